From an optimization exercise on the open Yosys and OpenROAD flow, aimed at small area and a short achievable clock period; shortcuts taken in it are not production practice. In this exercise RTL edits were held to simulation tests only and were not proved equivalent to the original. Runs are listed by start time; runs that overlapped did not see each other's results, and the first one shown may already differ from the original design. Not every run is shown, and edits may drop behaviour that the tests do not exercise. Power is estimated from default activity; no workload was simulated.

`flow/run.sh`:
```
#!/bin/bash
# synth_recipe.tcl (not shown) runs the flow's synth.tcl, then flattens the netlist and writes it again
# the make line also repeats each setting of config.mk as NAME=value (left out here)
make -C /OpenROAD-flow-scripts/flow DESIGN_CONFIG=/design/flow/config.mk WORK_HOME=/design/flow/orfs CLKGATE_MAP_FILE= SYNTH_SCRIPT=/design/flow/synth_recipe.tcl finish
```
`flow/config.mk`:
```
export PLATFORM = sky130hd
export DESIGN_NAME = approx_err_monitor
export DESIGN_NICKNAME = approx_err_monitor
export VERILOG_FILES = /design/flow/design.v
export SDC_FILE = /design/flow/constraint.sdc
export NUM_CORES = 4
export LEC_CHECK = 0
export CAP_MARGIN = 20
export CORE_MARGIN = 2
export CORE_UTILIZATION = 40
export SLEW_MARGIN = 20
```
`flow/constraint.sdc`:
```
create_clock -name core_clock -period 10.0 [get_ports {clk}]
set_input_delay 2.0000 -clock core_clock [delete_from_list [all_inputs] [get_ports {clk}]]
set_output_delay 2.0000 -clock core_clock [all_outputs]
set_load 0.01 [all_outputs]
```
`flow/design.v`:
```
package approx_err_pkg;
  localparam int OP_W   = 32;
  localparam int PROD_W = 64;
  typedef logic [1:0] state_t;
  localparam state_t IDLE   = 2'd0;
  localparam state_t ACCUM  = 2'd1;
  localparam state_t DRAIN  = 2'd2;
  localparam state_t REPORT = 2'd3;
endpackage
module approx_err_pipe
(
  input  logic              clk,
  input  logic              rst_n,
  input  logic              in_fire,
  input  logic [approx_err_pkg::OP_W-1:0]   a,
  input  logic [approx_err_pkg::OP_W-1:0]   b,
  input  logic [approx_err_pkg::PROD_W-1:0] approx_y,
  output logic              s1_vld,
  output logic              s2_vld,
  output logic [approx_err_pkg::PROD_W-1:0] d,
  output logic [approx_err_pkg::OP_W-1:0]   d_a,
  output logic [approx_err_pkg::OP_W-1:0]   d_b
);
  logic [approx_err_pkg::PROD_W-1:0] s1_exact;
  logic [approx_err_pkg::PROD_W-1:0] s1_approx;
  logic [approx_err_pkg::OP_W-1:0]   s1_a;
  logic [approx_err_pkg::OP_W-1:0]   s1_b;
  logic [approx_err_pkg::PROD_W:0]   diff;
  logic [approx_err_pkg::PROD_W-1:0] mag;
  assign diff = {1'b0, s1_approx} - {1'b0, s1_exact};
  assign mag  = diff[approx_err_pkg::PROD_W] ? (~diff[approx_err_pkg::PROD_W-1:0] + 64'd1) : diff[approx_err_pkg::PROD_W-1:0];
  always_ff @(posedge clk) begin
    if (!rst_n) begin
      s1_vld <= 1'b0;
      s2_vld <= 1'b0;
    end else begin
      s1_vld <= in_fire;
      s2_vld <= s1_vld;
    end
  end
  always_ff @(posedge clk) begin
    if (in_fire) begin
      s1_exact  <= approx_err_pkg::PROD_W'(a) * approx_err_pkg::PROD_W'(b);
      s1_approx <= approx_y;
      s1_a      <= a;
      s1_b      <= b;
    end
    if (s1_vld) begin
      d   <= mag;
      d_a <= s1_a;
      d_b <= s1_b;
    end
  end
endmodule
module approx_err_monitor
#(
  parameter int WINDOW = 1024,
  parameter int CNT_W  = 32,
  parameter int SUM_W  = 80
) (
  input  logic              clk,
  input  logic              rst_n,
  input  logic              start,
  input  logic              in_valid,
  output logic              in_ready,
  input  logic [approx_err_pkg::OP_W-1:0]   a,
  input  logic [approx_err_pkg::OP_W-1:0]   b,
  input  logic [approx_err_pkg::PROD_W-1:0] approx_y,
  output logic              busy,
  output logic              rpt_valid,
  input  logic              rpt_ready,
  output logic [CNT_W-1:0]  err_count,
  output logic [SUM_W-1:0]  err_sum,
  output logic [approx_err_pkg::PROD_W-1:0] err_max,
  output logic [approx_err_pkg::OP_W-1:0]   err_max_a,
  output logic [approx_err_pkg::OP_W-1:0]   err_max_b,
  output logic [CNT_W-1:0]  sample_count
);
  approx_err_pkg::state_t            state;
  logic              in_fire;
  logic              last_smp;
  logic              s1_vld;
  logic              s2_vld;
  logic [approx_err_pkg::PROD_W-1:0] d;
  logic [approx_err_pkg::OP_W-1:0]   d_a;
  logic [approx_err_pkg::OP_W-1:0]   d_b;
  logic [SUM_W:0]    sum_ext;
  assign in_ready  = (state == approx_err_pkg::ACCUM);
  assign busy      = (state != approx_err_pkg::IDLE);
  assign rpt_valid = (state == approx_err_pkg::REPORT);
  assign in_fire   = in_valid & in_ready;
  assign last_smp  = in_fire && (sample_count == CNT_W'(WINDOW - 1));
  assign sum_ext   = {1'b0, err_sum} + (SUM_W + 1)'(d);
  approx_err_pipe u_pipe (
    .clk      (clk),
    .rst_n    (rst_n),
    .in_fire  (in_fire),
    .a        (a),
    .b        (b),
    .approx_y (approx_y),
    .s1_vld   (s1_vld),
    .s2_vld   (s2_vld),
    .d        (d),
    .d_a      (d_a),
    .d_b      (d_b)
  );
  always_ff @(posedge clk) begin
    if (!rst_n) begin
      state <= approx_err_pkg::IDLE;
    end else begin
      case (state)
        approx_err_pkg::IDLE:    if (start) state <= approx_err_pkg::ACCUM;
        approx_err_pkg::ACCUM:   if (last_smp) state <= approx_err_pkg::DRAIN;
        approx_err_pkg::DRAIN:   if (!s1_vld) state <= approx_err_pkg::REPORT;
        approx_err_pkg::REPORT:  if (rpt_ready) state <= approx_err_pkg::IDLE;
        default: state <= approx_err_pkg::IDLE;
      endcase
    end
  end
  always_ff @(posedge clk) begin
    if (!rst_n || (state == approx_err_pkg::IDLE && start)) begin
      err_count    <= '0;
      err_sum      <= '0;
      err_max      <= '0;
      err_max_a    <= '0;
      err_max_b    <= '0;
      sample_count <= '0;
    end else begin
      if (in_fire) sample_count <= sample_count + 1'b1;
      if (s2_vld) begin
        err_count <= err_count + CNT_W'(d != '0);
        err_sum   <= sum_ext[SUM_W] ? '1 : sum_ext[SUM_W-1:0];
        if (d > err_max) begin
          err_max   <= d;
          err_max_a <= d_a;
          err_max_b <= d_b;
        end
      end
    end
  end
endmodule
```
==> impl_metrics.ini, run 1 <==
[critical_path]
critPathKind = in -> reg
reg2reg_to = u_pipe.d[38]
crit_start = b[3]
cp_data_required_time_ps = 10390
path_max_fanout = 14
crit_arrival_ps = 10100
regToRegSetupSlack_ps = 4520
reg2reg_from = u_pipe.s1_approx[0]
worstRegToRegCells = 16
endpoint_kind = register
worstSetupEndpoint = u_pipe.s1_exact[62]
start_kind = input pin

[timing]
slew_headroom = 0.292
worstMarginPinSlew_ps = 1060
maxSlewViolCount = 0
max_freq_ghz = 0.103
setup_violations = 0
hold_viol = 0
final.setup.worst_slack_ps = 289
timing.final.crit_share = 0.971
fin_crit_ps = 9710
skew_ps = 40.3

[floorplanning]
dieArea_mm2 = 0.164
initial_core_util = 0.401
num_io_pins = 408
core_mm2 = 0.160
rows = 147
die_h_um = 405
die_w_um = 405

[clock_tree]
cts.sinks = 596
h-tree-depth = 3
cts_tree = built
path_clk_slew_ps = 60
clk_path_buf_depth = 3
numCtsBuffers = 66
cts_root_buffer = clkbuf_16
clk_latency_ps = 660

[routing]
routed_wl_um = 195000
dr.pass1.iters = 6
avgViaCountPerCell = 5.27
drc = 0
drt_iter0_drc = 3429
wl_per_cell_um = 20.6
ant_nets = 0
routed-via-count = 50000

[layout]
final_net_count = 8845
drive_gt1_frac = 0.0754
multi_input_comb_area_mm2 = 0.0439
seq_area_mm2 = 0.0151
syn_to_final_growth_pct = 17.3
final.fill_count = 15100

[synthesis]
yosysWarnings = 2
avgSynthCellArea_um2 = 9.37
synth_edf_count = 320
ys_async_sr_fraction = 0
ys_seq_elements = 596
syn_area_mm2 = 0.0642
synthFlopType = edfxtp_1
synth_cells = 6855
ys_types = 97
ys_seq_area_frac = 0.236

[placement]
dp_hpwl_um = 162000
gp_congestion = 0.939
numPortBuffers = 407
pre_cts_ws_ps = -616

[global_routing]
grt_pass1_wl_um = 303000
grt_overflow = 0
first_global_vias = 51400
track_usage = 0.240
antenna_found_initial = 20
grt_max_degree = 233

[min_path]
hp-class = reg -> reg

[outcome]
status = no timing/DRC/antenna violations

[job]
maxCapViolCount = 0
kinds of logic (layout without fill, tap and decap cells):
| logic type | after synthesis | after routing | synth area share |
|---|---|---|---|
| AND/OR/NAND/NOR | 2104 | 2104 | 0.165 |
| buffers and inverters | 1413 | 1957 | 0.0831 |
| adder cells (fa/ha/maj) | 1361 | 1361 | 0.370 |
| AO/OA/AOI/OAI | 1089 | 1089 | 0.106 |
| flip-flops | 596 | 596 | 0.236 |
| XOR/XNOR | 286 | 286 | 0.0390 |
| multiplexers | 6 | 6 | 0.000935 |
| other | 0 | 6 | 0 |
stage by stage:
stage | setup TNS (ps) | hold slack [ps] | instances | cell area [µm²] | utilization
floorplan | 0 | 400 | 6855 | 64200 | -
global placement | -6280 | 402 | 9367 | 73000 | 0.456
detailed placement | -7630 | 405 | 9367 | 73000 | 0.456
CTS | 0 | 419 | 9483 | 75200 | 0.470
global route | -2.69 | 421 | 9488 | 75300 | 0.471
finish | 0 | 417 | 9491 | 75400 | 0.471
routing by layer:
metal	vias up	GRT usage	wire [µm]
li1	23200	-	-
met4	6	0.0721	5890
met2	1484	0.400	93100
met1	25100	0.325	83700
met3	259	0.0296	12300
met5	-	0	40
timing repair:
action,4_1_cts,5_1_grt
setup endpoints to repair,0,14
setup buffers,0,1
gates resized for setup,0,18
hold buffers,0,0
Yosys cell counts (all sizes together), types with 156 or more instances:
master | number | share of area
inv | 1051 | 0.061
and2 | 598 | 0.058
clkbuf | 342 | 0.020
nand2 | 770 | 0.045
a21o | 156 | 0.018
nand3 | 199 | 0.016
a21oi | 284 | 0.023
dfxtp | 276 | 0.086
nor2 | 204 | 0.012
fa | 898 | 0.28
xnor2 | 158 | 0.022
o21ai | 339 | 0.027
edfxtp | 320 | 0.15
ha | 463 | 0.090
state kept, by name, summed over array words and instances (netlist names), 2 cells and up:
signal and count:
u_pipe.s1_b 32, err_count 32, u_pipe.s1_exact 64, u_pipe.d_a 32, u_pipe.s1_a 32, u_pipe.d 64
err_max_b 32, err_max_a 32, u_pipe.s1_approx 64, u_pipe.d_b 32, err_sum 80, sample_count 32
err_max 64, state 2
worst max-delay path: stages:
cell and delay, ps:
clkdlybuf4s50_1 400, buf_4 170, buf_4 190, and2_1 160, fa_1 510, inv_1 50, fa_1 500, fa_1 450
fa_1 550, inv_1 50, fa_1 490, fa_1 570, fa_1 430, fa_1 440, ha_1 300, nand4_1 160
or4_1 590, a311o_1 330, a41oi_2 250, a211o_1 200, a21oi_1 130, o221ai_2 220, a31oi_1 130, nand3b_1 190
a211o_1 290, a41oi_1 240, xnor2_1 80
worst min path at each step:
stage                      to  depth (start not counted)            start
2_1_floorplan   u_pipe.d_a[0]                          0   u_pipe.s1_a[0]
3_3_place_gp    u_pipe.d_a[3]                          0   u_pipe.s1_a[3]
3_5_place_dp    u_pipe.d_a[4]                          0   u_pipe.s1_a[4]
4_1_cts        u_pipe.d_a[23]                          0  u_pipe.s1_a[23]
5_1_grt        u_pipe.d_a[19]                          0  u_pipe.s1_a[19]
6_report       u_pipe.d_a[23]                          0  u_pipe.s1_a[23]
final cells by class:
class                      count  share of cell area
multi-input combinational   4846               0.582
antenna                        6            0.000199
clock buffer                  80              0.0239
inverter                    1051              0.0525
tap                         2086              0.0346
timing repair buffer         790               0.100
clock inverter                36             0.00573
sequential                   596               0.201
placed cells by master, fill, tap and decap left out, drive strengths merged, types with 9 or more instances in the layout:
| cell type | Yosys | layout |
|---|---|---|
| o21a | 24 | 24 |
| and2 | 598 | 598 |
| clkinv | 0 | 17 |
| a31oi | 83 | 83 |
| a211oi | 13 | 13 |
| or3 | 19 | 19 |
| a21o | 156 | 156 |
| or2 | 10 | 10 |
| nor2 | 204 | 204 |
| nand4 | 77 | 77 |
| nor3 | 46 | 46 |
| dfxtp | 276 | 276 |
| a21boi | 11 | 11 |
| nand2b | 21 | 21 |
| a21oi | 284 | 284 |
| a31o | 9 | 9 |
| nand3 | 199 | 199 |
| clkdlybuf4s50 | 0 | 404 |
| buf | 20 | 383 |
| o21ai | 339 | 339 |
| o21bai | 42 | 42 |
| nand2 | 770 | 770 |
| o31ai | 17 | 17 |
| ha | 463 | 463 |
| nor4 | 33 | 33 |
| nor2b | 37 | 37 |
| fa | 898 | 898 |
| and3 | 47 | 47 |
| clkbuf | 342 | 80 |
| xnor2 | 158 | 158 |
| inv | 1051 | 1056 |
| xor2 | 128 | 128 |
| edfxtp | 320 | 320 |
Power of run 1 is not shown: default switching activity piles up to over one toggle a cycle in this logic, so the estimate is an artifact.
==> run 2: too many edits to list; what changed since run 1 <==
flow/design.v: 141 -> 2421 lines; modules unchanged: 0
  approx_err_mul_a: new, 1896 lines, shown in part
  approx_err_mul_b: new, 345 lines, not shown
  approx_err_add: new, 27 lines
  approx_err_monitor: edited, 87 -> 148 lines
  removed: approx_err_pipe
  code outside the modules changed too, not shown
==> module approx_err_mul_a as of run 2, first 36 of 1896 lines <==
module approx_err_mul_a (
  input  logic [31:0] a,
  input  logic [31:0] b,
  input  logic [63:0] y,
  output logic [191:0] h
);
  logic [15:0] one, two, neg;
  logic [32:0] pp0;
  logic [32:0] pp1;
  logic [32:0] pp2;
  logic [32:0] pp3;
  logic [32:0] pp4;
  logic [32:0] pp5;
  logic [32:0] pp6;
  logic [32:0] pp7;
  logic [32:0] pp8;
  logic [32:0] pp9;
  logic [32:0] pp10;
  logic [32:0] pp11;
  logic [32:0] pp12;
  logic [32:0] pp13;
  logic [32:0] pp14;
  logic [32:0] pp15;
  logic [31:0] pp16;
  logic hs0, hc0, hs1, hc1, fs2, fc2, hs3, hc3, fs4, fc4, hs5, hc5, fs6, fc6, fs7, fc7;
  logic hs8, hc8, fs9, fc9, fs10, fc10, hs11, hc11, fs12, fc12, fs13, fc13, fs14, fc14, hs15, hc15;
  logic fs16, fc16, fs17, fc17, fs18, fc18, hs19, hc19, fs20, fc20, fs21, fc21, fs22, fc22, fs23, fc23;
  logic hs24, hc24, fs25, fc25, fs26, fc26, fs27, fc27, fs28, fc28, hs29, hc29, fs30, fc30, fs31, fc31;
  logic fs32, fc32, fs33, fc33, fs34, fc34, hs35, hc35, fs36, fc36, fs37, fc37, fs38, fc38, fs39, fc39;
  logic fs40, fc40, fs41, fc41, fs42, fc42, fs43, fc43, fs44, fc44, fs45, fc45, fs46, fc46, fs47, fc47;
  logic fs48, fc48, fs49, fc49, fs50, fc50, fs51, fc51, fs52, fc52, fs53, fc53, fs54, fc54, fs55, fc55;
  logic fs56, fc56, fs57, fc57, fs58, fc58, fs59, fc59, fs60, fc60, fs61, fc61, fs62, fc62, fs63, fc63;
  logic fs64, fc64, fs65, fc65, fs66, fc66, fs67, fc67, fs68, fc68, fs69, fc69, fs70, fc70, fs71, fc71;
  logic fs72, fc72, fs73, fc73, fs74, fc74, fs75, fc75, fs76, fc76, fs77, fc77, fs78, fc78, fs79, fc79;
  logic fs80, fc80, fs81, fc81, fs82, fc82, fs83, fc83, fs84, fc84, fs85, fc85, fs86, fc86, fs87, fc87;
  logic fs88, fc88, fs89, fc89, hs90, hc90, fs91, fc91, fs92, fc92, fs93, fc93, fs94, fc94, fs95, fc95;
==> module approx_err_add as of run 2 <==
module approx_err_add #(parameter int N = 16, parameter int L = 4) (
  input  logic [N-1:0] x,
  input  logic [N-1:0] y,
  input  logic         ci,
  output logic [N-1:0] s,
  output logic         co
);
  logic [N-1:0] g [0:L];
  logic [N-1:0] p [0:L];
  logic [N-1:0] h;
  assign h    = x ^ y;
  assign g[0] = (x & y) | {{(N-1){1'b0}}, h[0] & ci};
  assign p[0] = h;
  for (genvar l = 0; l < L; l++) begin : lvl
    for (genvar i = 0; i < N; i++) begin : bitl
      if (i >= (1 << l)) begin : m
        assign g[l+1][i] = g[l][i] | (p[l][i] & g[l][i-(1<<l)]);
        assign p[l+1][i] = p[l][i] & p[l][i-(1<<l)];
      end else begin : k
        assign g[l+1][i] = g[l][i];
        assign p[l+1][i] = p[l][i];
      end
    end
  end
  assign s  = h ^ {g[L][N-2:0], ci};
  assign co = g[L][N-1];
endmodule
==> module approx_err_monitor as of run 2 <==
module approx_err_monitor
#(
  parameter int WINDOW = 1024,
  parameter int CNT_W  = 32,
  parameter int SUM_W  = 80
) (
  input  logic              clk,
  input  logic              rst_n,
  input  logic              start,
  input  logic              in_valid,
  output logic              in_ready,
  input  logic [approx_err_pkg::OP_W-1:0]   a,
  input  logic [approx_err_pkg::OP_W-1:0]   b,
  input  logic [approx_err_pkg::PROD_W-1:0] approx_y,
  output logic              busy,
  output logic              rpt_valid,
  input  logic              rpt_ready,
  output logic [CNT_W-1:0]  err_count,
  output logic [SUM_W-1:0]  err_sum,
  output logic [approx_err_pkg::PROD_W-1:0] err_max,
  output logic [approx_err_pkg::OP_W-1:0]   err_max_a,
  output logic [approx_err_pkg::OP_W-1:0]   err_max_b,
  output logic [CNT_W-1:0]  sample_count
);
  localparam int IDX_W = 10;   
  localparam int HI_W  = IDX_W;
  localparam int FLUSH = 7;
  logic             acc_q;       
  logic             busy_q;
  logic             rv_q;        
  logic             clr_q;       
  logic             v0, v1, v2;  
  logic [FLUSH-1:0] fin;         
  logic [IDX_W-1:0] cnt;         
  logic             fire, last;
  assign in_ready  = acc_q;
  assign busy      = busy_q;
  assign rpt_valid = rv_q;
  assign fire      = in_valid & acc_q;
  assign last      = fire & (cnt == IDX_W'(WINDOW - 1));
  always_ff @(posedge clk) begin
    if (!rst_n) begin
      acc_q  <= 1'b0;
      busy_q <= 1'b0;
      rv_q   <= 1'b0;
      clr_q  <= 1'b0;
      v0     <= 1'b0;
      v1     <= 1'b0;
      v2     <= 1'b0;
      fin    <= '0;
    end else begin
      clr_q <= ~busy_q & start;
      v0    <= fire;
      v1    <= v0;
      v2    <= v1;
      fin   <= {fin[FLUSH-2:0], last};
      if (~busy_q & start) begin
        acc_q  <= 1'b1;
        busy_q <= 1'b1;
      end
      if (last) acc_q <= 1'b0;
      if (fin[FLUSH-1]) rv_q <= 1'b1;
      if (rv_q & rpt_ready) begin
        rv_q   <= 1'b0;
        busy_q <= 1'b0;
      end
    end
  end
  always_ff @(posedge clk) begin
    if (!acc_q) cnt <= '0;
    else if (in_valid) cnt <= cnt + 1'b1;
  end
  logic [31:0] a0, b0;
  logic [63:0] y0;
  always_ff @(posedge clk) begin
    a0 <= a;
    b0 <= b;
    y0 <= approx_y;
  end
  logic [approx_err_pkg::HEAP_W-1:0] h0, h1;
  logic [31:0] a1, b1;
  approx_err_mul_a u_mul_a (.a(a0), .b(b0), .y(y0), .h(h0));
  always_ff @(posedge clk) begin
    h1 <= h0;
    a1 <= a0;
    b1 <= b0;
  end
  logic [64:0] ps, pc, t1, t2;
  logic [31:0] a2, b2;
  logic        t_co;
  approx_err_mul_b u_mul_b (.h(h1), .s(ps), .c(pc));
  approx_err_add #(.N(65), .L(7)) u_cpa (.x(ps), .y(pc), .ci(1'b0), .s(t1), .co(t_co));
  always_ff @(posedge clk) begin
    t2 <= t1;
    a2 <= a1;
    b2 <= b1;
  end
  logic        neg;
  logic [63:0] d;
  assign neg = t2[64];
  assign d   = neg ? (t2[63:0] + 64'd1) : ~t2[63:0];
  logic [IDX_W:0] ec;
  logic [63:0]    mx;
  logic [31:0]    ma, mb;
  logic [63:0]    lo;       
  logic [3:1]     cy;       
  logic           cy_hi;    
  logic [HI_W-1:0] hi;
  logic [63:0]    dv;
  logic [63:0]    lo_n;
  logic [3:0]     co;
  assign dv = v2 ? d : 64'd0;
  approx_err_add #(.N(16), .L(4)) u_ch0 (.x(lo[15:0]),  .y(dv[15:0]),  .ci(1'b0),  .s(lo_n[15:0]),  .co(co[0]));
  approx_err_add #(.N(16), .L(4)) u_ch1 (.x(lo[31:16]), .y(dv[31:16]), .ci(cy[1]), .s(lo_n[31:16]), .co(co[1]));
  approx_err_add #(.N(16), .L(4)) u_ch2 (.x(lo[47:32]), .y(dv[47:32]), .ci(cy[2]), .s(lo_n[47:32]), .co(co[2]));
  approx_err_add #(.N(16), .L(4)) u_ch3 (.x(lo[63:48]), .y(dv[63:48]), .ci(cy[3]), .s(lo_n[63:48]), .co(co[3]));
  always_ff @(posedge clk) begin
    if (clr_q) begin
      ec    <= '0;
      mx    <= '0;
      ma    <= '0;
      mb    <= '0;
      lo    <= '0;
      cy    <= '0;
      cy_hi <= 1'b0;
      hi    <= '0;
    end else begin
      lo    <= lo_n;
      cy    <= co[2:0];
      cy_hi <= co[3];
      hi    <= hi + HI_W'(cy_hi);
      if (v2) begin
        ec <= ec + (IDX_W+1)'(d != 64'd0);
        if (d > mx) begin
          mx <= d;
          ma <= a2;
          mb <= b2;
        end
      end
    end
  end
  assign err_count    = CNT_W'(ec);
  assign err_sum      = SUM_W'({hi, lo});
  assign err_max      = mx;
  assign err_max_a    = ma;
  assign err_max_b    = mb;
  assign sample_count = CNT_W'(WINDOW);
endmodule
==> impl_metrics.ini, run 2 <==
[layout]
drive_gt1_frac = 0.0569
finalInstanceArea_mm2 = 0.0609
final_net_count = 6673
syn_to_final_growth_pct = 15.1
final.fill_count = 12400
final_cell_mix = dfxtp_1 (741), inv_1 (710), fa_1 (533), xnor2_1 (484), a22oi_1 (479)
final_common_cell = dfxtp_1
reg.largest.list = h1 x192, t2 x65
largest_reg_flops = 192
largest-register = h1

[placement]
numPortBuffers = 348
gp_congestion = 0.901
dp_hpwl_um = 120000
placed_cell_area_mm2 = 0.0578

[clock_tree]
h-tree-depth = 3
ctsResizeCount = 0
cts_tree = built
clk_latency_ps = 750
cts.sinks = 754
cts_root_buffer = clkbuf_16
clk_path_buf_depth = 3
cts_hold_buf = 0
numCtsBuffers = 88
postCtsSetupBuffers = 0
path_clk_slew_ps = 60

[timing]
worstMarginPinSlew_ps = 1130
fin_setup_tns_ps = 0
rsz0062_at_grt = no
max_freq_ghz = 0.152
hold_viol = 0
skew_ps = 58.1
whs_ps = 309
slew_headroom = 0.243
maxSlewViolCount = 0
setup_violations = 0
timing.final.crit_share = 0.659
fin_crit_ps = 6590

[routing]
wl_per_cell_um = 24.0
routed-via-count = 42200
routed_wl_um = 181000
ant_nets = 0
drt_iter0_drc = 4430
dr.pass1.iters = 7
avgViaCountPerCell = 5.59
drc = 0

[synthesis]
syn_area_mm2 = 0.0530
synth_most_common_cell = dfxtp_1
synth_area_leaders = dfxtp_1 (28%), fa_1 (20%), xnor2_1 (8.0%), a22oi_1 (6.8%), ha_1 (6.7%)
yosysWarnings = 7
avgSynthCellArea_um2 = 9.46
ys_async_sr_fraction = 0
yosysTopAreaCell = dfxtp_1
ys_seq_elements = 754
synth_edf_count = 0
synthTopCellsByCount = dfxtp_1 (754), inv_1 (710), fa_1 (533)
synthFlopType = dfxtp_1
ys_types = 76
synth_cells = 5598
synth.top_cell.area_share = 0.285
ys_seq_area_frac = 0.285

[min_path]
min-delay-start = a1[9]
hp-class = reg -> reg

[floorplanning]
num_io_pins = 408
dieArea_mm2 = 0.135
die_h_um = 368
die_w_um = 368
rows = 133
initial_core_util = 0.403
core_mm2 = 0.131

[critical_path]
endpoint_kind = register
worstSetupEndpoint = ma[28]
reg2reg_to = ma[28]
crit_start = t2[3]
worstRegToRegCells = 16
start_kind = register
crit_arrival_ps = 7220
path_max_fanout = 50
cp_data_required_time_ps = 10640
regToRegSetupSlack_ps = 3410
critPathKind = reg -> reg
reg2reg_from = t2[3]

[global_routing]
first_global_vias = 42300
track_usage = 0.262
grt_pass1_wl_um = 270000
grt_max_degree = 94
antenna_found_initial = 4
grt_overflow = 0

[job]
maxCapViolCount = 0

[outcome]
status = no timing/DRC/antenna violations
==> run 2: cell types whose count changed in the layout (fill, tap and decap cells not counted), moves of 340 or more <==
cell | before | now
nand2_1 | 768 | 214
and2_1 | 597 | 101
a22oi_1 | 5 | 479
fa_1 | 898 | 533
inv_1 | 1050 | 710
dfxtp_1 | 274 | 741
==> run 2: logic make-up after synthesis <==
family,count (synthesis),share of synthesized area
flip-flops,754,0.285
multiplexers,32,0.00605
buffers and inverters,1182,0.0893
AO/OA/AOI/OAI,1227,0.151
XOR/XNOR,671,0.111
other,2,0.000142
AND/OR/NAND/NOR,913,0.0885
adder cells (fa/ha/maj),817,0.269
==> run 2: worst min path at each step <==
stage / slack, ps / to / depth (start not counted)
after global routing: 320 / a2[10] / 0
after floorplan: 310 / a2[0] / 0
final: 310 / a2[9] / 0
after detailed placement: 310 / a2[25] / 0
after global placement: 310 / a2[3] / 0
after CTS: 310 / a2[9] / 0
==> run 2: layout make-up <==
cell class	count	area [µm²]	area share
Clock inverter	49	653	0.0107
Sequential cell	754	15100	0.248
Antenna cell	1	2.50	0.0000411
Multi-Input combinational cell	3719	33600	0.552
Inverter	720	2700	0.0443
Tap cell	1755	2200	0.0360
Timing Repair Buffer	440	4190	0.0688
Clock buffer	113	2460	0.0403
==> run 2: routing by layer <==
metal  GRT usage  vias up  share of wire
met5     0.00142        -        0.00042
met4       0.118        7          0.051
met3      0.0845      607           0.11
met2       0.397     2448           0.43
met1       0.340    20500           0.41
li1            -    18700              -
==> run 2: worst max-delay path, cell delays in order (launching register included) <==
cell	delay, ps
dfxtp_1	420
nand4_1	180
or2_1	350
nor4_1	910
nand4_1	410
o21ai_0	320
xor2_1	360
ha_1	220
nand3_1	140
nor3_1	240
nand3_1	150
or4_4	500
o21ai_4	760
buf_4	570
buf_4	540
o21ai_0	190
a21oi_1	160
==> run 2: metrics by stage <==
step,setup WS (ps),utilization,std cells
floorplan,5540,-,5655
global placement,3530,0.440,7387
detailed placement,3370,0.440,7387
CTS,3330,0.463,7549
global route,2890,0.464,7550
finish,3410,0.464,7551
Power of run 2 is not shown: the default activity estimate is doubtful for this run.
--- run 3: outline of the changes from run 2 ---
flow/design.v: 2421 -> 2430 lines; modules unchanged: 1
  approx_err_mul_a: edited, 1896 -> 1900 lines, shown in part
  approx_err_mul_b: edited, 345 -> 345 lines
  approx_err_monitor: edited, 148 -> 153 lines
==> module approx_err_mul_a, changes in run 3, first 24 of 2735 lines <==
@@ -6,3 +6,3 @@
 );
-  logic [15:0] one, two, neg;
+  logic [15:0] one, two, sg;
   logic [32:0] pp0;
@@ -23,3 +23,3 @@
   logic [32:0] pp15;
-  logic [31:0] pp16;
+  logic [32:0] pp16;
   logic hs0, hc0, hs1, hc1, fs2, fc2, hs3, hc3, fs4, fc4, hs5, hc5, fs6, fc6, fs7, fc7;
@@ -68,6 +68,6 @@
   logic fs344, fc344, fs345, fc345, fs346, fc346, fs347, fc347, fs348, fc348, fs349, fc349, fs350, fc350, fs351, fc351;
-  logic fs352, fc352, fs353, fc353, fs354, fc354, fs355, fc355, fs356, fc356, fs357, fc357, hs358, hc358, fs359, fc359;
+  logic fs352, fc352, fs353, fc353, fs354, fc354, fs355, fc355, fs356, fc356, fs357, fc357, fs358, fc358, hs359, hc359;
   logic fs360, fc360, fs361, fc361, fs362, fc362, fs363, fc363, fs364, fc364, fs365, fc365, fs366, fc366, fs367, fc367;
   logic fs368, fc368, fs369, fc369, fs370, fc370, fs371, fc371, fs372, fc372, fs373, fc373, fs374, fc374, fs375, fc375;
-  logic fs376, fc376, fs377, fc377, fs378, fc378, hs379, hc379, fs380, fc380, fs381, fc381, fs382, fc382, fs383, fc383;
+  logic fs376, fc376, fs377, fc377, fs378, fc378, fs379, fc379, hs380, hc380, fs381, fc381, fs382, fc382, fs383, fc383;
   logic fs384, fc384, fs385, fc385, fs386, fc386, fs387, fc387, fs388, fc388, fs389, fc389, fs390, fc390, fs391, fc391;
@@ -75,5 +75,5 @@
   logic fs400, fc400, fs401, fc401, fs402, fc402, fs403, fc403, fs404, fc404, fs405, fc405, fs406, fc406, fs407, fc407;
-  logic hs408, hc408, fs409, fc409, fs410, fc410, fs411, fc411, fs412, fc412, fs413, fc413, fs414, fc414, fs415, fc415;
+  logic fs408, fc408, hs409, hc409, fs410, fc410, fs411, fc411, fs412, fc412, fs413, fc413, fs414, fc414, fs415, fc415;
   logic fs416, fc416, fs417, fc417, fs418, fc418, fs419, fc419, fs420, fc420, fs421, fc421, fs422, fc422, fs423, fc423;
==> module approx_err_mul_b, changes in run 3 <==
@@ -10,3 +10,3 @@
   logic hs32, hc32, fs33, fc33, fs34, fc34, hs35, hc35, fs36, fc36, fs37, fc37, hs38, hc38, fs39, fc39;
-  logic fs40, fc40, fs41, fc41, fs42, fc42, fs43, fc43, hs44, hc44, fs45, fc45, fs46, fc46, hs47, hc47;
+  logic fs40, fc40, hs41, hc41, fs42, fc42, fs43, fc43, fs44, fc44, fs45, fc45, fs46, fc46, hs47, hc47;
   logic fs48, fc48, fs49, fc49, fs50, fc50, fs51, fc51, fs52, fc52, hs53, hc53, fs54, fc54, fs55, fc55;
@@ -98,12 +98,12 @@
   assign fc39 = (h[88] & h[89]) | (h[88] & h[90]) | (h[89] & h[90]);
-  assign fs40 = h[91] ^ h[92] ^ fc36;
-  assign fc40 = (h[91] & h[92]) | (h[91] & fc36) | (h[92] & fc36);
-  assign fs41 = fs39 ^ fc37 ^ fs40;
-  assign fc41 = (fs39 & fc37) | (fs39 & fs40) | (fc37 & fs40);
-  assign fs42 = h[93] ^ h[94] ^ h[95];
-  assign fc42 = (h[93] & h[94]) | (h[93] & h[95]) | (h[94] & h[95]);
-  assign fs43 = h[96] ^ fc39 ^ fs42;
-  assign fc43 = (h[96] & fc39) | (h[96] & fs42) | (fc39 & fs42);
-  assign hs44 = fc40 ^ fs43;
-  assign hc44 = fc40 & fs43;
+  assign fs40 = h[91] ^ fc36 ^ fs39;
+  assign fc40 = (h[91] & fc36) | (h[91] & fs39) | (fc36 & fs39);
+  assign hs41 = fc37 ^ fs40;
+  assign hc41 = fc37 & fs40;
+  assign fs42 = h[92] ^ h[93] ^ h[94];
+  assign fc42 = (h[92] & h[93]) | (h[92] & h[94]) | (h[93] & h[94]);
+  assign fs43 = h[95] ^ h[96] ^ fc39;
+  assign fc43 = (h[95] & h[96]) | (h[95] & fc39) | (h[96] & fc39);
+  assign fs44 = fs42 ^ fc40 ^ fs43;
+  assign fc44 = (fs42 & fc40) | (fs42 & fs43) | (fc40 & fs43);
   assign fs45 = h[97] ^ h[98] ^ h[99];
@@ -279,6 +279,6 @@
   assign s[32] = hc38;
-  assign c[32] = fs41;
-  assign s[33] = fc41;
-  assign c[33] = hs44;
-  assign s[34] = hc44;
+  assign c[32] = hs41;
+  assign s[33] = hc41;
+  assign c[33] = fs44;
+  assign s[34] = fc44;
   assign c[34] = hs47;
==> module approx_err_monitor, changes in run 3 <==
@@ -97,6 +97,2 @@
   end
-  logic        neg;
-  logic [63:0] d;
-  assign neg = t2[64];
-  assign d   = neg ? (t2[63:0] + 64'd1) : ~t2[63:0];
   logic [IDX_W:0] ec;
@@ -104,2 +100,11 @@
   logic [31:0]    ma, mb;
+  logic        neg, nz, gt;
+  logic [63:0] x, d, inc, nmx;
+  assign neg = t2[64];
+  assign x   = t2[63:0] ^ {64{neg}};
+  assign inc = ~t2[63:0] + 64'd1;
+  assign d   = neg ? inc : t2[63:0];
+  assign nz  = |t2;
+  assign nmx = ~mx;
+  approx_err_add #(.N(64), .L(6)) u_cmp (.x(x), .y(nmx), .ci(neg), .s(), .co(gt));
   logic [63:0]    lo;       
@@ -108,10 +113,10 @@
   logic [HI_W-1:0] hi;
-  logic [63:0]    dv;
+  logic [63:0]    xv;
   logic [63:0]    lo_n;
   logic [3:0]     co;
-  assign dv = v2 ? d : 64'd0;
-  approx_err_add #(.N(16), .L(4)) u_ch0 (.x(lo[15:0]),  .y(dv[15:0]),  .ci(1'b0),  .s(lo_n[15:0]),  .co(co[0]));
-  approx_err_add #(.N(16), .L(4)) u_ch1 (.x(lo[31:16]), .y(dv[31:16]), .ci(cy[1]), .s(lo_n[31:16]), .co(co[1]));
-  approx_err_add #(.N(16), .L(4)) u_ch2 (.x(lo[47:32]), .y(dv[47:32]), .ci(cy[2]), .s(lo_n[47:32]), .co(co[2]));
-  approx_err_add #(.N(16), .L(4)) u_ch3 (.x(lo[63:48]), .y(dv[63:48]), .ci(cy[3]), .s(lo_n[63:48]), .co(co[3]));
+  assign xv = v2 ? x : 64'd0;
+  approx_err_add #(.N(16), .L(4)) u_ch0 (.x(lo[15:0]),  .y(xv[15:0]),  .ci(v2 & neg), .s(lo_n[15:0]),  .co(co[0]));
+  approx_err_add #(.N(16), .L(4)) u_ch1 (.x(lo[31:16]), .y(xv[31:16]), .ci(cy[1]),    .s(lo_n[31:16]), .co(co[1]));
+  approx_err_add #(.N(16), .L(4)) u_ch2 (.x(lo[47:32]), .y(xv[47:32]), .ci(cy[2]),    .s(lo_n[47:32]), .co(co[2]));
+  approx_err_add #(.N(16), .L(4)) u_ch3 (.x(lo[63:48]), .y(xv[63:48]), .ci(cy[3]),    .s(lo_n[63:48]), .co(co[3]));
   always_ff @(posedge clk) begin
@@ -132,4 +137,4 @@
       if (v2) begin
-        ec <= ec + (IDX_W+1)'(d != 64'd0);
-        if (d > mx) begin
+        ec <= ec + (IDX_W+1)'(nz);
+        if (gt) begin
           mx <= d;
--- a/flow/config.mk
+++ b/flow/config.mk
@@ -10,2 +10,3 @@
 export CORE_UTILIZATION = 40
+export SETUP_SLACK_MARGIN = 5
 export SLEW_MARGIN = 20
==> impl_metrics.ini, run 3 <==
[outcome]
status = no timing/DRC/antenna violations

[clock_tree]
cts_root_buffer = clkbuf_16
clk_latency_ps = 740
cts_tree = built
cts.sinks = 754
path_clk_slew_ps = 60
cts_hold_buf = 0
clk_path_buf_depth = 3
h-tree-depth = 3
numCtsBuffers = 89

[critical_path]
critPathKind = reg -> reg
start_kind = register
worstRegToRegCells = 11
reg2reg_to = h1[128]
crit_arrival_ps = 5490
regToRegSetupSlack_ps = 5140
crit_start = b0[11]
worstSetupEndpoint = h1[128]
reg2reg_from = b0[11]
endpoint_kind = register
cp_data_required_time_ps = 10630
path_max_fanout = 19

[placement]
dp_hpwl_um = 111000
gp_congestion = 0.879
numPortBuffers = 348

[synthesis]
synthTopCellsByCount = dfxtp_1 (754), inv_1 (748), xnor2_1 (551)
ys_seq_elements = 754
synth_most_common_cell = dfxtp_1
synth_edf_count = 0
yosysWarnings = 10
ys_types = 77
ys_seq_area_frac = 0.286
avgSynthCellArea_um2 = 9.70
synthFlopType = dfxtp_1
yosysTopAreaCell = dfxtp_1
syn_area_mm2 = 0.0528
ys_async_sr_fraction = 0
synth.top_cell.area_share = 0.286
synth_area_leaders = dfxtp_1 (29%), fa_1 (20%), xnor2_1 (9.1%), ha_1 (6.8%), a22oi_1 (6.6%)
synth_cells = 5441

[floorplanning]
rows = 133
die_h_um = 367
core_mm2 = 0.131
die_w_um = 367
num_io_pins = 408
dieArea_mm2 = 0.135
initial_core_util = 0.402

[layout]
syn_to_final_growth_pct = 15.3
multi_input_comb_area_mm2 = 0.0334
reg.largest.list = h1 x192, t2 x65
drive_gt1_frac = 0.0579
final_cell_mix = inv_1 (746), dfxtp_1 (735), xnor2_1 (551), fa_1 (533), a22oi_1 (467)
final_net_count = 6527
antenna_cells = 0
seq_area_mm2 = 0.0151
final_common_cell = inv_1
final.fill_count = 12400
largest-register = h1
largest_reg_flops = 192

[routing]
avgViaCountPerCell = 5.36
dr.pass1.iters = 7
routed-via-count = 39700
wl_per_cell_um = 22.6
ant_nets = 0
routed_wl_um = 167000
drc = 0
drt_iter0_drc = 3733

[global_routing]
grt_max_degree = 145
first_global_vias = 40800
grt_overflow = 0
track_usage = 0.244
grt_pass1_wl_um = 252000
antenna_found_initial = 7

[timing]
slew_headroom = 0.201
setup_violations = 0
hold_viol = 0
skew_ps = 53.0
whs_ps = 318
max_freq_ghz = 0.206
fin_setup_tns_ps = 0
worstMarginPinSlew_ps = 1200
rsz0062_at_grt = no
maxSlewViolCount = 0
timing.final.crit_share = 0.486
fin_crit_ps = 4860

[min_path]
hp-class = reg -> reg

[job]
maxCapViolCount = 0
==> run 3: through the flow <==
stage | setup slack, ps | std cells | cell area, µm² | util
final | 5140 | 7402 | 60900 | 0.464
after global routing | 5030 | 7402 | 60900 | 0.464
after CTS | 5060 | 7400 | 60800 | 0.464
after detailed placement | 4500 | 7238 | 57600 | 0.440
after global placement | 4620 | 7238 | 57600 | 0.440
after floorplan | 5830 | 5498 | 53000 | -
==> run 3: critical path: stages, from the launching register on <==
cell	delay, ps
dfxtp_1	510
inv_1	110
ha_2	210
nor2_4	740
inv_2	660
xnor2_1	340
fa_1	490
fa_1	540
inv_1	60
fa_1	380
fa_1	430
ha_1	290
==> run 3: worst min path at each step <==
| stage | start | end | slack, ps | cells after the start |
|---|---|---|---|---|
| 6_report | b1[11] | b2[11] | 320 | 0 |
| 5_1_grt | b1[7] | b2[7] | 320 | 0 |
| 4_1_cts | b1[11] | b2[11] | 320 | 0 |
| 3_5_place_dp | a1[18] | a2[18] | 310 | 0 |
| 3_3_place_gp | a1[14] | a2[14] | 310 | 0 |
| 2_1_floorplan | a1[0] | a2[0] | 310 | 0 |
==> run 3: cell type report <==
type | instances | area share
Sequential cell | 754 | 0.248
Inverter | 756 | 0.0466
Clock inverter | 41 | 0.0102
Tap cell | 1755 | 0.0361
Multi-Input combinational cell | 3551 | 0.549
Clock buffer | 121 | 0.0415
Timing Repair Buffer | 424 | 0.0677
==> run 3: timing repair <==
action | in CTS | in global routing
gates resized for setup | 3 | 5
setup buffers | 0 | 1
endpoints found under the setup margin | 98 | 83
==> run 3: per-layer routing <==
metal / wire (µm) / vias up / global-route usage
li1: - / 17900 / -
met4: 8110 / 8 / 0.109
met3: 17400 / 558 / 0.0679
met2: 71100 / 2149 / 0.368
met1: 70400 / 19000 / 0.325
met5: 50 / - / 0
==> run 3: cell families (layout without fill, tap and decap cells) <==
kind of cell	count (synthesis)	count (layout)	share of synthesized area
AO/OA/AOI/OAI	1018	1018	0.135
XOR/XNOR	758	758	0.126
AND/OR/NAND/NOR	799	799	0.0750
buffers and inverters	1193	1342	0.0891
other	2	59	0.000142
adder cells (fa/ha/maj)	818	818	0.270
multiplexers	99	99	0.0188
flip-flops	754	754	0.286
Power of run 3 is not shown: the default activity estimate is doubtful for this run.
==> run 4: changes to the inputs <==
==> flow/flow/run.sh (new file) <==
#!/bin/bash
# The standard layout (standard.sh), with the resizer's setup repair aiming for a margin of
# 6.2 ns below the 10 ns clock period instead of 0, so that it sizes and buffers the datapath
# for a period of about 3.8 ns. The make log goes to standard_flow.log; each ORFS step keeps its
# own log under orfs/logs/.
set -euo pipefail
bash standard.sh SETUP_SLACK_MARGIN=6.2 TNS_END_PERCENT=100 finish > standard_flow.log 2>&1
==> flow/standard.sh (new file) <==
#!/bin/bash
# synth_recipe.tcl (not shown) runs the flow's synth.tcl, then flattens the netlist and writes it again
# the make line also repeats each setting of config.mk as NAME=value (left out here)
make -C /OpenROAD-flow-scripts/flow DESIGN_CONFIG=/design/flow/config.mk WORK_HOME=/design/flow/orfs CLKGATE_MAP_FILE= SYNTH_SCRIPT=/design/flow/synth_recipe.tcl "${@:-finish}"
--- a/flow/config.mk
+++ b/flow/config.mk
@@ -10,3 +10,2 @@
 export CORE_UTILIZATION = 40
-export SETUP_SLACK_MARGIN = 5
 export SLEW_MARGIN = 20
removed: flow/run.sh
==> impl_metrics.ini, run 4 <==
[floorplanning]
initial_core_util = 0.402
die_w_um = 367
core_mm2 = 0.131
num_io_pins = 408
rows = 133
dieArea_mm2 = 0.135
die_h_um = 367

[routing]
routed-via-count = 40900
wl_per_cell_um = 23.2
avgViaCountPerCell = 5.42
routed_wl_um = 175000
drc = 0
dr.pass1.iters = 6
ant_nets = 0
drt_iter0_drc = 3700

[synthesis]
synth_most_common_cell = dfxtp_1
synthTopCellsByCount = dfxtp_1 (754), inv_1 (748), xnor2_1 (551)
synth_edf_count = 0
yosysWarnings = 10
ys_seq_area_frac = 0.286
avgSynthCellArea_um2 = 9.70
synthFlopType = dfxtp_1
yosysTopAreaCell = dfxtp_1
synth_area_leaders = dfxtp_1 (29%), fa_1 (20%), xnor2_1 (9.1%), ha_1 (6.8%), a22oi_1 (6.6%)
ys_types = 77
ys_seq_elements = 754
synth_cells = 5441
synth.top_cell.area_share = 0.286
syn_area_mm2 = 0.0528
ys_async_sr_fraction = 0

[layout]
reg.largest.list = h1 x192, t2 x65
multi_input_comb_area_mm2 = 0.0347
final.fill_count = 12100
largest_reg_flops = 192
syn_to_final_growth_pct = 21.3
final_cell_mix = inv_1 (735), dfxtp_1 (714), xnor2_1 (547), fa_1 (517), a22oi_1 (466)
largest-register = h1
seq_area_mm2 = 0.0152
final_common_cell = inv_1
drive_gt1_frac = 0.112
final_net_count = 6659

[timing]
skew_ps = 25.5
fin_setup_tns_ps = 0
max_freq_ghz = 0.256
setup_violations = 0
rsz0062_at_grt = yes
worstMarginPinSlew_ps = 1200
fin_crit_ps = 3910
hold_viol = 0
maxSlewViolCount = 0
slew_headroom = 0.203
timing.final.crit_share = 0.391

[global_routing]
first_global_vias = 41700
track_usage = 0.251
grt_max_degree = 154
grt_overflow = 0
grt_pass1_wl_um = 259000
antenna_found_initial = 2

[critical_path]
endpoint_kind = register
max_stage_delay_ps = 530
critPathTopFamily = simple AND/OR/NAND/NOR gates
worst_path_max_delay_cell = or4_4
cp_data_required_time_ps = 10580
path_max_fanout = 3
crit_arrival_ps = 4480
crit_chain = or4_4, or4b_4, or2_4, nor3_4, buf_12, nand4_4, or3_4, or4_4, ha_4, ha_4, and3_4, nand2_4, nor2_4, nand3_2, xor2_1, nor2_1
critPathKind = reg -> reg
critical_path.n_buffers_inverters = 1
start_kind = register

[clock_tree]
clk_path_buf_depth = 3
numCtsBuffers = 90
h-tree-depth = 3
clk_latency_ps = 720
cts_tree = built
cts_hold_buf = 0
cts_root_buffer = clkbuf_16
cts.sinks = 754
path_clk_slew_ps = 60

[placement]
dp_hpwl_um = 110000
gp_congestion = 0.893
numPortBuffers = 348

[min_path]
hp-class = reg -> reg

[job]
maxCapViolCount = 0

[outcome]
status = no timing/DRC/antenna violations
## run 4: cell families (layout without fill, tap and decap cells)
group / Yosys count / count (layout) / synth area share
AOI/OAI and AO/OA: 1018 / 1021 / 0.135
xor gates and xnor gates: 758 / 758 / 0.126
adders and majority gates: 818 / 818 / 0.270
buffers and inverters: 1193 / 1475 / 0.0891
DFF: 754 / 754 / 0.286
muxes: 99 / 99 / 0.0188
other: 2 / 61 / 0.000142
and+or+nand+nor: 799 / 799 / 0.0750
## run 4: path summary, 6_finish.rpt
kind / cells past startpoint / to / from / slack [ps]
setup reg to reg: 16 / ec[10] / t2[13] / 6090
hold / removal: 0 / b2[4] / b1[4] / 320
setup / recovery: 16 / ec[10] / t2[13] / 6090
hold reg to reg: 0 / b2[4] / b1[4] / 320
## run 4: metal layers
metal	vias to the layer above	global-route usage	wire, µm
li1	18200	-	-
met1	19800	0.325	72000
met2	2219	0.385	76000
met3	591	0.0726	17900
met4	2	0.118	8970
met5	-	0	13
## run 4: final cells by class
class / count / area share
Sequential cell: 754 / 0.237
Tap cell: 1755 / 0.0343
Antenna cell: 2 / 0.0000782
Timing Repair Buffer: 552 / 0.0918
Inverter: 756 / 0.0450
Multi-Input combinational cell: 3554 / 0.542
Clock buffer: 128 / 0.0412
Clock inverter: 39 / 0.00823
## run 4: per-stage QoR
step / setup slack (ps) / area [µm²] / utilization / hold slack, ps / std cells
detailed placement: 4160 / 57700 / 0.440 / 312 / 7234
CTS: 5970 / 62600 / 0.477 / 315 / 7465
floorplan: 6170 / 53100 / - / 310 / 5498
global placement: 4260 / 57700 / 0.440 / 310 / 7234
global route: 5960 / 64000 / 0.488 / 328 / 7538
finish: 6090 / 64000 / 0.488 / 315 / 7540
## run 4: timing repair
item / in CTS / in global routing
hold endpoints to repair: 0 / 0
setup buffers: 57 / 68
setup endpoints to repair: 352 / 199
pin swaps: 64 / 91
gates resized for setup: 208 / 162
gates cloned: 7 / 5
Power of run 4 is not shown: the default activity estimate is doubtful for this run.
==> run 5: changes to the inputs <==
--- a/flow/design.v
+++ b/flow/design.v
@@ -2384,4 +2384,9 @@
   assign nz  = |t2;
+  logic [63:0] nt;
+  logic        gt_p, gt_n;
   assign nmx = ~mx;
-  approx_err_add #(.N(64), .L(6)) u_cmp (.x(x), .y(nmx), .ci(neg), .s(), .co(gt));
+  assign nt  = ~t2[63:0];
+  approx_err_add #(.N(64), .L(6)) u_cmp_p (.x(t2[63:0]), .y(nmx), .ci(1'b0), .s(), .co(gt_p));
+  approx_err_add #(.N(64), .L(6)) u_cmp_n (.x(nt),       .y(nmx), .ci(1'b1), .s(), .co(gt_n));
+  assign gt = neg ? gt_n : gt_p;
   logic [63:0]    lo;       
==> impl_metrics.ini, run 5 <==
[critical_path]
cp_data_required_time_ps = 10610
start_kind = register
endpoint_kind = register
critPathKind = reg -> reg
path_max_fanout = 3
crit_arrival_ps = 4740

[clock_tree]
clk_path_buf_depth = 3
path_clk_slew_ps = 60
cts_tree = built
clk_latency_ps = 740
cts_hold_buf = 0
h-tree-depth = 3
numCtsBuffers = 89
cts_root_buffer = clkbuf_16
cts.sinks = 754

[timing]
fin_crit_ps = 4140
worstMarginPinSlew_ps = 985
slew_headroom = 0.343
setup_violations = 0
max_freq_ghz = 0.242
fin_setup_tns_ps = 0
maxSlewViolCount = 0
rsz0062_at_grt = yes
whs_ps = 317
timing.final.crit_share = 0.414
skew_ps = 50.5
hold_viol = 0

[min_path]
hp-class = reg -> reg

[outcome]
status = no timing/DRC/antenna violations

[routing]
wl_per_cell_um = 24.8
routed-via-count = 43700
drc = 0
avgViaCountPerCell = 5.55
ant_nets = 0
dr.pass1.iters = 7
drt_iter0_drc = 4723
routed_wl_um = 195000

[global_routing]
grt_pass1_wl_um = 283000
use_met2 = 0.413
grt_overflow = 0
busiest_layer = met2
first_global_vias = 43900
grtUsageMet1 = 0.339
antenna_found_initial = 8
track_usage = 0.268
grt_use_met3 = 0.0754
grt_max_degree = 86

[placement]
gp_congestion = 0.929
numPortBuffers = 348
dp_hpwl_um = 124000
dp.cells = 7556

[floorplanning]
rows = 135
initial_core_util = 0.403
num_io_pins = 408
core_mm2 = 0.135
dieArea_mm2 = 0.139
die_h_um = 373
die_w_um = 373

[layout]
final_common_cell = inv_1
final.fill_count = 12400
final_cells = 7867
final_cell_mix = inv_1 (820), dfxtp_1 (713), xnor2_1 (560), fa_1 (525), a22oi_1 (462)
syn_to_final_growth_pct = 20.6
reg.largest.list = h1 x192, t2 x65
largest-register = h1
drive_gt1_frac = 0.103
final_net_count = 7025
largest_reg_flops = 192

[synthesis]
synth_area_leaders = dfxtp_1 (28%), fa_1 (20%), xnor2_1 (9.1%), ha_1 (8.0%), a22oi_1 (6.4%)
ys_types = 71
synth.top_cell.area_share = 0.277
avgSynthCellArea_um2 = 9.48
ys_seq_elements = 754
ys_async_sr_fraction = 0
synth_most_common_cell = inv_1
yosysTopAreaCell = dfxtp_1
synth_edf_count = 0
synthFlopType = dfxtp_1
synthTopCellsByCount = inv_1 (828), dfxtp_1 (754), xnor2_1 (565)
ys_seq_area_frac = 0.277
yosysWarnings = 10
syn_area_mm2 = 0.0545
synth_cells = 5747

[job]
maxCapViolCount = 0
run 5: cell count changes in the layout (fill, tap and decap cells not counted), moves of 12 or more:
cell / before / now
ha_1: 237 / 312
mux2i_1: 97 / 35
buf_12: 32 / 47
o21ai_0: 78 / 134
inv_1: 735 / 820
xnor2_1: 547 / 560
o21bai_1: 14 / 43
or3_1: 18 / 6
buf_4: 125 / 139
nand3_1: 53 / 124
nor2_1: 255 / 165
a21oi_1: 103 / 270
run 5: worst paths after layout:
path                            startpoint     end  slack, ps  cells after the start
worst max-delay path                h1[74]  t2[62]       5860                     16
worst max register to register      h1[74]  t2[62]       5860                     16
worst min register to register      b1[30]  b2[30]        320                      0
worst min-delay path                b1[30]  b2[30]        320                      0
run 5: final cells by class:
cell class / count / area, µm² / share of cell area
clock inverter: 42 / 654 / 0.00995
clock buffer: 121 / 2500 / 0.0380
multi-input combinational: 3753 / 35800 / 0.545
antenna: 3 / 7.51 / 0.000114
timing repair buffer: 577 / 6190 / 0.0941
inverter: 836 / 3180 / 0.0483
tap: 1781 / 2230 / 0.0339
sequential: 754 / 15200 / 0.231
run 5: critical path, stage by stage, from the launching register on:
cell      delay [ps]
dfxtp_2          320
fa_1             520
inv_1             50
fa_1             490
inv_2             50
ha_4             210
ha_4             270
nand4_1          150
or3_4            370
nand2b_4         150
a311oi_2         220
or2_4            210
a41o_4           270
a41oi_4          140
or3_4            370
nor3_2           140
nor3_2            80
run 5: repair_timing:
action,in CTS,in global routing
resized for setup,216,160
endpoints found under the setup margin,363,219
setup buffers,61,72
hold endpoints to repair,0,0
pin swaps,51,60
cloned,4,8
run 5: cells by family after synthesis:
kind of cell,after synthesis,synth area share
and+or+nand+nor,760,0.0698
DFF,754,0.277
adders and majority gates,881,0.276
xor gates and xnor gates,765,0.123
other,2,0.000138
buffers and inverters,1300,0.0937
AOI/OAI and AO/OA,1249,0.154
muxes,36,0.00663
run 5: stage by stage:
stage          utilization  worst slack, ps  cell area, µm²
6_report             0.486             5860           65700
5_1_grt              0.486             5740           65700
4_1_cts              0.475             5820           64200
3_5_place_dp         0.439             5230           59400
3_3_place_gp         0.439             5270           59400
2_1_floorplan            -             6020           54800
run 5: metal layers:
metal | part of all wire | up-vias
met5 | 0.00056 | -
li1 | - | 19300
met2 | 0.43 | 2614
met4 | 0.071 | 8
met1 | 0.39 | 21000
met3 | 0.11 | 772
Power of run 5 is not shown: the default activity estimate is doubtful for this run.
==> run 6: too many edits to list; what changed since run 5 <==
flow/design.v: 2435 -> 2455 lines; modules unchanged: 1
  approx_err_booth_enc: new, 55 lines
  approx_err_mul_a: edited, 1900 -> 1850 lines, shown in part
  approx_err_mul_b: edited, 345 -> 345 lines, not shown
  approx_err_monitor: edited, 158 -> 173 lines
  code outside the modules changed too, not shown
==> module approx_err_booth_enc as of run 6 <==
module approx_err_booth_enc (
  input  logic [31:0] b,
  output logic [15:0] one,
  output logic [15:0] two,
  output logic [15:0] sg
);
  assign one[0] = b[0] ^ 1'b0;
  assign two[0] = (b[1] & ~b[0] & ~1'b0) | (~b[1] & b[0] & 1'b0);
  assign sg[0] = ~b[1] & (b[0] | 1'b0);
  assign one[1] = b[2] ^ b[1];
  assign two[1] = (b[3] & ~b[2] & ~b[1]) | (~b[3] & b[2] & b[1]);
  assign sg[1] = ~b[3] & (b[2] | b[1]);
  assign one[2] = b[4] ^ b[3];
  assign two[2] = (b[5] & ~b[4] & ~b[3]) | (~b[5] & b[4] & b[3]);
  assign sg[2] = ~b[5] & (b[4] | b[3]);
  assign one[3] = b[6] ^ b[5];
  assign two[3] = (b[7] & ~b[6] & ~b[5]) | (~b[7] & b[6] & b[5]);
  assign sg[3] = ~b[7] & (b[6] | b[5]);
  assign one[4] = b[8] ^ b[7];
  assign two[4] = (b[9] & ~b[8] & ~b[7]) | (~b[9] & b[8] & b[7]);
  assign sg[4] = ~b[9] & (b[8] | b[7]);
  assign one[5] = b[10] ^ b[9];
  assign two[5] = (b[11] & ~b[10] & ~b[9]) | (~b[11] & b[10] & b[9]);
  assign sg[5] = ~b[11] & (b[10] | b[9]);
  assign one[6] = b[12] ^ b[11];
  assign two[6] = (b[13] & ~b[12] & ~b[11]) | (~b[13] & b[12] & b[11]);
  assign sg[6] = ~b[13] & (b[12] | b[11]);
  assign one[7] = b[14] ^ b[13];
  assign two[7] = (b[15] & ~b[14] & ~b[13]) | (~b[15] & b[14] & b[13]);
  assign sg[7] = ~b[15] & (b[14] | b[13]);
  assign one[8] = b[16] ^ b[15];
  assign two[8] = (b[17] & ~b[16] & ~b[15]) | (~b[17] & b[16] & b[15]);
  assign sg[8] = ~b[17] & (b[16] | b[15]);
  assign one[9] = b[18] ^ b[17];
  assign two[9] = (b[19] & ~b[18] & ~b[17]) | (~b[19] & b[18] & b[17]);
  assign sg[9] = ~b[19] & (b[18] | b[17]);
  assign one[10] = b[20] ^ b[19];
  assign two[10] = (b[21] & ~b[20] & ~b[19]) | (~b[21] & b[20] & b[19]);
  assign sg[10] = ~b[21] & (b[20] | b[19]);
  assign one[11] = b[22] ^ b[21];
  assign two[11] = (b[23] & ~b[22] & ~b[21]) | (~b[23] & b[22] & b[21]);
  assign sg[11] = ~b[23] & (b[22] | b[21]);
  assign one[12] = b[24] ^ b[23];
  assign two[12] = (b[25] & ~b[24] & ~b[23]) | (~b[25] & b[24] & b[23]);
  assign sg[12] = ~b[25] & (b[24] | b[23]);
  assign one[13] = b[26] ^ b[25];
  assign two[13] = (b[27] & ~b[26] & ~b[25]) | (~b[27] & b[26] & b[25]);
  assign sg[13] = ~b[27] & (b[26] | b[25]);
  assign one[14] = b[28] ^ b[27];
  assign two[14] = (b[29] & ~b[28] & ~b[27]) | (~b[29] & b[28] & b[27]);
  assign sg[14] = ~b[29] & (b[28] | b[27]);
  assign one[15] = b[30] ^ b[29];
  assign two[15] = (b[31] & ~b[30] & ~b[29]) | (~b[31] & b[30] & b[29]);
  assign sg[15] = ~b[31] & (b[30] | b[29]);
endmodule
==> module approx_err_mul_a, changes in run 6, first 26 of 1331 lines <==
@@ -2,7 +2,9 @@
   input  logic [31:0] a,
-  input  logic [31:0] b,
+  input  logic [15:0] one,
+  input  logic [15:0] two,
+  input  logic [15:0] sg,
+  input  logic        b31,
   input  logic [63:0] y,
-  output logic [191:0] h
+  output logic [192:0] h
 );
-  logic [15:0] one, two, sg;
   logic [32:0] pp0;
@@ -68,13 +70,13 @@
   logic fs344, fc344, fs345, fc345, fs346, fc346, fs347, fc347, fs348, fc348, fs349, fc349, fs350, fc350, fs351, fc351;
-  logic fs352, fc352, fs353, fc353, fs354, fc354, fs355, fc355, fs356, fc356, fs357, fc357, fs358, fc358, hs359, hc359;
+  logic fs352, fc352, fs353, fc353, fs354, fc354, fs355, fc355, fs356, fc356, fs357, fc357, fs358, fc358, fs359, fc359;
   logic fs360, fc360, fs361, fc361, fs362, fc362, fs363, fc363, fs364, fc364, fs365, fc365, fs366, fc366, fs367, fc367;
   logic fs368, fc368, fs369, fc369, fs370, fc370, fs371, fc371, fs372, fc372, fs373, fc373, fs374, fc374, fs375, fc375;
-  logic fs376, fc376, fs377, fc377, fs378, fc378, fs379, fc379, hs380, hc380, fs381, fc381, fs382, fc382, fs383, fc383;
+  logic fs376, fc376, fs377, fc377, hs378, hc378, fs379, fc379, fs380, fc380, fs381, fc381, fs382, fc382, fs383, fc383;
   logic fs384, fc384, fs385, fc385, fs386, fc386, fs387, fc387, fs388, fc388, fs389, fc389, fs390, fc390, fs391, fc391;
   logic fs392, fc392, fs393, fc393, fs394, fc394, fs395, fc395, fs396, fc396, fs397, fc397, fs398, fc398, fs399, fc399;
-  logic fs400, fc400, fs401, fc401, fs402, fc402, fs403, fc403, fs404, fc404, fs405, fc405, fs406, fc406, fs407, fc407;
-  logic fs408, fc408, hs409, hc409, fs410, fc410, fs411, fc411, fs412, fc412, fs413, fc413, fs414, fc414, fs415, fc415;
+  logic fs400, fc400, fs401, fc401, fs402, fc402, fs403, fc403, fs404, fc404, fs405, fc405, fs406, fc406, hs407, hc407;
==> module approx_err_monitor, changes in run 6 <==
@@ -28,2 +28,3 @@
   logic             acc_q;       
+  logic             rdy_q;       
   logic             busy_q;
@@ -35,3 +36,3 @@
   logic             fire, last;
-  assign in_ready  = acc_q;
+  assign in_ready  = rdy_q;
   assign busy      = busy_q;
@@ -43,2 +44,3 @@
       acc_q  <= 1'b0;
+      rdy_q  <= 1'b0;
       busy_q <= 1'b0;
@@ -58,5 +60,9 @@
         acc_q  <= 1'b1;
+        rdy_q  <= 1'b1;
         busy_q <= 1'b1;
       end
-      if (last) acc_q <= 1'b0;
+      if (last) begin
+        acc_q <= 1'b0;
+        rdy_q <= 1'b0;
+      end
       if (fin[FLUSH-1]) rv_q <= 1'b1;
@@ -74,6 +80,11 @@
   logic [63:0] y0;
+  logic [15:0] one, two, sg, one0, two0, sg0;
+  approx_err_booth_enc u_enc (.b(b), .one(one), .two(two), .sg(sg));
   always_ff @(posedge clk) begin
-    a0 <= a;
-    b0 <= b;
-    y0 <= approx_y;
+    a0   <= a;
+    b0   <= b;
+    y0   <= approx_y;
+    one0 <= one;
+    two0 <= two;
+    sg0  <= sg;
   end
@@ -81,3 +92,3 @@
   logic [31:0] a1, b1;
-  approx_err_mul_a u_mul_a (.a(a0), .b(b0), .y(y0), .h(h0));
+  approx_err_mul_a u_mul_a (.a(a0), .one(one0), .two(two0), .sg(sg0), .b31(b0[31]), .y(y0), .h(h0));
   always_ff @(posedge clk) begin
@@ -90,2 +101,5 @@
   logic        t_co;
+  logic        nz2;
+  logic [64:0] zc;
+  assign zc = (ps ^ pc) ^ {ps[63:0] | pc[63:0], 1'b0};
   approx_err_mul_b u_mul_b (.h(h1), .s(ps), .c(pc));
@@ -93,4 +107,5 @@
   always_ff @(posedge clk) begin
-    t2 <= t1;
-    a2 <= a1;
+    t2  <= t1;
+    nz2 <= |zc;
+    a2  <= a1;
     b2 <= b1;
@@ -106,3 +121,3 @@
   assign d   = neg ? inc : t2[63:0];
-  assign nz  = |t2;
+  assign nz  = nz2;
   logic [63:0] nt;
==> flow/flow/run.sh (replaced) <==
#!/bin/bash
# The standard layout (standard.sh), with the resizer's setup repair aiming for a margin of
# 6.5 ns below the 10 ns clock period instead of 0, so that it sizes and buffers the datapath
# for a period of about 3.5 ns. The make log goes to standard_flow.log; each ORFS step keeps its
# own log under orfs/logs/.
set -euo pipefail
bash standard.sh SETUP_SLACK_MARGIN=6.5 TNS_END_PERCENT=100 finish > standard_flow.log 2>&1
==> impl_metrics.ini, run 6 <==
[synthesis]
synth_area_leaders = dfxtp_1 (28%), fa_1 (19%), xnor2_1 (9.2%), ha_1 (8.9%), a22oi_1 (6.6%)
synth_most_common_cell = inv_1
avgSynthCellArea_um2 = 9.56
ys_async_sr_fraction = 0
synth.top_cell.area_share = 0.281
synthTopCellsByCount = inv_1 (926), dfxtp_1 (803), xnor2_1 (601)
ys_types = 75
ys_seq_area_frac = 0.281
synth_cells = 5986
synthFlopType = dfxtp_1
yosysWarnings = 10
synth_edf_count = 0
ys_seq_elements = 803
yosysTopAreaCell = dfxtp_1
syn_area_mm2 = 0.0572

[layout]
final_cell_mix = inv_1 (911), dfxtp_1 (727), xnor2_1 (590), a22oi_1 (500), fa_1 (499)
seq_area_mm2 = 0.0163
drive_gt1_frac = 0.112
final_net_count = 7273
multi_input_comb_area_mm2 = 0.0375
largest-register = h1
final.fill_count = 13300
reg.largest.list = h1 x193, t2 x65
largest_reg_flops = 193
final_common_cell = inv_1
syn_to_final_growth_pct = 18.9

[clock_tree]
numCtsBuffers = 94
path_clk_slew_ps = 60
cts_root_buffer = clkbuf_16
cts.sinks = 803
clk_path_buf_depth = 3
clk_latency_ps = 760
cts_tree = built
cts_hold_buf = 0
h-tree-depth = 3

[global_routing]
first_global_vias = 44800
grt_pass1_wl_um = 288000
grt_max_degree = 81
track_usage = 0.260
grt_overflow = 0
antenna_found_initial = 9

[timing]
setup_violations = 0
worstMarginPinSlew_ps = 1050
skew_ps = 97.2
slew_headroom = 0.302
rsz0062_at_grt = yes
fin_crit_ps = 4170
timing.final.crit_share = 0.417
max_freq_ghz = 0.240
fin_setup_tns_ps = 0
maxSlewViolCount = 0
hold_viol = 0

[routing]
drt_iter0_drc = 3766
dr.pass1.iters = 6
routed_wl_um = 195000
routed-via-count = 43700
ant_nets = 0
avgViaCountPerCell = 5.34
drc = 0
wl_per_cell_um = 23.8

[critical_path]
start_kind = register
cp_data_required_time_ps = 10620
path_max_fanout = 3
endpoint_kind = register
critPathKind = reg -> reg
crit_arrival_ps = 4790

[placement]
numPortBuffers = 348
gp_congestion = 0.887
dp_hpwl_um = 134000

[floorplanning]
initial_core_util = 0.404
die_h_um = 382
num_io_pins = 408
die_w_um = 382
dieArea_mm2 = 0.146
rows = 138
core_mm2 = 0.142

[job]
maxCapViolCount = 0

[min_path]
hp-class = reg -> reg

[outcome]
status = no timing/DRC/antenna violations
run 6: changes by cell type after synthesis, sizes merged, moves of 16 or more:
cell and change:
xor2 +43, o22a -18, ha +60, nor2 +121
dfxtp +49, inv +98, o21bai -16, a21oi -128
nand3 -85, xnor2 +36, a22oi +34, o21ai -32
mux2i +35
run 6: stage by stage:
step                hold WS [ps]  cells  setup slack [ps]   util  area, µm²
floorplan                    310   6043              6160      -      57700
global placement             310   7876              5330  0.438      62000
detailed placement           312   7876              5200  0.438      62000
CTS                          317   8117              5940  0.472      66900
global route                 327   8167              5790  0.480      68000
finish                       320   8168              5830  0.480      68000
run 6: kinds of logic after synthesis:
family,synth area share
other cells,0.000131
fa+ha+maj,0.276
xor+xnor,0.129
mux,0.0122
compound gates,0.133
flops,0.281
simple gates,0.0718
buf+inv,0.0962
run 6: cell type report:
class | count | share of cell area
antenna | 3 | 0.000110
clock buffer | 123 | 0.0384
clock inverter | 50 | 0.0105
inverter | 935 | 0.0520
multi-input combinational | 3838 | 0.551
sequential | 803 | 0.239
tap | 1890 | 0.0348
timing repair buffer | 526 | 0.0744
run 6: worst max-delay path: stages, from the launching register on:
cell and delay (ps):
dfxtp_2 320, fa_2 560, inv_2 40, fa_2 340, fa_2 630, inv_2 70, ha_4 220, a21o_1 170
a21o_1 170, a21o_4 240, a41o_1 250, o31ai_4 90, a211oi_4 80, nor3b_4 200, buf_6 160, o21ai_4 60
a221oi_2 290, xnor2_1 190
run 6: path summary, 6_finish.rpt:
| check | startpoint | to | slack [ps] | cells past startpoint |
|---|---|---|---|---|
| setup / recovery | h1[106] | t2[62] | 5830 | 17 |
| hold / removal | b1[15] | b2[15] | 320 | 0 |
| setup reg to reg | h1[106] | t2[62] | 5830 | 17 |
| hold reg to reg | b1[15] | b2[15] | 320 | 0 |
run 6: routing by layer:
layer / track usage / part of all wire / up-vias
met3: 0.0627 / 0.096 / 532
met4: 0.108 / 0.047 / 4
li1: - / - / 19600
met5: 0 / 0.00012 / -
met2: 0.417 / 0.45 / 2171
met1: 0.335 / 0.41 / 21300
run 6: repair_timing:
item                                    4_1_cts  5_1_grt
setup buffers                                64       44
pin swaps                                   104      100
gates cloned                                  4        4
endpoints found under the setup margin      557      218
gates resized for setup                     496      161
Power of run 6 is left out: the tool's default activity adds up to more than one toggle a clock period on the data nets, which glitch-free logic cannot reach.
==> run 7: too many edits to list; what changed since run 6 <==
flow/design.v: 2455 -> 2424 lines; modules unchanged: 2
  approx_err_mul_a: edited, 1850 -> 1903 lines, shown in part
  approx_err_mul_b: edited, 345 -> 272 lines
  approx_err_monitor: edited, 173 -> 162 lines
  code outside the modules changed too, not shown
==> module approx_err_mul_a, changes in run 7, first 21 of 2311 lines <==
@@ -7,3 +7,3 @@
   input  logic [63:0] y,
-  output logic [192:0] h
+  output logic [162:0] h
 );
@@ -31,19 +31,19 @@
   logic fs32, fc32, fs33, fc33, fs34, fc34, hs35, hc35, fs36, fc36, fs37, fc37, fs38, fc38, fs39, fc39;
-  logic fs40, fc40, fs41, fc41, fs42, fc42, fs43, fc43, fs44, fc44, fs45, fc45, fs46, fc46, fs47, fc47;
-  logic fs48, fc48, fs49, fc49, fs50, fc50, fs51, fc51, fs52, fc52, fs53, fc53, fs54, fc54, fs55, fc55;
-  logic fs56, fc56, fs57, fc57, fs58, fc58, fs59, fc59, fs60, fc60, fs61, fc61, fs62, fc62, fs63, fc63;
-  logic fs64, fc64, fs65, fc65, fs66, fc66, fs67, fc67, fs68, fc68, fs69, fc69, fs70, fc70, fs71, fc71;
+  logic fs40, fc40, hs41, hc41, fs42, fc42, fs43, fc43, fs44, fc44, fs45, fc45, fs46, fc46, fs47, fc47;
+  logic hs48, hc48, fs49, fc49, fs50, fc50, fs51, fc51, fs52, fc52, fs53, fc53, fs54, fc54, hs55, hc55;
+  logic fs56, fc56, fs57, fc57, fs58, fc58, fs59, fc59, fs60, fc60, fs61, fc61, fs62, fc62, hs63, hc63;
+  logic fs64, fc64, fs65, fc65, fs66, fc66, fs67, fc67, fs68, fc68, fs69, fc69, fs70, fc70, hs71, hc71;
   logic fs72, fc72, fs73, fc73, fs74, fc74, fs75, fc75, fs76, fc76, fs77, fc77, fs78, fc78, fs79, fc79;
-  logic fs80, fc80, fs81, fc81, fs82, fc82, fs83, fc83, fs84, fc84, fs85, fc85, fs86, fc86, fs87, fc87;
-  logic fs88, fc88, fs89, fc89, hs90, hc90, fs91, fc91, fs92, fc92, fs93, fc93, fs94, fc94, fs95, fc95;
+  logic hs80, hc80, fs81, fc81, fs82, fc82, fs83, fc83, fs84, fc84, fs85, fc85, fs86, fc86, fs87, fc87;
+  logic fs88, fc88, fs89, fc89, fs90, fc90, fs91, fc91, fs92, fc92, fs93, fc93, fs94, fc94, fs95, fc95;
   logic fs96, fc96, fs97, fc97, fs98, fc98, fs99, fc99, fs100, fc100, fs101, fc101, fs102, fc102, fs103, fc103;
==> module approx_err_mul_b as of run 7 <==
module approx_err_mul_b (
  input  logic [162:0] h,
  output logic [64:0] s,
  output logic [64:0] c
);
  logic hs0, hc0, hs1, hc1, hs2, hc2, hs3, hc3, hs4, hc4, fs5, fc5, hs6, hc6, fs7, fc7;
  logic fs8, fc8, hs9, hc9, fs10, fc10, fs11, fc11, hs12, hc12, fs13, fc13, hs14, hc14, fs15, fc15;
  logic hs16, hc16, fs17, fc17, hs18, hc18, fs19, fc19, hs20, hc20, fs21, fc21, hs22, hc22, fs23, fc23;
  logic hs24, hc24, fs25, fc25, fs26, fc26, fs27, fc27, hs28, hc28, fs29, fc29, fs30, fc30, fs31, fc31;
  logic fs32, fc32, fs33, fc33, fs34, fc34, fs35, fc35, fs36, fc36, fs37, fc37, fs38, fc38, fs39, fc39;
  logic fs40, fc40, fs41, fc41, fs42, fc42, fs43, fc43, fs44, fc44, hs45, hc45, fs46, fc46, hs47, hc47;
  logic fs48, fc48, hs49, hc49, hs50, hc50, hs51, hc51, hs52, hc52, hs53, hc53, hs54, hc54, hs55, hc55;
  logic hs56, hc56, hs57, hc57, hs58, hc58, hs59, hc59, hs60, hc60, hs61, hc61, hs62, hc62, hs63, hc63;
  assign hs0 = h[34] ^ h[35];
  assign hc0 = h[34] & h[35];
  assign hs1 = h[37] ^ h[38];
  assign hc1 = h[37] & h[38];
  assign hs2 = h[39] ^ h[40];
  assign hc2 = h[39] & h[40];
  assign hs3 = h[41] ^ h[42];
  assign hc3 = h[41] & h[42];
  assign hs4 = h[43] ^ h[44];
  assign hc4 = h[43] & h[44];
  assign fs5 = h[45] ^ h[46] ^ h[47];
  assign fc5 = (h[45] & h[46]) | (h[45] & h[47]) | (h[46] & h[47]);
  assign hs6 = h[48] ^ hc4;
  assign hc6 = h[48] & hc4;
  assign fs7 = h[49] ^ h[50] ^ fc5;
  assign fc7 = (h[49] & h[50]) | (h[49] & fc5) | (h[50] & fc5);
  assign fs8 = h[51] ^ h[52] ^ h[53];
  assign fc8 = (h[51] & h[52]) | (h[51] & h[53]) | (h[52] & h[53]);
  assign hs9 = h[54] ^ fs8;
  assign hc9 = h[54] & fs8;
  assign fs10 = h[55] ^ h[56] ^ fc8;
  assign fc10 = (h[55] & h[56]) | (h[55] & fc8) | (h[56] & fc8);
  assign fs11 = h[57] ^ h[58] ^ h[59];
  assign fc11 = (h[57] & h[58]) | (h[57] & h[59]) | (h[58] & h[59]);
  assign hs12 = h[60] ^ fs11;
  assign hc12 = h[60] & fs11;
  assign fs13 = h[61] ^ h[62] ^ h[63];
  assign fc13 = (h[61] & h[62]) | (h[61] & h[63]) | (h[62] & h[63]);
  assign hs14 = fc11 ^ fs13;
  assign hc14 = fc11 & fs13;
  assign fs15 = h[64] ^ h[65] ^ h[66];
  assign fc15 = (h[64] & h[65]) | (h[64] & h[66]) | (h[65] & h[66]);
  assign hs16 = fc13 ^ fs15;
  assign hc16 = fc13 & fs15;
  assign fs17 = h[67] ^ h[68] ^ h[69];
  assign fc17 = (h[67] & h[68]) | (h[67] & h[69]) | (h[68] & h[69]);
  assign hs18 = fc15 ^ fs17;
  assign hc18 = fc15 & fs17;
  assign fs19 = h[70] ^ h[71] ^ h[72];
  assign fc19 = (h[70] & h[71]) | (h[70] & h[72]) | (h[71] & h[72]);
  assign hs20 = fc17 ^ fs19;
  assign hc20 = fc17 & fs19;
  assign fs21 = h[73] ^ h[74] ^ h[75];
  assign fc21 = (h[73] & h[74]) | (h[73] & h[75]) | (h[74] & h[75]);
  assign hs22 = fc19 ^ fs21;
  assign hc22 = fc19 & fs21;
  assign fs23 = h[76] ^ h[77] ^ h[78];
  assign fc23 = (h[76] & h[77]) | (h[76] & h[78]) | (h[77] & h[78]);
  assign hs24 = fc21 ^ fs23;
  assign hc24 = fc21 & fs23;
  assign fs25 = h[79] ^ h[80] ^ h[81];
  assign fc25 = (h[79] & h[80]) | (h[79] & h[81]) | (h[80] & h[81]);
  assign fs26 = h[82] ^ fc23 ^ fs25;
  assign fc26 = (h[82] & fc23) | (h[82] & fs25) | (fc23 & fs25);
  assign fs27 = h[83] ^ h[84] ^ h[85];
  assign fc27 = (h[83] & h[84]) | (h[83] & h[85]) | (h[84] & h[85]);
  assign hs28 = fc25 ^ fs27;
  assign hc28 = fc25 & fs27;
  assign fs29 = h[86] ^ h[87] ^ h[88];
  assign fc29 = (h[86] & h[87]) | (h[86] & h[88]) | (h[87] & h[88]);
  assign fs30 = h[89] ^ fc27 ^ fs29;
  assign fc30 = (h[89] & fc27) | (h[89] & fs29) | (fc27 & fs29);
  assign fs31 = h[90] ^ h[91] ^ fc29;
  assign fc31 = (h[90] & h[91]) | (h[90] & fc29) | (h[91] & fc29);
  assign fs32 = h[92] ^ h[93] ^ h[94];
  assign fc32 = (h[92] & h[93]) | (h[92] & h[94]) | (h[93] & h[94]);
  assign fs33 = h[95] ^ h[96] ^ fs32;
  assign fc33 = (h[95] & h[96]) | (h[95] & fs32) | (h[96] & fs32);
  assign fs34 = h[97] ^ h[98] ^ fc32;
  assign fc34 = (h[97] & h[98]) | (h[97] & fc32) | (h[98] & fc32);
  assign fs35 = h[99] ^ h[100] ^ h[101];
  assign fc35 = (h[99] & h[100]) | (h[99] & h[101]) | (h[100] & h[101]);
  assign fs36 = h[102] ^ h[103] ^ fs35;
  assign fc36 = (h[102] & h[103]) | (h[102] & fs35) | (h[103] & fs35);
  assign fs37 = h[104] ^ h[105] ^ fc35;
  assign fc37 = (h[104] & h[105]) | (h[104] & fc35) | (h[105] & fc35);
  assign fs38 = h[106] ^ h[107] ^ h[108];
  assign fc38 = (h[106] & h[107]) | (h[106] & h[108]) | (h[107] & h[108]);
  assign fs39 = h[109] ^ h[110] ^ fs38;
  assign fc39 = (h[109] & h[110]) | (h[109] & fs38) | (h[110] & fs38);
  assign fs40 = h[111] ^ h[112] ^ fc38;
  assign fc40 = (h[111] & h[112]) | (h[111] & fc38) | (h[112] & fc38);
  assign fs41 = h[113] ^ h[114] ^ h[115];
  assign fc41 = (h[113] & h[114]) | (h[113] & h[115]) | (h[114] & h[115]);
  assign fs42 = h[116] ^ h[117] ^ fs41;
  assign fc42 = (h[116] & h[117]) | (h[116] & fs41) | (h[117] & fs41);
  assign fs43 = h[118] ^ h[119] ^ fc41;
  assign fc43 = (h[118] & h[119]) | (h[118] & fc41) | (h[119] & fc41);
  assign fs44 = h[120] ^ h[121] ^ h[122];
  assign fc44 = (h[120] & h[121]) | (h[120] & h[122]) | (h[121] & h[122]);
  assign hs45 = h[123] ^ h[124];
  assign hc45 = h[123] & h[124];
  assign fs46 = h[125] ^ h[126] ^ h[127];
  assign fc46 = (h[125] & h[126]) | (h[125] & h[127]) | (h[126] & h[127]);
  assign hs47 = h[128] ^ h[129];
  assign hc47 = h[128] & h[129];
  assign fs48 = h[130] ^ h[131] ^ h[132];
  assign fc48 = (h[130] & h[131]) | (h[130] & h[132]) | (h[131] & h[132]);
  assign hs49 = h[133] ^ h[134];
  assign hc49 = h[133] & h[134];
  assign hs50 = h[135] ^ h[136];
  assign hc50 = h[135] & h[136];
  assign hs51 = h[137] ^ h[138];
  assign hc51 = h[137] & h[138];
  assign hs52 = h[139] ^ h[140];
  assign hc52 = h[139] & h[140];
  assign hs53 = h[141] ^ h[142];
  assign hc53 = h[141] & h[142];
  assign hs54 = h[143] ^ h[144];
  assign hc54 = h[143] & h[144];
  assign hs55 = h[145] ^ h[146];
  assign hc55 = h[145] & h[146];
  assign hs56 = h[147] ^ h[148];
  assign hc56 = h[147] & h[148];
  assign hs57 = h[149] ^ h[150];
  assign hc57 = h[149] & h[150];
  assign hs58 = h[151] ^ h[152];
  assign hc58 = h[151] & h[152];
  assign hs59 = h[153] ^ h[154];
  assign hc59 = h[153] & h[154];
  assign hs60 = h[155] ^ h[156];
  assign hc60 = h[155] & h[156];
  assign hs61 = h[157] ^ h[158];
  assign hc61 = h[157] & h[158];
  assign hs62 = h[159] ^ h[160];
  assign hc62 = h[159] & h[160];
  assign hs63 = h[161] ^ h[162];
  assign hc63 = h[161] & h[162];
  assign s[0] = h[0];
  assign c[0] = h[1];
  assign s[1] = h[2];
  assign c[1] = h[3];
  assign s[2] = h[4];
  assign c[2] = h[5];
  assign s[3] = h[6];
  assign c[3] = h[7];
  assign s[4] = h[8];
  assign c[4] = h[9];
  assign s[5] = h[10];
  assign c[5] = h[11];
  assign s[6] = h[12];
  assign c[6] = h[13];
  assign s[7] = h[14];
  assign c[7] = h[15];
  assign s[8] = h[16];
  assign c[8] = h[17];
  assign s[9] = h[18];
  assign c[9] = h[19];
  assign s[10] = h[20];
  assign c[10] = h[21];
  assign s[11] = h[22];
  assign c[11] = h[23];
  assign s[12] = h[24];
  assign c[12] = h[25];
  assign s[13] = h[26];
  assign c[13] = h[27];
  assign s[14] = h[28];
  assign c[14] = h[29];
  assign s[15] = h[30];
  assign c[15] = h[31];
  assign s[16] = h[32];
  assign c[16] = h[33];
  assign s[17] = h[36];
  assign c[17] = hs0;
  assign s[18] = hc0;
  assign c[18] = hs1;
  assign s[19] = hc1;
  assign c[19] = hs2;
  assign s[20] = hc2;
  assign c[20] = hs3;
  assign s[21] = hc3;
  assign c[21] = hs4;
  assign s[22] = fs5;
  assign c[22] = hs6;
  assign s[23] = hc6;
  assign c[23] = fs7;
  assign s[24] = fc7;
  assign c[24] = hs9;
  assign s[25] = hc9;
  assign c[25] = fs10;
  assign s[26] = fc10;
  assign c[26] = hs12;
  assign s[27] = hc12;
  assign c[27] = hs14;
  assign s[28] = hc14;
  assign c[28] = hs16;
  assign s[29] = hc16;
  assign c[29] = hs18;
  assign s[30] = hc18;
  assign c[30] = hs20;
  assign s[31] = hc20;
  assign c[31] = hs22;
  assign s[32] = hc22;
  assign c[32] = hs24;
  assign s[33] = hc24;
  assign c[33] = fs26;
  assign s[34] = fc26;
  assign c[34] = hs28;
  assign s[35] = hc28;
  assign c[35] = fs30;
  assign s[36] = fc30;
  assign c[36] = fs31;
  assign s[37] = fc31;
  assign c[37] = fs33;
  assign s[38] = fc33;
  assign c[38] = fs34;
  assign s[39] = fc34;
  assign c[39] = fs36;
  assign s[40] = fc36;
  assign c[40] = fs37;
  assign s[41] = fc37;
  assign c[41] = fs39;
  assign s[42] = fc39;
  assign c[42] = fs40;
  assign s[43] = fc40;
  assign c[43] = fs42;
  assign s[44] = fc42;
  assign c[44] = fs43;
  assign s[45] = fc43;
  assign c[45] = fs44;
  assign s[46] = fc44;
  assign c[46] = hs45;
  assign s[47] = hc45;
  assign c[47] = fs46;
  assign s[48] = fc46;
  assign c[48] = hs47;
  assign s[49] = hc47;
  assign c[49] = fs48;
  assign s[50] = fc48;
  assign c[50] = hs49;
  assign s[51] = hc49;
  assign c[51] = hs50;
  assign s[52] = hc50;
  assign c[52] = hs51;
  assign s[53] = hc51;
  assign c[53] = hs52;
  assign s[54] = hc52;
  assign c[54] = hs53;
  assign s[55] = hc53;
  assign c[55] = hs54;
  assign s[56] = hc54;
  assign c[56] = hs55;
  assign s[57] = hc55;
  assign c[57] = hs56;
  assign s[58] = hc56;
  assign c[58] = hs57;
  assign s[59] = hc57;
  assign c[59] = hs58;
  assign s[60] = hc58;
  assign c[60] = hs59;
  assign s[61] = hc59;
  assign c[61] = hs60;
  assign s[62] = hc60;
  assign c[62] = hs61;
  assign s[63] = hc61;
  assign c[63] = hs62;
  assign s[64] = hc62;
  assign c[64] = hs63;
endmodule
==> module approx_err_monitor, changes in run 7 <==
@@ -100,11 +100,6 @@
   logic [31:0] a2, b2;
-  logic        t_co;
-  logic        nz2;
-  logic [64:0] zc;
-  assign zc = (ps ^ pc) ^ {ps[63:0] | pc[63:0], 1'b0};
   approx_err_mul_b u_mul_b (.h(h1), .s(ps), .c(pc));
-  approx_err_add #(.N(65), .L(7)) u_cpa (.x(ps), .y(pc), .ci(1'b0), .s(t1), .co(t_co));
+  assign t1 = ps + pc;
   always_ff @(posedge clk) begin
     t2  <= t1;
-    nz2 <= |zc;
     a2  <= a1;
@@ -116,3 +111,3 @@
   logic        neg, nz, gt;
-  logic [63:0] x, d, inc, nmx;
+  logic [63:0] x, d, inc;
   assign neg = t2[64];
@@ -121,10 +116,4 @@
   assign d   = neg ? inc : t2[63:0];
-  assign nz  = nz2;
-  logic [63:0] nt;
-  logic        gt_p, gt_n;
-  assign nmx = ~mx;
-  assign nt  = ~t2[63:0];
-  approx_err_add #(.N(64), .L(6)) u_cmp_p (.x(t2[63:0]), .y(nmx), .ci(1'b0), .s(), .co(gt_p));
-  approx_err_add #(.N(64), .L(6)) u_cmp_n (.x(nt),       .y(nmx), .ci(1'b1), .s(), .co(gt_n));
-  assign gt = neg ? gt_n : gt_p;
+  assign nz  = |t2;
+  assign gt = {x, neg} > {mx, 1'b0};
   logic [63:0]    lo;       
@@ -156,4 +145,4 @@
       hi    <= hi + HI_W'(cy_hi);
+      if (v2 && nz) ec <= ec + 1'b1;
       if (v2) begin
-        ec <= ec + (IDX_W+1)'(nz);
         if (gt) begin
==> flow/flow/run.sh (replaced) <==
#!/bin/bash
# The standard layout (standard.sh), with the resizer's setup repair aiming for a margin of
# 6.4 ns below the 10 ns clock period instead of 0, so that it sizes and buffers the datapath
# for a period of about 3.6 ns. The make log goes to standard_flow.log; each ORFS step keeps its
# own log under orfs/logs/.
set -euo pipefail
bash standard.sh SETUP_SLACK_MARGIN=6.4 TNS_END_PERCENT=100 finish > standard_flow.log 2>&1
==> impl_metrics.ini, run 7 <==
[clock_tree]
cts_hold_buf = 0
cts_tree = built
h-tree-depth = 3
numCtsBuffers = 89
cts_root_buffer = clkbuf_16
clk_latency_ps = 730
path_clk_slew_ps = 70
cts.sinks = 772
clk_path_buf_depth = 3

[synthesis]
synth_edf_count = 0
synthTopCellsByCount = inv_1 (791), dfxtp_1 (772), xnor2_1 (557)
synthFlopType = dfxtp_1
syn_area_mm2 = 0.0533
ys_seq_elements = 772
synth_compound_area_frac = 0.136
avgSynthCellArea_um2 = 9.67
synth.top_cell.area_share = 0.290
yosys.area_share.simple = 0.0745
synth_most_common_cell = inv_1
yosysTopAreaCell = dfxtp_1
ys_async_sr_fraction = 0
synth_mux_area_frac = 0.0133
synth-xor-area-share = 0.126
ys_seq_area_frac = 0.290
ys_types = 74
synth_comb_area_leader = adder cells
synth_cells = 5510
synth_adder_area_share = 0.268
yosysWarnings = 4
synth_area_leaders = dfxtp_1 (29%), fa_1 (20%), xnor2_1 (9.2%), a22oi_1 (7.0%), ha_1 (6.7%)

[timing]
max_freq_ghz = 0.257
rsz0062_at_grt = yes
fin_crit_ps = 3890
hold_viol = 0
maxSlewViolCount = 0
final.setup.worst_slack_ps = 6110
setup_violations = 0
fin_setup_tns_ps = 0
slew_headroom = 0.232
timing.final.crit_share = 0.389
skew_ps = 49.5
worstMarginPinSlew_ps = 1150

[floorplanning]
die_h_um = 369
dieArea_mm2 = 0.136
initial_core_util = 0.404
rows = 133
core_mm2 = 0.132
num_io_pins = 408
die_w_um = 369

[global_routing]
grt_pass1_wl_um = 260000
track_usage = 0.253
grt_max_degree = 172
first_global_vias = 41600
antenna_found_initial = 9
grt_overflow = 0

[critical_path]
max_stage_delay_ps = 560
worst_path_max_delay_cell = fa_1
crit_arrival_ps = 4470
endpoint_kind = register
cp_data_required_time_ps = 10580
start_kind = register
critPathKind = reg -> reg
path_max_fanout = 4
regToRegSetupSlack_ps = 6110
critPathTopFamily = adder cells
crit_chain = fa_1, inv_2, fa_1, inv_2, ha_4, and3_4, and2_4, a221oi_2, o21ai_1, nor3_1, and3b_2, o31ai_4, a221o_1, nor4b_1, or3_1
critical_path.n_buffers_inverters = 2

[placement]
pre_cts_ws_ps = 4790
gp_congestion = 0.894
numPortBuffers = 348
dp.cells = 7286
dp_hpwl_um = 112000

[layout]
reg.largest.list = h1 x163, t2 x65
largest-register = h1
drive_gt1_frac = 0.111
final_cell_mix = inv_1 (783), dfxtp_1 (680), xnor2_1 (550), fa_1 (521), a22oi_1 (491)
largest_reg_flops = 163
syn_to_final_growth_pct = 21.8
final_net_count = 6758
final_cells = 7636
final_common_cell = inv_1

[min_path]
hp-class = reg -> reg

[pwr]
vdd_ir_drop_max_v = 0.000285
power.leakage_uw = 0.0287
powerDensity_mw_per_mm2 = 352

[routing]
routed-via-count = 42100
ant_nets = 0
drt_iter0_drc = 4868
dr.pass1.iters = 9
wl_per_cell_um = 24.8
avgViaCountPerCell = 5.52
routed_wl_um = 189000
drc = 0

[outcome]
status = no timing/DRC/antenna violations

[job]
maxCapViolCount = 0
-- run 7: repair_timing --
action                     CTS  global route
pin swaps                   35            55
gates cloned                 5            15
resized for setup          470           191
setup endpoints to repair  531           184
setup buffers               51           111
-- run 7: metal layers --
layer  up-vias  global-route usage  part of all wire
met1     20100               0.324              0.39
met5         -                   0           0.00083
li1      18500                   -                 -
met2      2721               0.386              0.42
met4        12               0.127             0.068
met3       814              0.0765              0.12
-- run 7: worst paths after layout --
kind,end,startpoint,depth (start not counted)
worst min-delay path,b1[16],b0[16],0
worst max register to register,t2[63],h1[86],15
worst min register to register,b1[16],b0[16],0
worst max-delay path,t2[63],h1[86],15
-- run 7: power breakdown --
group | internal (µW) | total (µW) | leakage [µW] | switching (µW)
sequential | 3960 | 4560 | 0.00646 | 595
combinational | 6390 | 14900 | 0.0207 | 8510
clock | 1990 | 3420 | 0.00151 | 1430
-- run 7: cell type report --
| type | instances | area, µm² |
|---|---|---|
| clock buffer | 113 | 2510 |
| multi-input combinational | 3555 | 34000 |
| clock inverter | 49 | 601 |
| antenna | 6 | 15.0 |
| sequential | 772 | 15700 |
| tap | 1755 | 2200 |
| fill | 12100 | 66900 |
| timing repair buffer | 582 | 6740 |
| inverter | 804 | 3110 |
-- run 7: cell families after synthesis --
group | Yosys count
other | 2
AND/OR/NAND/NOR | 801
AO/OA/AOI/OAI | 1035
flip-flops | 772
buffers and inverters | 1240
adder cells (fa/ha/maj) | 821
XOR/XNOR | 768
multiplexers | 71
-- run 7: stage by stage --
step,total power (µW),cell area (µm²),util,hold slack (ps)
6_report,22900,64900,0.492,322
5_1_grt,24600,64900,0.492,326
4_1_cts,21700,62400,0.473,320
3_5_place_dp,17600,57800,0.439,312
3_3_place_gp,17300,57800,0.439,310
2_1_floorplan,13400,53600,-,310
==> run 8: changes to the inputs <==
==> flow/flow/run.sh (replaced) <==
#!/bin/bash
# The standard layout (standard.sh), with the resizer's setup repair aiming for a margin of
# 6.1 ns below the 10 ns clock period instead of 0, so that it sizes and buffers the datapath
# for a period of about 3.9 ns. The make log goes to standard_flow.log; each ORFS step keeps its
# own log under orfs/logs/.
set -euo pipefail
bash standard.sh SETUP_SLACK_MARGIN=6.1 TNS_END_PERCENT=100 finish > standard_flow.log 2>&1
==> impl_metrics.ini, run 8 <==
[outcome]
status = no timing/DRC/antenna violations

[job]
maxCapViolCount = 0

[placement]
numPortBuffers = 348
placed_cell_area_mm2 = 0.0578
pre_cts_ws_ps = 4520
dp_hpwl_um = 112000
gp_congestion = 0.884
dp.cells = 7287

[global_routing]
first_global_vias = 40600
track_usage = 0.243
antenna_found_initial = 5
grt_overflow = 0
grt_pass1_wl_um = 252000
grt_max_degree = 80

[clock_tree]
path_clk_slew_ps = 70
cts.sinks = 772
clk_path_buf_depth = 3
cts_root_buffer = clkbuf_16
numCtsBuffers = 86
h-tree-depth = 3
clk_latency_ps = 720
cts_tree = built
cts_hold_buf = 0

[routing]
drt_iter0_drc = 3809
drc = 0
avgViaCountPerCell = 5.37
routed_wl_um = 168000
routed-via-count = 40100
ant_nets = 0
wl_per_cell_um = 22.5
dr.pass1.iters = 6

[pwr]
swShare = 0.461
vdd_ir_drop_max_v = 0.000280
power.leakage_uw = 0.0262
p_comb_frac = 0.639
p_seq_frac = 0.211
p_switching_uw = 10100
powerDensity_mw_per_mm2 = 354
clockPowerShare = 0.150
intPower_uw = 11800

[timing]
max_freq_ghz = 0.255
setup_violations = 0
hold_viol = 0
fin_crit_ps = 3920
fin_setup_tns_ps = 0
skew_ps = 34.6
timing.final.crit_share = 0.392
maxSlewViolCount = 0
final.setup.worst_slack_ps = 6080
worstMarginPinSlew_ps = 1010
slew_headroom = 0.328
rsz0062_at_grt = yes

[synthesis]
ys_seq_area_frac = 0.290
syn_area_mm2 = 0.0533
avgSynthCellArea_um2 = 9.67
ys_types = 74
ys_seq_elements = 772
yosysTopAreaCell = dfxtp_1
synth.top_cell.area_share = 0.290
synthTopCellsByCount = inv_1 (791), dfxtp_1 (772), xnor2_1 (557)
synth_cells = 5510
synthFlopType = dfxtp_1
synth_area_leaders = dfxtp_1 (29%), fa_1 (20%), xnor2_1 (9.2%), a22oi_1 (7.0%), ha_1 (6.7%)
yosysWarnings = 4
ys_async_sr_fraction = 0
synth_edf_count = 0
synth_most_common_cell = inv_1

[min_path]
whs_endpoint = a2[14]
min-delay-start = a1[14]
hp-class = reg -> reg
hold_depth = 0

[layout]
drive_gt1_frac = 0.0651
largest_reg_flops = 163
syn_to_final_growth_pct = 15.8
final_net_count = 6595
final_cell_mix = inv_1 (787), dfxtp_1 (714), xnor2_1 (557), fa_1 (533), a22oi_1 (496)
largest-register = h1
reg.largest.list = h1 x163, t2 x65
final_cells = 7469
finalInstanceArea_mm2 = 0.0617
final_common_cell = inv_1
final.fill_count = 12500

[critical_path]
cp_data_required_time_ps = 10570
regToRegSetupSlack_ps = 6080
worstRegToRegCells = 15
reg2reg_from = h1[88]
reg2reg_to = t2[63]
start_kind = register
crit_arrival_ps = 4490
endpoint_kind = register
critPathKind = reg -> reg
path_max_fanout = 8

[floorplanning]
num_io_pins = 408
dieArea_mm2 = 0.136
die_w_um = 369
initial_core_util = 0.404
rows = 133
die_h_um = 369
core_mm2 = 0.132
## run 8: cell counts after synthesis
Identical to the previous run, type by type.
## run 8: power groups by stage
stage | logic (µW) | clock network (µW) | registers (µW)
2_1_floorplan | 8960 | 0 | 4350
3_3_place_gp | 12700 | 0 | 4650
3_5_place_dp | 13000 | 0 | 4660
4_1_cts | 13300 | 3390 | 4590
5_1_grt | 15600 | 3510 | 4660
6_report | 14000 | 3280 | 4600
## run 8: metrics by stage
step | total power [µW] | util | hold slack, ps
2_1_floorplan | 13300 | - | 310
4_1_cts | 21300 | 0.464 | 305
5_1_grt | 23800 | 0.468 | 313
6_report | 21900 | 0.468 | 310
3_5_place_dp | 17600 | 0.439 | 312
3_3_place_gp | 17400 | 0.439 | 310
## run 8: worst max-delay path by stage
stage,start,to,cells past startpoint
2_1_floorplan,h1[86],t2[63],16
3_3_place_gp,t2[64],mb[28],16
3_5_place_dp,t2[64],mb[24],16
4_1_cts,h1[45],t2[54],16
5_1_grt,h1[88],t2[64],15
6_report,h1[88],t2[63],15
## run 8: cells by family (layout without fill, tap and decap cells)
| family | count (synthesis) | count (layout) | share of synthesized area |
|---|---|---|---|
| xor gates and xnor gates | 768 | 768 | 0.126 |
| DFF | 772 | 772 | 0.290 |
| adders and majority gates | 821 | 821 | 0.268 |
| buffers and inverters | 1240 | 1384 | 0.0915 |
| and+or+nand+nor | 801 | 801 | 0.0745 |
| AOI/OAI and AO/OA | 1035 | 1035 | 0.136 |
| muxes | 71 | 71 | 0.0133 |
| other | 2 | 62 | 0.000141 |
## run 8: area by class of cell
type | count | area (µm²) | area share
Sequential cell | 772 | 15600 | 0.253
Clock buffer | 110 | 2380 | 0.0386
Inverter | 804 | 3060 | 0.0496
Antenna cell | 3 | 7.51 | 0.000122
Timing Repair Buffer | 422 | 4260 | 0.0691
Tap cell | 1755 | 2200 | 0.0356
Multi-Input combinational cell | 3555 | 33600 | 0.544
Clock inverter | 48 | 584 | 0.00947
## run 8: critical path, cell delays in order (launching register included)
cell	delay (ps)
dfxtp_2	320
fa_1	580
inv_2	50
fa_1	490
inv_2	50
ha_4	300
and3_4	200
and2_4	160
nand2_1	60
nor2_2	120
a21boi_4	220
and3b_2	270
o31ai_4	260
a221o_1	270
nor4bb_1	70
or3_1	380
## run 8: routing by layer
metal | wire [µm] | global-route usage | part of all wire | vias up
met3 | 18100 | 0.0670 | 0.11 | 608
met2 | 71900 | 0.374 | 0.43 | 2337
met5 | 30 | 0 | 0.00018 | -
li1 | - | - | - | 18100
met1 | 69200 | 0.318 | 0.41 | 19100
met4 | 8480 | 0.106 | 0.051 | 4
## run 8: what timing repair did
action	in CTS	in global routing
gates cloned	2	0
setup buffers	4	15
resized for setup	87	97
setup endpoints to repair	275	156
pin swaps	8	14
==> run 9: changes to the inputs <==
==> flow/flow/run.sh (replaced) <==
#!/bin/bash
# The standard layout (standard.sh) with two changes to how it is made:
#  - the resizer's setup repair aims for a margin of 6.1 ns below the 10 ns clock period instead
#    of 0, so that it sizes and buffers the datapath for a period of about 3.9 ns;
#  - every input and output port still gets its own buffer, but a buf_1 instead of the
#    clkdlybuf4s50_1 that buffer_ports picks by default.
# The make log goes to standard_flow.log; each ORFS step keeps its own log under orfs/logs/.
set -euo pipefail
bash standard.sh SETUP_SLACK_MARGIN=6.1 TNS_END_PERCENT=100 \
  "BUFFER_PORTS_ARGS=-buffer_cell sky130_fd_sc_hd__buf_1" finish > standard_flow.log 2>&1
==> impl_metrics.ini, run 9 <==
[routing]
routed_wl_um = 167000
drc = 0
drt_iter0_drc = 3809
routed-via-count = 40200
wl_per_cell_um = 22.4
dr.pass1.iters = 7
avgViaCountPerCell = 5.37
ant_nets = 0

[timing]
fin_crit_ps = 3930
setup_violations = 0
worstMarginPinSlew_ps = 996
max_freq_ghz = 0.255
final.setup.worst_slack_ps = 6070
rsz0062_at_grt = yes
skew_ps = 24.7
fin_setup_tns_ps = 0
slew_headroom = 0.336
maxSlewViolCount = 0
timing.final.crit_share = 0.393
hold_viol = 0

[layout]
final_net_count = 6608
fin_util = 0.451
largest_reg_flops = 163
final_cells = 7480
largest-register = h1
final.fill_count = 12700
multi_input_comb_area_mm2 = 0.0335
reg.largest.list = h1 x163, t2 x65
drive_gt1_frac = 0.0641
seq_area_mm2 = 0.0156
finalInstanceArea_mm2 = 0.0595
antenna_cells = 0
final_cell_mix = inv_1 (788), dfxtp_1 (716), xnor2_1 (557), fa_1 (534), a22oi_1 (496)
syn_to_final_growth_pct = 11.6
final_common_cell = inv_1

[clock_tree]
clk_path_buf_depth = 3
cts.sinks = 772
cts_root_buffer = clkbuf_16
path_clk_slew_ps = 60
h-tree-depth = 3
clk_latency_ps = 710
cts_tree = built
numCtsBuffers = 86

[critical_path]
crit_arrival_ps = 4490
start_kind = register
worstRegToRegCells = 14
endpoint_kind = register
crit_chain = fa_1, inv_1, fa_1, inv_1, ha_2, and3_1, nand2_1, nor2_2, a21boi_4, and3b_2, o31ai_4, a221o_1, nor4bb_1, or3_1
reg2reg_from = h1[99]
cp_data_required_time_ps = 10570
max_stage_delay_ps = 570
crit_start = h1[99]
regToRegSetupSlack_ps = 6070
reg2reg_to = t2[63]
critPathKind = reg -> reg
path_max_fanout = 6
worst_path_max_delay_cell = fa_1

[min_path]
hold_depth = 0
whs_endpoint = b1[12]
min-delay-start = b0[12]
hp-class = reg -> reg

[synthesis]
synthFlopType = dfxtp_1
synth_edf_count = 0
syn_area_mm2 = 0.0533
synth_most_common_cell = inv_1
synth.top_cell.area_share = 0.290
synth_area_leaders = dfxtp_1 (29%), fa_1 (20%), xnor2_1 (9.2%), a22oi_1 (7.0%), ha_1 (6.7%)
ys_seq_elements = 772
ys_types = 74
ys_seq_area_frac = 0.290
synthTopCellsByCount = inv_1 (791), dfxtp_1 (772), xnor2_1 (557)
yosysWarnings = 4
avgSynthCellArea_um2 = 9.67
yosysTopAreaCell = dfxtp_1
ys_async_sr_fraction = 0
synth_cells = 5510

[floorplanning]
initial_core_util = 0.404
die_h_um = 369
rows = 133
die_w_um = 369
core_mm2 = 0.132
num_io_pins = 408
dieArea_mm2 = 0.136

[pwr]
power.leakage_uw = 0.0253
vdd_ir_drop_max_v = 0.000264
swShare = 0.465
p_switching_uw = 10000
intPower_uw = 11600
p_seq_frac = 0.212
powerDensity_mw_per_mm2 = 363
p_comb_frac = 0.640
clockPowerShare = 0.149

[placement]
dp_hpwl_um = 112000
gp_congestion = 0.911
numPortBuffers = 348
placed_cell_area_mm2 = 0.0557
pre_cts_ws_ps = 4300
dp.cells = 7293

[global_routing]
first_global_vias = 40400
antenna_found_initial = 9
grt_max_degree = 115
track_usage = 0.241
grt_overflow = 0
grt_pass1_wl_um = 249000

[outcome]
status = no timing/DRC/antenna violations

[job]
maxCapViolCount = 0
==> run 9: cell counts after synthesis <==
No cell type changed its count.
==> run 9: worst max-delay path: cells and delay by family, from the launching register on <==
| kind | cells | cell delay [ps] |
|---|---|---|
| buf+inv | 2 | 100 |
| fa+ha+maj | 3 | 1410 |
| simple gates | 6 | 1220 |
| compound gates | 3 | 730 |
| flops | 1 | 310 |
==> run 9: cells by family (layout without fill, tap and decap cells) <==
group	after synthesis	count (layout)	synth area share
and+or+nand+nor	801	801	0.0745
AOI/OAI and AO/OA	1035	1036	0.136
other	2	59	0.000141
buffers and inverters	1240	1397	0.0915
xor gates and xnor gates	768	768	0.126
muxes	71	71	0.0133
adders and majority gates	821	821	0.268
DFF	772	772	0.290
==> run 9: cell type report <==
type	instances	share of cell area
flip-flops and latches	772	0.263
clock inverters	41	0.00799
clock buffers	118	0.0402
well taps	1755	0.0369
multi-input cells	3556	0.564
repair buffers	434	0.0370
inverters	804	0.0515
==> run 9: worst max-delay path by stage <==
stage               slack, ps     end
floorplan                6110  t2[63]
global placement         4350  mb[20]
detailed placement       4300  mb[18]
CTS                      6050  t2[63]
global route             5910  t2[63]
finish                   6070  t2[63]
==> run 9: metrics by stage <==
stage                     hold WS [ps]  power [µW]
after floorplan                    310       13300
after global placement             310       17300
after detailed placement           312       17500
after CTS                          319       21100
after global routing               324       23500
final                              313       21600
==> run 9: power by group through the flow <==
stage / Combinational, µW / Clock [µW] / Sequential (µW)
global placement: 12600 / 0 / 4640
detailed placement: 12900 / 0 / 4640
global route: 15400 / 3430 / 4640
finish: 13800 / 3210 / 4580
floorplan: 8960 / 0 / 4350
CTS: 13200 / 3310 / 4560
==> run 9: per-layer routing <==
metal,routed length (µm),global-route usage
met4,8370,0.114
met1,69300,0.316
met2,71500,0.363
met5,41,0
met3,18100,0.0684
==> run 9: repair_timing <==
action | in CTS | in global routing
hold buffers | 0 | 0
resized for setup | 85 | 77
endpoints found under the setup margin | 283 | 158
pin swaps | 7 | 11
cloned | 3 | 2
setup buffers | 10 | 13
## Run 10: large edit since run 9, in outline
flow/design.v: 2424 -> 2454 lines; modules unchanged: 2
  approx_err_mul_a: edited, 1903 -> 1850 lines, shown in part
  approx_err_mul_b: edited, 272 -> 345 lines
  approx_err_monitor: edited, 162 -> 172 lines
  code outside the modules changed too, not shown
==> module approx_err_mul_a, changes in run 10, first 21 of 2311 lines <==
@@ -7,3 +7,3 @@
   input  logic [63:0] y,
-  output logic [162:0] h
+  output logic [192:0] h
 );
@@ -31,19 +31,19 @@
   logic fs32, fc32, fs33, fc33, fs34, fc34, hs35, hc35, fs36, fc36, fs37, fc37, fs38, fc38, fs39, fc39;
-  logic fs40, fc40, hs41, hc41, fs42, fc42, fs43, fc43, fs44, fc44, fs45, fc45, fs46, fc46, fs47, fc47;
-  logic hs48, hc48, fs49, fc49, fs50, fc50, fs51, fc51, fs52, fc52, fs53, fc53, fs54, fc54, hs55, hc55;
-  logic fs56, fc56, fs57, fc57, fs58, fc58, fs59, fc59, fs60, fc60, fs61, fc61, fs62, fc62, hs63, hc63;
-  logic fs64, fc64, fs65, fc65, fs66, fc66, fs67, fc67, fs68, fc68, fs69, fc69, fs70, fc70, hs71, hc71;
+  logic fs40, fc40, fs41, fc41, fs42, fc42, fs43, fc43, fs44, fc44, fs45, fc45, fs46, fc46, fs47, fc47;
+  logic fs48, fc48, fs49, fc49, fs50, fc50, fs51, fc51, fs52, fc52, fs53, fc53, fs54, fc54, fs55, fc55;
+  logic fs56, fc56, fs57, fc57, fs58, fc58, fs59, fc59, fs60, fc60, fs61, fc61, fs62, fc62, fs63, fc63;
+  logic fs64, fc64, fs65, fc65, fs66, fc66, fs67, fc67, fs68, fc68, fs69, fc69, fs70, fc70, fs71, fc71;
   logic fs72, fc72, fs73, fc73, fs74, fc74, fs75, fc75, fs76, fc76, fs77, fc77, fs78, fc78, fs79, fc79;
-  logic hs80, hc80, fs81, fc81, fs82, fc82, fs83, fc83, fs84, fc84, fs85, fc85, fs86, fc86, fs87, fc87;
-  logic fs88, fc88, fs89, fc89, fs90, fc90, fs91, fc91, fs92, fc92, fs93, fc93, fs94, fc94, fs95, fc95;
+  logic fs80, fc80, fs81, fc81, fs82, fc82, fs83, fc83, fs84, fc84, fs85, fc85, fs86, fc86, fs87, fc87;
+  logic fs88, fc88, fs89, fc89, hs90, hc90, fs91, fc91, fs92, fc92, fs93, fc93, fs94, fc94, fs95, fc95;
   logic fs96, fc96, fs97, fc97, fs98, fc98, fs99, fc99, fs100, fc100, fs101, fc101, fs102, fc102, fs103, fc103;
==> module approx_err_mul_b as of run 10 <==
module approx_err_mul_b (
  input  logic [192:0] h,
  output logic [64:0] s,
  output logic [64:0] c
);
  logic hs0, hc0, hs1, hc1, hs2, hc2, hs3, hc3, hs4, hc4, hs5, hc5, fs6, fc6, hs7, hc7;
  logic fs8, fc8, fs9, fc9, hs10, hc10, fs11, fc11, fs12, fc12, hs13, hc13, fs14, fc14, fs15, fc15;
  logic hs16, hc16, fs17, fc17, hs18, hc18, fs19, fc19, hs20, hc20, fs21, fc21, fs22, fc22, hs23, hc23;
  logic fs24, fc24, fs25, fc25, hs26, hc26, fs27, fc27, fs28, fc28, hs29, hc29, fs30, fc30, fs31, fc31;
  logic hs32, hc32, fs33, fc33, fs34, fc34, hs35, hc35, fs36, fc36, fs37, fc37, hs38, hc38, fs39, fc39;
  logic fs40, fc40, hs41, hc41, fs42, fc42, fs43, fc43, fs44, fc44, fs45, fc45, fs46, fc46, hs47, hc47;
  logic fs48, fc48, fs49, fc49, fs50, fc50, fs51, fc51, fs52, fc52, hs53, hc53, fs54, fc54, fs55, fc55;
  logic fs56, fc56, fs57, fc57, fs58, fc58, hs59, hc59, fs60, fc60, fs61, fc61, fs62, fc62, fs63, fc63;
  logic fs64, fc64, hs65, hc65, fs66, fc66, fs67, fc67, fs68, fc68, fs69, fc69, hs70, hc70, fs71, fc71;
  logic hs72, hc72, fs73, fc73, fs74, fc74, fs75, fc75, fs76, fc76, fs77, fc77, fs78, fc78, fs79, fc79;
  logic fs80, fc80, fs81, fc81, fs82, fc82, fs83, fc83, fs84, fc84, hs85, hc85, fs86, fc86, hs87, hc87;
  logic fs88, fc88, hs89, hc89, hs90, hc90, hs91, hc91, hs92, hc92, hs93, hc93, hs94, hc94, hs95, hc95;
  logic hs96, hc96, hs97, hc97;
  assign hs0 = h[22] ^ h[23];
  assign hc0 = h[22] & h[23];
  assign hs1 = h[25] ^ h[26];
  assign hc1 = h[25] & h[26];
  assign hs2 = h[27] ^ h[28];
  assign hc2 = h[27] & h[28];
  assign hs3 = h[29] ^ h[30];
  assign hc3 = h[29] & h[30];
  assign hs4 = h[31] ^ h[32];
  assign hc4 = h[31] & h[32];
  assign hs5 = h[33] ^ h[34];
  assign hc5 = h[33] & h[34];
  assign fs6 = h[35] ^ h[36] ^ h[37];
  assign fc6 = (h[35] & h[36]) | (h[35] & h[37]) | (h[36] & h[37]);
  assign hs7 = h[38] ^ hc5;
  assign hc7 = h[38] & hc5;
  assign fs8 = h[39] ^ h[40] ^ fc6;
  assign fc8 = (h[39] & h[40]) | (h[39] & fc6) | (h[40] & fc6);
  assign fs9 = h[41] ^ h[42] ^ h[43];
  assign fc9 = (h[41] & h[42]) | (h[41] & h[43]) | (h[42] & h[43]);
  assign hs10 = h[44] ^ fs9;
  assign hc10 = h[44] & fs9;
  assign fs11 = h[45] ^ h[46] ^ fc9;
  assign fc11 = (h[45] & h[46]) | (h[45] & fc9) | (h[46] & fc9);
  assign fs12 = h[47] ^ h[48] ^ h[49];
  assign fc12 = (h[47] & h[48]) | (h[47] & h[49]) | (h[48] & h[49]);
  assign hs13 = h[50] ^ fs12;
  assign hc13 = h[50] & fs12;
  assign fs14 = h[51] ^ h[52] ^ fc12;
  assign fc14 = (h[51] & h[52]) | (h[51] & fc12) | (h[52] & fc12);
  assign fs15 = h[53] ^ h[54] ^ h[55];
  assign fc15 = (h[53] & h[54]) | (h[53] & h[55]) | (h[54] & h[55]);
  assign hs16 = h[56] ^ fs15;
  assign hc16 = h[56] & fs15;
  assign fs17 = h[57] ^ h[58] ^ h[59];
  assign fc17 = (h[57] & h[58]) | (h[57] & h[59]) | (h[58] & h[59]);
  assign hs18 = fc15 ^ fs17;
  assign hc18 = fc15 & fs17;
  assign fs19 = h[60] ^ h[61] ^ h[62];
  assign fc19 = (h[60] & h[61]) | (h[60] & h[62]) | (h[61] & h[62]);
  assign hs20 = fc17 ^ fs19;
  assign hc20 = fc17 & fs19;
  assign fs21 = h[63] ^ h[64] ^ h[65];
  assign fc21 = (h[63] & h[64]) | (h[63] & h[65]) | (h[64] & h[65]);
  assign fs22 = h[66] ^ h[67] ^ fc19;
  assign fc22 = (h[66] & h[67]) | (h[66] & fc19) | (h[67] & fc19);
  assign hs23 = fs21 ^ hc20;
  assign hc23 = fs21 & hc20;
  assign fs24 = h[68] ^ h[69] ^ h[70];
  assign fc24 = (h[68] & h[69]) | (h[68] & h[70]) | (h[69] & h[70]);
  assign fs25 = h[71] ^ fc21 ^ fs24;
  assign fc25 = (h[71] & fc21) | (h[71] & fs24) | (fc21 & fs24);
  assign hs26 = fc22 ^ hc23;
  assign hc26 = fc22 & hc23;
  assign fs27 = h[72] ^ h[73] ^ h[74];
  assign fc27 = (h[72] & h[73]) | (h[72] & h[74]) | (h[73] & h[74]);
  assign fs28 = h[75] ^ fc24 ^ fs27;
  assign fc28 = (h[75] & fc24) | (h[75] & fs27) | (fc24 & fs27);
  assign hs29 = fc25 ^ fs28;
  assign hc29 = fc25 & fs28;
  assign fs30 = h[76] ^ h[77] ^ h[78];
  assign fc30 = (h[76] & h[77]) | (h[76] & h[78]) | (h[77] & h[78]);
  assign fs31 = h[79] ^ fc27 ^ fs30;
  assign fc31 = (h[79] & fc27) | (h[79] & fs30) | (fc27 & fs30);
  assign hs32 = fc28 ^ fs31;
  assign hc32 = fc28 & fs31;
  assign fs33 = h[80] ^ h[81] ^ h[82];
  assign fc33 = (h[80] & h[81]) | (h[80] & h[82]) | (h[81] & h[82]);
  assign fs34 = h[83] ^ fc30 ^ fs33;
  assign fc34 = (h[83] & fc30) | (h[83] & fs33) | (fc30 & fs33);
  assign hs35 = fc31 ^ fs34;
  assign hc35 = fc31 & fs34;
  assign fs36 = h[84] ^ h[85] ^ h[86];
  assign fc36 = (h[84] & h[85]) | (h[84] & h[86]) | (h[85] & h[86]);
  assign fs37 = h[87] ^ fc33 ^ fs36;
  assign fc37 = (h[87] & fc33) | (h[87] & fs36) | (fc33 & fs36);
  assign hs38 = fc34 ^ fs37;
  assign hc38 = fc34 & fs37;
  assign fs39 = h[88] ^ h[89] ^ h[90];
  assign fc39 = (h[88] & h[89]) | (h[88] & h[90]) | (h[89] & h[90]);
  assign fs40 = h[91] ^ fc36 ^ fs39;
  assign fc40 = (h[91] & fc36) | (h[91] & fs39) | (fc36 & fs39);
  assign hs41 = fc37 ^ fs40;
  assign hc41 = fc37 & fs40;
  assign fs42 = h[92] ^ h[93] ^ h[94];
  assign fc42 = (h[92] & h[93]) | (h[92] & h[94]) | (h[93] & h[94]);
  assign fs43 = h[95] ^ h[96] ^ fc39;
  assign fc43 = (h[95] & h[96]) | (h[95] & fc39) | (h[96] & fc39);
  assign fs44 = fs42 ^ fc40 ^ fs43;
  assign fc44 = (fs42 & fc40) | (fs42 & fs43) | (fc40 & fs43);
  assign fs45 = h[97] ^ h[98] ^ h[99];
  assign fc45 = (h[97] & h[98]) | (h[97] & h[99]) | (h[98] & h[99]);
  assign fs46 = h[100] ^ fc42 ^ fs45;
  assign fc46 = (h[100] & fc42) | (h[100] & fs45) | (fc42 & fs45);
  assign hs47 = fc43 ^ fs46;
  assign hc47 = fc43 & fs46;
  assign fs48 = h[101] ^ h[102] ^ h[103];
  assign fc48 = (h[101] & h[102]) | (h[101] & h[103]) | (h[102] & h[103]);
  assign fs49 = h[104] ^ h[105] ^ fc45;
  assign fc49 = (h[104] & h[105]) | (h[104] & fc45) | (h[105] & fc45);
  assign fs50 = fs48 ^ fc46 ^ fs49;
  assign fc50 = (fs48 & fc46) | (fs48 & fs49) | (fc46 & fs49);
  assign fs51 = h[106] ^ h[107] ^ h[108];
  assign fc51 = (h[106] & h[107]) | (h[106] & h[108]) | (h[107] & h[108]);
  assign fs52 = h[109] ^ fc48 ^ fs51;
  assign fc52 = (h[109] & fc48) | (h[109] & fs51) | (fc48 & fs51);
  assign hs53 = fc49 ^ fs52;
  assign hc53 = fc49 & fs52;
  assign fs54 = h[110] ^ h[111] ^ h[112];
  assign fc54 = (h[110] & h[111]) | (h[110] & h[112]) | (h[111] & h[112]);
  assign fs55 = h[113] ^ h[114] ^ fc51;
  assign fc55 = (h[113] & h[114]) | (h[113] & fc51) | (h[114] & fc51);
  assign fs56 = fs54 ^ fc52 ^ fs55;
  assign fc56 = (fs54 & fc52) | (fs54 & fs55) | (fc52 & fs55);
  assign fs57 = h[115] ^ h[116] ^ h[117];
  assign fc57 = (h[115] & h[116]) | (h[115] & h[117]) | (h[116] & h[117]);
  assign fs58 = h[118] ^ fc54 ^ fs57;
  assign fc58 = (h[118] & fc54) | (h[118] & fs57) | (fc54 & fs57);
  assign hs59 = fc55 ^ fs58;
  assign hc59 = fc55 & fs58;
  assign fs60 = h[119] ^ h[120] ^ h[121];
  assign fc60 = (h[119] & h[120]) | (h[119] & h[121]) | (h[120] & h[121]);
  assign fs61 = h[122] ^ h[123] ^ fc57;
  assign fc61 = (h[122] & h[123]) | (h[122] & fc57) | (h[123] & fc57);
  assign fs62 = fs60 ^ fc58 ^ fs61;
  assign fc62 = (fs60 & fc58) | (fs60 & fs61) | (fc58 & fs61);
  assign fs63 = h[124] ^ h[125] ^ h[126];
  assign fc63 = (h[124] & h[125]) | (h[124] & h[126]) | (h[125] & h[126]);
  assign fs64 = h[127] ^ fc60 ^ fs63;
  assign fc64 = (h[127] & fc60) | (h[127] & fs63) | (fc60 & fs63);
  assign hs65 = fc61 ^ fs64;
  assign hc65 = fc61 & fs64;
  assign fs66 = h[128] ^ h[129] ^ h[130];
  assign fc66 = (h[128] & h[129]) | (h[128] & h[130]) | (h[129] & h[130]);
  assign fs67 = fc63 ^ fs66 ^ fc64;
  assign fc67 = (fc63 & fs66) | (fc63 & fc64) | (fs66 & fc64);
  assign fs68 = h[131] ^ h[132] ^ h[133];
  assign fc68 = (h[131] & h[132]) | (h[131] & h[133]) | (h[132] & h[133]);
  assign fs69 = h[134] ^ h[135] ^ fc66;
  assign fc69 = (h[134] & h[135]) | (h[134] & fc66) | (h[135] & fc66);
  assign hs70 = fs68 ^ fs69;
  assign hc70 = fs68 & fs69;
  assign fs71 = h[136] ^ h[137] ^ fc68;
  assign fc71 = (h[136] & h[137]) | (h[136] & fc68) | (h[137] & fc68);
  assign hs72 = fc69 ^ fs71;
  assign hc72 = fc69 & fs71;
  assign fs73 = h[138] ^ h[139] ^ h[140];
  assign fc73 = (h[138] & h[139]) | (h[138] & h[140]) | (h[139] & h[140]);
  assign fs74 = h[141] ^ fs73 ^ fc71;
  assign fc74 = (h[141] & fs73) | (h[141] & fc71) | (fs73 & fc71);
  assign fs75 = h[142] ^ h[143] ^ h[144];
  assign fc75 = (h[142] & h[143]) | (h[142] & h[144]) | (h[143] & h[144]);
  assign fs76 = h[145] ^ fc73 ^ fs75;
  assign fc76 = (h[145] & fc73) | (h[145] & fs75) | (fc73 & fs75);
  assign fs77 = h[146] ^ h[147] ^ fc75;
  assign fc77 = (h[146] & h[147]) | (h[146] & fc75) | (h[147] & fc75);
  assign fs78 = h[148] ^ h[149] ^ h[150];
  assign fc78 = (h[148] & h[149]) | (h[148] & h[150]) | (h[149] & h[150]);
  assign fs79 = h[151] ^ h[152] ^ fs78;
  assign fc79 = (h[151] & h[152]) | (h[151] & fs78) | (h[152] & fs78);
  assign fs80 = h[153] ^ h[154] ^ fc78;
  assign fc80 = (h[153] & h[154]) | (h[153] & fc78) | (h[154] & fc78);
  assign fs81 = h[155] ^ h[156] ^ h[157];
  assign fc81 = (h[155] & h[156]) | (h[155] & h[157]) | (h[156] & h[157]);
  assign fs82 = h[158] ^ h[159] ^ fs81;
  assign fc82 = (h[158] & h[159]) | (h[158] & fs81) | (h[159] & fs81);
  assign fs83 = h[160] ^ h[161] ^ fc81;
  assign fc83 = (h[160] & h[161]) | (h[160] & fc81) | (h[161] & fc81);
  assign fs84 = h[162] ^ h[163] ^ h[164];
  assign fc84 = (h[162] & h[163]) | (h[162] & h[164]) | (h[163] & h[164]);
  assign hs85 = h[165] ^ h[166];
  assign hc85 = h[165] & h[166];
  assign fs86 = h[167] ^ h[168] ^ h[169];
  assign fc86 = (h[167] & h[168]) | (h[167] & h[169]) | (h[168] & h[169]);
  assign hs87 = h[170] ^ h[171];
  assign hc87 = h[170] & h[171];
  assign fs88 = h[172] ^ h[173] ^ h[174];
  assign fc88 = (h[172] & h[173]) | (h[172] & h[174]) | (h[173] & h[174]);
  assign hs89 = h[175] ^ h[176];
  assign hc89 = h[175] & h[176];
  assign hs90 = h[177] ^ h[178];
  assign hc90 = h[177] & h[178];
  assign hs91 = h[179] ^ h[180];
  assign hc91 = h[179] & h[180];
  assign hs92 = h[181] ^ h[182];
  assign hc92 = h[181] & h[182];
  assign hs93 = h[183] ^ h[184];
  assign hc93 = h[183] & h[184];
  assign hs94 = h[185] ^ h[186];
  assign hc94 = h[185] & h[186];
  assign hs95 = h[187] ^ h[188];
  assign hc95 = h[187] & h[188];
  assign hs96 = h[189] ^ h[190];
  assign hc96 = h[189] & h[190];
  assign hs97 = h[191] ^ h[192];
  assign hc97 = h[191] & h[192];
  assign s[0] = h[0];
  assign c[0] = h[1];
  assign s[1] = h[2];
  assign c[1] = h[3];
  assign s[2] = h[4];
  assign c[2] = h[5];
  assign s[3] = h[6];
  assign c[3] = h[7];
  assign s[4] = h[8];
  assign c[4] = h[9];
  assign s[5] = h[10];
  assign c[5] = h[11];
  assign s[6] = h[12];
  assign c[6] = h[13];
  assign s[7] = h[14];
  assign c[7] = h[15];
  assign s[8] = h[16];
  assign c[8] = h[17];
  assign s[9] = h[18];
  assign c[9] = h[19];
  assign s[10] = h[20];
  assign c[10] = h[21];
  assign s[11] = h[24];
  assign c[11] = hs0;
  assign s[12] = hc0;
  assign c[12] = hs1;
  assign s[13] = hc1;
  assign c[13] = hs2;
  assign s[14] = hc2;
  assign c[14] = hs3;
  assign s[15] = hc3;
  assign c[15] = hs4;
  assign s[16] = hc4;
  assign c[16] = hs5;
  assign s[17] = fs6;
  assign c[17] = hs7;
  assign s[18] = hc7;
  assign c[18] = fs8;
  assign s[19] = fc8;
  assign c[19] = hs10;
  assign s[20] = hc10;
  assign c[20] = fs11;
  assign s[21] = fc11;
  assign c[21] = hs13;
  assign s[22] = hc13;
  assign c[22] = fs14;
  assign s[23] = fc14;
  assign c[23] = hs16;
  assign s[24] = hc16;
  assign c[24] = hs18;
  assign s[25] = hc18;
  assign c[25] = hs20;
  assign s[26] = fs22;
  assign c[26] = hs23;
  assign s[27] = fs25;
  assign c[27] = hs26;
  assign s[28] = hc26;
  assign c[28] = hs29;
  assign s[29] = hc29;
  assign c[29] = hs32;
  assign s[30] = hc32;
  assign c[30] = hs35;
  assign s[31] = hc35;
  assign c[31] = hs38;
  assign s[32] = hc38;
  assign c[32] = hs41;
  assign s[33] = hc41;
  assign c[33] = fs44;
  assign s[34] = fc44;
  assign c[34] = hs47;
  assign s[35] = hc47;
  assign c[35] = fs50;
  assign s[36] = fc50;
  assign c[36] = hs53;
  assign s[37] = hc53;
  assign c[37] = fs56;
  assign s[38] = fc56;
  assign c[38] = hs59;
  assign s[39] = hc59;
  assign c[39] = fs62;
  assign s[40] = fc62;
  assign c[40] = hs65;
  assign s[41] = hc65;
  assign c[41] = fs67;
  assign s[42] = fc67;
  assign c[42] = hs70;
  assign s[43] = hc70;
  assign c[43] = hs72;
  assign s[44] = hc72;
  assign c[44] = fs74;
  assign s[45] = fc74;
  assign c[45] = fs76;
  assign s[46] = fc76;
  assign c[46] = fs77;
  assign s[47] = fc77;
  assign c[47] = fs79;
  assign s[48] = fc79;
  assign c[48] = fs80;
  assign s[49] = fc80;
  assign c[49] = fs82;
  assign s[50] = fc82;
  assign c[50] = fs83;
  assign s[51] = fc83;
  assign c[51] = fs84;
  assign s[52] = fc84;
  assign c[52] = hs85;
  assign s[53] = hc85;
  assign c[53] = fs86;
  assign s[54] = fc86;
  assign c[54] = hs87;
  assign s[55] = hc87;
  assign c[55] = fs88;
  assign s[56] = fc88;
  assign c[56] = hs89;
  assign s[57] = hc89;
  assign c[57] = hs90;
  assign s[58] = hc90;
  assign c[58] = hs91;
  assign s[59] = hc91;
  assign c[59] = hs92;
  assign s[60] = hc92;
  assign c[60] = hs93;
  assign s[61] = hc93;
  assign c[61] = hs94;
  assign s[62] = hc94;
  assign c[62] = hs95;
  assign s[63] = hc95;
  assign c[63] = hs96;
  assign s[64] = hc96;
  assign c[64] = hs97;
endmodule
==> module approx_err_monitor, changes in run 10 <==
@@ -26,3 +26,3 @@
   localparam int HI_W  = IDX_W;
-  localparam int FLUSH = 7;
+  localparam int FLUSH = 8;
   logic             acc_q;       
@@ -32,3 +32,3 @@
   logic             clr_q;       
-  logic             v0, v1, v2;  
+  logic             v0, v1, v2, v3;  
   logic [FLUSH-1:0] fin;         
@@ -51,2 +51,3 @@
       v2     <= 1'b0;
+      v3     <= 1'b0;
       fin    <= '0;
@@ -57,2 +58,3 @@
       v2    <= v1;
+      v3    <= v2;
       fin   <= {fin[FLUSH-2:0], last};
@@ -98,10 +100,21 @@
   end
-  logic [64:0] ps, pc, t1, t2;
+  logic [64:0] ps, pc, s2, c2;
   logic [31:0] a2, b2;
   approx_err_mul_b u_mul_b (.h(h1), .s(ps), .c(pc));
-  assign t1 = ps + pc;
   always_ff @(posedge clk) begin
-    t2  <= t1;
-    a2  <= a1;
+    s2 <= ps;
+    c2 <= pc;
+    a2 <= a1;
     b2 <= b1;
+  end
+  logic [64:0] t;
+  logic [63:0] x3;
+  logic        neg3;
+  logic [31:0] a3, b3;
+  assign t = s2 + c2;
+  always_ff @(posedge clk) begin
+    x3   <= t[63:0] ^ {64{t[64]}};
+    neg3 <= t[64];
+    a3   <= a2;
+    b3   <= b2;
   end
@@ -110,10 +123,7 @@
   logic [31:0]    ma, mb;
-  logic        neg, nz, gt;
-  logic [63:0] x, d, inc;
-  assign neg = t2[64];
-  assign x   = t2[63:0] ^ {64{neg}};
-  assign inc = ~t2[63:0] + 64'd1;
-  assign d   = neg ? inc : t2[63:0];
-  assign nz  = |t2;
-  assign gt = {x, neg} > {mx, 1'b0};
+  logic           nz, gt;
+  logic [63:0]    d;
+  assign d  = x3 + {63'd0, neg3};
+  assign nz = neg3 | (|x3);
+  assign gt = {x3, neg3} > {mx, 1'b0};
   logic [63:0]    lo;       
@@ -125,4 +135,4 @@
   logic [3:0]     co;
-  assign xv = v2 ? x : 64'd0;
-  approx_err_add #(.N(16), .L(4)) u_ch0 (.x(lo[15:0]),  .y(xv[15:0]),  .ci(v2 & neg), .s(lo_n[15:0]),  .co(co[0]));
+  assign xv = v3 ? x3 : 64'd0;
+  approx_err_add #(.N(16), .L(4)) u_ch0 (.x(lo[15:0]),  .y(xv[15:0]),  .ci(v3 & neg3), .s(lo_n[15:0]),  .co(co[0]));
   approx_err_add #(.N(16), .L(4)) u_ch1 (.x(lo[31:16]), .y(xv[31:16]), .ci(cy[1]),    .s(lo_n[31:16]), .co(co[1]));
@@ -145,8 +155,8 @@
       hi    <= hi + HI_W'(cy_hi);
-      if (v2 && nz) ec <= ec + 1'b1;
-      if (v2) begin
+      if (v3 && nz) ec <= ec + 1'b1;
+      if (v3) begin
         if (gt) begin
           mx <= d;
-          ma <= a2;
-          mb <= b2;
+          ma <= a3;
+          mb <= b3;
         end
==> flow/flow/run.sh (replaced) <==
#!/bin/bash
# The standard layout (standard.sh) with two changes to how it is made:
#  - the resizer's setup repair aims for a margin of 6.5 ns below the 10 ns clock period instead
#    of 0, so that it sizes and buffers the datapath for a period of about 3.5 ns;
#  - every input and output port still gets its own buffer, but a buf_1 instead of the
#    clkdlybuf4s50_1 that buffer_ports picks by default.
# The make log goes to standard_flow.log; each ORFS step keeps its own log under orfs/logs/.
set -euo pipefail
bash standard.sh SETUP_SLACK_MARGIN=6.5 TNS_END_PERCENT=100 \
  "BUFFER_PORTS_ARGS=-buffer_cell sky130_fd_sc_hd__buf_1" finish > standard_flow.log 2>&1
==> impl_metrics.ini, run 10 <==
[clock_tree]
path_clk_slew_ps = 60
clk_latency_ps = 770
h-tree-depth = 3
cts_tree = built
cts.sinks = 998
numCtsBuffers = 109
clk_path_buf_depth = 3
cts_hold_buf = 0
cts_root_buffer = clkbuf_16

[floorplanning]
die_w_um = 384
rows = 139
initial_core_util = 0.403
die_h_um = 384
num_io_pins = 408
core_mm2 = 0.143
dieArea_mm2 = 0.148

[layout]
drive_gt1_frac = 0.0751
syn_to_final_growth_pct = 13.6
final_net_count = 6914
reg.largest.list = h1 x193, c2 x65, s2 x65
final_cell_mix = dfxtp_1 (939), inv_1 (722), xnor2_1 (631), fa_1 (531), a22oi_1 (497)
final_common_cell = dfxtp_1
largest_reg_flops = 193
largest-register = h1
final.fill_count = 13500

[routing]
routed_wl_um = 191000
routed-via-count = 43500
drt_iter0_drc = 4598
ant_nets = 0
avgViaCountPerCell = 5.46
dr.pass1.iters = 8
wl_per_cell_um = 23.9
drc = 0

[synthesis]
ys_seq_elements = 998
ys_seq_area_frac = 0.345
ys_types = 72
synth_cells = 5796
yosysTopAreaCell = dfxtp_1
synth_area_leaders = dfxtp_1 (35%), fa_1 (18%), xnor2_1 (9.6%), a22oi_1 (6.5%), ha_1 (6.1%)
ys_async_sr_fraction = 0
synth_edf_count = 0
yosysWarnings = 4
avgSynthCellArea_um2 = 9.98
synth_most_common_cell = dfxtp_1
synthTopCellsByCount = dfxtp_1 (998), inv_1 (726), xnor2_1 (636)
syn_area_mm2 = 0.0578
synth.top_cell.area_share = 0.345
synthFlopType = dfxtp_1

[critical_path]
crit_arrival_ps = 1450
reg2reg_to = x3[63]
path_max_fanout = 3
max_stage_delay_ps = 360
critical_path.n_buffers_inverters = 1
critPathTopFamily = flip-flops
worst_path_max_delay_cell = dfxtp_1
endpoint_kind = output pin
reg2reg_from = s2[20]
regToRegSetupSlack_ps = 6560
start_kind = register
worstRegToRegCells = 11
crit_chain = buf_1
cp_data_required_time_ps = 8000
critPathKind = reg -> out

[timing]
setup_violations = 0
rsz0062_at_grt = yes
fin_crit_ps = 3450
hold_viol = 0
max_freq_ghz = 0.290
fin_setup_tns_ps = 0
final.setup.worst_slack_ps = 6550
maxSlewViolCount = 0
timing.final.crit_share = 0.345
slew_headroom = 0.341
skew_ps = 48.5
worstMarginPinSlew_ps = 980

[global_routing]
track_usage = 0.252
first_global_vias = 44100
grt_overflow = 0
grt_max_degree = 69
grt_pass1_wl_um = 280000
antenna_found_initial = 5

[min_path]
hp-class = reg -> reg
hold_depth = 0
whs_endpoint = a2[9]
min-delay-start = a1[9]

[placement]
pre_cts_ws_ps = 5350
dp_hpwl_um = 123000
numPortBuffers = 348
gp_congestion = 0.905

[pwr]
powerDensity_mw_per_mm2 = 317
vdd_ir_drop_max_v = 0.000183
power.leakage_uw = 0.0274
power_uw = 20800

[job]
maxCapViolCount = 0

[outcome]
status = no timing/DRC/antenna violations
-- run 10: cell types whose count changed in the layout (fill, tap and decap cells not counted), moves of 66 or more --
| cell | previous run | this run |
|---|---|---|
| a21oi_1 | 129 | 265 |
| dfxtp_1 | 716 | 939 |
| inv_1 | 788 | 722 |
| xor2_1 | 211 | 135 |
| nor2_1 | 277 | 189 |
| nand3_1 | 58 | 141 |
| xnor2_1 | 557 | 631 |
| mux2i_1 | 71 | 2 |
-- run 10: power breakdown --
group,internal [µW],switching (µW),leakage [µW]
sequential,5140,832,0.00834
clock,2570,1790,0.00191
combinational,4560,5900,0.0171
total,12300,8520,0.0274
-- run 10: what timing repair did --
action / 4_1_cts / 5_1_grt
cloned: 8 / 8
pin swaps: 8 / 15
setup endpoints to repair: 350 / 238
gates resized for setup: 97 / 116
setup buffers: 15 / 16
hold endpoints to repair: 0 / 0
-- run 10: kinds of logic after synthesis --
kind of cell               count (synthesis)  synth area share
adders and majority gates                817             0.246
xor gates and xnor gates                 776             0.119
DFF                                      998             0.345
and+or+nand+nor                          818            0.0702
muxes                                      2          0.000346
other                                      2          0.000130
AOI/OAI and AO/OA                       1186             0.137
buffers and inverters                   1197            0.0825
-- run 10: area by class of cell --
cell class / count / area (µm²) / share of cell area
Inverter: 738 / 2830 / 0.0430
Antenna cell: 2 / 5.00 / 0.0000762
Timing Repair Buffer: 457 / 2680 / 0.0408
Clock inverter: 64 / 948 / 0.0144
Tap cell: 1903 / 2380 / 0.0362
Multi-Input combinational cell: 3660 / 33700 / 0.513
Clock buffer: 142 / 3000 / 0.0457
Sequential cell: 998 / 20100 / 0.307
-- run 10: metrics by stage --
| stage | hold slack [ps] | instance area (µm²) | instances | util |
|---|---|---|---|---|
| 2_1_floorplan | 310 | 58000 | 5853 | - |
| 3_3_place_gp | 310 | 60300 | 7709 | 0.420 |
| 3_5_place_dp | 312 | 60300 | 7709 | 0.420 |
| 4_1_cts | 321 | 65000 | 7938 | 0.453 |
| 5_1_grt | 321 | 65700 | 7962 | 0.458 |
| 6_report | 319 | 65700 | 7964 | 0.458 |
-- run 10: worst max-delay path by stage --
stage	from	end	cells after the start
6_report	mx[41]	err_max[41]	1
2_1_floorplan	sg0[15]	h1[166]	11
3_5_place_dp	s2[0]	x3[62]	14
5_1_grt	s2[20]	x3[63]	11
3_3_place_gp	s2[0]	x3[62]	14
4_1_cts	s2[23]	x3[63]	12
-- run 10: layer usage --
| metal | track usage | part of all wire |
|---|---|---|
| met1 | 0.330 | 0.40 |
| met2 | 0.379 | 0.43 |
| met3 | 0.0751 | 0.11 |
| met4 | 0.118 | 0.055 |
| met5 | 0 | 0.00014 |
==> run 11: changes to the inputs <==
--- a/flow/design.v
+++ b/flow/design.v
@@ -2382,11 +2382,19 @@
   end
-  logic [64:0] ps, pc, s2, c2;
+  logic [64:0] ps, pc;
+  logic [32:0] lo_t;
+  logic [31:0] tl2;
+  logic        cl2;
+  logic [32:0] sh2, ch2;
   logic [31:0] a2, b2;
   approx_err_mul_b u_mul_b (.h(h1), .s(ps), .c(pc));
+  assign lo_t = {1'b0, ps[31:0]} + {1'b0, pc[31:0]};
   always_ff @(posedge clk) begin
-    s2 <= ps;
-    c2 <= pc;
-    a2 <= a1;
-    b2 <= b1;
+    tl2 <= lo_t[31:0];
+    cl2 <= lo_t[32];
+    sh2 <= ps[64:32];
+    ch2 <= pc[64:32];
+    a2  <= a1;
+    b2  <= b1;
   end
+  logic [33:0] hi_t;
   logic [64:0] t;
@@ -2395,3 +2403,4 @@
   logic [31:0] a3, b3;
-  assign t = s2 + c2;
+  assign hi_t = {sh2, 1'b1} + {ch2, cl2};
+  assign t    = {hi_t[33:1], tl2};
   always_ff @(posedge clk) begin
==> impl_metrics.ini, run 11 <==
[clock_tree]
cts_hold_buf = 0
h-tree-depth = 3
cts_tree = built
cts_root_buffer = clkbuf_16
clk_path_buf_depth = 3
cts.sinks = 967
clk_latency_ps = 740
numCtsBuffers = 104
path_clk_slew_ps = 70

[synthesis]
ys_types = 67
synth.top_cell.area_share = 0.343
ys_async_sr_fraction = 0
synth_edf_count = 0
yosysWarnings = 4
avgSynthCellArea_um2 = 10.1
synthFlopType = dfxtp_1
synth_area_leaders = dfxtp_1 (34%), fa_1 (19%), xnor2_1 (10%), a22oi_1 (6.6%), ha_1 (6.3%)
ys_seq_area_frac = 0.343
ys_seq_elements = 967
synth_cells = 5563
syn_area_mm2 = 0.0564
synth_most_common_cell = dfxtp_1
synthTopCellsByCount = dfxtp_1 (967), inv_1 (728), xnor2_1 (652)
yosysTopAreaCell = dfxtp_1

[critical_path]
path_max_fanout = 32
worstRegToRegCells = 8
critPathTopFamily = adder cells
crit_path_frequent_cell = fa_1
cp_data_required_time_ps = 10590
critical_path.n_buffers_inverters = 1
start_kind = register
critPathKind = reg -> reg
max_stage_delay_ps = 750
regToRegSetupSlack_ps = 6560
crit_chain = a22oi_1, xnor2_1, fa_1, inv_1, fa_1, fa_1, fa_1, ha_1
endpoint_kind = register
worst_path_max_delay_cell = dfxtp_4
crit_arrival_ps = 4030
reg2reg_to = h1[137]
reg2reg_from = one0[7]

[timing]
rsz0062_at_grt = yes
hold_viol = 0
maxSlewViolCount = 0
final.setup.worst_slack_ps = 6560
timing.final.crit_share = 0.344
setup_violations = 0
skew_ps = 38.4
slew_headroom = 0.352
worstMarginPinSlew_ps = 973
fin_setup_tns_ps = 0
fin_crit_ps = 3440
max_freq_ghz = 0.291
whs_ps = 320

[global_routing]
track_usage = 0.239
first_global_vias = 41400
grt_overflow = 0
grt_pass1_wl_um = 262000
antenna_found_initial = 3
grt_max_degree = 71

[min_path]
min-delay-start = b1[29]
hp-class = reg -> reg
hold_depth = 0
whs_endpoint = b2[29]

[layout]
final_net_count = 6689
seq_area_mm2 = 0.0195
largest_reg_flops = 193
drive_gt1_frac = 0.0569
largest-register = h1
final_common_cell = dfxtp_1
finalInstanceArea_mm2 = 0.0631
final.fill_count = 13300
syn_to_final_growth_pct = 11.9
multi_input_comb_area_mm2 = 0.0328
final_cell_mix = dfxtp_1 (919), inv_1 (725), xnor2_1 (652), fa_1 (534), a22oi_1 (497)

[pwr]
powerDensity_mw_per_mm2 = 320
power_uw = 20200
power.leakage_uw = 0.0265
vdd_ir_drop_max_v = 0.000270

[placement]
pre_cts_ws_ps = 5520
numPortBuffers = 348
placed_cell_area_mm2 = 0.0590
dp_hpwl_um = 116000
gp_congestion = 0.894

[floorplanning]
num_io_pins = 408
core_mm2 = 0.140
initial_core_util = 0.404
die_w_um = 380
dieArea_mm2 = 0.144
die_h_um = 380
rows = 137

[routing]
avgViaCountPerCell = 5.28
ant_nets = 0
drt_iter0_drc = 3972
routed-via-count = 40700
dr.pass1.iters = 6
wl_per_cell_um = 23.0
routed_wl_um = 177000
drc = 0

[outcome]
status = no timing/DRC/antenna violations

[job]
maxCapViolCount = 0
run 11: what timing repair did:
action                                 in CTS  in global routing
setup endpoints to repair                 262                128
pin swaps                                   2                  1
resized for setup                          66                 45
setup buffers                               3                  3
endpoints found under the hold margin       0                  0
gates cloned                                2                  4
run 11: worst reg2reg max path, cell delays in order, from the launching register on:
cell and delay (ps):
dfxtp_4 750, a22oi_1 230, xnor2_1 200, fa_1 560, inv_1 60, fa_1 420
fa_1 410, fa_1 390, ha_1 280
run 11: worst max-delay path by stage:
stage / start / to / slack, ps / cells after the start
floorplan: sg0[1] / h1[62] / 6630 / 9
global placement: x3[13] / mb[26] / 5600 / 11
detailed placement: x3[13] / ma[5] / 5520 / 11
CTS: a0[20] / h1[137] / 6500 / 9
global route: v3 / cy[3] / 6330 / 14
finish: one0[7] / h1[137] / 6560 / 8
run 11: through the flow:
| stage | util | instances |
|---|---|---|
| final | 0.452 | 7703 |
| after CTS | 0.450 | 7691 |
| after floorplan | - | 5620 |
| after global routing | 0.452 | 7698 |
| after global placement | 0.423 | 7496 |
| after detailed placement | 0.423 | 7496 |
run 11: final cells by class:
cell class              instances  share of cell area
diodes                          5            0.000198
clock buffers                 139              0.0457
clock inverters                51              0.0102
inverters                     738              0.0445
multi-input cells            3504               0.519
flip-flops and latches        967               0.309
well taps                    1876              0.0372
repair buffers                423              0.0341
run 11: report_power, final:
| group | switching [µW] | internal, µW | leakage [µW] |
|---|---|---|---|
| clock | 1620 | 2340 | 0.00171 |
| sequential | 744 | 4980 | 0.00808 |
| combinational | 6070 | 4430 | 0.0167 |
| total | 8440 | 11700 | 0.0265 |
run 11: kinds of logic after synthesis:
kind of cell             Yosys count  synth area share
other                              2          0.000133
AND/OR/NAND/NOR                  831            0.0703
XOR/XNOR                         787             0.123
AO/OA/AOI/OAI                    939             0.118
multiplexers                      69            0.0122
flip-flops                       967             0.343
buffers and inverters           1150            0.0810
adder cells (fa/ha/maj)          818             0.253
run 11: per-layer routing:
layer | track usage | part of all wire
met5 | 0 | 0.000039
met1 | 0.317 | 0.41
met4 | 0.101 | 0.048
met2 | 0.367 | 0.43
met3 | 0.0665 | 0.11
==> run 12: changes to the inputs <==
==> flow/flow/run.sh (replaced) <==
#!/bin/bash
# The standard layout (standard.sh) with three changes to how it is made:
#  - the resizer's setup repair aims for a margin of 6.5 ns below the 10 ns clock period instead
#    of 0, so that it sizes and buffers the datapath for a period of about 3.5 ns;
#  - every input and output port still gets its own buffer, but a buf_1 instead of the
#    clkdlybuf4s50_1 that buffer_ports picks by default;
#  - a core utilization of 50% instead of 40%, for shorter wires.
# The make log goes to standard_flow.log; each ORFS step keeps its own log under orfs/logs/.
set -euo pipefail
bash standard.sh SETUP_SLACK_MARGIN=6.5 TNS_END_PERCENT=100 CORE_UTILIZATION=50 \
  "BUFFER_PORTS_ARGS=-buffer_cell sky130_fd_sc_hd__buf_1" finish > standard_flow.log 2>&1
==> impl_metrics.ini, run 12 <==
[outcome]
status = no timing/DRC/antenna violations

[synthesis]
synth-xor-area-share = 0.123
avgSynthCellArea_um2 = 10.1
yosysTopAreaCell = dfxtp_1
synthTopCellsByCount = dfxtp_1 (967), inv_1 (728), xnor2_1 (652)
synth_edf_count = 0
ys_async_sr_fraction = 0
synth_adder_area_share = 0.253
synth_comb_area_leader = adder cells
synthFlopType = dfxtp_1
synth_mux_area_frac = 0.0122
syn_area_mm2 = 0.0564
ys_seq_elements = 967
synth.top_cell.area_share = 0.343
yosys.area_share.simple = 0.0703
synth_compound_area_frac = 0.118
ys_types = 67
yosysWarnings = 4
synth_most_common_cell = dfxtp_1
synth_cells = 5563
synth_area_leaders = dfxtp_1 (34%), fa_1 (19%), xnor2_1 (10%), a22oi_1 (6.6%), ha_1 (6.3%)
ys_seq_area_frac = 0.343

[pwr]
p_switching_uw = 8140
powerDensity_mw_per_mm2 = 318
power.leakage_uw = 0.0265
p_seq_frac = 0.291
vdd_ir_drop_max_v = 0.000285
intPower_uw = 11800
clockPowerShare = 0.205
swShare = 0.408
p_comb_frac = 0.504

[layout]
final.fill_count = 9982
final_cell_mix = dfxtp_1 (911), inv_1 (723), xnor2_1 (650), fa_1 (534), a22oi_1 (497)
final_net_count = 6671
syn_to_final_growth_pct = 11.1
final_cells = 7307
multi_input_comb_area_mm2 = 0.0328
fin_util = 0.558
final_common_cell = dfxtp_1
seq_area_mm2 = 0.0195
drive_gt1_frac = 0.0568
largest_reg_flops = 193
largest-register = h1

[placement]
gp_congestion = 0.882
dp.cells = 7102
dp_hpwl_um = 111000
pre_cts_ws_ps = 5590
numPortBuffers = 348

[timing]
timing.final.crit_share = 0.350
skew_ps = 29.2
hold_viol = 0
setup_violations = 0
max_freq_ghz = 0.286
fin_setup_tns_ps = 0
worstMarginPinSlew_ps = 984
maxSlewViolCount = 0
final.setup.worst_slack_ps = 6500
fin_crit_ps = 3500
rsz0062_at_grt = no
slew_headroom = 0.339

[routing]
drc = 0
ant_nets = 0
routed_wl_um = 169000
avgViaCountPerCell = 5.57
wl_per_cell_um = 23.1
drt_iter0_drc = 3545
dr.pass1.iters = 7
routed-via-count = 40700

[floorplanning]
die_h_um = 340
num_io_pins = 408
rows = 123
die_w_um = 340
core_mm2 = 0.112
initial_core_util = 0.503
dieArea_mm2 = 0.116

[global_routing]
grt_max_degree = 133
first_global_vias = 41300
antenna_found_initial = 2
grt_pass1_wl_um = 254000
grt_overflow = 0
track_usage = 0.288

[critical_path]
endpoint_kind = register
crit_arrival_ps = 4070
path_max_fanout = 34
critPathKind = reg -> reg
regToRegSetupSlack_ps = 6500
start_kind = register
cp_data_required_time_ps = 10580

[clock_tree]
cts.sinks = 967
cts_tree = built
clk_latency_ps = 710
h-tree-depth = 3
path_clk_slew_ps = 60
clk_path_buf_depth = 3
cts_hold_buf = 0
numCtsBuffers = 103
cts_root_buffer = clkbuf_16

[min_path]
hp-class = reg -> reg

[job]
maxCapViolCount = 0
run 12: what timing repair did:
action,CTS,global route
gates resized for setup,60,44
pin swaps,1,3
setup buffers,0,8
gates cloned,4,1
endpoints found under the setup margin,336,148
endpoints found under the hold margin,0,0
run 12: final timing paths:
kind	start	endpoint	cells after the start
worst max register to register	a0[22]	h1[140]	9
worst max-delay path	a0[22]	h1[140]	9
worst min register to register	a2[29]	a3[29]	0
worst min-delay path	a2[29]	a3[29]	0
run 12: critical path: stages (launching register included):
cell and delay [ps]:
dfxtp_2 310, buf_4 500, a22oi_1 230, xnor2_2 270, fa_1 540, inv_1 60, fa_1 490, inv_1 60
fa_1 400, fa_1 450
run 12: through the flow:
step,hold WS [ps],total power (µW),instance area [µm²]
floorplan,310,12700,56600
global placement,310,15500,58400
detailed placement,312,15700,58400
CTS,316,20000,62400
global route,328,21600,62600
finish,314,19900,62600
run 12: metal layers:
| metal | part of all wire | global-route usage | vias up | wire (µm) |
|---|---|---|---|---|
| li1 | - | - | 18300 | - |
| met1 | 0.41 | 0.386 | 19600 | 69300 |
| met2 | 0.43 | 0.442 | 2312 | 72800 |
| met3 | 0.11 | 0.0723 | 519 | 18100 |
| met4 | 0.051 | 0.127 | 2 | 8650 |
| met5 | 0.000071 | 0.00163 | - | 12 |
run 12: power by group through the flow:
stage          clock [µW]  sequential, µW  combinational (µW)
5_1_grt              4330            5880               11400
6_report             4080            5800               10100
4_1_cts              4180            5790                9990
2_1_floorplan           0            5450                7220
3_3_place_gp            0            5860                9630
3_5_place_dp            0            5870                9830
run 12: cells by family (layout without fill, tap and decap cells):
group	count (synthesis)	in the layout
simple gates	831	831
compound gates	939	942
flops	967	967
xor+xnor	787	787
fa+ha+maj	818	818
other cells	2	61
buf+inv	1150	1332
mux	69	69
run 12: area by class of cell:
| class | instances | area share |
|---|---|---|
| Tap cell | 1500 | 0.0300 |
| Inverter | 738 | 0.0449 |
| Antenna cell | 2 | 0.0000799 |
| Multi-Input combinational cell | 3506 | 0.524 |
| Sequential cell | 967 | 0.312 |
| Clock buffer | 137 | 0.0462 |
| Clock inverter | 53 | 0.0124 |
| Timing Repair Buffer | 404 | 0.0305 |
==> run 13: changes to the inputs <==
--- a/flow/flow/run.sh
+++ b/flow/flow/run.sh
@@ -6,6 +6,7 @@
 #    clkdlybuf4s50_1 that buffer_ports picks by default;
-#  - a core utilization of 50% instead of 40%, for shorter wires.
+#  - clock-tree sink clusters of up to 25 flip-flops within 80 um (CTS_CLUSTER_SIZE and
+#    CTS_CLUSTER_DIAMETER), which needs fewer clock buffers.
 # The make log goes to standard_flow.log; each ORFS step keeps its own log under orfs/logs/.
 set -euo pipefail
-bash standard.sh SETUP_SLACK_MARGIN=6.5 TNS_END_PERCENT=100 CORE_UTILIZATION=50 \
+bash standard.sh SETUP_SLACK_MARGIN=6.5 TNS_END_PERCENT=100 CTS_CLUSTER_SIZE=25 CTS_CLUSTER_DIAMETER=80 \
   "BUFFER_PORTS_ARGS=-buffer_cell sky130_fd_sc_hd__buf_1" finish > standard_flow.log 2>&1
==> impl_metrics.ini, run 13 <==
[layout]
syn_to_final_growth_pct = 9.50
seq_area_mm2 = 0.0195
final.fill_count = 13400
final_common_cell = dfxtp_1
final_cell_mix = dfxtp_1 (919), inv_1 (725), xnor2_1 (652), fa_1 (534), a22oi_1 (497)
largest-register = h1
multi_input_comb_area_mm2 = 0.0328
drive_gt1_frac = 0.0460
largest_reg_flops = 193
final_net_count = 6646

[pwr]
p_comb_frac = 0.551
vdd_ir_drop_max_v = 0.000272
p_seq_frac = 0.300
p_switching_uw = 8370
clockPowerShare = 0.148
powerDensity_mw_per_mm2 = 308
intPower_uw = 10700
power.leakage_uw = 0.0259
swShare = 0.440

[synthesis]
ys_async_sr_fraction = 0
synth.top_cell.area_share = 0.343
ys_seq_area_frac = 0.343
avgSynthCellArea_um2 = 10.1
yosysWarnings = 4
synthFlopType = dfxtp_1
synthTopCellsByCount = dfxtp_1 (967), inv_1 (728), xnor2_1 (652)
ys_seq_elements = 967
synth_area_leaders = dfxtp_1 (34%), fa_1 (19%), xnor2_1 (10%), a22oi_1 (6.6%), ha_1 (6.3%)
synth_most_common_cell = dfxtp_1
synth_edf_count = 0
syn_area_mm2 = 0.0564
ys_types = 67
yosysTopAreaCell = dfxtp_1
synth_cells = 5563

[clock_tree]
path_clk_slew_ps = 100
numCtsBuffers = 60
cts_tree = built
clk_path_buf_depth = 3
cts.sinks = 967
h-tree-depth = 2
clk_latency_ps = 740
cts_root_buffer = clkbuf_16

[global_routing]
track_usage = 0.237
grt_max_degree = 71
first_global_vias = 41000
grt_overflow = 0
antenna_found_initial = 4
grt_pass1_wl_um = 260000

[outcome]
status = no timing/DRC/antenna violations

[floorplanning]
die_h_um = 380
num_io_pins = 408
dieArea_mm2 = 0.144
core_mm2 = 0.140
die_w_um = 380
rows = 137
initial_core_util = 0.404

[routing]
drc = 0
ant_nets = 0
dr.pass1.iters = 6
drt_iter0_drc = 3892
routed_wl_um = 177000
avgViaCountPerCell = 5.30
routed-via-count = 40300
wl_per_cell_um = 23.2

[critical_path]
critPathTopFamily = adder cells
regToRegSetupSlack_ps = 6530
crit_chain = a22oi_1, xnor2_1, fa_1, fa_1, fa_1, fa_1
endpoint_kind = register
worst_path_max_delay_cell = dfxtp_2
crit_arrival_ps = 4080
start_kind = register
cp_data_required_time_ps = 10610
max_stage_delay_ps = 1030
critPathKind = reg -> reg
path_max_fanout = 32
critical_path.n_buffers_inverters = 0
crit_path_frequent_cell = fa_1

[timing]
hold_viol = 0
fin_setup_tns_ps = 0
skew_ps = 48.6
rsz0062_at_grt = yes
max_freq_ghz = 0.288
fin_crit_ps = 3470
timing.final.crit_share = 0.347
slew_headroom = 0.298
whs_ps = 321
maxSlewViolCount = 0
setup_violations = 0
worstMarginPinSlew_ps = 1050

[job]
maxCapViolCount = 0

[placement]
numPortBuffers = 348
dp_hpwl_um = 116000
gp_congestion = 0.894

[min_path]
hp-class = reg -> reg
[run 13: changes by cell type in the layout (fill, tap and decap cells not counted), moves of 6 or more]
cell	before	now
clkinv_2	21	2
inv_8	0	6
inv_12	0	7
dfxtp_4	43	30
clkbuf_16	104	65
bufinv_16	15	2
inv_6	5	14
buf_6	14	29
clkbuf_1	16	2
inv_4	9	3
dfxtp_1	911	919
clkbuf_8	17	3
[run 13: cell families (layout without fill, tap and decap cells)]
logic type                 Yosys count  after routing  share of synthesized area
other                                2             64                   0.000133
DFF                                967            967                      0.343
muxes                               69             69                     0.0122
buffers and inverters             1150           1264                     0.0810
and+or+nand+nor                    831            831                     0.0703
adders and majority gates          818            818                      0.253
xor gates and xnor gates           787            787                      0.123
AOI/OAI and AO/OA                  939            940                      0.118
[run 13: repair_timing]
| item | 4_1_cts | 5_1_grt |
|---|---|---|
| gates resized for setup | 73 | 46 |
| hold buffers | 0 | 0 |
| setup buffers | 4 | 2 |
| pin swaps | 2 | 1 |
| setup endpoints to repair | 260 | 116 |
| cloned | 2 | 5 |
[run 13: per-stage QoR]
step / setup slack, ps / power [µW] / instances / util / cell area, µm²
floorplan: 6630 / 12700 / 5620 / - / 56600
global placement: 5600 / 15900 / 7496 / 0.423 / 59000
detailed placement: 5520 / 16100 / 7496 / 0.423 / 59000
CTS: 6500 / 19000 / 7604 / 0.440 / 61500
global route: 6300 / 20700 / 7611 / 0.442 / 61800
finish: 6530 / 19000 / 7616 / 0.442 / 61800
[run 13: layout make-up]
class,instances,area share
multi-input cells,3504,0.531
diodes,5,0.000203
well taps,1876,0.0380
clock inverters,38,0.00932
flip-flops and latches,967,0.316
inverters,738,0.0456
clock buffers,64,0.0251
repair buffers,424,0.0355
[run 13: metal layers]
layer,vias to the layer above,global-route usage,wire [µm]
met4,2,0.0937,7810
met1,19600,0.317,73400
li1,18200,-,-
met5,-,0,7
met3,437,0.0612,19300
met2,2151,0.366,76300
[run 13: worst paths after layout]
check,start,end,cells past startpoint
worst max-delay path,two0[15],h1[109],6
worst min register to register,a2[24],a3[24],0
worst min-delay path,a2[24],a3[24],0
worst max register to register,two0[15],h1[109],6
[run 13: power groups by stage]
stage               combinational [µW]  clock, µW  sequential (µW)
floorplan                         7220          0             5450
global placement                 10100          0             5760
detailed placement               10300          0             5790
CTS                              10300       2930             5700
global route                     11800       3060             5800
finish                           10500       2830             5720
==> run 14: changes to the inputs <==
--- a/flow/flow/run.sh
+++ b/flow/flow/run.sh
@@ -6,3 +6,3 @@
 #    clkdlybuf4s50_1 that buffer_ports picks by default;
-#  - clock-tree sink clusters of up to 25 flip-flops within 80 um (CTS_CLUSTER_SIZE and
+#  - clock-tree sink clusters of up to 30 flip-flops within 90 um (CTS_CLUSTER_SIZE and
 #    CTS_CLUSTER_DIAMETER), which needs fewer clock buffers.
@@ -10,3 +10,3 @@
 set -euo pipefail
-bash standard.sh SETUP_SLACK_MARGIN=6.5 TNS_END_PERCENT=100 CTS_CLUSTER_SIZE=25 CTS_CLUSTER_DIAMETER=80 \
+bash standard.sh SETUP_SLACK_MARGIN=6.5 TNS_END_PERCENT=100 CTS_CLUSTER_SIZE=30 CTS_CLUSTER_DIAMETER=90 \
   "BUFFER_PORTS_ARGS=-buffer_cell sky130_fd_sc_hd__buf_1" finish > standard_flow.log 2>&1
==> impl_metrics.ini, run 14 <==
[routing]
avgViaCountPerCell = 5.30
dr.pass1.iters = 6
wl_per_cell_um = 23.1
routed_wl_um = 176000
drc = 0
drt_iter0_drc = 4096
routed-via-count = 40200
ant_nets = 0

[floorplanning]
initial_core_util = 0.404
die_h_um = 380
num_io_pins = 408
die_w_um = 380
dieArea_mm2 = 0.144
rows = 137
core_mm2 = 0.140

[critical_path]
crit_arrival_ps = 4030
critPathKind = reg -> reg
endpoint_kind = register
path_max_fanout = 15
cp_data_required_time_ps = 10570
start_kind = register

[synthesis]
synthTopCellsByCount = dfxtp_1 (967), inv_1 (728), xnor2_1 (652)
synthFlopType = dfxtp_1
synth_area_leaders = dfxtp_1 (34%), fa_1 (19%), xnor2_1 (10%), a22oi_1 (6.6%), ha_1 (6.3%)
yosysTopAreaCell = dfxtp_1
synth_cells = 5563
synth_most_common_cell = dfxtp_1
avgSynthCellArea_um2 = 10.1
syn_area_mm2 = 0.0564
synth_edf_count = 0
ys_async_sr_fraction = 0
yosysWarnings = 4
ys_types = 67
ys_seq_elements = 967
synth.top_cell.area_share = 0.343
ys_seq_area_frac = 0.343

[clock_tree]
h-tree-depth = 2
clk_path_buf_depth = 3
cts_root_buffer = clkbuf_16
numCtsBuffers = 50
path_clk_slew_ps = 110
cts_tree = built
clk_latency_ps = 700
cts.sinks = 967
cts_hold_buf = 0

[timing]
setup_violations = 0
slew_headroom = 0.339
maxSlewViolCount = 0
final.setup.worst_slack_ps = 6540
fin_setup_tns_ps = 0
timing.final.crit_share = 0.346
skew_ps = 63.9
max_freq_ghz = 0.289
rsz0062_at_grt = yes
fin_crit_ps = 3460
hold_viol = 0
worstMarginPinSlew_ps = 991

[pwr]
vdd_ir_drop_max_v = 0.000270
power_uw = 18700
power.leakage_uw = 0.0257
powerDensity_mw_per_mm2 = 305

[layout]
final_net_count = 6637
seq_area_mm2 = 0.0195
largest-register = h1
final.fill_count = 13400
drive_gt1_frac = 0.0429
final_common_cell = dfxtp_1
syn_to_final_growth_pct = 8.94
multi_input_comb_area_mm2 = 0.0328
finalInstanceArea_mm2 = 0.0615
largest_reg_flops = 193
final_cell_mix = dfxtp_1 (919), inv_1 (725), xnor2_1 (652), fa_1 (534), a22oi_1 (497)

[global_routing]
grt_overflow = 0
grt_max_degree = 71
antenna_found_initial = 2
track_usage = 0.236
first_global_vias = 40900
grt_pass1_wl_um = 260000

[outcome]
status = no timing/DRC/antenna violations

[min_path]
hp-class = reg -> reg

[placement]
numPortBuffers = 348
pre_cts_ws_ps = 5520
gp_congestion = 0.894
placed_cell_area_mm2 = 0.0590
dp_hpwl_um = 116000

[job]
maxCapViolCount = 0
## run 14: cell counts after synthesis
Identical to the previous run, type by type.
## run 14: timing repair
action,in CTS,in global routing
setup buffers,4,3
endpoints found under the setup margin,256,106
gates resized for setup,74,46
cloned,2,5
hold endpoints to repair,0,0
pin swaps,2,1
## run 14: final timing paths
| path | start | to | slack, ps | depth (start not counted) |
|---|---|---|---|---|
| min reg2reg | a1[24] | a2[24] | 310 | 0 |
| max | sg0[11] | h1[62] | 6540 | 9 |
| max reg2reg | sg0[11] | h1[62] | 6540 | 9 |
| min | a1[24] | a2[24] | 310 | 0 |
## run 14: kinds of logic after synthesis
kind of cell / count (synthesis) / share of synthesized area
adder cells (fa/ha/maj): 818 / 0.253
other: 2 / 0.000133
XOR/XNOR: 787 / 0.123
AO/OA/AOI/OAI: 939 / 0.118
AND/OR/NAND/NOR: 831 / 0.0703
buffers and inverters: 1150 / 0.0810
flip-flops: 967 / 0.343
multiplexers: 69 / 0.0122
## run 14: cell type report
class / count / share of cell area
multi-input cells: 3504 / 0.533
well taps: 1876 / 0.0382
clock inverters: 30 / 0.00890
clock buffers: 53 / 0.0207
diodes: 2 / 0.0000814
inverters: 738 / 0.0458
flip-flops and latches: 967 / 0.317
repair buffers: 425 / 0.0357
## run 14: per-stage QoR
step	hold WS [ps]	util	instances
after CTS	324	0.438	7585
after floorplan	310	-	5620
after global routing	326	0.440	7593
after global placement	310	0.423	7496
after detailed placement	312	0.423	7496
final	314	0.440	7595
## run 14: routing by layer
| layer | track usage | up-vias | part of all wire |
|---|---|---|---|
| met2 | 0.365 | 2157 | 0.43 |
| met3 | 0.0581 | 437 | 0.11 |
| met4 | 0.0947 | 2 | 0.045 |
| met5 | 0 | - | 0.000040 |
| li1 | - | 18100 | - |
| met1 | 0.317 | 19500 | 0.42 |
## run 14: report_power, final
part           internal [µW]  switching (µW)  total, µW  leakage (µW)
Clock                   1070            1460       2530      0.000865
Combinational           4420            6060      10500        0.0167
Sequential              4970             742       5710       0.00808
## run 14: critical path, cell delays in order (launching register included)
cell	delay, ps
dfxtp_1	310
buf_4	420
clkinvlp_4	180
buf_4	250
xnor2_1	260
fa_1	500
fa_1	500
inv_1	50
fa_1	410
fa_1	470
==> run 15: changes to the inputs <==
==> flow/flow/run.sh (replaced) <==
#!/bin/bash
# The standard layout (standard.sh) with three changes to how it is made:
#  - the resizer's setup repair aims for a margin of 6.4 ns below the 10 ns clock period instead
#    of 0, so that it sizes and buffers the datapath for a period of about 3.6 ns;
#  - every input and output port still gets its own buffer, but a buf_1 instead of the
#    clkdlybuf4s50_1 that buffer_ports picks by default;
#  - clock-tree sink clusters of up to 30 flip-flops within 90 um (CTS_CLUSTER_SIZE and
#    CTS_CLUSTER_DIAMETER), which needs fewer clock buffers.
# The make log goes to standard_flow.log; each ORFS step keeps its own log under orfs/logs/.
set -euo pipefail
bash standard.sh SETUP_SLACK_MARGIN=6.4 TNS_END_PERCENT=100 CTS_CLUSTER_SIZE=30 CTS_CLUSTER_DIAMETER=90 \
  "BUFFER_PORTS_ARGS=-buffer_cell sky130_fd_sc_hd__buf_1" finish > standard_flow.log 2>&1
==> impl_metrics.ini, run 15 <==
[synthesis]
ys_seq_area_frac = 0.343
ys_async_sr_fraction = 0
synthTopCellsByCount = dfxtp_1 (967), inv_1 (728), xnor2_1 (652)
synth.top_cell.area_share = 0.343
avgSynthCellArea_um2 = 10.1
synth_cells = 5563
synth_edf_count = 0
ys_seq_elements = 967
ys_types = 67
synth_area_leaders = dfxtp_1 (34%), fa_1 (19%), xnor2_1 (10%), a22oi_1 (6.6%), ha_1 (6.3%)
synthFlopType = dfxtp_1
yosysTopAreaCell = dfxtp_1
yosysWarnings = 4
synth_most_common_cell = dfxtp_1
syn_area_mm2 = 0.0564

[pwr]
power.leakage_uw = 0.0255
powerDensity_mw_per_mm2 = 304
vdd_ir_drop_max_v = 0.000304

[global_routing]
grt_overflow = 0
grt_max_degree = 107
antenna_found_initial = 5
first_global_vias = 41000
track_usage = 0.233
grt_pass1_wl_um = 258000

[timing]
whs_ps = 310
timing.final.crit_share = 0.364
fin_setup_tns_ps = 0
slew_headroom = 0.284
worstMarginPinSlew_ps = 1070
hold_viol = 0
setup_violations = 0
max_freq_ghz = 0.275
fin_crit_ps = 3640
skew_ps = 55.4
rsz0062_at_grt = yes
maxSlewViolCount = 0

[layout]
final_common_cell = dfxtp_1
final_cell_mix = dfxtp_1 (916), inv_1 (725), xnor2_1 (652), fa_1 (534), a22oi_1 (497)
syn_to_final_growth_pct = 8.26
largest-register = h1
final_net_count = 6627
largest_reg_flops = 193
drive_gt1_frac = 0.0408

[critical_path]
crit_arrival_ps = 4210
crit_start = one0[11]
start_kind = register
path_max_fanout = 32
reg2reg_from = one0[11]
cp_data_required_time_ps = 10580
max_stage_delay_ps = 1030
worst_path_max_delay_cell = dfxtp_2
critPathKind = reg -> reg
endpoint_kind = register
crit_chain = a22oi_1, xnor2_1, fa_1, inv_1, fa_1, fa_1, fa_1, ha_1
crit_path_frequent_cell = fa_1

[placement]
gp_congestion = 0.888
numPortBuffers = 348
dp_hpwl_um = 115000

[routing]
avgViaCountPerCell = 5.29
routed_wl_um = 172000
dr.pass1.iters = 7
drc = 0
drt_iter0_drc = 3850
routed-via-count = 40100
wl_per_cell_um = 22.7
ant_nets = 0

[outcome]
status = no timing/DRC/antenna violations

[floorplanning]
dieArea_mm2 = 0.144
core_mm2 = 0.140
die_h_um = 380
die_w_um = 380
num_io_pins = 408
rows = 137
initial_core_util = 0.404

[clock_tree]
cts_hold_buf = 0
clk_path_buf_depth = 3
cts_tree = built
cts_root_buffer = clkbuf_16
numCtsBuffers = 51
path_clk_slew_ps = 110
clk_latency_ps = 700
h-tree-depth = 2
cts.sinks = 967

[job]
maxCapViolCount = 0

[min_path]
hp-class = reg -> reg
min-delay-start = a1[11]
[run 15: cell counts after synthesis]
Identical to the previous run, type by type.
[run 15: final timing paths]
path / end / slack (ps) / cells after the start
setup reg to reg: h1[137] / 6360 / 8
hold / removal: a2[11] / 310 / 0
hold reg to reg: a2[11] / 310 / 0
setup / recovery: h1[137] / 6360 / 8
[run 15: worst max-delay path: cells and delay by family (launching register included)]
family          cells  cell delay, ps
fa+ha+maj           5            1950
compound gates      1             270
buf+inv             1              50
xor+xnor            1             210
flops               1            1030
[run 15: cell families (layout without fill, tap and decap cells)]
family / Yosys count / in the layout / synth area share
AO/OA/AOI/OAI: 939 / 940 / 0.118
XOR/XNOR: 787 / 787 / 0.123
adder cells (fa/ha/maj): 818 / 818 / 0.253
buffers and inverters: 1150 / 1234 / 0.0810
flip-flops: 967 / 967 / 0.343
multiplexers: 69 / 69 / 0.0122
other: 2 / 60 / 0.000133
AND/OR/NAND/NOR: 831 / 831 / 0.0703
[run 15: what timing repair did]
action	4_1_cts	5_1_grt
pin swaps	0	2
gates resized for setup	18	51
gates cloned	0	2
setup buffers	0	7
setup endpoints to repair	165	187
[run 15: layout make-up]
cell class / instances / area [µm²]
Fill cell: 13500 / 78600
Inverter: 738 / 2800
Clock buffer: 52 / 1290
Multi-Input combinational cell: 3504 / 32700
Timing Repair Buffer: 414 / 1880
Antenna cell: 1 / 2.50
Clock inverter: 30 / 499
Sequential cell: 967 / 19500
Tap cell: 1876 / 2350
[run 15: through the flow]
| stage | worst slack (ps) | power [µW] | std cells | utilization | cell area [µm²] |
|---|---|---|---|---|---|
| 2_1_floorplan | 6490 | 12700 | 5620 | - | 56600 |
| 3_3_place_gp | 6180 | 15700 | 7490 | 0.422 | 59000 |
| 3_5_place_dp | 6130 | 16000 | 7490 | 0.422 | 59000 |
| 4_1_cts | 6340 | 18600 | 7572 | 0.435 | 60800 |
| 5_1_grt | 6320 | 20200 | 7581 | 0.437 | 61100 |
| 6_report | 6360 | 18500 | 7582 | 0.437 | 61100 |
[run 15: routing by layer]
metal  vias to the layer above  part of all wire  routed length [µm]  track usage
met5                         -           0.00026                  45            0
met4                         8             0.042                7280       0.0896
met3                       480              0.11               18100       0.0642
met2                      2126              0.43               74600        0.361
met1                     19400              0.42               71900        0.310
li1                      18100                 -                   -            -
[run 15: where the power goes]
part           switching (µW)  total (µW)  internal (µW)
Sequential                796        5770           4970
Combinational            5860       10200           4380
Clock                    1500        2540           1040
Total                    8150       18500          10400

## afterwards: timing with drivers on the ports
No port has a modelled driver above. Below, the same layouts with a new extraction and two added sets of constraints.
Step 1 assumes that a clkbuf_16 drives the clock port and a buf_2 every other input.
Step 2 adds t to the input delays and takes it off the output delays; t is the mean of the earliest and latest rising clock arrival at the registers after step 1. Input paths then give back, and output paths get back, about the clock's delay inside the block.
a / b / c = ideal / step 1 / step 2; a / b = the first two.
| run | t, ns | setup WS [ns] | slew at the worst register clock pin (ns) | worst slew at a driven data input, ns | pins driven straight from the clock port |
|---|---|---|---|---|---|
| run 1 | 0.717 | 0.289 / 0.343 / -0.374 | 0.07 / 0.07 | 0.21 | 1 |
| run 2 | 0.798 | 3.414 / 3.414 / 3.414 | 0.07 / 0.07 | 0.11 | 1 |
| run 3 | 0.788 | 5.140 / 5.140 / 5.140 | 0.07 / 0.07 | 0.11 | 1 |
| run 4 | 0.782 | 6.093 / 6.093 / 6.093 | 0.07 / 0.07 | 0.11 | 1 |
| run 5 | 0.800 | 5.862 / 5.862 / 5.862 | 0.07 / 0.07 | 0.07 | 1 |
| run 6 | 0.787 | 5.835 / 5.835 / 5.835 | 0.07 / 0.07 | 0.18 | 1 |
| run 7 | 0.785 | 6.114 / 6.114 / 6.114 | 0.07 / 0.07 | 0.11 | 1 |
| run 8 | 0.780 | 6.076 / 6.076 / 6.076 | 0.07 / 0.07 | 0.12 | 1 |
| run 9 | 0.770 | 6.074 / 6.074 / 6.074 | 0.07 / 0.07 | 0.06 | 1 |
| run 10 | 0.822 | 6.553 / 6.472 / 6.537 | 0.07 / 0.07 | 0.07 | 1 |
| run 11 | 0.794 | 6.564 / 6.508 / 6.564 | 0.07 / 0.07 | 0.12 | 1 |
| run 12 | 0.774 | 6.505 / 6.505 / 6.505 | 0.08 / 0.08 | 0.10 | 1 |
| run 13 | 0.789 | 6.532 / 6.481 / 6.532 | 0.10 / 0.10 | 0.11 | 1 |
| run 14 | 0.744 | 6.538 / 6.518 / 6.538 | 0.12 / 0.12 | 0.12 | 1 |
| run 15 | 0.752 | 6.364 / 6.364 / 6.364 | 0.12 / 0.12 | 0.12 | 1 |
With both steps, setup timing fails in run 1, where it was met with ideal ports. The setup slack of run 1, which loses most, moves by +0.054 ns with the drivers and by -0.663 ns with both steps.
